Source: an optimization exercise on an open RTL-to-GDS flow (aim: small area and few clock cycles). Production flows keep margins and buffers that such runs may drop.
At most, simulation tests tie the RTL to the original design; equivalence was not proved.
Runs are listed by start time; runs that overlapped did not see each other's results, and the first one shown may already differ from the original design.
Some runs may be left out. An edit can pass the tests and still lose a function that they never use.
The RTL of runs 2 and 5 was laid out without a check of its function.
Power figures rest on the tool's default switching activity, not on a simulated workload.

==> flow/design.v <==
`default_nettype none
package smpq_pkg;
   localparam int PRIO_W     = 64;
   localparam int OP_W       = 2;
   localparam int RSP_DATA_W = 16;
   localparam int REQ_DATA_W = PRIO_W + RSP_DATA_W;
   localparam int RSP_USER_W = 3;
   typedef enum logic [OP_W-1:0] {
      OP_PUSH = 2'd0,
      OP_POP  = 2'd1,
      OP_PEEK = 2'd2
   } op_type;
   typedef struct packed {
      logic push;
      logic pop;
   } cell_ctrl_type;
endpackage
`default_nettype wire
`default_nettype none
module smpq_cell
#(
   parameter int PAYLOAD_BITS = 16
) (
   input  wire logic                    clock,
   input  smpq_pkg::cell_ctrl_type           ctrl,
   input  wire logic                    occupied,
   input  wire logic [smpq_pkg::PRIO_W-1:0]       new_prio,
   input  wire logic [PAYLOAD_BITS-1:0] new_payload,
   input  wire logic                    left_le,
   input  wire logic [smpq_pkg::PRIO_W-1:0]       left_prio,
   input  wire logic [PAYLOAD_BITS-1:0] left_payload,
   input  wire logic [smpq_pkg::PRIO_W-1:0]       right_prio,
   input  wire logic [PAYLOAD_BITS-1:0] right_payload,
   output logic                         self_le,
   output logic [smpq_pkg::PRIO_W-1:0]            prio,
   output logic [PAYLOAD_BITS-1:0]      payload
);
   logic [smpq_pkg::PRIO_W-1:0]       prio_ff, prio_in;
   logic [PAYLOAD_BITS-1:0] payload_ff, payload_in;
   assign self_le = occupied && (prio_ff <= new_prio);
   always_comb begin
      prio_in    = prio_ff;
      payload_in = payload_ff;
      if (ctrl.push && !self_le) begin
         if (left_le) begin
            prio_in    = new_prio;
            payload_in = new_payload;
         end else begin
            prio_in    = left_prio;
            payload_in = left_payload;
         end
      end else if (ctrl.pop) begin
         prio_in    = right_prio;
         payload_in = right_payload;
      end
   end
   always_ff @(posedge clock) begin
      prio_ff    <= prio_in;
      payload_ff <= payload_in;
   end
   assign prio    = prio_ff;
   assign payload = payload_ff;
endmodule
`default_nettype wire
`default_nettype none
module stable_min_priority_queue
#(
   parameter int DEPTH        = 16,
   parameter int PAYLOAD_BITS = 16
) (
   input  wire logic                  clock,
   input  wire logic                  reset,
   input  wire logic                  req_tvalid,
   output logic                       req_tready,
   input  wire logic [smpq_pkg::REQ_DATA_W-1:0] req_tdata,   
   input  wire logic [smpq_pkg::OP_W-1:0]       req_tuser,   
   output logic                       rsp_tvalid,
   input  wire logic                  rsp_tready,
   output logic [smpq_pkg::RSP_DATA_W-1:0]      rsp_tdata,   
   output logic [smpq_pkg::RSP_USER_W-1:0]      rsp_tuser    
);
   localparam int CNT_W = $clog2(DEPTH + 1);
   logic [CNT_W-1:0] count_ff, count_in;
   logic             is_empty, is_full;
   logic [DEPTH-1:0] occupied;
   logic                    accept;
   smpq_pkg::op_type        op;
   logic [smpq_pkg::PRIO_W-1:0]       req_prio;
   logic [PAYLOAD_BITS-1:0] req_payload;
   logic [63:0]             req_payload_ext;
   smpq_pkg::cell_ctrl_type ctrl;
   logic [smpq_pkg::PRIO_W-1:0]       cell_prio    [DEPTH];
   logic [PAYLOAD_BITS-1:0] cell_payload [DEPTH];
   logic [DEPTH-1:0]        cell_le;
   logic [63:0]             head_ext;
   logic                  rsp_valid_ff, rsp_valid_in;
   logic [smpq_pkg::RSP_DATA_W-1:0] rsp_data_ff, rsp_data_in;
   logic [smpq_pkg::RSP_USER_W-1:0] rsp_user_ff, rsp_user_in;
   logic                  res_valid, res_empty, res_dropped;
   assign is_empty = (count_ff == '0);
   assign is_full  = (count_ff == CNT_W'(DEPTH));
   assign req_tready = !rsp_valid_ff || rsp_tready;
   assign accept     = req_tvalid && req_tready;
   assign op              = smpq_pkg::op_type'(req_tuser);
   assign req_prio        = req_tdata[smpq_pkg::PRIO_W-1:0];
   assign req_payload_ext = 64'(req_tdata[smpq_pkg::REQ_DATA_W-1:smpq_pkg::PRIO_W]);
   assign req_payload     = req_payload_ext[PAYLOAD_BITS-1:0];
   assign head_ext = 64'(cell_payload[0]);
   always_comb begin
      ctrl        = '0;
      res_valid   = 1'b0;
      res_dropped = 1'b0;
      res_empty   = is_empty;
      count_in    = count_ff;
      case (op)
         smpq_pkg::OP_PUSH: begin
            if (is_full) begin
               res_dropped = 1'b1;
            end else begin
               ctrl.push = accept;
               res_empty = 1'b0;
               if (accept) count_in = count_ff + 1'b1;
            end
         end
         smpq_pkg::OP_POP: begin
            if (!is_empty) begin
               ctrl.pop  = accept;
               res_valid = 1'b1;
               res_empty = (count_ff == CNT_W'(1));
               if (accept) count_in = count_ff - 1'b1;
            end
         end
         smpq_pkg::OP_PEEK: begin
            res_valid = !is_empty;
         end
         default: begin
         end
      endcase
   end
   for (genvar i = 0; i < DEPTH; i++) begin : g_cell
      logic [smpq_pkg::PRIO_W-1:0]       left_prio, right_prio;
      logic [PAYLOAD_BITS-1:0] left_payload, right_payload;
      logic                    left_le;
      assign occupied[i] = (count_ff > CNT_W'(i));
      if (i == 0) begin : g_head
         assign left_le      = 1'b1;
         assign left_prio    = '0;
         assign left_payload = '0;
      end else begin : g_body
         assign left_le      = cell_le[i-1];
         assign left_prio    = cell_prio[i-1];
         assign left_payload = cell_payload[i-1];
      end
      if (i == DEPTH - 1) begin : g_tail
         assign right_prio    = '0;
         assign right_payload = '0;
      end else begin : g_inner
         assign right_prio    = cell_prio[i+1];
         assign right_payload = cell_payload[i+1];
      end
      smpq_cell #(
         .PAYLOAD_BITS(PAYLOAD_BITS)
      ) u_cell (
         .clock        (clock),
         .ctrl         (ctrl),
         .occupied     (occupied[i]),
         .new_prio     (req_prio),
         .new_payload  (req_payload),
         .left_le      (left_le),
         .left_prio    (left_prio),
         .left_payload (left_payload),
         .right_prio   (right_prio),
         .right_payload(right_payload),
         .self_le      (cell_le[i]),
         .prio         (cell_prio[i]),
         .payload      (cell_payload[i])
      );
   end
   always_comb begin
      rsp_valid_in = rsp_valid_ff;
      rsp_data_in  = rsp_data_ff;
      rsp_user_in  = rsp_user_ff;
      if (accept) begin
         rsp_valid_in = 1'b1;
         rsp_data_in  = res_valid ? head_ext[smpq_pkg::RSP_DATA_W-1:0] : '0;
         rsp_user_in  = {res_dropped, res_empty, res_valid};
      end else if (rsp_tready) begin
         rsp_valid_in = 1'b0;
      end
   end
   always_ff @(posedge clock) begin
      if (reset) begin
         count_ff     <= '0;
         rsp_valid_ff <= 1'b0;
      end else begin
         count_ff     <= count_in;
         rsp_valid_ff <= rsp_valid_in;
      end
   end
   always_ff @(posedge clock) begin
      rsp_data_ff <= rsp_data_in;
      rsp_user_ff <= rsp_user_in;
   end
   assign rsp_tvalid = rsp_valid_ff;
   assign rsp_tdata  = rsp_data_ff;
   assign rsp_tuser  = rsp_user_ff;
endmodule
`default_nettype wire
==> flow/run.sh <==
#!/bin/bash
# synth_recipe.tcl (not shown) runs the flow's synth.tcl, then flattens the netlist and writes it again
# the make line also repeats each setting of config.mk as NAME=value (left out here)
make -C /OpenROAD-flow-scripts/flow DESIGN_CONFIG=/design/flow/config.mk WORK_HOME=/design/flow/orfs CLKGATE_MAP_FILE= SYNTH_SCRIPT=/design/flow/synth_recipe.tcl finish
==> flow/config.mk <==
export PLATFORM = sky130hd
export DESIGN_NAME = stable_min_priority_queue
export DESIGN_NICKNAME = stable_min_priority_queue
export VERILOG_FILES = /design/flow/design.v
export SDC_FILE = /design/flow/constraint.sdc
export NUM_CORES = 4
export LEC_CHECK = 0
export CAP_MARGIN = 20
export CORE_MARGIN = 2
export CORE_UTILIZATION = 40
export SLEW_MARGIN = 20
==> flow/constraint.sdc <==
create_clock -name core_clock -period 6.0 [get_ports {clock}]
set_input_delay 1.2000 -clock core_clock [delete_from_list [all_inputs] [get_ports {clock}]]
set_output_delay 1.2000 -clock core_clock [all_outputs]
set_load 0.01 [all_outputs]
==> summary.txt, run 1 <==
Synthesis
  – Avg Inst Size Synth: between 10 and 15 um2
  – Synth area leaders: edfxtp_1 44%, ha_1 15%, mux2i_1 11%, a21oi_1 9.0%, mux2_2 4.6%
  – Top FF cell, synth: edfxtp_1
  – Post-synthesis compound-gate area fraction: 13.9%
  – Count leader, synth: a21oi_1
  – Syn Std Cell Area: 88900 um2
  – Synth top area share: between 40% and 50%
  – Simple-gate share of the synthesized area: 8.32%
  – Cell taking the most area after synthesis: edfxtp_1
  – Mapped Cells: 8245
  – Distinct cells, synth: 75
  – Synthesized-area fraction occupied by adder cells: 14.5%
  – Post-synthesis xor/xnor area fraction: 0.0295%
  – Post-synth EDFFs: 1299
  – Synth Net Count: 9363
  – Proportion of synthesized area in mux cells: 15.9%
  – Largest family of logic cells by synthesized area: multiplexers
  – Synth warnings: 4
  – Sequential share of the synthesized area: a little over two fifths
  – Synth async-reset ratio: 0%
  – Top cells by count, synth: 1591 x a21oi_1, 1299 x edfxtp_1, 1032 x ha_1, 967 x mux2i_1, 791 x nor2_1
  – Synthesized flop and latch total: 1305

CTS
  – CTS tree: built
  – Skew-Pair Late Insertion Delay: 0.88 ns
  – CTS sink count: 1305
  – Post_cts resized: 0
  – CTS H-tree depth: 4
  – Num CTS Buffers: 159
  – Max Root-Sink Buffers: 3
  – Clock transition at path regs: 0.06 ns
  – Cts-stage hold buffer count: 0
  – Root buf cell: clkbuf_16
  – Post-CTS Setup Repair Bufs: 0

GRT
  – Remaining Overflow, GRT: 0
  – Global-route wire length before repair: approximately 480000 um
  – Vias in the first global route: 70357
  – Global Route Usage Sum: 28.8%
  – Initial antenna violation count: 10
  – Largest net degree at the start of global routing: 89

Run status
  – Run status: timing/DRC/antenna clean

Timing
  – Final period utilization: 92.6%
  – Slew @ Worst Pin: approximately 1.3 ns
  – Fin crit period: about 5.6 ns
  – Pins over their slew limit: 0
  – Final Skew: 0.0659 ns
  – Post-route setup TNS: 0 ns
  – Max Fclk: 180 MHz
  – RSZ-0062 raised after global routing: no
  – Hold Vio Cnt, Final: 0
  – # setup viols final: 0
  – Hold slack: between 0.5 and 0.6 ns
  – Rel. slew slack: 11.6%

Detailed routing
  – Vias: 71931
  – Drt via density: roughly 6.2
  – DRT iter0 DRCs: 7621
  – # DRC: 0
  – Router iterations before antenna repair: 9
  – Total wire length: 334000 um
  – Antenna Nets Post-Route: 0
  – Drt wl/cell: 28.9 um

Final layout
  – Post-Layout Inst Area: 103000 um2
  – Fin util: 46.3%
  – Cell Count, Final, Fillers Out: 11531
  – Nets: 9543
  – Share of cells above drive strength 1: 13.5%
  – Area Overhead vs Synth: 15.5%

Power and ir drop
  – P_leak: 44.5 nW
  – Peak supply drop: 0.300 mV
  – Pwr dens: 251 nW/um2

Flow run
  – Max Cap Viol: 0

Hold path
  – Hold WC Path Type: reg2reg

Floorplan
  – Core area: 222000 um2
  – Die width: between 400 and 500 um
  – Row count: 173
  – Area of the die: 226000 um2
  – Vert. Die Dim: about 480 um
  – Num ports: 107
  – Starting density of the core: between 40% and 50%

Worst setup path
  – Crit path DAT: 6.12 ns
  – Setup crit start kind: primary input
  – Crit end category: flip-flop
  – Critical path type: in2reg
  – Worst Path Required: 6.57 ns
  – Worst-path maximum fanout: 44

Placement
  – Post-detail-place hpwl: 241000 um
  – RePlAce Congestion: 0.993
  – Placed Area: 97500 um2
  – Placed cells: 11238
  – Buffers added on ports: 106
through the flow:
step                      power [mW]  worst slack (ns)
after floorplan                 14.0             0.394
after global placement          15.8            -0.381
after detailed placement        16.0            -0.412
after CTS                       25.8             0.440
after global routing            26.6             0.530
final                           25.8             0.444
state kept, by name (all words and copies together), names as in the netlist:
name                      flops
g_cell.u_cell.prio_ff      1024
g_cell.u_cell.payload_ff    256
rsp_data_ff                  16
count_ff                      5
rsp_user_ff                   3
rsp_valid_ff                  1
final timing paths:
| path | start | slack [ns] | to | depth (start not counted) |
|---|---|---|---|---|
| setup reg to reg | g_cell[2].u_cell.prio_ff[59] | 1.41 | g_cell[3].u_cell.prio_ff[35] | 12 |
| setup / recovery | req_tdata[13] | 0.44 | g_cell[3].u_cell.prio_ff[16] | 12 |
| hold / removal | rsp_valid_ff | 0.53 | rsp_valid_ff | 2 |
| hold reg to reg | rsp_valid_ff | 0.53 | rsp_valid_ff | 2 |
layout make-up:
type                       count  area, um2
fill                       20466     119000
multi-input combinational   6228      47300
sequential                  1305      39100
timing repair buffer         605       6840
clock buffer                 184       4070
tap                         2975       3720
clock inverter               106       1120
inverter                     126        473
antenna                        2       5.00
metal layers:
metal  vias to the layer above  part of all wire [%]  global-route usage, %
met5                         -                 0.014                      0
met4                         8                   5.5                   14.0
met3                       670                   8.9                   5.36
met2                      3457                    44                   44.4
met1                     35894                    42                   39.0
li1                      31902                     -                      -
logic make-up (layout without fill, tap and decap cells):
kind of cell | Yosys count | count (layout)
multiplexers | 1363 | 1363
AND/OR/NAND/NOR | 1592 | 1592
AO/OA/AOI/OAI | 2238 | 2238
other | 0 | 2
adder cells (fa/ha/maj) | 1032 | 1032
XOR/XNOR | 3 | 3
buffers and inverters | 712 | 1021
flip-flops | 1305 | 1305
power breakdown:
group	switching [mW]	internal, mW	total (mW)
logic	2.97	1.85	4.82
clock network	4.36	5.53	9.89
registers	0.406	10.7	11.1
worst max-delay path, stage by stage:
cell,delay (ns)
clkdlybuf4s50_1,0.63
inv_1,0.27
buf_4,0.25
ha_1,0.30
nand4_1,0.37
nor3_1,0.97
or4b_1,0.68
or4_4,0.49
nand2_1,0.26
nor2_4,0.08
buf_12,0.24
mux2_2,0.32
cell usage in the layout (no fill, tap or decap), types with 8 or more instances in the layout:
cell type        Yosys  final
clkbuf_16            0    159
a21oi_4              0     13
nand2b_1            30     18
a211oi_1            21     21
o221ai_1             8      8
nor4_1              31     30
a21oi_1           1591   1577
nor2b_1             34     34
clkbuf_1           401     25
clkinv_2             0     29
clkdlybuf4s50_1      0    106
o211ai_1            24     24
nor3_1              44     44
buf_4               20    335
inv_1              126    126
a221oi_1            28     28
a31oi_1             89     89
mux2_2             366    366
edfxtp_1          1299   1299
a21o_1             181    181
a2111o_1             9      9
bufinv_16            0     14
clkinv_1             0     40
mux2i_1            967    967
ha_1              1032   1032
nand3_1            160    159
nand4_1            216    216
nor2_1             791    789
nand2_1            184    182
and2_1              25     19
or3_1               11     11
o21ai_0            195    193
and4_1              24     24
mux2_1              30     30
a221o_1              8      8
o21a_1              17     16
nand2b_4             0     12
buf_12               0    163
Testbench counts, summed over its fixed seeds: cycles 12,008.
==> inputs of run 2 (changes only) <==
==> flow/design.v (replaced) <==
`default_nettype none
package smpq_pkg;
   localparam int PRIO_W     = 64;
   localparam int OP_W       = 2;
   localparam int RSP_DATA_W = 16;
   localparam int REQ_DATA_W = PRIO_W + RSP_DATA_W;
   localparam int RSP_USER_W = 3;
   typedef enum logic [OP_W-1:0] {
      OP_PUSH = 2'd0,
      OP_POP  = 2'd1,
      OP_PEEK = 2'd2
   } op_type;
   typedef struct packed {
      logic push;
      logic pop;
   } cell_ctrl_type;
endpackage
`default_nettype wire
`default_nettype none
module smpq_cell
#(
   parameter int PAYLOAD_BITS = 16,
   parameter int RANK_W       = 4
) (
   input  wire logic                         clock,
   input  wire logic                         reset,
   input  smpq_pkg::cell_ctrl_type           ctrl,
   input  wire logic                         write,       
   input  wire logic [smpq_pkg::PRIO_W-1:0]  new_prio_n,  
   input  wire logic [PAYLOAD_BITS-1:0]      new_payload,
   input  wire logic [smpq_pkg::PRIO_W-1:0]  new_prio,
   input  wire logic [RANK_W-1:0]            new_rank,    
   output logic                              valid,
   output logic                              self_le,     
   output logic                              is_head,     
   output logic [PAYLOAD_BITS-1:0]           payload
);
   logic [smpq_pkg::PRIO_W-1:0] prio_ff;
   logic [PAYLOAD_BITS-1:0]     payload_ff;
   logic [RANK_W-1:0]           rank_ff;
   logic                        valid_ff;
   logic le;
   smpq_cmp u_cmp (.k(prio_ff), .n_n(new_prio_n), .le(le));
   assign self_le = valid_ff && le;
   assign is_head = valid_ff && (rank_ff == '0);
   assign valid   = valid_ff;
   assign payload = payload_ff;
   always_ff @(posedge clock) begin
      if (write) begin
         prio_ff    <= new_prio;
         payload_ff <= new_payload;
      end
   end
   always_ff @(posedge clock) begin
      if (write)
         rank_ff <= new_rank;
      else if (ctrl.push && !self_le)
         rank_ff <= rank_ff + 1'b1;
      else if (ctrl.pop)
         rank_ff <= rank_ff - 1'b1;
   end
   always_ff @(posedge clock) begin
      if (reset)
         valid_ff <= 1'b0;
      else if (write)
         valid_ff <= 1'b1;
      else if (ctrl.pop && is_head)
         valid_ff <= 1'b0;
   end
endmodule
`default_nettype wire
`default_nettype none
module smpq_cmp_leaf (
   input  wire logic k,     
   input  wire logic n_n,   
   output logic      g_n,   
   output logic      p_n    
);
   assign g_n = !(k && n_n);
   assign p_n = !(k || n_n);
endmodule
module smpq_cmp_leaf_g (
   input  wire logic k,
   input  wire logic n_n,
   output logic      g_n
);
   assign g_n = !(k && n_n);
endmodule
module smpq_cmp_node_ni (
   input  wire logic g_hi_n,
   input  wire logic p_hi_n,
   input  wire logic g_lo_n,
   input  wire logic p_lo_n,
   output logic      g,
   output logic      p
);
   assign g = !(g_hi_n && (p_hi_n || g_lo_n));
   assign p = !(p_hi_n || p_lo_n);
endmodule
module smpq_cmp_node_ni_g (
   input  wire logic g_hi_n,
   input  wire logic p_hi_n,
   input  wire logic g_lo_n,
   output logic      g
);
   assign g = !(g_hi_n && (p_hi_n || g_lo_n));
endmodule
module smpq_cmp_node_pn (
   input  wire logic g_hi,
   input  wire logic p_hi,
   input  wire logic g_lo,
   input  wire logic p_lo,
   output logic      g_n,
   output logic      p_n
);
   assign g_n = !(g_hi || (p_hi && g_lo));
   assign p_n = !(p_hi && p_lo);
endmodule
module smpq_cmp_node_pn_g (
   input  wire logic g_hi,
   input  wire logic p_hi,
   input  wire logic g_lo,
   output logic      g_n
);
   assign g_n = !(g_hi || (p_hi && g_lo));
endmodule
`default_nettype wire
`default_nettype none
module smpq_cmp (
   input  wire logic [63:0] k,     
   input  wire logic [63:0] n_n,   
   output logic             le     
);
   logic l_g_n_63;
   logic l_p_n_63;
   logic l_g_n_62;
   logic l_p_n_62;
   logic n1_g_62;
   logic n1_p_62;
   logic l_g_n_61;
   logic l_p_n_61;
   logic l_g_n_60;
   logic l_p_n_60;
   logic n1_g_60;
   logic n1_p_60;
   logic n2_g_n_60;
   logic n2_p_n_60;
   logic l_g_n_59;
   logic l_p_n_59;
   logic l_g_n_58;
   logic l_p_n_58;
   logic n1_g_58;
   logic n1_p_58;
   logic l_g_n_57;
   logic l_p_n_57;
   logic l_g_n_56;
   logic l_p_n_56;
   logic n1_g_56;
   logic n1_p_56;
   logic n2_g_n_56;
   logic n2_p_n_56;
   logic n3_g_56;
   logic n3_p_56;
   logic l_g_n_55;
   logic l_p_n_55;
   logic l_g_n_54;
   logic l_p_n_54;
   logic n1_g_54;
   logic n1_p_54;
   logic l_g_n_53;
   logic l_p_n_53;
   logic l_g_n_52;
   logic l_p_n_52;
   logic n1_g_52;
   logic n1_p_52;
   logic n2_g_n_52;
   logic n2_p_n_52;
   logic l_g_n_51;
   logic l_p_n_51;
   logic l_g_n_50;
   logic l_p_n_50;
   logic n1_g_50;
   logic n1_p_50;
   logic l_g_n_49;
   logic l_p_n_49;
   logic l_g_n_48;
   logic l_p_n_48;
   logic n1_g_48;
   logic n1_p_48;
   logic n2_g_n_48;
   logic n2_p_n_48;
   logic n3_g_48;
   logic n3_p_48;
   logic n4_g_n_48;
   logic n4_p_n_48;
   logic l_g_n_47;
   logic l_p_n_47;
   logic l_g_n_46;
   logic l_p_n_46;
   logic n1_g_46;
   logic n1_p_46;
   logic l_g_n_45;
   logic l_p_n_45;
   logic l_g_n_44;
   logic l_p_n_44;
   logic n1_g_44;
   logic n1_p_44;
   logic n2_g_n_44;
   logic n2_p_n_44;
   logic l_g_n_43;
   logic l_p_n_43;
   logic l_g_n_42;
   logic l_p_n_42;
   logic n1_g_42;
   logic n1_p_42;
   logic l_g_n_41;
   logic l_p_n_41;
   logic l_g_n_40;
   logic l_p_n_40;
   logic n1_g_40;
   logic n1_p_40;
   logic n2_g_n_40;
   logic n2_p_n_40;
   logic n3_g_40;
   logic n3_p_40;
   logic l_g_n_39;
   logic l_p_n_39;
   logic l_g_n_38;
   logic l_p_n_38;
   logic n1_g_38;
   logic n1_p_38;
   logic l_g_n_37;
   logic l_p_n_37;
   logic l_g_n_36;
   logic l_p_n_36;
   logic n1_g_36;
   logic n1_p_36;
   logic n2_g_n_36;
   logic n2_p_n_36;
   logic l_g_n_35;
   logic l_p_n_35;
   logic l_g_n_34;
   logic l_p_n_34;
   logic n1_g_34;
   logic n1_p_34;
   logic l_g_n_33;
   logic l_p_n_33;
   logic l_g_n_32;
   logic l_p_n_32;
   logic n1_g_32;
   logic n1_p_32;
   logic n2_g_n_32;
   logic n2_p_n_32;
   logic n3_g_32;
   logic n3_p_32;
   logic n4_g_n_32;
   logic n4_p_n_32;
   logic n5_g_32;
   logic n5_p_32;
   logic l_g_n_31;
   logic l_p_n_31;
   logic l_g_n_30;
   logic l_p_n_30;
   logic n1_g_30;
   logic n1_p_30;
   logic l_g_n_29;
   logic l_p_n_29;
   logic l_g_n_28;
   logic l_p_n_28;
   logic n1_g_28;
   logic n1_p_28;
   logic n2_g_n_28;
   logic n2_p_n_28;
   logic l_g_n_27;
   logic l_p_n_27;
   logic l_g_n_26;
   logic l_p_n_26;
   logic n1_g_26;
   logic n1_p_26;
   logic l_g_n_25;
   logic l_p_n_25;
   logic l_g_n_24;
   logic l_p_n_24;
   logic n1_g_24;
   logic n1_p_24;
   logic n2_g_n_24;
   logic n2_p_n_24;
   logic n3_g_24;
   logic n3_p_24;
   logic l_g_n_23;
   logic l_p_n_23;
   logic l_g_n_22;
   logic l_p_n_22;
   logic n1_g_22;
   logic n1_p_22;
   logic l_g_n_21;
   logic l_p_n_21;
   logic l_g_n_20;
   logic l_p_n_20;
   logic n1_g_20;
   logic n1_p_20;
   logic n2_g_n_20;
   logic n2_p_n_20;
   logic l_g_n_19;
   logic l_p_n_19;
   logic l_g_n_18;
   logic l_p_n_18;
   logic n1_g_18;
   logic n1_p_18;
   logic l_g_n_17;
   logic l_p_n_17;
   logic l_g_n_16;
   logic l_p_n_16;
   logic n1_g_16;
   logic n1_p_16;
   logic n2_g_n_16;
   logic n2_p_n_16;
   logic n3_g_16;
   logic n3_p_16;
   logic n4_g_n_16;
   logic n4_p_n_16;
   logic l_g_n_15;
   logic l_p_n_15;
   logic l_g_n_14;
   logic l_p_n_14;
   logic n1_g_14;
   logic n1_p_14;
   logic l_g_n_13;
   logic l_p_n_13;
   logic l_g_n_12;
   logic l_p_n_12;
   logic n1_g_12;
   logic n1_p_12;
   logic n2_g_n_12;
   logic n2_p_n_12;
   logic l_g_n_11;
   logic l_p_n_11;
   logic l_g_n_10;
   logic l_p_n_10;
   logic n1_g_10;
   logic n1_p_10;
   logic l_g_n_9;
   logic l_p_n_9;
   logic l_g_n_8;
   logic l_p_n_8;
   logic n1_g_8;
   logic n1_p_8;
   logic n2_g_n_8;
   logic n2_p_n_8;
   logic n3_g_8;
   logic n3_p_8;
   logic l_g_n_7;
   logic l_p_n_7;
   logic l_g_n_6;
   logic l_p_n_6;
   logic n1_g_6;
   logic n1_p_6;
   logic l_g_n_5;
   logic l_p_n_5;
   logic l_g_n_4;
   logic l_p_n_4;
   logic n1_g_4;
   logic n1_p_4;
   logic n2_g_n_4;
   logic n2_p_n_4;
   logic l_g_n_3;
   logic l_p_n_3;
   logic l_g_n_2;
   logic l_p_n_2;
   logic n1_g_2;
   logic n1_p_2;
   logic l_g_n_1;
   logic l_p_n_1;
   logic l_g_n_0;
   logic n1_g_0;
   logic n2_g_n_0;
   logic n3_g_0;
   logic n4_g_n_0;
   logic n5_g_0;
   logic n6_g_n_0;
   smpq_cmp_leaf u_l63 (.k(k[63]), .n_n(n_n[63]), .g_n(l_g_n_63), .p_n(l_p_n_63));
   smpq_cmp_leaf u_l62 (.k(k[62]), .n_n(n_n[62]), .g_n(l_g_n_62), .p_n(l_p_n_62));
   smpq_cmp_node_ni u_n0 (.g_hi_n(l_g_n_63), .p_hi_n(l_p_n_63), .g_lo_n(l_g_n_62), .p_lo_n(l_p_n_62), .g(n1_g_62), .p(n1_p_62));
   smpq_cmp_leaf u_l61 (.k(k[61]), .n_n(n_n[61]), .g_n(l_g_n_61), .p_n(l_p_n_61));
   smpq_cmp_leaf u_l60 (.k(k[60]), .n_n(n_n[60]), .g_n(l_g_n_60), .p_n(l_p_n_60));
   smpq_cmp_node_ni u_n1 (.g_hi_n(l_g_n_61), .p_hi_n(l_p_n_61), .g_lo_n(l_g_n_60), .p_lo_n(l_p_n_60), .g(n1_g_60), .p(n1_p_60));
   smpq_cmp_node_pn u_n2 (.g_hi(n1_g_62), .p_hi(n1_p_62), .g_lo(n1_g_60), .p_lo(n1_p_60), .g_n(n2_g_n_60), .p_n(n2_p_n_60));
   smpq_cmp_leaf u_l59 (.k(k[59]), .n_n(n_n[59]), .g_n(l_g_n_59), .p_n(l_p_n_59));
   smpq_cmp_leaf u_l58 (.k(k[58]), .n_n(n_n[58]), .g_n(l_g_n_58), .p_n(l_p_n_58));
   smpq_cmp_node_ni u_n3 (.g_hi_n(l_g_n_59), .p_hi_n(l_p_n_59), .g_lo_n(l_g_n_58), .p_lo_n(l_p_n_58), .g(n1_g_58), .p(n1_p_58));
   smpq_cmp_leaf u_l57 (.k(k[57]), .n_n(n_n[57]), .g_n(l_g_n_57), .p_n(l_p_n_57));
   smpq_cmp_leaf u_l56 (.k(k[56]), .n_n(n_n[56]), .g_n(l_g_n_56), .p_n(l_p_n_56));
   smpq_cmp_node_ni u_n4 (.g_hi_n(l_g_n_57), .p_hi_n(l_p_n_57), .g_lo_n(l_g_n_56), .p_lo_n(l_p_n_56), .g(n1_g_56), .p(n1_p_56));
   smpq_cmp_node_pn u_n5 (.g_hi(n1_g_58), .p_hi(n1_p_58), .g_lo(n1_g_56), .p_lo(n1_p_56), .g_n(n2_g_n_56), .p_n(n2_p_n_56));
   smpq_cmp_node_ni u_n6 (.g_hi_n(n2_g_n_60), .p_hi_n(n2_p_n_60), .g_lo_n(n2_g_n_56), .p_lo_n(n2_p_n_56), .g(n3_g_56), .p(n3_p_56));
   smpq_cmp_leaf u_l55 (.k(k[55]), .n_n(n_n[55]), .g_n(l_g_n_55), .p_n(l_p_n_55));
   smpq_cmp_leaf u_l54 (.k(k[54]), .n_n(n_n[54]), .g_n(l_g_n_54), .p_n(l_p_n_54));
   smpq_cmp_node_ni u_n7 (.g_hi_n(l_g_n_55), .p_hi_n(l_p_n_55), .g_lo_n(l_g_n_54), .p_lo_n(l_p_n_54), .g(n1_g_54), .p(n1_p_54));
   smpq_cmp_leaf u_l53 (.k(k[53]), .n_n(n_n[53]), .g_n(l_g_n_53), .p_n(l_p_n_53));
   smpq_cmp_leaf u_l52 (.k(k[52]), .n_n(n_n[52]), .g_n(l_g_n_52), .p_n(l_p_n_52));
   smpq_cmp_node_ni u_n8 (.g_hi_n(l_g_n_53), .p_hi_n(l_p_n_53), .g_lo_n(l_g_n_52), .p_lo_n(l_p_n_52), .g(n1_g_52), .p(n1_p_52));
   smpq_cmp_node_pn u_n9 (.g_hi(n1_g_54), .p_hi(n1_p_54), .g_lo(n1_g_52), .p_lo(n1_p_52), .g_n(n2_g_n_52), .p_n(n2_p_n_52));
   smpq_cmp_leaf u_l51 (.k(k[51]), .n_n(n_n[51]), .g_n(l_g_n_51), .p_n(l_p_n_51));
   smpq_cmp_leaf u_l50 (.k(k[50]), .n_n(n_n[50]), .g_n(l_g_n_50), .p_n(l_p_n_50));
   smpq_cmp_node_ni u_n10 (.g_hi_n(l_g_n_51), .p_hi_n(l_p_n_51), .g_lo_n(l_g_n_50), .p_lo_n(l_p_n_50), .g(n1_g_50), .p(n1_p_50));
   smpq_cmp_leaf u_l49 (.k(k[49]), .n_n(n_n[49]), .g_n(l_g_n_49), .p_n(l_p_n_49));
   smpq_cmp_leaf u_l48 (.k(k[48]), .n_n(n_n[48]), .g_n(l_g_n_48), .p_n(l_p_n_48));
   smpq_cmp_node_ni u_n11 (.g_hi_n(l_g_n_49), .p_hi_n(l_p_n_49), .g_lo_n(l_g_n_48), .p_lo_n(l_p_n_48), .g(n1_g_48), .p(n1_p_48));
   smpq_cmp_node_pn u_n12 (.g_hi(n1_g_50), .p_hi(n1_p_50), .g_lo(n1_g_48), .p_lo(n1_p_48), .g_n(n2_g_n_48), .p_n(n2_p_n_48));
   smpq_cmp_node_ni u_n13 (.g_hi_n(n2_g_n_52), .p_hi_n(n2_p_n_52), .g_lo_n(n2_g_n_48), .p_lo_n(n2_p_n_48), .g(n3_g_48), .p(n3_p_48));
   smpq_cmp_node_pn u_n14 (.g_hi(n3_g_56), .p_hi(n3_p_56), .g_lo(n3_g_48), .p_lo(n3_p_48), .g_n(n4_g_n_48), .p_n(n4_p_n_48));
   smpq_cmp_leaf u_l47 (.k(k[47]), .n_n(n_n[47]), .g_n(l_g_n_47), .p_n(l_p_n_47));
   smpq_cmp_leaf u_l46 (.k(k[46]), .n_n(n_n[46]), .g_n(l_g_n_46), .p_n(l_p_n_46));
   smpq_cmp_node_ni u_n15 (.g_hi_n(l_g_n_47), .p_hi_n(l_p_n_47), .g_lo_n(l_g_n_46), .p_lo_n(l_p_n_46), .g(n1_g_46), .p(n1_p_46));
   smpq_cmp_leaf u_l45 (.k(k[45]), .n_n(n_n[45]), .g_n(l_g_n_45), .p_n(l_p_n_45));
   smpq_cmp_leaf u_l44 (.k(k[44]), .n_n(n_n[44]), .g_n(l_g_n_44), .p_n(l_p_n_44));
   smpq_cmp_node_ni u_n16 (.g_hi_n(l_g_n_45), .p_hi_n(l_p_n_45), .g_lo_n(l_g_n_44), .p_lo_n(l_p_n_44), .g(n1_g_44), .p(n1_p_44));
   smpq_cmp_node_pn u_n17 (.g_hi(n1_g_46), .p_hi(n1_p_46), .g_lo(n1_g_44), .p_lo(n1_p_44), .g_n(n2_g_n_44), .p_n(n2_p_n_44));
   smpq_cmp_leaf u_l43 (.k(k[43]), .n_n(n_n[43]), .g_n(l_g_n_43), .p_n(l_p_n_43));
   smpq_cmp_leaf u_l42 (.k(k[42]), .n_n(n_n[42]), .g_n(l_g_n_42), .p_n(l_p_n_42));
   smpq_cmp_node_ni u_n18 (.g_hi_n(l_g_n_43), .p_hi_n(l_p_n_43), .g_lo_n(l_g_n_42), .p_lo_n(l_p_n_42), .g(n1_g_42), .p(n1_p_42));
   smpq_cmp_leaf u_l41 (.k(k[41]), .n_n(n_n[41]), .g_n(l_g_n_41), .p_n(l_p_n_41));
   smpq_cmp_leaf u_l40 (.k(k[40]), .n_n(n_n[40]), .g_n(l_g_n_40), .p_n(l_p_n_40));
   smpq_cmp_node_ni u_n19 (.g_hi_n(l_g_n_41), .p_hi_n(l_p_n_41), .g_lo_n(l_g_n_40), .p_lo_n(l_p_n_40), .g(n1_g_40), .p(n1_p_40));
   smpq_cmp_node_pn u_n20 (.g_hi(n1_g_42), .p_hi(n1_p_42), .g_lo(n1_g_40), .p_lo(n1_p_40), .g_n(n2_g_n_40), .p_n(n2_p_n_40));
   smpq_cmp_node_ni u_n21 (.g_hi_n(n2_g_n_44), .p_hi_n(n2_p_n_44), .g_lo_n(n2_g_n_40), .p_lo_n(n2_p_n_40), .g(n3_g_40), .p(n3_p_40));
   smpq_cmp_leaf u_l39 (.k(k[39]), .n_n(n_n[39]), .g_n(l_g_n_39), .p_n(l_p_n_39));
   smpq_cmp_leaf u_l38 (.k(k[38]), .n_n(n_n[38]), .g_n(l_g_n_38), .p_n(l_p_n_38));
   smpq_cmp_node_ni u_n22 (.g_hi_n(l_g_n_39), .p_hi_n(l_p_n_39), .g_lo_n(l_g_n_38), .p_lo_n(l_p_n_38), .g(n1_g_38), .p(n1_p_38));
   smpq_cmp_leaf u_l37 (.k(k[37]), .n_n(n_n[37]), .g_n(l_g_n_37), .p_n(l_p_n_37));
   smpq_cmp_leaf u_l36 (.k(k[36]), .n_n(n_n[36]), .g_n(l_g_n_36), .p_n(l_p_n_36));
   smpq_cmp_node_ni u_n23 (.g_hi_n(l_g_n_37), .p_hi_n(l_p_n_37), .g_lo_n(l_g_n_36), .p_lo_n(l_p_n_36), .g(n1_g_36), .p(n1_p_36));
   smpq_cmp_node_pn u_n24 (.g_hi(n1_g_38), .p_hi(n1_p_38), .g_lo(n1_g_36), .p_lo(n1_p_36), .g_n(n2_g_n_36), .p_n(n2_p_n_36));
   smpq_cmp_leaf u_l35 (.k(k[35]), .n_n(n_n[35]), .g_n(l_g_n_35), .p_n(l_p_n_35));
   smpq_cmp_leaf u_l34 (.k(k[34]), .n_n(n_n[34]), .g_n(l_g_n_34), .p_n(l_p_n_34));
   smpq_cmp_node_ni u_n25 (.g_hi_n(l_g_n_35), .p_hi_n(l_p_n_35), .g_lo_n(l_g_n_34), .p_lo_n(l_p_n_34), .g(n1_g_34), .p(n1_p_34));
   smpq_cmp_leaf u_l33 (.k(k[33]), .n_n(n_n[33]), .g_n(l_g_n_33), .p_n(l_p_n_33));
   smpq_cmp_leaf u_l32 (.k(k[32]), .n_n(n_n[32]), .g_n(l_g_n_32), .p_n(l_p_n_32));
   smpq_cmp_node_ni u_n26 (.g_hi_n(l_g_n_33), .p_hi_n(l_p_n_33), .g_lo_n(l_g_n_32), .p_lo_n(l_p_n_32), .g(n1_g_32), .p(n1_p_32));
   smpq_cmp_node_pn u_n27 (.g_hi(n1_g_34), .p_hi(n1_p_34), .g_lo(n1_g_32), .p_lo(n1_p_32), .g_n(n2_g_n_32), .p_n(n2_p_n_32));
   smpq_cmp_node_ni u_n28 (.g_hi_n(n2_g_n_36), .p_hi_n(n2_p_n_36), .g_lo_n(n2_g_n_32), .p_lo_n(n2_p_n_32), .g(n3_g_32), .p(n3_p_32));
   smpq_cmp_node_pn u_n29 (.g_hi(n3_g_40), .p_hi(n3_p_40), .g_lo(n3_g_32), .p_lo(n3_p_32), .g_n(n4_g_n_32), .p_n(n4_p_n_32));
   smpq_cmp_node_ni u_n30 (.g_hi_n(n4_g_n_48), .p_hi_n(n4_p_n_48), .g_lo_n(n4_g_n_32), .p_lo_n(n4_p_n_32), .g(n5_g_32), .p(n5_p_32));
   smpq_cmp_leaf u_l31 (.k(k[31]), .n_n(n_n[31]), .g_n(l_g_n_31), .p_n(l_p_n_31));
   smpq_cmp_leaf u_l30 (.k(k[30]), .n_n(n_n[30]), .g_n(l_g_n_30), .p_n(l_p_n_30));
   smpq_cmp_node_ni u_n31 (.g_hi_n(l_g_n_31), .p_hi_n(l_p_n_31), .g_lo_n(l_g_n_30), .p_lo_n(l_p_n_30), .g(n1_g_30), .p(n1_p_30));
   smpq_cmp_leaf u_l29 (.k(k[29]), .n_n(n_n[29]), .g_n(l_g_n_29), .p_n(l_p_n_29));
   smpq_cmp_leaf u_l28 (.k(k[28]), .n_n(n_n[28]), .g_n(l_g_n_28), .p_n(l_p_n_28));
   smpq_cmp_node_ni u_n32 (.g_hi_n(l_g_n_29), .p_hi_n(l_p_n_29), .g_lo_n(l_g_n_28), .p_lo_n(l_p_n_28), .g(n1_g_28), .p(n1_p_28));
   smpq_cmp_node_pn u_n33 (.g_hi(n1_g_30), .p_hi(n1_p_30), .g_lo(n1_g_28), .p_lo(n1_p_28), .g_n(n2_g_n_28), .p_n(n2_p_n_28));
   smpq_cmp_leaf u_l27 (.k(k[27]), .n_n(n_n[27]), .g_n(l_g_n_27), .p_n(l_p_n_27));
   smpq_cmp_leaf u_l26 (.k(k[26]), .n_n(n_n[26]), .g_n(l_g_n_26), .p_n(l_p_n_26));
   smpq_cmp_node_ni u_n34 (.g_hi_n(l_g_n_27), .p_hi_n(l_p_n_27), .g_lo_n(l_g_n_26), .p_lo_n(l_p_n_26), .g(n1_g_26), .p(n1_p_26));
   smpq_cmp_leaf u_l25 (.k(k[25]), .n_n(n_n[25]), .g_n(l_g_n_25), .p_n(l_p_n_25));
   smpq_cmp_leaf u_l24 (.k(k[24]), .n_n(n_n[24]), .g_n(l_g_n_24), .p_n(l_p_n_24));
   smpq_cmp_node_ni u_n35 (.g_hi_n(l_g_n_25), .p_hi_n(l_p_n_25), .g_lo_n(l_g_n_24), .p_lo_n(l_p_n_24), .g(n1_g_24), .p(n1_p_24));
   smpq_cmp_node_pn u_n36 (.g_hi(n1_g_26), .p_hi(n1_p_26), .g_lo(n1_g_24), .p_lo(n1_p_24), .g_n(n2_g_n_24), .p_n(n2_p_n_24));
   smpq_cmp_node_ni u_n37 (.g_hi_n(n2_g_n_28), .p_hi_n(n2_p_n_28), .g_lo_n(n2_g_n_24), .p_lo_n(n2_p_n_24), .g(n3_g_24), .p(n3_p_24));
   smpq_cmp_leaf u_l23 (.k(k[23]), .n_n(n_n[23]), .g_n(l_g_n_23), .p_n(l_p_n_23));
   smpq_cmp_leaf u_l22 (.k(k[22]), .n_n(n_n[22]), .g_n(l_g_n_22), .p_n(l_p_n_22));
   smpq_cmp_node_ni u_n38 (.g_hi_n(l_g_n_23), .p_hi_n(l_p_n_23), .g_lo_n(l_g_n_22), .p_lo_n(l_p_n_22), .g(n1_g_22), .p(n1_p_22));
   smpq_cmp_leaf u_l21 (.k(k[21]), .n_n(n_n[21]), .g_n(l_g_n_21), .p_n(l_p_n_21));
   smpq_cmp_leaf u_l20 (.k(k[20]), .n_n(n_n[20]), .g_n(l_g_n_20), .p_n(l_p_n_20));
   smpq_cmp_node_ni u_n39 (.g_hi_n(l_g_n_21), .p_hi_n(l_p_n_21), .g_lo_n(l_g_n_20), .p_lo_n(l_p_n_20), .g(n1_g_20), .p(n1_p_20));
   smpq_cmp_node_pn u_n40 (.g_hi(n1_g_22), .p_hi(n1_p_22), .g_lo(n1_g_20), .p_lo(n1_p_20), .g_n(n2_g_n_20), .p_n(n2_p_n_20));
   smpq_cmp_leaf u_l19 (.k(k[19]), .n_n(n_n[19]), .g_n(l_g_n_19), .p_n(l_p_n_19));
   smpq_cmp_leaf u_l18 (.k(k[18]), .n_n(n_n[18]), .g_n(l_g_n_18), .p_n(l_p_n_18));
   smpq_cmp_node_ni u_n41 (.g_hi_n(l_g_n_19), .p_hi_n(l_p_n_19), .g_lo_n(l_g_n_18), .p_lo_n(l_p_n_18), .g(n1_g_18), .p(n1_p_18));
   smpq_cmp_leaf u_l17 (.k(k[17]), .n_n(n_n[17]), .g_n(l_g_n_17), .p_n(l_p_n_17));
   smpq_cmp_leaf u_l16 (.k(k[16]), .n_n(n_n[16]), .g_n(l_g_n_16), .p_n(l_p_n_16));
   smpq_cmp_node_ni u_n42 (.g_hi_n(l_g_n_17), .p_hi_n(l_p_n_17), .g_lo_n(l_g_n_16), .p_lo_n(l_p_n_16), .g(n1_g_16), .p(n1_p_16));
   smpq_cmp_node_pn u_n43 (.g_hi(n1_g_18), .p_hi(n1_p_18), .g_lo(n1_g_16), .p_lo(n1_p_16), .g_n(n2_g_n_16), .p_n(n2_p_n_16));
   smpq_cmp_node_ni u_n44 (.g_hi_n(n2_g_n_20), .p_hi_n(n2_p_n_20), .g_lo_n(n2_g_n_16), .p_lo_n(n2_p_n_16), .g(n3_g_16), .p(n3_p_16));
   smpq_cmp_node_pn u_n45 (.g_hi(n3_g_24), .p_hi(n3_p_24), .g_lo(n3_g_16), .p_lo(n3_p_16), .g_n(n4_g_n_16), .p_n(n4_p_n_16));
   smpq_cmp_leaf u_l15 (.k(k[15]), .n_n(n_n[15]), .g_n(l_g_n_15), .p_n(l_p_n_15));
   smpq_cmp_leaf u_l14 (.k(k[14]), .n_n(n_n[14]), .g_n(l_g_n_14), .p_n(l_p_n_14));
   smpq_cmp_node_ni u_n46 (.g_hi_n(l_g_n_15), .p_hi_n(l_p_n_15), .g_lo_n(l_g_n_14), .p_lo_n(l_p_n_14), .g(n1_g_14), .p(n1_p_14));
   smpq_cmp_leaf u_l13 (.k(k[13]), .n_n(n_n[13]), .g_n(l_g_n_13), .p_n(l_p_n_13));
   smpq_cmp_leaf u_l12 (.k(k[12]), .n_n(n_n[12]), .g_n(l_g_n_12), .p_n(l_p_n_12));
   smpq_cmp_node_ni u_n47 (.g_hi_n(l_g_n_13), .p_hi_n(l_p_n_13), .g_lo_n(l_g_n_12), .p_lo_n(l_p_n_12), .g(n1_g_12), .p(n1_p_12));
   smpq_cmp_node_pn u_n48 (.g_hi(n1_g_14), .p_hi(n1_p_14), .g_lo(n1_g_12), .p_lo(n1_p_12), .g_n(n2_g_n_12), .p_n(n2_p_n_12));
   smpq_cmp_leaf u_l11 (.k(k[11]), .n_n(n_n[11]), .g_n(l_g_n_11), .p_n(l_p_n_11));
   smpq_cmp_leaf u_l10 (.k(k[10]), .n_n(n_n[10]), .g_n(l_g_n_10), .p_n(l_p_n_10));
   smpq_cmp_node_ni u_n49 (.g_hi_n(l_g_n_11), .p_hi_n(l_p_n_11), .g_lo_n(l_g_n_10), .p_lo_n(l_p_n_10), .g(n1_g_10), .p(n1_p_10));
   smpq_cmp_leaf u_l9 (.k(k[9]), .n_n(n_n[9]), .g_n(l_g_n_9), .p_n(l_p_n_9));
   smpq_cmp_leaf u_l8 (.k(k[8]), .n_n(n_n[8]), .g_n(l_g_n_8), .p_n(l_p_n_8));
   smpq_cmp_node_ni u_n50 (.g_hi_n(l_g_n_9), .p_hi_n(l_p_n_9), .g_lo_n(l_g_n_8), .p_lo_n(l_p_n_8), .g(n1_g_8), .p(n1_p_8));
   smpq_cmp_node_pn u_n51 (.g_hi(n1_g_10), .p_hi(n1_p_10), .g_lo(n1_g_8), .p_lo(n1_p_8), .g_n(n2_g_n_8), .p_n(n2_p_n_8));
   smpq_cmp_node_ni u_n52 (.g_hi_n(n2_g_n_12), .p_hi_n(n2_p_n_12), .g_lo_n(n2_g_n_8), .p_lo_n(n2_p_n_8), .g(n3_g_8), .p(n3_p_8));
   smpq_cmp_leaf u_l7 (.k(k[7]), .n_n(n_n[7]), .g_n(l_g_n_7), .p_n(l_p_n_7));
   smpq_cmp_leaf u_l6 (.k(k[6]), .n_n(n_n[6]), .g_n(l_g_n_6), .p_n(l_p_n_6));
   smpq_cmp_node_ni u_n53 (.g_hi_n(l_g_n_7), .p_hi_n(l_p_n_7), .g_lo_n(l_g_n_6), .p_lo_n(l_p_n_6), .g(n1_g_6), .p(n1_p_6));
   smpq_cmp_leaf u_l5 (.k(k[5]), .n_n(n_n[5]), .g_n(l_g_n_5), .p_n(l_p_n_5));
   smpq_cmp_leaf u_l4 (.k(k[4]), .n_n(n_n[4]), .g_n(l_g_n_4), .p_n(l_p_n_4));
   smpq_cmp_node_ni u_n54 (.g_hi_n(l_g_n_5), .p_hi_n(l_p_n_5), .g_lo_n(l_g_n_4), .p_lo_n(l_p_n_4), .g(n1_g_4), .p(n1_p_4));
   smpq_cmp_node_pn u_n55 (.g_hi(n1_g_6), .p_hi(n1_p_6), .g_lo(n1_g_4), .p_lo(n1_p_4), .g_n(n2_g_n_4), .p_n(n2_p_n_4));
   smpq_cmp_leaf u_l3 (.k(k[3]), .n_n(n_n[3]), .g_n(l_g_n_3), .p_n(l_p_n_3));
   smpq_cmp_leaf u_l2 (.k(k[2]), .n_n(n_n[2]), .g_n(l_g_n_2), .p_n(l_p_n_2));
   smpq_cmp_node_ni u_n56 (.g_hi_n(l_g_n_3), .p_hi_n(l_p_n_3), .g_lo_n(l_g_n_2), .p_lo_n(l_p_n_2), .g(n1_g_2), .p(n1_p_2));
   smpq_cmp_leaf u_l1 (.k(k[1]), .n_n(n_n[1]), .g_n(l_g_n_1), .p_n(l_p_n_1));
   smpq_cmp_leaf_g u_l0 (.k(k[0]), .n_n(n_n[0]), .g_n(l_g_n_0));
   smpq_cmp_node_ni_g u_n57 (.g_hi_n(l_g_n_1), .p_hi_n(l_p_n_1), .g_lo_n(l_g_n_0), .g(n1_g_0));
   smpq_cmp_node_pn_g u_n58 (.g_hi(n1_g_2), .p_hi(n1_p_2), .g_lo(n1_g_0), .g_n(n2_g_n_0));
   smpq_cmp_node_ni_g u_n59 (.g_hi_n(n2_g_n_4), .p_hi_n(n2_p_n_4), .g_lo_n(n2_g_n_0), .g(n3_g_0));
   smpq_cmp_node_pn_g u_n60 (.g_hi(n3_g_8), .p_hi(n3_p_8), .g_lo(n3_g_0), .g_n(n4_g_n_0));
   smpq_cmp_node_ni_g u_n61 (.g_hi_n(n4_g_n_16), .p_hi_n(n4_p_n_16), .g_lo_n(n4_g_n_0), .g(n5_g_0));
   smpq_cmp_node_pn_g u_n62 (.g_hi(n5_g_32), .p_hi(n5_p_32), .g_lo(n5_g_0), .g_n(n6_g_n_0));
   assign le = n6_g_n_0;
endmodule
`default_nettype wire
`default_nettype none
module stable_min_priority_queue
#(
   parameter int DEPTH        = 16,
   parameter int PAYLOAD_BITS = 16
) (
   input  wire logic                  clock,
   input  wire logic                  reset,
   input  wire logic                  req_tvalid,
   output logic                       req_tready,
   input  wire logic [smpq_pkg::REQ_DATA_W-1:0] req_tdata,   
   input  wire logic [smpq_pkg::OP_W-1:0]       req_tuser,   
   output logic                       rsp_tvalid,
   input  wire logic                  rsp_tready,
   output logic [smpq_pkg::RSP_DATA_W-1:0]      rsp_tdata,   
   output logic [smpq_pkg::RSP_USER_W-1:0]      rsp_tuser    
);
   localparam int RANK_W = $clog2(DEPTH);
   localparam int CNT_W  = $clog2(DEPTH + 1);
   logic             is_empty, is_full, last_one;
   logic                    accept;
   smpq_pkg::op_type        op;
   logic [smpq_pkg::PRIO_W-1:0] req_prio, req_prio_n;
   logic [PAYLOAD_BITS-1:0] req_payload;
   smpq_pkg::cell_ctrl_type ctrl;
   logic [DEPTH-1:0]        valid, cell_le, cell_head, free_sel, write;
   logic [PAYLOAD_BITS-1:0] cell_payload [DEPTH];
   logic [PAYLOAD_BITS-1:0] head_payload;
   logic [CNT_W-1:0]        le_count;
   logic [RANK_W-1:0]       new_rank;
   logic                  rsp_valid_ff, rsp_valid_in;
   logic [smpq_pkg::RSP_DATA_W-1:0] rsp_data_ff, rsp_data_in;
   logic [smpq_pkg::RSP_USER_W-1:0] rsp_user_ff, rsp_user_in;
   logic                  res_valid, res_empty, res_dropped;
   assign is_empty = (valid == '0);
   assign is_full  = (valid == '1);
   assign last_one = ((valid & ~cell_head) == '0);
   assign req_tready = !rsp_valid_ff || rsp_tready;
   assign accept     = req_tvalid && req_tready;
   assign op          = smpq_pkg::op_type'(req_tuser);
   assign req_prio    = req_tdata[smpq_pkg::PRIO_W-1:0];
   assign req_prio_n  = ~req_prio;
   assign req_payload = req_tdata[smpq_pkg::PRIO_W +: PAYLOAD_BITS];
   always_comb begin
      ctrl        = '0;
      res_valid   = 1'b0;
      res_dropped = 1'b0;
      res_empty   = is_empty;
      case (op)
         smpq_pkg::OP_PUSH: begin
            if (is_full) begin
               res_dropped = 1'b1;
            end else begin
               ctrl.push = accept;
               res_empty = 1'b0;
            end
         end
         smpq_pkg::OP_POP: begin
            if (!is_empty) begin
               ctrl.pop  = accept;
               res_valid = 1'b1;
               res_empty = last_one;
            end
         end
         smpq_pkg::OP_PEEK: begin
            res_valid = !is_empty;
         end
         default: begin
         end
      endcase
   end
   always_comb begin
      free_sel = '0;
      for (int i = DEPTH - 1; i >= 0; i--)
         if (!valid[i]) free_sel = DEPTH'(1) << i;
   end
   assign write = ctrl.push ? free_sel : '0;
   always_comb begin
      le_count = '0;
      for (int i = 0; i < DEPTH; i++) le_count = le_count + CNT_W'(cell_le[i]);
   end
   assign new_rank = le_count[RANK_W-1:0];
   for (genvar i = 0; i < DEPTH; i++) begin : g_cell
      smpq_cell #(
         .PAYLOAD_BITS(PAYLOAD_BITS),
         .RANK_W      (RANK_W)
      ) u_cell (
         .clock      (clock),
         .reset      (reset),
         .ctrl       (ctrl),
         .write      (write[i]),
         .new_prio_n (req_prio_n),
         .new_payload(req_payload),
         .new_prio   (req_prio),
         .new_rank   (new_rank),
         .valid      (valid[i]),
         .self_le    (cell_le[i]),
         .is_head    (cell_head[i]),
         .payload    (cell_payload[i])
      );
   end
   always_comb begin
      head_payload = '0;
      for (int i = 0; i < DEPTH; i++)
         head_payload = head_payload | (cell_head[i] ? cell_payload[i] : '0);
   end
   always_comb begin
      rsp_valid_in = rsp_valid_ff;
      rsp_data_in  = rsp_data_ff;
      rsp_user_in  = rsp_user_ff;
      if (accept) begin
         rsp_valid_in = 1'b1;
         rsp_data_in  = res_valid ? head_payload[smpq_pkg::RSP_DATA_W-1:0] : '0;
         rsp_user_in  = {res_dropped, res_empty, res_valid};
      end else if (rsp_tready) begin
         rsp_valid_in = 1'b0;
      end
   end
   always_ff @(posedge clock) begin
      if (reset) begin
         rsp_valid_ff <= 1'b0;
      end else begin
         rsp_valid_ff <= rsp_valid_in;
      end
   end
   always_ff @(posedge clock) begin
      rsp_data_ff <= rsp_data_in;
      rsp_user_ff <= rsp_user_in;
   end
   assign rsp_tvalid = rsp_valid_ff;
   assign rsp_tdata  = rsp_data_ff;
   assign rsp_tuser  = rsp_user_ff;
endmodule
`default_nettype wire
--- a/flow/config.mk
+++ b/flow/config.mk
@@ -9,3 +9,5 @@
 export CORE_MARGIN = 2
 export CORE_UTILIZATION = 40
 export SLEW_MARGIN = 20
+export SYNTH_HIERARCHICAL = 1
+export SYNTH_MINIMUM_KEEP_SIZE = 0
==> summary.txt, run 2 <==
Synthesis
  – Synth warnings: 9 (+5)
  – Synth async-reset ratio: 0% (unchanged)
  – Distinct cells, synth: 46 (-39%)
  – Sequential share of the synthesized area: 62.2% (+18 points)
  – Top cells by count, synth: 1655 x nor2_1, 1382 x nand2_1, 1363 x edfxtp_1, 624 x o21ai_2, 336 x a21oi_2
  – Mapped Cells: 6111 (-26%)
  – Count leader, synth: nor2_1
  – Synth area leaders: edfxtp_1 62%, nor2_1 9.4%, o21ai_2 8.2%, nand2_1 7.8%, a21oi_2 4.4%
  – Avg Inst Size Synth: 10.9 um2 (+0.74%)
  – Synthesized flop and latch total: 1380 (+5.7%)
  – Synth Net Count: 6263 (-33%)
  – Syn Std Cell Area: 66400 um2 (-25%)
  – Post-synth EDFFs: 1363 (+4.9%)
  – Cell taking the most area after synthesis: edfxtp_1
  – Top FF cell, synth: edfxtp_1
  – Synth top area share: 61.6% (+18 points)

Placement
  – RePlAce Congestion: 0.863 (-13%)
  – Dpl ws: -1.26 ns (-0.847 ns)
  – Buffers added on ports: 106 (unchanged)
  – Post-detail-place hpwl: 121000 um (-50%)

GRT
  – Remaining Overflow, GRT: 0 (unchanged)
  – Global-route wire length before repair: 275000 um (-43%)
  – Vias in the first global route: 46313 (-34%)
  – Largest net degree at the start of global routing: 82 (-7.9%)
  – Initial antenna violation count: 0 (-10)
  – Global Route Usage Sum: 21.5% (-7.3 points)

Power and ir drop
  – Internal: 16.9 mW (-6.5%)
  – Comb power frac: 8.6% (-10 points)
  – Total power: 22.1 mW (-14%)
  – P_leak: 29.1 nW (-35%)
  – Clock share of power: 43.1% (+4.8 points)
  – Pwr dens: 270 nW/um2 (+7.2%)
  – Switching share of power: 23.5% (-6.5 points)
  – Sw Pwr: 5.19 mW (-33%)
  – Peak supply drop: 0.271 mV (-9.5%)
  – Reg power frac: 48.3% (+5.3 points)

Worst setup path
  – Worst R2R Setup Slack: 0.57 ns (-0.84 ns)
  – Crit path DAT: 6.39 ns (+0.27 ns)
  – Worst-path maximum fanout: 16 (-64%)
  – Worst Path Required: 6.52 ns (-0.05 ns)
  – Critical path type: in2reg
  – Setup crit start kind: primary input
  – R2R depth: 24 (+12)
  – Crit end category: flip-flop

Timing
  – Fin crit period: 5.87 ns (+0.317 ns)
  – Hold Vio Cnt, Final: 0 (unchanged)
  – Setup ws final: 0.127 ns (-0.317 ns)
  – Hold slack: 0.634 ns (+0.103 ns)
  – Max Fclk: 170 MHz (-5.4%)
  – Final period utilization: 97.9% (+5.3 points)
  – Pins over their slew limit: 0 (unchanged)
  – # setup viols final: 0 (unchanged)
  – Post-route setup TNS: 0 ns (unchanged)
  – Final Skew: 0.0538 ns (-0.0121 ns)
  – Slew @ Worst Pin: 0.944 ns (-0.368 ns)
  – Rel. slew slack: 36.9% (+25 points)

Detailed routing
  – Router iterations before antenna repair: 22 (+13)
  – Drt wl/cell: 20.0 um (-31%)
  – # DRC: 0 (unchanged)
  – Drt via density: 5.20 (-17%)
  – Antenna Nets Post-Route: 0 (unchanged)
  – DRT iter0 DRCs: 3596 (-53%)
  – Vias: 48146 (-33%)
  – Total wire length: 185000 um (-45%)

CTS
  – Max Root-Sink Buffers: 3 (unchanged)
  – CTS H-tree depth: 4 (unchanged)
  – Skew-Pair Late Insertion Delay: 0.79 ns (-0.09 ns)
  – Num CTS Buffers: 156 (-1.9%)
  – CTS sink count: 1380 (+5.7%)
  – Root buf cell: clkbuf_16
  – CTS tree: built
  – Clock transition at path regs: 0.06 ns (about the same)
  – Cts-stage hold buffer count: 0 (unchanged)

Floorplan
  – Core area: 165000 um2 (-26%)
  – Vert. Die Dim: 411 um (-13%)
  – Row count: 149 (-14%)
  – Starting density of the core: 40.2% (+0.12 points)
  – Die width: 411 um (-13%)
  – Area of the die: 169000 um2 (-25%)
  – Num ports: 107 (unchanged)

Hold path
  – Hold WC Path Type: reg2reg
  – WHS Path Cells: 2 (unchanged)

Final layout
  – Max reg flops: 1024 (unchanged)
  – Biggest regs: g_cell.u_cell.prio_ff x1024, g_cell.u_cell.payload_ff x256, g_cell.u_cell.rank_ff x64
  – Area Overhead vs Synth: 23.5%
  – Antenna diodes: 0 (-2)
  – Share of cells above drive strength 1: 30.5% (+17 points)
  – Nets: 7088 (-26%)
  – Commonest cells after routing, fill and taps aside: 1517 x nor2_1, 1365 x nand2_1, 1363 x edfxtp_1, 633 x o21ai_2, 477 x buf_4
  – Reg with most FFs: g_cell.u_cell.prio_ff
  – Commonest non-fill, non-tap cell in the layout: nor2_1

Flow run
  – Max Cap Viol: 0 (unchanged)

Run status
  – Run status: timing/DRC/antenna clean
[run 2: what timing repair did]
action	CTS	global route
gates resized for setup	155	261
pin swaps	29	71
setup buffers	65	34
cloned	11	9
endpoints found under the setup margin	48	48
[run 2: cell families (layout without fill, tap and decap cells)]
family / after synthesis / count (layout) / share of synthesized area, %
AOI/OAI and AO/OA: 1275 / 1275 / 16.0
muxes: 16 / 16 / 0.271
DFF: 1380 / 1380 / 62.2
buffers and inverters: 164 / 1116 / 0.927
xor gates and xnor gates: 50 / 50 / 0.660
adders and majority gates: 66 / 66 / 1.54
and+or+nand+nor: 3160 / 3160 / 18.5
[run 2: final cells by class]
class,instances,area [um2]
multi-input combinational,4567,25400
clock inverter,96,1040
clock buffer,189,4060
timing repair inverter,12,77.6
timing repair buffer,704,6750
inverter,115,653
tap,2189,2740
sequential,1380,41300
fill,14487,83000
[run 2: power by group through the flow]
stage	sequential [mW]	combinational (mW)	clock [mW]
6_report	10.7	1.90	9.52
5_1_grt	10.7	2.07	10.1
4_1_cts	10.7	1.85	9.71
3_5_place_dp	10.9	1.77	0
3_3_place_gp	10.9	1.74	0
2_1_floorplan	10.9	0.927	0
[run 2: Yosys stat by module, one instance, submodules excluded, excerpt]
module / flops+latches / cells inside
smpq_cmp_node_pn: 0 / 2
stable_min_priority_queue: 20 / 399
smpq_cmp_node_pn_g: 0 / 1
smpq_cmp_leaf_g: 0 / 1
smpq_cmp_node_ni: 0 / 2
smpq_cmp_node_ni_g: 0 / 1
smpq_cmp_leaf: 0 / 2
[run 2: critical path, cell delays in order]
cell and delay, ns:
clkbuf_4 0.14, clkinvlp_4 0.15, buf_4 0.17, nor2_2 0.15
nor2_2 0.08, a21oi_2 0.17, o21ai_2 0.12, a21oi_4 0.25
o21ai_2 0.09, buf_4 0.16, a21oi_4 0.13, and2_4 0.15
inv_1 0.05, fa_1 0.53, inv_2 0.05, fa_1 0.48
fa_1 0.54, inv_2 0.04, fa_1 0.48, inv_2 0.08
ha_4 0.13, inv_2 0.04, fa_1 0.52, inv_1 0.06
buf_12 0.15, mux2_2 0.26
[run 2: path summary, 6_finish.rpt]
| kind | startpoint | endpoint |
|---|---|---|
| max | req_tdata[7] | g_cell[11].u_cell.rank_ff[1] |
| min | rsp_valid_ff | rsp_valid_ff |
| max reg2reg | g_cell[9].u_cell.prio_ff[15] | g_cell[11].u_cell.rank_ff[1] |
| min reg2reg | rsp_valid_ff | rsp_valid_ff |
[run 2: metal layers]
| metal | routed length, um | track usage, % | vias up |
|---|---|---|---|
| met5 | 0 | 0 | - |
| met4 | 6400 | 8.05 | 0 |
| met3 | 9810 | 2.79 | 305 |
| met2 | 90500 | 36.7 | 1283 |
| met1 | 78100 | 28.0 | 23419 |
| li1 | - | - | 23139 |
[run 2: through the flow]
step	instances	util [%]	instance area, um2
floorplan	6111	-	66800
global placement	8848	45.4	74900
detailed placement	8848	45.4	74900
CTS	9209	49.1	81000
global route	9252	49.7	82000
finish	9252	49.7	82000
==> inputs of run 3 (changes only) <==
--- a/flow/design.v
+++ b/flow/design.v
@@ -20,7 +20,8 @@
 module smpq_cell
 #(
    parameter int PAYLOAD_BITS = 16,
-   parameter int RANK_W       = 4
+   parameter int RANK_W       = 4,
+   parameter bit WRITE_PORT   = 1'b0
 ) (
    input  wire logic                         clock,
    input  wire logic                         reset,
@@ -30,42 +31,59 @@
    input  wire logic [PAYLOAD_BITS-1:0]      new_payload,
    input  wire logic [smpq_pkg::PRIO_W-1:0]  new_prio,
    input  wire logic [RANK_W-1:0]            new_rank,    
+   input  wire logic [smpq_pkg::PRIO_W-1:0]  prev_prio,
+   input  wire logic [PAYLOAD_BITS-1:0]      prev_payload,
+   input  wire logic [RANK_W-1:0]            prev_rank,
+   input  wire logic                         prev_valid,
+   input  wire logic                         prev_le,
+   input  wire logic                         prev_head,
+   output logic [smpq_pkg::PRIO_W-1:0]       prio,
+   output logic [PAYLOAD_BITS-1:0]           payload,
+   output logic [RANK_W-1:0]                 rank,
    output logic                              valid,
    output logic                              self_le,     
-   output logic                              is_head,     
-   output logic [PAYLOAD_BITS-1:0]           payload
+   output logic                              is_head      
 );
    logic [smpq_pkg::PRIO_W-1:0] prio_ff;
    logic [PAYLOAD_BITS-1:0]     payload_ff;
    logic [RANK_W-1:0]           rank_ff;
    logic                        valid_ff;
+   logic                        take;
    logic le;
    smpq_cmp u_cmp (.k(prio_ff), .n_n(new_prio_n), .le(le));
    assign self_le = valid_ff && le;
    assign is_head = valid_ff && (rank_ff == '0);
-   assign valid   = valid_ff;
+   assign prio    = prio_ff;
    assign payload = payload_ff;
+   assign rank    = rank_ff;
+   assign valid   = valid_ff;
+   assign take = WRITE_PORT && write;
    always_ff @(posedge clock) begin
-      if (write) begin
+      if (take) begin
          prio_ff    <= new_prio;
          payload_ff <= new_payload;
+      end else begin
+         prio_ff    <= prev_prio;
+         payload_ff <= prev_payload;
       end
    end
    always_ff @(posedge clock) begin
-      if (write)
+      if (take)
          rank_ff <= new_rank;
-      else if (ctrl.push && !self_le)
-         rank_ff <= rank_ff + 1'b1;
+      else if (ctrl.push && !prev_le)
+         rank_ff <= prev_rank + 1'b1;
       else if (ctrl.pop)
-         rank_ff <= rank_ff - 1'b1;
+         rank_ff <= prev_rank - 1'b1;
+      else
+         rank_ff <= prev_rank;
    end
    always_ff @(posedge clock) begin
       if (reset)
          valid_ff <= 1'b0;
-      else if (write)
+      else if (take)
          valid_ff <= 1'b1;
-      else if (ctrl.pop && is_head)
-         valid_ff <= 1'b0;
+      else
+         valid_ff <= prev_valid && !(ctrl.pop && prev_head);
    end
 endmodule
 `default_nettype wire
@@ -512,7 +530,8 @@
 module stable_min_priority_queue
 #(
    parameter int DEPTH        = 16,
-   parameter int PAYLOAD_BITS = 16
+   parameter int PAYLOAD_BITS = 16,
+   parameter int WRITE_STRIDE = 2      
 ) (
    input  wire logic                  clock,
    input  wire logic                  reset,
@@ -533,8 +552,11 @@
    logic [smpq_pkg::PRIO_W-1:0] req_prio, req_prio_n;
    logic [PAYLOAD_BITS-1:0] req_payload;
    smpq_pkg::cell_ctrl_type ctrl;
-   logic [DEPTH-1:0]        valid, cell_le, cell_head, free_sel, write;
+   logic [DEPTH-1:0]        valid, cell_le, cell_head, free_in, free_sel, write;
+   logic                    push_wait;
+   logic [smpq_pkg::PRIO_W-1:0] cell_prio [DEPTH];
    logic [PAYLOAD_BITS-1:0] cell_payload [DEPTH];
+   logic [RANK_W-1:0]       cell_rank [DEPTH];
    logic [PAYLOAD_BITS-1:0] head_payload;
    logic [CNT_W-1:0]        le_count;
    logic [RANK_W-1:0]       new_rank;
@@ -545,7 +567,8 @@
    assign is_empty = (valid == '0);
    assign is_full  = (valid == '1);
    assign last_one = ((valid & ~cell_head) == '0);
-   assign req_tready = !rsp_valid_ff || rsp_tready;
+   assign push_wait  = (op == smpq_pkg::OP_PUSH) && !is_full && (free_in == '0);
+   assign req_tready = (!rsp_valid_ff || rsp_tready) && !push_wait;
    assign accept     = req_tvalid && req_tready;
    assign op          = smpq_pkg::op_type'(req_tuser);
    assign req_prio    = req_tdata[smpq_pkg::PRIO_W-1:0];
@@ -580,9 +603,11 @@
       endcase
    end
    always_comb begin
+      for (int i = 0; i < DEPTH; i++)
+         free_in[i] = (i % WRITE_STRIDE == 0) && !valid[(i + DEPTH - 1) % DEPTH];
       free_sel = '0;
       for (int i = DEPTH - 1; i >= 0; i--)
-         if (!valid[i]) free_sel = DEPTH'(1) << i;
+         if (free_in[i]) free_sel = DEPTH'(1) << i;
    end
    assign write = ctrl.push ? free_sel : '0;
    always_comb begin
@@ -591,22 +616,32 @@
    end
    assign new_rank = le_count[RANK_W-1:0];
    for (genvar i = 0; i < DEPTH; i++) begin : g_cell
+      localparam int P = (i + DEPTH - 1) % DEPTH;
       smpq_cell #(
          .PAYLOAD_BITS(PAYLOAD_BITS),
-         .RANK_W      (RANK_W)
+         .RANK_W      (RANK_W),
+         .WRITE_PORT  (i % WRITE_STRIDE == 0)
       ) u_cell (
-         .clock      (clock),
-         .reset      (reset),
-         .ctrl       (ctrl),
-         .write      (write[i]),
-         .new_prio_n (req_prio_n),
-         .new_payload(req_payload),
-         .new_prio   (req_prio),
-         .new_rank   (new_rank),
-         .valid      (valid[i]),
-         .self_le    (cell_le[i]),
-         .is_head    (cell_head[i]),
-         .payload    (cell_payload[i])
+         .clock       (clock),
+         .reset       (reset),
+         .ctrl        (ctrl),
+         .write       (write[i]),
+         .new_prio_n  (req_prio_n),
+         .new_payload (req_payload),
+         .new_prio    (req_prio),
+         .new_rank    (new_rank),
+         .prev_prio   (cell_prio[P]),
+         .prev_payload(cell_payload[P]),
+         .prev_rank   (cell_rank[P]),
+         .prev_valid  (valid[P]),
+         .prev_le     (cell_le[P]),
+         .prev_head   (cell_head[P]),
+         .prio        (cell_prio[i]),
+         .payload     (cell_payload[i]),
+         .rank        (cell_rank[i]),
+         .valid       (valid[i]),
+         .self_le     (cell_le[i]),
+         .is_head     (cell_head[i])
       );
    end
    always_comb begin
==> summary.txt, run 3 <==
Run status
  – Run status: timing/DRC/antenna clean

GRT
  – Global-route wire length before repair: 269000 um (-2.2%)
  – Vias in the first global route: 47719 (+3.0%)
  – Remaining Overflow, GRT: 0 (unchanged)
  – Largest net degree at the start of global routing: 105 (+28%)
  – Initial antenna violation count: 4 (+4)
  – Global Route Usage Sum: 21.9% (+0.41 points)

Worst setup path
  – Setup crit start kind: primary input
  – Crit end category: flip-flop
  – Crit path DAT: 6.55 ns (+0.16 ns)
  – Worst-path maximum fanout: 19 (+3)
  – Critical path type: in2reg
  – R2R depth: 23 (-4.2%)
  – Worst Path Required: 6.72 ns (+0.20 ns)

Placement
  – Placed cells: 9409 (+6.3%)
  – Placed Area: 68500 um2 (-8.6%)
  – Post-detail-place hpwl: 123000 um (+1.7%)
  – Buffers added on ports: 106 (unchanged)
  – RePlAce Congestion: 0.875 (+1.4%)

CTS
  – Num CTS Buffers: 151 (-3.2%)
  – CTS H-tree depth: 4 (unchanged)
  – CTS tree: built
  – Max Root-Sink Buffers: 3 (unchanged)
  – Clock transition at path regs: 0.06 ns (about the same)
  – Cts-stage hold buffer count: 0 (unchanged)
  – Skew-Pair Late Insertion Delay: 0.81 ns (+0.02 ns)
  – Root buf cell: clkbuf_16
  – CTS sink count: 1380 (unchanged)

Power and ir drop
  – P_leak: 29.0 nW (-0.25%)
  – Clock share of power: 40.0% (-3.1 points)
  – Pwr dens: 316 nW/um2 (+17%)
  – Sw Pwr: 6.56 mW (+26%)
  – Total power: 23.4 mW (+6.0%)
  – Reg power frac: 46.3% (-2.0 points)
  – Peak supply drop: 0.219 mV (-19%)
  – Comb power frac: 13.7% (+5.1 points)
  – Internal: 16.8 mW (-0.33%)
  – Switching share of power: 28.0% (+4.5 points)

Timing
  – Rel. slew slack: 24.2% (-13 points)
  – Final Skew: 0.0446 ns (-0.00924 ns)
  – # setup viols final: 0 (unchanged)
  – Max Fclk: 171 MHz (+0.62%)
  – Hold Vio Cnt, Final: 0 (unchanged)
  – Post-route setup TNS: 0 ns (unchanged)
  – Hold slack: 0.327 ns (-0.307 ns)
  – Fin crit period: 5.84 ns (-0.0360 ns)
  – Slew @ Worst Pin: 1.14 ns (+0.194 ns)
  – Final period utilization: 97.3% (-0.60 points)
  – Pins over their slew limit: 0 (unchanged)

Detailed routing
  – Drt via density: 5.05 (-3.0%)
  – Drt wl/cell: 17.9 um (-10%)
  – Total wire length: 174000 um (-6.1%)
  – # DRC: 0 (unchanged)
  – Antenna Nets Post-Route: 0 (unchanged)
  – Vias: 48880 (+1.5%)
  – DRT iter0 DRCs: 2970 (-17%)
  – Router iterations before antenna repair: 6 (-73%)

Final layout
  – Share of cells above drive strength 1: 32.3% (+1.8 points)
  – Post-Layout Inst Area: 74000 um2 (-9.8%)
  – Commonest non-fill, non-tap cell in the layout: nor2_1
  – Cell Count, Final, Fillers Out: 9682 (+4.6%)
  – Max reg flops: 1024 (unchanged)
  – Nets: 7677 (+8.3%)
  – Filler cell count: 14191 (-2.0%)
  – Commonest cells after routing, fill and taps aside: 1601 x nor2_1, 1378 x nand2_1, 1361 x dfxtp_1, 640 x mux2_2, 634 x o21ai_2
  – Reg with most FFs: g_cell.u_cell.prio_ff
  – Biggest regs: g_cell.u_cell.prio_ff x1024, g_cell.u_cell.payload_ff x256, g_cell.u_cell.rank_ff x64
  – Area Overhead vs Synth: 21.3%

Synthesis
  – Mapped Cells: 6930 (+13%)
  – Syn Std Cell Area: 60900 um2 (-8.2%)
  – Avg Inst Size Synth: 8.80 um2 (-19%)
  – Synth Net Count: 7066 (+13%)
  – Synth warnings: 12 (+3)

Flow run
  – Max Cap Viol: 0 (unchanged)

Floorplan
  – Area of the die: 156000 um2 (-8.1%)
  – Row count: 143 (-4.0%)
  – Vert. Die Dim: 394 um (-4.1%)
  – Num ports: 107 (unchanged)
  – Core area: 152000 um2 (-8.1%)
  – Starting density of the core: 40.2% (about the same)
  – Die width: 394 um (-4.1%)

Hold path
  – Hold WC Path Type: reg2reg
  – WHS Path Cells: 0 (-2)
-- run 3: repair_timing --
item | 4_1_cts | 5_1_grt
pin swaps | 10 | 22
cloned | 1 | 0
endpoints found under the hold margin | 0 | 0
gates resized for setup | 16 | 98
setup buffers | 3 | 5
setup endpoints to repair | 20 | 24
-- run 3: worst max-delay path, stage by stage --
cell and delay [ns]:
clkdlybuf4s50_1 0.53, clkinvlp_4 0.12, buf_12 0.16, buf_4 0.15, nand2_1 0.07, o21ai_2 0.06
a21oi_2 0.18, o21ai_2 0.14, a21oi_4 0.26, o21ai_2 0.10, a21oi_2 0.09, and2_1 0.15
inv_1 0.06, fa_1 0.48, inv_1 0.05, fa_1 0.47, fa_1 0.52, inv_1 0.05
fa_1 0.47, inv_1 0.05, ha_2 0.18, fa_2 0.37, xor2_2 0.16, buf_4 0.16
inv_1 0.06, a221oi_2 0.26
-- run 3: power groups by stage --
stage	Sequential [mW]	Combinational [mW]	Clock [mW]
2_1_floorplan	10.8	2.17	0
3_3_place_gp	11.0	3.08	0
3_5_place_dp	11.0	3.15	0
4_1_cts	10.8	3.18	9.56
5_1_grt	11.0	3.56	9.96
6_report	10.8	3.20	9.36
-- run 3: through the flow --
| stage | worst slack (ns) | util, % |
|---|---|---|
| final | 0.163 | 48.8 |
| after global routing | -0.0190 | 48.8 |
| after CTS | 0.00109 | 48.6 |
| after detailed placement | -1.11 | 45.2 |
| after global placement | -1.02 | 45.2 |
| after floorplan | 0.000248 | - |
-- run 3: layout make-up --
cell class              instances  area (um2)  share of cell area, %
multi-input cells            5289       32500                   44.0
repair buffers                570        5390                   7.29
clock buffers                 212        4330                   5.85
inverters                     148         646                  0.873
flip-flops and latches       1380       27800                   37.6
well taps                    2030        2540                   3.43
repair inverters                1        5.00                0.00677
diodes                          3        7.51                 0.0102
clock inverters                49         704                  0.952
-- run 3: layer usage --
layer / global-route usage (%) / vias to the layer above / wire length, um / part of all wire (%)
met2: 36.7 / 1045 / 81800 / 47
met4: 8.51 / 2 / 6060 / 3.5
met1: 28.6 / 23006 / 78300 / 45
met5: 0 / - / 13 / 0.0075
met3: 2.99 / 307 / 7400 / 4.3
li1: - / 24520 / - / -
-- run 3: worst paths after layout --
path                              endpoint                     startpoint  slack (ns)
max            g_cell[0].u_cell.rank_ff[2]                  req_tdata[47]        0.16
min          g_cell[15].u_cell.prio_ff[10]  g_cell[14].u_cell.prio_ff[10]        0.33
max reg2reg    g_cell[0].u_cell.rank_ff[2]   g_cell[1].u_cell.prio_ff[55]        0.96
min reg2reg  g_cell[15].u_cell.prio_ff[10]  g_cell[14].u_cell.prio_ff[10]        0.33
Testbench counts for the RTL of run 3, summed over its fixed seeds: cycles 12,516.
==> inputs of run 4 (changes only) <==
--- a/flow/config.mk
+++ b/flow/config.mk
@@ -5,9 +5,10 @@
 export SDC_FILE = /design/flow/constraint.sdc
 export NUM_CORES = 4
 export LEC_CHECK = 0
-export CAP_MARGIN = 20
+export CAP_MARGIN = 5
 export CORE_MARGIN = 2
-export CORE_UTILIZATION = 40
-export SLEW_MARGIN = 20
+export CORE_UTILIZATION = 60
+export CTS_BUF_LIST = sky130_fd_sc_hd__clkbuf_4 sky130_fd_sc_hd__clkbuf_8
+export SLEW_MARGIN = 5
 export SYNTH_HIERARCHICAL = 1
 export SYNTH_MINIMUM_KEEP_SIZE = 0
==> summary.txt, run 4 <==
Worst setup path
  – Most frequent CP cell: inv_1
  – Setup crit start kind: primary input
  – Highest-delay cell along the critical path: clkdlybuf4s50_1
  – Crit end category: flip-flop
  – Worst-path maximum fanout: 20 (+1)
  – Critical path type: in2reg
  – Worst Path Required: 6.80 ns (+0.08 ns)
  – Crit path DAT: 6.64 ns (+0.09 ns)
  – R2R depth: 22 (-4.3%)
  – CP max stage delay: 0.54 ns (about the same)

GRT
  – GRT met3 Usage: 4.29% (+1.3 points)
  – Remaining Overflow, GRT: 0 (unchanged)
  – Vias in the first global route: 47969 (+0.52%)
  – Initial antenna violation count: 2 (-2)
  – M2 GR Usage: 52.5% (+16 points)
  – Largest net degree at the start of global routing: 66 (-37%)
  – Global-route wire length before repair: 261000 um (-3.0%)
  – Most used routing layer: met2
  – Global Route Usage Sum: 31.9% (+10 points)
  – Met1 Resource Use GR: 42.2% (+14 points)

CTS
  – CTS tree: built
  – Root buf cell: clkbuf_8
  – Cts-stage hold buffer count: 0 (unchanged)
  – CTS sink count: 1380 (unchanged)
  – Clock transition at path regs: 0.06 ns (about the same)
  – CTS H-tree depth: 4 (unchanged)
  – Skew-Pair Late Insertion Delay: 0.92 ns (+0.11 ns)
  – Num CTS Buffers: 219 (+45%)
  – Max Root-Sink Buffers: 3 (unchanged)

Timing
  – Fin crit period: 5.84 ns (-0.000296 ns)
  – Rel. slew slack: 18.3% (-5.8 points)
  – Hold Vio Cnt, Final: 0 (unchanged)
  – Hold slack: 0.338 ns (+0.0112 ns)
  – Slew @ Worst Pin: 1.23 ns (+0.0877 ns)
  – # setup viols final: 0 (unchanged)
  – Pins over their slew limit: 0 (unchanged)
  – Post-route setup TNS: 0 ns (unchanged)
  – Max Fclk: 171 MHz (about the same)
  – Setup ws final: 0.164 ns (+0.000296 ns)
  – Final period utilization: 97.3% (about the same)
  – Final Skew: 0.0324 ns (-0.0122 ns)

Detailed routing
  – DRT iter0 DRCs: 2973 (+0.10%)
  – # DRC: 0 (unchanged)
  – Drt wl/cell: 18.2 um (+1.7%)
  – Drt via density: 5.43 (+7.5%)
  – Antenna Nets Post-Route: 0 (unchanged)
  – Vias: 49887 (+2.1%)
  – Router iterations before antenna repair: 6 (unchanged)
  – Total wire length: 167000 um (-3.5%)

Floorplan
  – Starting density of the core: 60.7% (+20 points)
  – Num ports: 107 (unchanged)
  – Core area: 100000 um2 (-34%)
  – Vert. Die Dim: 323 um (-18%)
  – Area of the die: 104000 um2 (-33%)
  – Die width: 323 um (-18%)
  – Row count: 116 (-19%)

Final layout
  – Commonest cells after routing, fill and taps aside: 1604 x nor2_1, 1385 x nand2_1, 1361 x dfxtp_1, 640 x mux2_2, 632 x o21ai_2
  – Nets: 7780 (+1.3%)
  – Max reg flops: 1024 (unchanged)
  – Reg area: 27800 um2 (unchanged)
  – Reg with most FFs: g_cell.u_cell.prio_ff
  – Biggest regs: g_cell.u_cell.prio_ff x1024, g_cell.u_cell.payload_ff x256, g_cell.u_cell.rank_ff x64
  – Multi-input logic area: 32400 um2 (-0.26%)
  – Filler cell count: 7757 (-45%)
  – Area Overhead vs Synth: 20.3%
  – Share of cells above drive strength 1: 34.1% (+1.8 points)
  – Commonest non-fill, non-tap cell in the layout: nor2_1

Synthesis
  – Syn Std Cell Area: 60900 um2 (unchanged)
  – Avg Inst Size Synth: 8.80 um2 (unchanged)
  – Synth warnings: 12 (unchanged)
  – Mapped Cells: 6930 (unchanged)
  – Synth Net Count: 7066 (unchanged)

Placement
  – Dpl ws: -1.34 ns (-0.231 ns)
  – RePlAce Congestion: 0.895 (+2.3%)
  – Buffers added on ports: 106 (unchanged)
  – Post-detail-place hpwl: 120000 um (-2.6%)

Power and ir drop
  – P_leak: 29.4 nW (+1.5%)
  – Clock share of power: 38.6% (-1.4 points)
  – Internal: 16.5 mW (-1.9%)
  – Pwr dens: 312 nW/um2 (-1.4%)
  – Sw Pwr: 6.36 mW (-3.1%)
  – Peak supply drop: 0.220 mV (+0.73%)
  – Reg power frac: 47.4% (+1.1 points)
  – Switching share of power: 27.8% (-0.25 points)
  – Comb power frac: 14.0% (+0.3 points)

Hold path
  – WHS Path Cells: 0 (unchanged)
  – Hold WC Path Type: reg2reg

Run status
  – Run status: timing/DRC/antenna clean

Flow run
  – Max Cap Viol: 0 (unchanged)
run 4: worst max-delay path, delay by kind of cell:
| family | cells | cell delay [ns] |
|---|---|---|
| buffers and inverters | 9 | 1.22 |
| AOI/OAI and AO/OA | 6 | 1.00 |
| adders and majority gates | 6 | 2.58 |
| xor gates and xnor gates | 1 | 0.17 |
| and+or+nand+nor | 3 | 0.42 |
run 4: stage by stage:
stage / power, mW / instance area [um2] / cells / utilization, %
floorplan: 12.9 / 61100 / 6930 / -
global placement: 14.1 / 67900 / 8768 / 67.6
detailed placement: 14.2 / 67900 / 8768 / 67.6
CTS: 23.0 / 73000 / 9179 / 72.6
global route: 23.9 / 73300 / 9189 / 73.0
finish: 22.9 / 73300 / 9189 / 73.0
run 4: path summary, 6_finish.rpt:
kind | startpoint | slack (ns) | to
setup / recovery | req_tdata[31] | 0.16 | g_cell[12].u_cell.rank_ff[2]
hold / removal | g_cell[8].u_cell.prio_ff[15] | 0.34 | g_cell[9].u_cell.prio_ff[15]
setup reg to reg | g_cell[7].u_cell.prio_ff[63] | 0.82 | g_cell[12].u_cell.rank_ff[2]
hold reg to reg | g_cell[8].u_cell.prio_ff[15] | 0.34 | g_cell[9].u_cell.prio_ff[15]
run 4: area by class of cell:
class | count | share of cell area, %
clock inverters | 34 | 0.452
flip-flops and latches | 1380 | 37.9
well taps | 1357 | 2.32
multi-input cells | 5289 | 44.2
diodes | 1 | 0.00341
repair buffers | 606 | 7.83
inverters | 148 | 0.875
clock buffers | 374 | 6.35
run 4: metal layers:
metal | up-vias | share of wire [%]
met5 | - | 0.0084
met4 | 2 | 4.0
met3 | 361 | 5.1
met2 | 1297 | 46
met1 | 23483 | 45
li1 | 24744 | -
run 4: power by group through the flow:
stage | Combinational (mW) | Clock, mW | Sequential, mW
final | 3.21 | 8.84 | 10.8
after detailed placement | 3.14 | 0 | 11.0
after CTS | 3.17 | 8.97 | 10.8
after floorplan | 2.17 | 0 | 10.8
after global placement | 3.06 | 0 | 11.0
after global routing | 3.54 | 9.38 | 11.0
run 4: timing repair:
action	4_1_cts	5_1_grt
setup buffers	3	9
resized for setup	6	97
setup endpoints to repair	24	16
pin swaps	0	16
==> inputs of run 5 (changes only) <==
--- a/flow/design.v
+++ b/flow/design.v
@@ -112,7 +112,7 @@
    output logic      g,
    output logic      p
 );
-   assign g = !(g_hi_n && (p_hi_n || g_lo_n));
+   smpq_cmp_node_ni_g u_g (.g_hi_n(g_hi_n), .p_hi_n(p_hi_n), .g_lo_n(g_lo_n), .g(g));
    assign p = !(p_hi_n || p_lo_n);
 endmodule
 module smpq_cmp_node_ni_g (
@@ -131,7 +131,7 @@
    output logic      g_n,
    output logic      p_n
 );
-   assign g_n = !(g_hi || (p_hi && g_lo));
+   smpq_cmp_node_pn_g u_g (.g_hi(g_hi), .p_hi(p_hi), .g_lo(g_lo), .g_n(g_n));
    assign p_n = !(p_hi && p_lo);
 endmodule
 module smpq_cmp_node_pn_g (
==> flow/config.mk (replaced) <==
export PLATFORM = sky130hd
export DESIGN_NAME = stable_min_priority_queue
export DESIGN_NICKNAME = stable_min_priority_queue
export VERILOG_FILES = /design/flow/design.v
export SDC_FILE = /design/flow/constraint.sdc
export NUM_CORES = 4
export LEC_CHECK = 0
export CAP_MARGIN = 20
export CORE_MARGIN = 2
export CORE_UTILIZATION = 40
export SLEW_MARGIN = 20
export SYNTH_HIERARCHICAL = 1
export SYNTH_MINIMUM_KEEP_SIZE = 0
==> summary.txt, run 5 <==
Placement
  – Post-detail-place hpwl: 123000 um (+2.6%)
  – Dpl ws: -1.22 ns (+0.125 ns)
  – RePlAce Congestion: 0.900 (+0.54%)
  – Buffers added on ports: 106 (unchanged)
  – Placed Area: 65800 um2 (-3.1%)
  – Placed cells: 9295 (+6.0%)

GRT
  – Initial antenna violation count: 4 (+2)
  – Largest net degree at the start of global routing: 94 (+42%)
  – Vias in the first global route: 48265 (+0.62%)
  – GRT met3 Usage: 3.18% (-1.1 points)
  – Most used routing layer: met2
  – Remaining Overflow, GRT: 0 (unchanged)
  – Global-route wire length before repair: 271000 um (+3.7%)
  – M2 GR Usage: 39.0% (-14 points)
  – Met1 Resource Use GR: 29.6% (-13 points)
  – Global Route Usage Sum: 23.0% (-8.9 points)

Synthesis
  – Mapped Cells: 6930 (unchanged)
  – Syn Std Cell Area: 58600 um2 (-3.8%)
  – Synth warnings: 12 (unchanged)
  – Avg Inst Size Synth: 8.46 um2 (-3.8%)
  – Synth Net Count: 7066 (unchanged)

Final layout
  – Post-Layout Inst Area: 71600 um2 (-2.3%)
  – Max reg flops: 1024 (unchanged)
  – Fin util: 49.2% (-24 points)
  – Biggest regs: g_cell.u_cell.prio_ff x1024, g_cell.u_cell.payload_ff x256, g_cell.u_cell.rank_ff x64
  – Commonest non-fill, non-tap cell in the layout: nor2_1
  – Nets: 7672 (-1.4%)
  – Reg with most FFs: g_cell.u_cell.prio_ff
  – Cell Count, Final, Fillers Out: 9572 (+4.2%)
  – Share of cells above drive strength 1: 24.3% (-9.8 points)
  – Area Overhead vs Synth: 22.2%
  – Commonest cells after routing, fill and taps aside: 1607 x nor2_1, 1383 x nand2_1, 1361 x dfxtp_1, 640 x mux2_2, 633 x o21ai_1

Floorplan
  – Die width: 387 um (+20%)
  – Starting density of the core: 40.3% (-20 points)
  – Area of the die: 150000 um2 (+44%)
  – Vert. Die Dim: 387 um (+20%)
  – Row count: 140 (+21%)
  – Num ports: 107 (unchanged)
  – Core area: 146000 um2 (+45%)

Worst setup path
  – Origin of the critical flop-to-flop path: g_cell[7].u_cell.prio_ff[43]
  – Highest-delay cell along the critical path: fa_1
  – CP max stage delay: 0.56 ns (+0.02 ns)
  – Crit end category: flip-flop
  – Crit path launch: req_tdata[46]
  – CP Cell Sequence: clkdlybuf4s50_1, inv_2, buf_12, nor2_1, nor2_1, nand2_1, nor2_2, a21oi_2, buf_4, o21ai_1, a21oi_4, and2_4, fa_1, fa_1, fa_1, inv_1, fa_1, inv_1, ha_2, fa_2, xor2_2, buf_4, inv_1, a221oi_1
  – Critical path type: in2reg
  – Worst-path maximum fanout: 15 (-25%)
  – Worst Path Required: 6.70 ns (-0.10 ns)
  – Crit path DAT: 6.56 ns (-0.08 ns)
  – Setup crit start kind: primary input
  – Most frequent CP cell: fa_1

Run status
  – Run status: timing/DRC/antenna clean

Power and ir drop
  – Peak supply drop: 0.207 mV (-5.8%)
  – Comb power frac: 13.3% (-0.7 points)
  – Clock share of power: 39.5% (+0.9 points)
  – Switching share of power: 27.9% (+0.073 points)
  – Pwr dens: 320 nW/um2 (+2.6%)
  – Total power: 22.9 mW (+0.20%)
  – Reg power frac: 47.3% (about the same)
  – P_leak: 28.1 nW (-4.6%)
  – Internal: 16.5 mW (about the same)
  – Sw Pwr: 6.39 mW (+0.46%)

Detailed routing
  – DRT iter0 DRCs: 3568 (+20%)
  – Drt wl/cell: 18.5 um (+1.4%)
  – Antenna Nets Post-Route: 0 (unchanged)
  – # DRC: 0 (unchanged)
  – Drt via density: 5.18 (-4.6%)
  – Router iterations before antenna repair: 6 (unchanged)
  – Vias: 49597 (-0.58%)
  – Total wire length: 177000 um (+5.6%)

CTS
  – Clock transition at path regs: 0.06 ns (about the same)
  – Root buf cell: clkbuf_16
  – Skew-Pair Late Insertion Delay: 0.80 ns (-0.12 ns)
  – CTS tree: built
  – Num CTS Buffers: 148 (-32%)
  – CTS sink count: 1380 (unchanged)
  – Cts-stage hold buffer count: 0 (unchanged)
  – Max Root-Sink Buffers: 3 (unchanged)
  – CTS H-tree depth: 4 (unchanged)

Timing
  – Final Skew: 0.0365 ns (+0.00407 ns)
  – Post-route setup TNS: 0 ns (unchanged)
  – # setup viols final: 0 (unchanged)
  – Slew @ Worst Pin: 1.17 ns (-0.0553 ns)
  – Fin crit period: 5.87 ns (+0.0301 ns)
  – Pins over their slew limit: 0 (unchanged)
  – Hold slack: 0.344 ns (+0.00569 ns)
  – Setup ws final: 0.134 ns (-0.0301 ns)
  – Final period utilization: 97.8% (+0.50 points)
  – Hold Vio Cnt, Final: 0 (unchanged)
  – Max Fclk: 170 MHz (-0.51%)
  – Rel. slew slack: 22.0% (+3.7 points)

Flow run
  – Max Cap Viol: 0 (unchanged)

Hold path
  – Hold WC Path Type: reg2reg
  – Worst hold start: g_cell[14].u_cell.prio_ff[17]
-- run 5: power groups by stage --
stage                     registers, mW  logic, mW  clock network, mW
after floorplan                    10.8       1.94                  0
after global placement             11.0       2.86                  0
after detailed placement           11.0       2.93                  0
after CTS                          10.8       2.96               9.22
after global routing               11.0       3.37               9.59
final                              10.8       3.04               9.05
-- run 5: area by class of cell --
class / instances / area [um2]
Inverter: 148 / 588
Fill cell: 13442 / 74000
Clock inverter: 40 / 551
Timing Repair Buffer: 569 / 5540
Sequential cell: 1380 / 27800
Clock buffer: 226 / 4290
Multi-Input combinational cell: 5289 / 30400
Tap cell: 1917 / 2400
Antenna cell: 3 / 7.51
-- run 5: final timing paths --
kind                                                      end  slack [ns]  cells after the start
worst max-delay path              g_cell[8].u_cell.rank_ff[2]        0.13                     24
worst min-delay path            g_cell[15].u_cell.prio_ff[17]        0.34                      0
worst max register to register    g_cell[8].u_cell.rank_ff[2]        0.83                     21
worst min register to register  g_cell[15].u_cell.prio_ff[17]        0.34                      0
-- run 5: routing by layer --
layer | vias up | wire, um
met4 | 0 | 6230
met2 | 1283 | 83600
met5 | - | 0
li1 | 24552 | -
met3 | 350 | 8820
met1 | 23412 | 78300
-- run 5: timing repair --
item | CTS | global route
setup buffers | 2 | 3
cloned | 0 | 3
endpoints found under the setup margin | 24 | 24
resized for setup | 47 | 212
pin swaps | 15 | 47
-- run 5: worst max-delay path: cells and delay by family --
kind / cells / cell delay, ns
adders and majority gates: 6 / 2.55
buffers and inverters: 8 / 1.16
and+or+nand+nor: 5 / 0.80
AOI/OAI and AO/OA: 4 / 0.64
xor gates and xnor gates: 1 / 0.17
==> inputs of run 6 (changes only) <==
--- a/flow/design.v
+++ b/flow/design.v
@@ -30,7 +30,7 @@
    input  wire logic [smpq_pkg::PRIO_W-1:0]  new_prio_n,  
    input  wire logic [PAYLOAD_BITS-1:0]      new_payload,
    input  wire logic [smpq_pkg::PRIO_W-1:0]  new_prio,
-   input  wire logic [RANK_W-1:0]            new_rank,    
+   input  wire logic [RANK_W-1:0]            fresh_rank,  
    input  wire logic [smpq_pkg::PRIO_W-1:0]  prev_prio,
    input  wire logic [PAYLOAD_BITS-1:0]      prev_payload,
    input  wire logic [RANK_W-1:0]            prev_rank,
@@ -49,13 +49,16 @@
    logic [RANK_W-1:0]           rank_ff;
    logic                        valid_ff;
    logic                        take;
+   logic                        fresh_ff;    
+   logic [RANK_W-1:0]           rank_now;    
    logic le;
    smpq_cmp u_cmp (.k(prio_ff), .n_n(new_prio_n), .le(le));
    assign self_le = valid_ff && le;
-   assign is_head = valid_ff && (rank_ff == '0);
+   assign rank_now = (WRITE_PORT && fresh_ff) ? fresh_rank : rank_ff;
+   assign is_head = valid_ff && (rank_now == '0);
    assign prio    = prio_ff;
    assign payload = payload_ff;
-   assign rank    = rank_ff;
+   assign rank    = rank_now;
    assign valid   = valid_ff;
    assign take = WRITE_PORT && write;
    always_ff @(posedge clock) begin
@@ -68,9 +71,10 @@
       end
    end
    always_ff @(posedge clock) begin
-      if (take)
-         rank_ff <= new_rank;
-      else if (ctrl.push && !prev_le)
+      fresh_ff <= take;
+   end
+   always_ff @(posedge clock) begin
+      if (ctrl.push && !prev_le)
          rank_ff <= prev_rank + 1'b1;
       else if (ctrl.pop)
          rank_ff <= prev_rank - 1'b1;
@@ -558,7 +562,8 @@
    logic [PAYLOAD_BITS-1:0] cell_payload [DEPTH];
    logic [RANK_W-1:0]       cell_rank [DEPTH];
    logic [PAYLOAD_BITS-1:0] head_payload;
-   logic [CNT_W-1:0]        le_count;
+   logic [DEPTH/4-1:0][2:0] grp_count;
+   logic [DEPTH/4-1:0][2:0] grp_count_ff;
    logic [RANK_W-1:0]       new_rank;
    logic                  rsp_valid_ff, rsp_valid_in;
    logic [smpq_pkg::RSP_DATA_W-1:0] rsp_data_ff, rsp_data_in;
@@ -611,10 +616,17 @@
    end
    assign write = ctrl.push ? free_sel : '0;
    always_comb begin
-      le_count = '0;
-      for (int i = 0; i < DEPTH; i++) le_count = le_count + CNT_W'(cell_le[i]);
+      for (int g = 0; g < DEPTH / 4; g++)
+         grp_count[g] = 3'(cell_le[4*g]) + 3'(cell_le[4*g+1])
+                      + 3'(cell_le[4*g+2]) + 3'(cell_le[4*g+3]);
+   end
+   always_ff @(posedge clock) begin
+      grp_count_ff <= grp_count;
+   end
+   always_comb begin
+      new_rank = '0;
+      for (int g = 0; g < DEPTH / 4; g++) new_rank = new_rank + RANK_W'(grp_count_ff[g]);
    end
-   assign new_rank = le_count[RANK_W-1:0];
    for (genvar i = 0; i < DEPTH; i++) begin : g_cell
       localparam int P = (i + DEPTH - 1) % DEPTH;
       smpq_cell #(
@@ -629,7 +641,7 @@
          .new_prio_n  (req_prio_n),
          .new_payload (req_payload),
          .new_prio    (req_prio),
-         .new_rank    (new_rank),
+         .fresh_rank  (new_rank),
          .prev_prio   (cell_prio[P]),
          .prev_payload(cell_payload[P]),
          .prev_rank   (cell_rank[P]),
--- a/flow/config.mk
+++ b/flow/config.mk
@@ -8,6 +8,9 @@
 export CAP_MARGIN = 20
 export CORE_MARGIN = 2
 export CORE_UTILIZATION = 40
+export CTS_CLUSTER_DIAMETER = 90
+export CTS_CLUSTER_SIZE = 24
+export GPL_TIMING_DRIVEN = 0
 export SLEW_MARGIN = 20
 export SYNTH_HIERARCHICAL = 1
 export SYNTH_MINIMUM_KEEP_SIZE = 0
==> summary.txt, run 6 <==
Run status
  – Run status: timing/DRC/antenna clean

Placement
  – Placed cells: 8894 (-4.3%)
  – RePlAce Congestion: 0.902 (+0.22%)
  – Dpl ws: 0.112 ns (+1.33 ns)
  – Buffers added on ports: 106 (unchanged)
  – Placed Area: 62200 um2 (-5.5%)
  – Post-detail-place hpwl: 122000 um (-0.69%)

Worst setup path
  – Critical path type: reg2reg
  – Most frequent CP cell: fa_1
  – Buffers and inverters on the worst path: 3 (-5)
  – Crit path DAT: 5.75 ns (-0.81 ns)
  – Setup crit start kind: flip-flop
  – Worst-path maximum fanout: 10 (-5)
  – Largest delay share family, worst path: adder cells
  – CP max stage delay: 0.64 ns (+0.08 ns)
  – CP Cell Sequence: fa_1, fa_1, ha_1, inv_1, fa_1, xnor2_1, xnor2_1, mux2_2, nor4_1, and2_1, buf_2, clkbuf_1, a221oi_1, a31oi_1
  – Worst Path Required: 6.48 ns (-0.22 ns)
  – Highest-delay cell along the critical path: clkbuf_1
  – Crit end category: flip-flop

CTS
  – Cts-stage hold buffer count: 0 (unchanged)
  – Root buf cell: clkbuf_16
  – Max Root-Sink Buffers: 3 (unchanged)
  – Post-CTS Setup Repair Bufs: 0 (-2)
  – Num CTS Buffers: 70 (-53%)
  – CTS H-tree depth: 3 (-1)
  – CTS sink count: 1400 (+1.4%)
  – CTS tree: built
  – Clock transition at path regs: 0.10 ns (+0.04 ns)
  – Skew-Pair Late Insertion Delay: 0.71 ns (-0.09 ns)
  – Post_cts resized: 0 (-100%)

Final layout
  – Max reg flops: 1024 (unchanged)
  – Share of cells above drive strength 1: 17.0% (-7.2 points)
  – Cell Count, Final, Fillers Out: 8989 (-6.1%)
  – Commonest non-fill, non-tap cell in the layout: nor2_1
  – Nets: 7194 (-6.2%)
  – Biggest regs: g_cell.u_cell.prio_ff x1024, g_cell.u_cell.payload_ff x256, g_cell.u_cell.rank_ff x64
  – Post-Layout Inst Area: 64400 um2 (-10%)
  – Reg with most FFs: g_cell.u_cell.prio_ff
  – Commonest cells after routing, fill and taps aside: 1667 x nor2_1, 1381 x dfxtp_1, 1366 x nand2_1, 672 x mux2_2, 672 x o21ai_1
  – Area Overhead vs Synth: 9.74%
  – Fin util: 44.2% (-5.0 points)

Hold path
  – Hold WC Path Type: reg2reg

Timing
  – Rel. slew slack: 18.0% (-4.0 points)
  – Hold slack: 0.346 ns (+0.00271 ns)
  – Fin crit period: 5.28 ns (-0.590 ns)
  – Max Fclk: 190 MHz (+11%)
  – # setup viols final: 0 (unchanged)
  – Final Skew: 0.0531 ns (+0.0166 ns)
  – Setup ws final: 0.723 ns (+0.590 ns)
  – Final period utilization: 87.9% (-9.8 points)
  – Slew @ Worst Pin: 1.22 ns (+0.0516 ns)
  – Pins over their slew limit: 0 (unchanged)
  – Post-route setup TNS: 0 ns (unchanged)
  – RSZ-0062 raised after global routing: no
  – Hold Vio Cnt, Final: 0 (unchanged)

GRT
  – Global Route Usage Sum: 22.4% (-0.56 points)
  – Vias in the first global route: 44546 (-7.7%)
  – Remaining Overflow, GRT: 0 (unchanged)
  – Global-route wire length before repair: 261000 um (-3.5%)
  – Initial antenna violation count: 12 (+8)
  – Largest net degree at the start of global routing: 33 (-65%)

Detailed routing
  – Vias: 46994 (-5.2%)
  – DRT iter0 DRCs: 3525 (-1.2%)
  – Router iterations before antenna repair: 5 (-1)
  – Total wire length: 174000 um (-1.8%)
  – Drt via density: 5.23 (+0.90%)
  – Drt wl/cell: 19.3 um (+4.5%)
  – # DRC: 0 (unchanged)
  – Antenna Nets Post-Route: 0 (unchanged)

Synthesis
  – Avg Inst Size Synth: 8.54 um2 (+1.0%)
  – Mapped Cells: 6866 (-0.92%)
  – Synth Net Count: 7007 (-0.83%)
  – Syn Std Cell Area: 58700 um2 (about the same)
  – Synth warnings: 12 (unchanged)

Floorplan
  – Row count: 140 (unchanged)
  – Area of the die: 150000 um2 (about the same)
  – Num ports: 107 (unchanged)
  – Core area: 146000 um2 (unchanged)
  – Die width: 387 um (about the same)
  – Starting density of the core: 40.3% (about the same)
  – Vert. Die Dim: 387 um (about the same)

Flow run
  – Max Cap Viol: 0 (unchanged)

Power and ir drop
  – Pwr dens: 297 nW/um2 (-7.4%)
  – Total power: 19.1 mW (-17%)
  – Peak supply drop: 0.199 mV (-4.0%)
  – P_leak: 24.4 nW (-13%)
-- run 6: final cells by class --
type,count,area (um2)
Antenna cell,3,7.51
Buffer,105,537
Clock buffer,76,1820
Clock inverter,12,208
Fill cell,14087,81200
Inverter,143,537
Multi-Input combinational cell,5218,29400
Sequential cell,1400,28200
Tap cell,1917,2400
Timing Repair Buffer,115,1250
-- run 6: metal layers --
layer	part of all wire [%]	vias up	GRT usage (%)
li1	-	23339	-
met1	45	22188	29.2
met2	47	1162	37.7
met3	4.8	293	3.23
met4	3.7	12	8.09
met5	0.040	-	0
-- run 6: power by group --
group,switching (mW),internal [mW],leakage [nW]
registers,0.622,10.2,11.6
clock network,3.14,2.34,0.989
logic,1.66,1.14,11.9
total,5.42,13.7,24.4
-- run 6: path summary, 6_finish.rpt --
kind	startpoint	to	slack (ns)	cells after the start
setup / recovery	grp_count_ff[1]	rsp_data_ff[8]	0.72	14
hold reg to reg	g_cell[10].u_cell.prio_ff[15]	g_cell[11].u_cell.prio_ff[15]	0.35	0
setup reg to reg	grp_count_ff[1]	rsp_data_ff[8]	0.72	14
hold / removal	g_cell[10].u_cell.prio_ff[15]	g_cell[11].u_cell.prio_ff[15]	0.35	0
Testbench counts for the RTL of run 6, summed over its fixed seeds: cycles 12,516.
==> inputs of run 7 (changes only) <==
--- a/flow/design.v
+++ b/flow/design.v
@@ -21,7 +21,8 @@
 #(
    parameter int PAYLOAD_BITS = 16,
    parameter int RANK_W       = 4,
-   parameter bit WRITE_PORT   = 1'b0
+   parameter bit WRITE_PORT   = 1'b0,
+   parameter bit INV          = 1'b0    
 ) (
    input  wire logic                         clock,
    input  wire logic                         reset,
@@ -29,6 +30,7 @@
    input  wire logic                         write,       
    input  wire logic [smpq_pkg::PRIO_W-1:0]  new_prio_n,  
    input  wire logic [PAYLOAD_BITS-1:0]      new_payload,
+   input  wire logic [PAYLOAD_BITS-1:0]      new_payload_n,
    input  wire logic [smpq_pkg::PRIO_W-1:0]  new_prio,
    input  wire logic [RANK_W-1:0]            fresh_rank,  
    input  wire logic [smpq_pkg::PRIO_W-1:0]  prev_prio,
@@ -38,7 +40,7 @@
    input  wire logic                         prev_le,
    input  wire logic                         prev_head,
    output logic [smpq_pkg::PRIO_W-1:0]       prio,
-   output logic [PAYLOAD_BITS-1:0]           payload,
+   output logic [PAYLOAD_BITS-1:0]           payload,     
    output logic [RANK_W-1:0]                 rank,
    output logic                              valid,
    output logic                              self_le,     
@@ -52,7 +54,11 @@
    logic                        fresh_ff;    
    logic [RANK_W-1:0]           rank_now;    
    logic le;
-   smpq_cmp u_cmp (.k(prio_ff), .n_n(new_prio_n), .le(le));
+   if (INV) begin : g_cmp_inv
+      smpq_cmp_inv u_cmp (.k_n(prio_ff), .n(new_prio), .le(le));
+   end else begin : g_cmp
+      smpq_cmp u_cmp (.k(prio_ff), .n_n(new_prio_n), .le(le));
+   end
    assign self_le = valid_ff && le;
    assign rank_now = (WRITE_PORT && fresh_ff) ? fresh_rank : rank_ff;
    assign is_head = valid_ff && (rank_now == '0);
@@ -61,11 +67,18 @@
    assign rank    = rank_now;
    assign valid   = valid_ff;
    assign take = WRITE_PORT && write;
-   always_ff @(posedge clock) begin
-      if (take) begin
-         prio_ff    <= new_prio;
-         payload_ff <= new_payload;
-      end else begin
+   if (WRITE_PORT) begin : g_write
+      always_ff @(posedge clock) begin
+         if (take) begin
+            prio_ff    <= INV ? ~new_prio : ~new_prio_n;
+            payload_ff <= INV ? ~new_payload : ~new_payload_n;
+         end else begin
+            prio_ff    <= ~prev_prio;
+            payload_ff <= ~prev_payload;
+         end
+      end
+   end else begin : g_shift
+      always_ff @(posedge clock) begin
          prio_ff    <= prev_prio;
          payload_ff <= prev_payload;
       end
@@ -108,6 +121,22 @@
 );
    assign g_n = !(k && n_n);
 endmodule
+module smpq_cmp_leaf_i (
+   input  wire logic k_n,   
+   input  wire logic n,     
+   output logic      g,     
+   output logic      p      
+);
+   assign g = !(k_n || n);
+   assign p = !(k_n && n);
+endmodule
+module smpq_cmp_leaf_i_g (
+   input  wire logic k_n,
+   input  wire logic n,
+   output logic      g
+);
+   assign g = !(k_n || n);
+endmodule
 module smpq_cmp_node_ni (
    input  wire logic g_hi_n,
    input  wire logic p_hi_n,
@@ -529,6 +558,387 @@
    smpq_cmp_node_pn_g u_n62 (.g_hi(n5_g_32), .p_hi(n5_p_32), .g_lo(n5_g_0), .g_n(n6_g_n_0));
    assign le = n6_g_n_0;
 endmodule
+module smpq_cmp_inv (
+   input  wire logic [63:0] k_n,   
+   input  wire logic [63:0] n,     
+   output logic             le     
+);
+   logic l_g_63;
+   logic l_p_63;
+   logic l_g_62;
+   logic l_p_62;
+   logic n1_g_n_62;
+   logic n1_p_n_62;
+   logic l_g_61;
+   logic l_p_61;
+   logic l_g_60;
+   logic l_p_60;
+   logic n1_g_n_60;
+   logic n1_p_n_60;
+   logic n2_g_60;
+   logic n2_p_60;
+   logic l_g_59;
+   logic l_p_59;
+   logic l_g_58;
+   logic l_p_58;
+   logic n1_g_n_58;
+   logic n1_p_n_58;
+   logic l_g_57;
+   logic l_p_57;
+   logic l_g_56;
+   logic l_p_56;
+   logic n1_g_n_56;
+   logic n1_p_n_56;
+   logic n2_g_56;
+   logic n2_p_56;
+   logic n3_g_n_56;
+   logic n3_p_n_56;
+   logic l_g_55;
+   logic l_p_55;
+   logic l_g_54;
+   logic l_p_54;
+   logic n1_g_n_54;
+   logic n1_p_n_54;
+   logic l_g_53;
+   logic l_p_53;
+   logic l_g_52;
+   logic l_p_52;
+   logic n1_g_n_52;
+   logic n1_p_n_52;
+   logic n2_g_52;
+   logic n2_p_52;
+   logic l_g_51;
+   logic l_p_51;
+   logic l_g_50;
+   logic l_p_50;
+   logic n1_g_n_50;
+   logic n1_p_n_50;
+   logic l_g_49;
+   logic l_p_49;
+   logic l_g_48;
+   logic l_p_48;
+   logic n1_g_n_48;
+   logic n1_p_n_48;
+   logic n2_g_48;
+   logic n2_p_48;
+   logic n3_g_n_48;
+   logic n3_p_n_48;
+   logic n4_g_48;
+   logic n4_p_48;
+   logic l_g_47;
+   logic l_p_47;
+   logic l_g_46;
+   logic l_p_46;
+   logic n1_g_n_46;
+   logic n1_p_n_46;
+   logic l_g_45;
+   logic l_p_45;
+   logic l_g_44;
+   logic l_p_44;
+   logic n1_g_n_44;
+   logic n1_p_n_44;
+   logic n2_g_44;
+   logic n2_p_44;
+   logic l_g_43;
+   logic l_p_43;
+   logic l_g_42;
+   logic l_p_42;
+   logic n1_g_n_42;
+   logic n1_p_n_42;
+   logic l_g_41;
+   logic l_p_41;
+   logic l_g_40;
+   logic l_p_40;
+   logic n1_g_n_40;
+   logic n1_p_n_40;
+   logic n2_g_40;
+   logic n2_p_40;
+   logic n3_g_n_40;
+   logic n3_p_n_40;
+   logic l_g_39;
+   logic l_p_39;
+   logic l_g_38;
+   logic l_p_38;
+   logic n1_g_n_38;
+   logic n1_p_n_38;
+   logic l_g_37;
+   logic l_p_37;
+   logic l_g_36;
+   logic l_p_36;
+   logic n1_g_n_36;
+   logic n1_p_n_36;
+   logic n2_g_36;
+   logic n2_p_36;
+   logic l_g_35;
+   logic l_p_35;
+   logic l_g_34;
+   logic l_p_34;
+   logic n1_g_n_34;
+   logic n1_p_n_34;
+   logic l_g_33;
+   logic l_p_33;
+   logic l_g_32;
+   logic l_p_32;
+   logic n1_g_n_32;
+   logic n1_p_n_32;
+   logic n2_g_32;
+   logic n2_p_32;
+   logic n3_g_n_32;
+   logic n3_p_n_32;
+   logic n4_g_32;
+   logic n4_p_32;
+   logic n5_g_n_32;
+   logic n5_p_n_32;
+   logic l_g_31;
+   logic l_p_31;
+   logic l_g_30;
+   logic l_p_30;
+   logic n1_g_n_30;
+   logic n1_p_n_30;
+   logic l_g_29;
+   logic l_p_29;
+   logic l_g_28;
+   logic l_p_28;
+   logic n1_g_n_28;
+   logic n1_p_n_28;
+   logic n2_g_28;
+   logic n2_p_28;
+   logic l_g_27;
+   logic l_p_27;
+   logic l_g_26;
+   logic l_p_26;
+   logic n1_g_n_26;
+   logic n1_p_n_26;
+   logic l_g_25;
+   logic l_p_25;
+   logic l_g_24;
+   logic l_p_24;
+   logic n1_g_n_24;
+   logic n1_p_n_24;
+   logic n2_g_24;
+   logic n2_p_24;
+   logic n3_g_n_24;
+   logic n3_p_n_24;
+   logic l_g_23;
+   logic l_p_23;
+   logic l_g_22;
+   logic l_p_22;
+   logic n1_g_n_22;
+   logic n1_p_n_22;
+   logic l_g_21;
+   logic l_p_21;
+   logic l_g_20;
+   logic l_p_20;
+   logic n1_g_n_20;
+   logic n1_p_n_20;
+   logic n2_g_20;
+   logic n2_p_20;
+   logic l_g_19;
+   logic l_p_19;
+   logic l_g_18;
+   logic l_p_18;
+   logic n1_g_n_18;
+   logic n1_p_n_18;
+   logic l_g_17;
+   logic l_p_17;
+   logic l_g_16;
+   logic l_p_16;
+   logic n1_g_n_16;
+   logic n1_p_n_16;
+   logic n2_g_16;
+   logic n2_p_16;
+   logic n3_g_n_16;
+   logic n3_p_n_16;
+   logic n4_g_16;
+   logic n4_p_16;
+   logic l_g_15;
+   logic l_p_15;
+   logic l_g_14;
+   logic l_p_14;
+   logic n1_g_n_14;
+   logic n1_p_n_14;
+   logic l_g_13;
+   logic l_p_13;
+   logic l_g_12;
+   logic l_p_12;
+   logic n1_g_n_12;
+   logic n1_p_n_12;
+   logic n2_g_12;
+   logic n2_p_12;
+   logic l_g_11;
+   logic l_p_11;
+   logic l_g_10;
+   logic l_p_10;
+   logic n1_g_n_10;
+   logic n1_p_n_10;
+   logic l_g_9;
+   logic l_p_9;
+   logic l_g_8;
+   logic l_p_8;
+   logic n1_g_n_8;
+   logic n1_p_n_8;
+   logic n2_g_8;
+   logic n2_p_8;
+   logic n3_g_n_8;
+   logic n3_p_n_8;
+   logic l_g_7;
+   logic l_p_7;
+   logic l_g_6;
+   logic l_p_6;
+   logic n1_g_n_6;
+   logic n1_p_n_6;
+   logic l_g_5;
+   logic l_p_5;
+   logic l_g_4;
+   logic l_p_4;
+   logic n1_g_n_4;
+   logic n1_p_n_4;
+   logic n2_g_4;
+   logic n2_p_4;
+   logic l_g_3;
+   logic l_p_3;
+   logic l_g_2;
+   logic l_p_2;
+   logic n1_g_n_2;
+   logic n1_p_n_2;
+   logic l_g_1;
+   logic l_p_1;
+   logic l_g_0;
+   logic n1_g_n_0;
+   logic n2_g_0;
+   logic n3_g_n_0;
+   logic n4_g_0;
+   logic n5_g_n_0;
+   logic n6_g_0;
+   smpq_cmp_leaf_i u_l63 (.k_n(k_n[63]), .n(n[63]), .g(l_g_63), .p(l_p_63));
+   smpq_cmp_leaf_i u_l62 (.k_n(k_n[62]), .n(n[62]), .g(l_g_62), .p(l_p_62));
+   smpq_cmp_node_pn u_n0 (.g_hi(l_g_63), .p_hi(l_p_63), .g_lo(l_g_62), .p_lo(l_p_62), .g_n(n1_g_n_62), .p_n(n1_p_n_62));
+   smpq_cmp_leaf_i u_l61 (.k_n(k_n[61]), .n(n[61]), .g(l_g_61), .p(l_p_61));
+   smpq_cmp_leaf_i u_l60 (.k_n(k_n[60]), .n(n[60]), .g(l_g_60), .p(l_p_60));
+   smpq_cmp_node_pn u_n1 (.g_hi(l_g_61), .p_hi(l_p_61), .g_lo(l_g_60), .p_lo(l_p_60), .g_n(n1_g_n_60), .p_n(n1_p_n_60));
+   smpq_cmp_node_ni u_n2 (.g_hi_n(n1_g_n_62), .p_hi_n(n1_p_n_62), .g_lo_n(n1_g_n_60), .p_lo_n(n1_p_n_60), .g(n2_g_60), .p(n2_p_60));
+   smpq_cmp_leaf_i u_l59 (.k_n(k_n[59]), .n(n[59]), .g(l_g_59), .p(l_p_59));
+   smpq_cmp_leaf_i u_l58 (.k_n(k_n[58]), .n(n[58]), .g(l_g_58), .p(l_p_58));
+   smpq_cmp_node_pn u_n3 (.g_hi(l_g_59), .p_hi(l_p_59), .g_lo(l_g_58), .p_lo(l_p_58), .g_n(n1_g_n_58), .p_n(n1_p_n_58));
+   smpq_cmp_leaf_i u_l57 (.k_n(k_n[57]), .n(n[57]), .g(l_g_57), .p(l_p_57));
+   smpq_cmp_leaf_i u_l56 (.k_n(k_n[56]), .n(n[56]), .g(l_g_56), .p(l_p_56));
+   smpq_cmp_node_pn u_n4 (.g_hi(l_g_57), .p_hi(l_p_57), .g_lo(l_g_56), .p_lo(l_p_56), .g_n(n1_g_n_56), .p_n(n1_p_n_56));
+   smpq_cmp_node_ni u_n5 (.g_hi_n(n1_g_n_58), .p_hi_n(n1_p_n_58), .g_lo_n(n1_g_n_56), .p_lo_n(n1_p_n_56), .g(n2_g_56), .p(n2_p_56));
+   smpq_cmp_node_pn u_n6 (.g_hi(n2_g_60), .p_hi(n2_p_60), .g_lo(n2_g_56), .p_lo(n2_p_56), .g_n(n3_g_n_56), .p_n(n3_p_n_56));
+   smpq_cmp_leaf_i u_l55 (.k_n(k_n[55]), .n(n[55]), .g(l_g_55), .p(l_p_55));
+   smpq_cmp_leaf_i u_l54 (.k_n(k_n[54]), .n(n[54]), .g(l_g_54), .p(l_p_54));
+   smpq_cmp_node_pn u_n7 (.g_hi(l_g_55), .p_hi(l_p_55), .g_lo(l_g_54), .p_lo(l_p_54), .g_n(n1_g_n_54), .p_n(n1_p_n_54));
+   smpq_cmp_leaf_i u_l53 (.k_n(k_n[53]), .n(n[53]), .g(l_g_53), .p(l_p_53));
+   smpq_cmp_leaf_i u_l52 (.k_n(k_n[52]), .n(n[52]), .g(l_g_52), .p(l_p_52));
+   smpq_cmp_node_pn u_n8 (.g_hi(l_g_53), .p_hi(l_p_53), .g_lo(l_g_52), .p_lo(l_p_52), .g_n(n1_g_n_52), .p_n(n1_p_n_52));
+   smpq_cmp_node_ni u_n9 (.g_hi_n(n1_g_n_54), .p_hi_n(n1_p_n_54), .g_lo_n(n1_g_n_52), .p_lo_n(n1_p_n_52), .g(n2_g_52), .p(n2_p_52));
+   smpq_cmp_leaf_i u_l51 (.k_n(k_n[51]), .n(n[51]), .g(l_g_51), .p(l_p_51));
+   smpq_cmp_leaf_i u_l50 (.k_n(k_n[50]), .n(n[50]), .g(l_g_50), .p(l_p_50));
+   smpq_cmp_node_pn u_n10 (.g_hi(l_g_51), .p_hi(l_p_51), .g_lo(l_g_50), .p_lo(l_p_50), .g_n(n1_g_n_50), .p_n(n1_p_n_50));
+   smpq_cmp_leaf_i u_l49 (.k_n(k_n[49]), .n(n[49]), .g(l_g_49), .p(l_p_49));
+   smpq_cmp_leaf_i u_l48 (.k_n(k_n[48]), .n(n[48]), .g(l_g_48), .p(l_p_48));
+   smpq_cmp_node_pn u_n11 (.g_hi(l_g_49), .p_hi(l_p_49), .g_lo(l_g_48), .p_lo(l_p_48), .g_n(n1_g_n_48), .p_n(n1_p_n_48));
+   smpq_cmp_node_ni u_n12 (.g_hi_n(n1_g_n_50), .p_hi_n(n1_p_n_50), .g_lo_n(n1_g_n_48), .p_lo_n(n1_p_n_48), .g(n2_g_48), .p(n2_p_48));
+   smpq_cmp_node_pn u_n13 (.g_hi(n2_g_52), .p_hi(n2_p_52), .g_lo(n2_g_48), .p_lo(n2_p_48), .g_n(n3_g_n_48), .p_n(n3_p_n_48));
+   smpq_cmp_node_ni u_n14 (.g_hi_n(n3_g_n_56), .p_hi_n(n3_p_n_56), .g_lo_n(n3_g_n_48), .p_lo_n(n3_p_n_48), .g(n4_g_48), .p(n4_p_48));
+   smpq_cmp_leaf_i u_l47 (.k_n(k_n[47]), .n(n[47]), .g(l_g_47), .p(l_p_47));
+   smpq_cmp_leaf_i u_l46 (.k_n(k_n[46]), .n(n[46]), .g(l_g_46), .p(l_p_46));
+   smpq_cmp_node_pn u_n15 (.g_hi(l_g_47), .p_hi(l_p_47), .g_lo(l_g_46), .p_lo(l_p_46), .g_n(n1_g_n_46), .p_n(n1_p_n_46));
+   smpq_cmp_leaf_i u_l45 (.k_n(k_n[45]), .n(n[45]), .g(l_g_45), .p(l_p_45));
+   smpq_cmp_leaf_i u_l44 (.k_n(k_n[44]), .n(n[44]), .g(l_g_44), .p(l_p_44));
+   smpq_cmp_node_pn u_n16 (.g_hi(l_g_45), .p_hi(l_p_45), .g_lo(l_g_44), .p_lo(l_p_44), .g_n(n1_g_n_44), .p_n(n1_p_n_44));
+   smpq_cmp_node_ni u_n17 (.g_hi_n(n1_g_n_46), .p_hi_n(n1_p_n_46), .g_lo_n(n1_g_n_44), .p_lo_n(n1_p_n_44), .g(n2_g_44), .p(n2_p_44));
+   smpq_cmp_leaf_i u_l43 (.k_n(k_n[43]), .n(n[43]), .g(l_g_43), .p(l_p_43));
+   smpq_cmp_leaf_i u_l42 (.k_n(k_n[42]), .n(n[42]), .g(l_g_42), .p(l_p_42));
+   smpq_cmp_node_pn u_n18 (.g_hi(l_g_43), .p_hi(l_p_43), .g_lo(l_g_42), .p_lo(l_p_42), .g_n(n1_g_n_42), .p_n(n1_p_n_42));
+   smpq_cmp_leaf_i u_l41 (.k_n(k_n[41]), .n(n[41]), .g(l_g_41), .p(l_p_41));
+   smpq_cmp_leaf_i u_l40 (.k_n(k_n[40]), .n(n[40]), .g(l_g_40), .p(l_p_40));
+   smpq_cmp_node_pn u_n19 (.g_hi(l_g_41), .p_hi(l_p_41), .g_lo(l_g_40), .p_lo(l_p_40), .g_n(n1_g_n_40), .p_n(n1_p_n_40));
+   smpq_cmp_node_ni u_n20 (.g_hi_n(n1_g_n_42), .p_hi_n(n1_p_n_42), .g_lo_n(n1_g_n_40), .p_lo_n(n1_p_n_40), .g(n2_g_40), .p(n2_p_40));
+   smpq_cmp_node_pn u_n21 (.g_hi(n2_g_44), .p_hi(n2_p_44), .g_lo(n2_g_40), .p_lo(n2_p_40), .g_n(n3_g_n_40), .p_n(n3_p_n_40));
+   smpq_cmp_leaf_i u_l39 (.k_n(k_n[39]), .n(n[39]), .g(l_g_39), .p(l_p_39));
+   smpq_cmp_leaf_i u_l38 (.k_n(k_n[38]), .n(n[38]), .g(l_g_38), .p(l_p_38));
+   smpq_cmp_node_pn u_n22 (.g_hi(l_g_39), .p_hi(l_p_39), .g_lo(l_g_38), .p_lo(l_p_38), .g_n(n1_g_n_38), .p_n(n1_p_n_38));
+   smpq_cmp_leaf_i u_l37 (.k_n(k_n[37]), .n(n[37]), .g(l_g_37), .p(l_p_37));
+   smpq_cmp_leaf_i u_l36 (.k_n(k_n[36]), .n(n[36]), .g(l_g_36), .p(l_p_36));
+   smpq_cmp_node_pn u_n23 (.g_hi(l_g_37), .p_hi(l_p_37), .g_lo(l_g_36), .p_lo(l_p_36), .g_n(n1_g_n_36), .p_n(n1_p_n_36));
+   smpq_cmp_node_ni u_n24 (.g_hi_n(n1_g_n_38), .p_hi_n(n1_p_n_38), .g_lo_n(n1_g_n_36), .p_lo_n(n1_p_n_36), .g(n2_g_36), .p(n2_p_36));
+   smpq_cmp_leaf_i u_l35 (.k_n(k_n[35]), .n(n[35]), .g(l_g_35), .p(l_p_35));
+   smpq_cmp_leaf_i u_l34 (.k_n(k_n[34]), .n(n[34]), .g(l_g_34), .p(l_p_34));
+   smpq_cmp_node_pn u_n25 (.g_hi(l_g_35), .p_hi(l_p_35), .g_lo(l_g_34), .p_lo(l_p_34), .g_n(n1_g_n_34), .p_n(n1_p_n_34));
+   smpq_cmp_leaf_i u_l33 (.k_n(k_n[33]), .n(n[33]), .g(l_g_33), .p(l_p_33));
+   smpq_cmp_leaf_i u_l32 (.k_n(k_n[32]), .n(n[32]), .g(l_g_32), .p(l_p_32));
+   smpq_cmp_node_pn u_n26 (.g_hi(l_g_33), .p_hi(l_p_33), .g_lo(l_g_32), .p_lo(l_p_32), .g_n(n1_g_n_32), .p_n(n1_p_n_32));
+   smpq_cmp_node_ni u_n27 (.g_hi_n(n1_g_n_34), .p_hi_n(n1_p_n_34), .g_lo_n(n1_g_n_32), .p_lo_n(n1_p_n_32), .g(n2_g_32), .p(n2_p_32));
+   smpq_cmp_node_pn u_n28 (.g_hi(n2_g_36), .p_hi(n2_p_36), .g_lo(n2_g_32), .p_lo(n2_p_32), .g_n(n3_g_n_32), .p_n(n3_p_n_32));
+   smpq_cmp_node_ni u_n29 (.g_hi_n(n3_g_n_40), .p_hi_n(n3_p_n_40), .g_lo_n(n3_g_n_32), .p_lo_n(n3_p_n_32), .g(n4_g_32), .p(n4_p_32));
+   smpq_cmp_node_pn u_n30 (.g_hi(n4_g_48), .p_hi(n4_p_48), .g_lo(n4_g_32), .p_lo(n4_p_32), .g_n(n5_g_n_32), .p_n(n5_p_n_32));
+   smpq_cmp_leaf_i u_l31 (.k_n(k_n[31]), .n(n[31]), .g(l_g_31), .p(l_p_31));
+   smpq_cmp_leaf_i u_l30 (.k_n(k_n[30]), .n(n[30]), .g(l_g_30), .p(l_p_30));
+   smpq_cmp_node_pn u_n31 (.g_hi(l_g_31), .p_hi(l_p_31), .g_lo(l_g_30), .p_lo(l_p_30), .g_n(n1_g_n_30), .p_n(n1_p_n_30));
+   smpq_cmp_leaf_i u_l29 (.k_n(k_n[29]), .n(n[29]), .g(l_g_29), .p(l_p_29));
+   smpq_cmp_leaf_i u_l28 (.k_n(k_n[28]), .n(n[28]), .g(l_g_28), .p(l_p_28));
+   smpq_cmp_node_pn u_n32 (.g_hi(l_g_29), .p_hi(l_p_29), .g_lo(l_g_28), .p_lo(l_p_28), .g_n(n1_g_n_28), .p_n(n1_p_n_28));
+   smpq_cmp_node_ni u_n33 (.g_hi_n(n1_g_n_30), .p_hi_n(n1_p_n_30), .g_lo_n(n1_g_n_28), .p_lo_n(n1_p_n_28), .g(n2_g_28), .p(n2_p_28));
+   smpq_cmp_leaf_i u_l27 (.k_n(k_n[27]), .n(n[27]), .g(l_g_27), .p(l_p_27));
+   smpq_cmp_leaf_i u_l26 (.k_n(k_n[26]), .n(n[26]), .g(l_g_26), .p(l_p_26));
+   smpq_cmp_node_pn u_n34 (.g_hi(l_g_27), .p_hi(l_p_27), .g_lo(l_g_26), .p_lo(l_p_26), .g_n(n1_g_n_26), .p_n(n1_p_n_26));
+   smpq_cmp_leaf_i u_l25 (.k_n(k_n[25]), .n(n[25]), .g(l_g_25), .p(l_p_25));
+   smpq_cmp_leaf_i u_l24 (.k_n(k_n[24]), .n(n[24]), .g(l_g_24), .p(l_p_24));
+   smpq_cmp_node_pn u_n35 (.g_hi(l_g_25), .p_hi(l_p_25), .g_lo(l_g_24), .p_lo(l_p_24), .g_n(n1_g_n_24), .p_n(n1_p_n_24));
+   smpq_cmp_node_ni u_n36 (.g_hi_n(n1_g_n_26), .p_hi_n(n1_p_n_26), .g_lo_n(n1_g_n_24), .p_lo_n(n1_p_n_24), .g(n2_g_24), .p(n2_p_24));
+   smpq_cmp_node_pn u_n37 (.g_hi(n2_g_28), .p_hi(n2_p_28), .g_lo(n2_g_24), .p_lo(n2_p_24), .g_n(n3_g_n_24), .p_n(n3_p_n_24));
+   smpq_cmp_leaf_i u_l23 (.k_n(k_n[23]), .n(n[23]), .g(l_g_23), .p(l_p_23));
+   smpq_cmp_leaf_i u_l22 (.k_n(k_n[22]), .n(n[22]), .g(l_g_22), .p(l_p_22));
+   smpq_cmp_node_pn u_n38 (.g_hi(l_g_23), .p_hi(l_p_23), .g_lo(l_g_22), .p_lo(l_p_22), .g_n(n1_g_n_22), .p_n(n1_p_n_22));
+   smpq_cmp_leaf_i u_l21 (.k_n(k_n[21]), .n(n[21]), .g(l_g_21), .p(l_p_21));
+   smpq_cmp_leaf_i u_l20 (.k_n(k_n[20]), .n(n[20]), .g(l_g_20), .p(l_p_20));
+   smpq_cmp_node_pn u_n39 (.g_hi(l_g_21), .p_hi(l_p_21), .g_lo(l_g_20), .p_lo(l_p_20), .g_n(n1_g_n_20), .p_n(n1_p_n_20));
+   smpq_cmp_node_ni u_n40 (.g_hi_n(n1_g_n_22), .p_hi_n(n1_p_n_22), .g_lo_n(n1_g_n_20), .p_lo_n(n1_p_n_20), .g(n2_g_20), .p(n2_p_20));
+   smpq_cmp_leaf_i u_l19 (.k_n(k_n[19]), .n(n[19]), .g(l_g_19), .p(l_p_19));
+   smpq_cmp_leaf_i u_l18 (.k_n(k_n[18]), .n(n[18]), .g(l_g_18), .p(l_p_18));
+   smpq_cmp_node_pn u_n41 (.g_hi(l_g_19), .p_hi(l_p_19), .g_lo(l_g_18), .p_lo(l_p_18), .g_n(n1_g_n_18), .p_n(n1_p_n_18));
+   smpq_cmp_leaf_i u_l17 (.k_n(k_n[17]), .n(n[17]), .g(l_g_17), .p(l_p_17));
+   smpq_cmp_leaf_i u_l16 (.k_n(k_n[16]), .n(n[16]), .g(l_g_16), .p(l_p_16));
+   smpq_cmp_node_pn u_n42 (.g_hi(l_g_17), .p_hi(l_p_17), .g_lo(l_g_16), .p_lo(l_p_16), .g_n(n1_g_n_16), .p_n(n1_p_n_16));
+   smpq_cmp_node_ni u_n43 (.g_hi_n(n1_g_n_18), .p_hi_n(n1_p_n_18), .g_lo_n(n1_g_n_16), .p_lo_n(n1_p_n_16), .g(n2_g_16), .p(n2_p_16));
+   smpq_cmp_node_pn u_n44 (.g_hi(n2_g_20), .p_hi(n2_p_20), .g_lo(n2_g_16), .p_lo(n2_p_16), .g_n(n3_g_n_16), .p_n(n3_p_n_16));
+   smpq_cmp_node_ni u_n45 (.g_hi_n(n3_g_n_24), .p_hi_n(n3_p_n_24), .g_lo_n(n3_g_n_16), .p_lo_n(n3_p_n_16), .g(n4_g_16), .p(n4_p_16));
+   smpq_cmp_leaf_i u_l15 (.k_n(k_n[15]), .n(n[15]), .g(l_g_15), .p(l_p_15));
+   smpq_cmp_leaf_i u_l14 (.k_n(k_n[14]), .n(n[14]), .g(l_g_14), .p(l_p_14));
+   smpq_cmp_node_pn u_n46 (.g_hi(l_g_15), .p_hi(l_p_15), .g_lo(l_g_14), .p_lo(l_p_14), .g_n(n1_g_n_14), .p_n(n1_p_n_14));
+   smpq_cmp_leaf_i u_l13 (.k_n(k_n[13]), .n(n[13]), .g(l_g_13), .p(l_p_13));
+   smpq_cmp_leaf_i u_l12 (.k_n(k_n[12]), .n(n[12]), .g(l_g_12), .p(l_p_12));
+   smpq_cmp_node_pn u_n47 (.g_hi(l_g_13), .p_hi(l_p_13), .g_lo(l_g_12), .p_lo(l_p_12), .g_n(n1_g_n_12), .p_n(n1_p_n_12));
+   smpq_cmp_node_ni u_n48 (.g_hi_n(n1_g_n_14), .p_hi_n(n1_p_n_14), .g_lo_n(n1_g_n_12), .p_lo_n(n1_p_n_12), .g(n2_g_12), .p(n2_p_12));
+   smpq_cmp_leaf_i u_l11 (.k_n(k_n[11]), .n(n[11]), .g(l_g_11), .p(l_p_11));
+   smpq_cmp_leaf_i u_l10 (.k_n(k_n[10]), .n(n[10]), .g(l_g_10), .p(l_p_10));
+   smpq_cmp_node_pn u_n49 (.g_hi(l_g_11), .p_hi(l_p_11), .g_lo(l_g_10), .p_lo(l_p_10), .g_n(n1_g_n_10), .p_n(n1_p_n_10));
+   smpq_cmp_leaf_i u_l9 (.k_n(k_n[9]), .n(n[9]), .g(l_g_9), .p(l_p_9));
+   smpq_cmp_leaf_i u_l8 (.k_n(k_n[8]), .n(n[8]), .g(l_g_8), .p(l_p_8));
+   smpq_cmp_node_pn u_n50 (.g_hi(l_g_9), .p_hi(l_p_9), .g_lo(l_g_8), .p_lo(l_p_8), .g_n(n1_g_n_8), .p_n(n1_p_n_8));
+   smpq_cmp_node_ni u_n51 (.g_hi_n(n1_g_n_10), .p_hi_n(n1_p_n_10), .g_lo_n(n1_g_n_8), .p_lo_n(n1_p_n_8), .g(n2_g_8), .p(n2_p_8));
+   smpq_cmp_node_pn u_n52 (.g_hi(n2_g_12), .p_hi(n2_p_12), .g_lo(n2_g_8), .p_lo(n2_p_8), .g_n(n3_g_n_8), .p_n(n3_p_n_8));
+   smpq_cmp_leaf_i u_l7 (.k_n(k_n[7]), .n(n[7]), .g(l_g_7), .p(l_p_7));
+   smpq_cmp_leaf_i u_l6 (.k_n(k_n[6]), .n(n[6]), .g(l_g_6), .p(l_p_6));
+   smpq_cmp_node_pn u_n53 (.g_hi(l_g_7), .p_hi(l_p_7), .g_lo(l_g_6), .p_lo(l_p_6), .g_n(n1_g_n_6), .p_n(n1_p_n_6));
+   smpq_cmp_leaf_i u_l5 (.k_n(k_n[5]), .n(n[5]), .g(l_g_5), .p(l_p_5));
+   smpq_cmp_leaf_i u_l4 (.k_n(k_n[4]), .n(n[4]), .g(l_g_4), .p(l_p_4));
+   smpq_cmp_node_pn u_n54 (.g_hi(l_g_5), .p_hi(l_p_5), .g_lo(l_g_4), .p_lo(l_p_4), .g_n(n1_g_n_4), .p_n(n1_p_n_4));
+   smpq_cmp_node_ni u_n55 (.g_hi_n(n1_g_n_6), .p_hi_n(n1_p_n_6), .g_lo_n(n1_g_n_4), .p_lo_n(n1_p_n_4), .g(n2_g_4), .p(n2_p_4));
+   smpq_cmp_leaf_i u_l3 (.k_n(k_n[3]), .n(n[3]), .g(l_g_3), .p(l_p_3));
+   smpq_cmp_leaf_i u_l2 (.k_n(k_n[2]), .n(n[2]), .g(l_g_2), .p(l_p_2));
+   smpq_cmp_node_pn u_n56 (.g_hi(l_g_3), .p_hi(l_p_3), .g_lo(l_g_2), .p_lo(l_p_2), .g_n(n1_g_n_2), .p_n(n1_p_n_2));
+   smpq_cmp_leaf_i u_l1 (.k_n(k_n[1]), .n(n[1]), .g(l_g_1), .p(l_p_1));
+   smpq_cmp_leaf_i_g u_l0 (.k_n(k_n[0]), .n(n[0]), .g(l_g_0));
+   smpq_cmp_node_pn_g u_n57 (.g_hi(l_g_1), .p_hi(l_p_1), .g_lo(l_g_0), .g_n(n1_g_n_0));
+   smpq_cmp_node_ni_g u_n58 (.g_hi_n(n1_g_n_2), .p_hi_n(n1_p_n_2), .g_lo_n(n1_g_n_0), .g(n2_g_0));
+   smpq_cmp_node_pn_g u_n59 (.g_hi(n2_g_4), .p_hi(n2_p_4), .g_lo(n2_g_0), .g_n(n3_g_n_0));
+   smpq_cmp_node_ni_g u_n60 (.g_hi_n(n3_g_n_8), .p_hi_n(n3_p_n_8), .g_lo_n(n3_g_n_0), .g(n4_g_0));
+   smpq_cmp_node_pn_g u_n61 (.g_hi(n4_g_16), .p_hi(n4_p_16), .g_lo(n4_g_0), .g_n(n5_g_n_0));
+   smpq_cmp_node_ni_g u_n62 (.g_hi_n(n5_g_n_32), .p_hi_n(n5_p_n_32), .g_lo_n(n5_g_n_0), .g(n6_g_0));
+   assign le = !n6_g_0;
+endmodule
 `default_nettype wire
 `default_nettype none
 module stable_min_priority_queue
@@ -554,7 +964,7 @@
    logic                    accept;
    smpq_pkg::op_type        op;
    logic [smpq_pkg::PRIO_W-1:0] req_prio, req_prio_n;
-   logic [PAYLOAD_BITS-1:0] req_payload;
+   logic [PAYLOAD_BITS-1:0] req_payload, req_payload_n;
    smpq_pkg::cell_ctrl_type ctrl;
    logic [DEPTH-1:0]        valid, cell_le, cell_head, free_in, free_sel, write;
    logic                    push_wait;
@@ -579,6 +989,7 @@
    assign req_prio    = req_tdata[smpq_pkg::PRIO_W-1:0];
    assign req_prio_n  = ~req_prio;
    assign req_payload = req_tdata[smpq_pkg::PRIO_W +: PAYLOAD_BITS];
+   assign req_payload_n = ~req_payload;
    always_comb begin
       ctrl        = '0;
       res_valid   = 1'b0;
@@ -627,12 +1038,18 @@
       new_rank = '0;
       for (int g = 0; g < DEPTH / 4; g++) new_rank = new_rank + RANK_W'(grp_count_ff[g]);
    end
+   localparam int N_WRITE = (DEPTH + WRITE_STRIDE - 1) / WRITE_STRIDE;
+   function automatic logic [DEPTH-1:0] stage_inv_f();
+      for (int i = 0; i < DEPTH; i++) stage_inv_f[i] = ((i / WRITE_STRIDE) % 2 == 0);
+   endfunction
+   localparam logic [DEPTH-1:0] STAGE_INV = stage_inv_f();
    for (genvar i = 0; i < DEPTH; i++) begin : g_cell
       localparam int P = (i + DEPTH - 1) % DEPTH;
       smpq_cell #(
          .PAYLOAD_BITS(PAYLOAD_BITS),
          .RANK_W      (RANK_W),
-         .WRITE_PORT  (i % WRITE_STRIDE == 0)
+         .WRITE_PORT  (i % WRITE_STRIDE == 0),
+         .INV         (STAGE_INV[i])
       ) u_cell (
          .clock       (clock),
          .reset       (reset),
@@ -640,6 +1057,7 @@
          .write       (write[i]),
          .new_prio_n  (req_prio_n),
          .new_payload (req_payload),
+         .new_payload_n(req_payload_n),
          .new_prio    (req_prio),
          .fresh_rank  (new_rank),
          .prev_prio   (cell_prio[P]),
@@ -659,7 +1077,8 @@
    always_comb begin
       head_payload = '0;
       for (int i = 0; i < DEPTH; i++)
-         head_payload = head_payload | (cell_head[i] ? cell_payload[i] : '0);
+         head_payload = head_payload
+                      | (cell_head[i] ? (STAGE_INV[i] ? ~cell_payload[i] : cell_payload[i]) : '0);
    end
    always_comb begin
       rsp_valid_in = rsp_valid_ff;
==> flow/flow/run.sh (new file) <==
#!/bin/bash
# Standard synthesis, then every combinational cell set to its smallest drive
# strength (the layout's repair steps size up again where needed), then the
# standard layout with clock tree synthesis run without dummy loads.
set -euo pipefail
R=orfs/results/$FLOW_PLATFORM/stable_min_priority_queue/base
bash standard.sh synth > flow_synth.log 2>&1
python3 flow/downsize.py "$FLOW_HOME/platforms/$FLOW_PLATFORM/lib/sky130_fd_sc_hd__tt_025C_1v80.lib" "$R/1_2_yosys.v" > flow_downsize.log 2>&1
rm -f "$R/1_synth.odb" "$R/1_synth.sdc"
bash standard.sh "CTS_ARGS=-sink_clustering_enable -repair_clock_nets -sink_clustering_size 24 -sink_clustering_max_diameter 90 -dont_use_dummy_load" finish > flow_layout.log 2>&1
==> flow/flow/downsize.py (new file) <==
#!/usr/bin/env python3
"""Gate sizing before placement: set every combinational cell in the synthesized
netlist to the smallest drive strength of its type; the flow's repair steps size
up again where slew, capacitance or timing need it. Flip-flops keep their cells."""
import re, sys

lib, netlist = sys.argv[1], sys.argv[2]
text = open(lib).read()
area = {m.group(1): float(m.group(3)) for m in re.finditer(
    r'cell\s*\(\s*"?(\w+)"?\s*\)\s*\{(.*?)area\s*:\s*([\d.]+)', text, re.S)}
seq = set(m.group(1) for m in re.finditer(r'cell\s*\(\s*"?(\w+)"?\s*\)\s*\{[^}]*?\bff\s*\(', text, re.S))
dont = set(sys.argv[3:])

def base(c):
    m = re.match(r'(sky130_fd_sc_hd__\w+?)_(\d+)$', c)
    return (m.group(1), int(m.group(2))) if m else (None, None)

smallest = {}
for c in area:
    b, n = base(c)
    if b is None or c in dont:
        continue
    if b not in smallest or (area[c], n != 1) < (area[smallest[b]], base(smallest[b])[1] != 1):
        smallest[b] = c

v = open(netlist).read()
count = 0
def sub(m):
    global count
    c = m.group(2)
    b, n = base(c)
    if b is None or c in seq or re.search(r'(df|dl|edf|sdf|sedf)', b) or 'conb' in b:
        return m.group(0)
    t = smallest.get(b, c)
    if t != c:
        count += 1
        return m.group(1) + t + m.group(3)
    return m.group(0)
v = re.sub(r'^(\s*)(sky130_fd_sc_hd__\w+)(\s)', sub, v, flags=re.M)
open(netlist, 'w').write(v)
print(f"downsized {count} cells")
==> flow/standard.sh (new file) <==
#!/bin/bash
# synth_recipe.tcl (not shown) runs the flow's synth.tcl, then flattens the netlist and writes it again
# the make line also repeats each setting of config.mk as NAME=value (left out here)
make -C /OpenROAD-flow-scripts/flow DESIGN_CONFIG=/design/flow/config.mk WORK_HOME=/design/flow/orfs CLKGATE_MAP_FILE= SYNTH_SCRIPT=/design/flow/synth_recipe.tcl "${@:-finish}"
removed: flow/run.sh
==> summary.txt, run 7 <==
Final layout
  – Area Overhead vs Synth: 9.36%
  – Max reg flops: 1024 (unchanged)
  – Commonest cells after routing, fill and taps aside: 1593 x nand2_1, 1529 x nor2_1, 1381 x dfxtp_1, 656 x mux2i_1, 582 x o21ai_1
  – Nets: 7281 (+1.2%)
  – Commonest non-fill, non-tap cell in the layout: nand2_1
  – Fin util: 44.2% (-0.066 points)
  – Reg with most FFs: g_cell.u_cell.prio_ff
  – Cell Count, Final, Fillers Out: 9019 (+0.33%)
  – Share of cells above drive strength 1: 1.23% (-16 points)
  – Biggest regs: g_cell.u_cell.prio_ff x1024, g_cell.u_cell.payload_ff x256, g_cell.u_cell.rank_ff x64

CTS
  – Root buf cell: clkbuf_16
  – Num CTS Buffers: 69 (-1.4%)
  – CTS tree: built
  – Clock transition at path regs: 0.09 ns (about the same)
  – Max Root-Sink Buffers: 3 (unchanged)
  – CTS H-tree depth: 3 (unchanged)
  – CTS sink count: 1400 (unchanged)
  – Skew-Pair Late Insertion Delay: 0.68 ns (-0.03 ns)

Timing
  – Slew @ Worst Pin: 1.16 ns (-0.0657 ns)
  – Max Fclk: 175 MHz (-7.6%)
  – Hold Vio Cnt, Final: 0 (unchanged)
  – # setup viols final: 0 (unchanged)
  – Fin crit period: 5.71 ns (+0.436 ns)
  – Final Skew: 0.0592 ns (+0.00609 ns)
  – Pins over their slew limit: 0 (unchanged)
  – Final period utilization: 95.2% (+7.3 points)
  – RSZ-0062 raised after global routing: no
  – Rel. slew slack: 22.9% (+5.0 points)

Synthesis
  – Mapped Cells: 6956 (+1.3%)
  – Synth Net Count: 7097 (+1.3%)
  – Avg Inst Size Synth: 8.12 um2 (-5.0%)
  – Synth warnings: 14 (+2)
  – Syn Std Cell Area: 56500 um2 (-3.7%)

Floorplan
  – Area of the die: 144000 um2 (-3.7%)
  – Core area: 140000 um2 (-3.9%)
  – Row count: 137 (-2.1%)
  – Vert. Die Dim: 380 um (-1.9%)
  – Starting density of the core: 40.4% (+0.082 points)
  – Die width: 380 um (-1.9%)
  – Num ports: 107 (unchanged)

Power and ir drop
  – P_leak: 25.9 nW (+6.0%)
  – Switching share of power: 28.2% (-0.21 points)
  – Comb power frac: 13.8% (-0.9 points)
  – Internal: 13.2 mW (-3.4%)
  – Pwr dens: 298 nW/um2 (+0.34%)
  – Clock share of power: 27.3% (-1.4 points)
  – Peak supply drop: 0.216 mV (+8.6%)
  – Reg power frac: 58.9% (+2.2 points)
  – Sw Pwr: 5.18 mW (-4.5%)

Detailed routing
  – Router iterations before antenna repair: 6 (+1)
  – Total wire length: 162000 um (-6.7%)
  – Antenna Nets Post-Route: 0 (unchanged)
  – # DRC: 0 (unchanged)
  – Drt via density: 5.16 (-1.3%)
  – DRT iter0 DRCs: 3703 (+5.0%)
  – Vias: 46555 (-0.93%)
  – Drt wl/cell: 18.0 um (-7.0%)

GRT
  – Remaining Overflow, GRT: 0 (unchanged)
  – Initial antenna violation count: 12 (unchanged)
  – Global-route wire length before repair: 248000 um (-5.1%)
  – Vias in the first global route: 43115 (-3.2%)
  – Global Route Usage Sum: 21.7% (-0.70 points)
  – Largest net degree at the start of global routing: 25 (-24%)

Placement
  – Post-detail-place hpwl: 116000 um (-4.8%)
  – Placed cells: 8945 (+0.57%)
  – Buffers added on ports: 106 (unchanged)
  – RePlAce Congestion: 0.897 (-0.54%)

Worst setup path
  – Worst-path maximum fanout: 10 (unchanged)
  – Crit end category: flip-flop
  – Crit path DAT: 6.15 ns (+0.40 ns)
  – Critical path type: reg2reg
  – Worst Path Required: 6.44 ns (-0.04 ns)
  – Setup crit start kind: flip-flop

Run status
  – Run status: timing/DRC/antenna clean

Hold path
  – Hold WC Path Type: reg2reg

Flow run
  – Max Cap Viol: 0 (unchanged)
==> run 7: what timing repair did <==
action / in CTS / in global routing
endpoints found under the setup margin: 0 / 2
gates resized for setup: 0 / 1
setup buffers: 0 / 0
hold buffers: 0 / 0
==> run 7: power by group through the flow <==
stage	combinational, mW	clock (mW)	sequential (mW)
final	2.54	5.01	10.8
after global routing	2.88	5.43	11.0
after CTS	2.53	5.13	10.8
after detailed placement	2.51	0	11.0
after global placement	2.44	0	11.0
after floorplan	1.74	0	10.8
==> run 7: worst paths after layout <==
| kind | endpoint | start | slack [ns] | cells past startpoint |
|---|---|---|---|---|
| worst max-delay path | rsp_data_ff[8] | grp_count_ff[1] | 0.29 | 14 |
| worst min-delay path | g_cell[9].u_cell.payload_ff[3] | g_cell[8].u_cell.payload_ff[3] | 0.33 | 0 |
| worst max register to register | rsp_data_ff[8] | grp_count_ff[1] | 0.29 | 14 |
| worst min register to register | g_cell[9].u_cell.payload_ff[3] | g_cell[8].u_cell.payload_ff[3] | 0.33 | 0 |
==> run 7: area by class of cell <==
| cell class | count | area [um2] |
|---|---|---|
| fillers | 13703 | 78100 |
| repair buffers | 113 | 1150 |
| flip-flops and latches | 1400 | 28200 |
| clock buffers | 69 | 1730 |
| plain buffers | 97 | 374 |
| inverters | 171 | 642 |
| well taps | 1876 | 2350 |
| multi-input cells | 5288 | 27300 |
| diodes | 5 | 12.5 |
==> run 7: worst max-delay path, stage by stage, from the launching register on <==
cell	delay [ns]
dfxtp_1	0.33
fa_1	0.50
fa_1	0.50
ha_1	0.14
inv_1	0.05
fa_1	0.43
xnor2_1	0.25
xnor2_2	0.26
mux2_1	0.41
nor4_1	0.31
and2_1	0.20
buf_1	0.81
clkbuf_1	0.65
a221oi_1	0.20
a31oi_1	0.40
==> run 7: per-stage QoR <==
| stage | total power [mW] | setup slack [ns] | setup TNS, ns | area [um2] | hold WS, ns |
|---|---|---|---|---|---|
| 3_3_place_gp | 13.5 | -1.38 | -83.98 | 59900 | 0.326 |
| 5_1_grt | 19.3 | 0.0931 | 0 | 61700 | 0.334 |
| 2_1_floorplan | 12.6 | 0.946 | 0 | 56500 | 0.323 |
| 3_5_place_dp | 13.5 | -0.0743 | -0.0743 | 60000 | 0.329 |
| 6_report | 18.4 | 0.288 | 0 | 61800 | 0.333 |
| 4_1_cts | 18.5 | 0.154 | 0 | 61700 | 0.334 |
==> run 7: layer usage <==
metal | global-route usage [%] | vias to the layer above | share of wire [%]
li1 | - | 23465 | -
met4 | 7.50 | 8 | 3.7
met3 | 3.07 | 255 | 5.8
met2 | 34.6 | 1240 | 44
met1 | 30.2 | 21587 | 47
met5 | 0 | - | 0.032
Testbench counts for the RTL of run 7, summed over its fixed seeds: cycles 12,516.
==> inputs of run 8 (changes only) <==
==> flow/flow/run.sh (replaced) <==
#!/bin/bash
# Standard synthesis, then every combinational cell set to its smallest drive
# strength (the layout's repair steps size up again where needed), then the
# standard layout with the smallest buffer on the ports and clock tree
# synthesis run without dummy loads.
set -euo pipefail
R=orfs/results/$FLOW_PLATFORM/stable_min_priority_queue/base
bash standard.sh synth > flow_synth.log 2>&1
python3 flow/downsize.py "$FLOW_HOME/platforms/$FLOW_PLATFORM/lib/sky130_fd_sc_hd__tt_025C_1v80.lib" "$R/1_2_yosys.v" > flow_downsize.log 2>&1
rm -f "$R/1_synth.odb" "$R/1_synth.sdc"
bash standard.sh "BUFFER_PORTS_ARGS=-buffer_cell sky130_fd_sc_hd__buf_1" "CTS_ARGS=-sink_clustering_enable -repair_clock_nets -sink_clustering_size 24 -sink_clustering_max_diameter 90 -dont_use_dummy_load" finish > flow_layout.log 2>&1
--- a/flow/config.mk
+++ b/flow/config.mk
@@ -7,7 +7,7 @@
 export LEC_CHECK = 0
 export CAP_MARGIN = 20
 export CORE_MARGIN = 2
-export CORE_UTILIZATION = 40
+export CORE_UTILIZATION = 55
 export CTS_CLUSTER_DIAMETER = 90
 export CTS_CLUSTER_SIZE = 24
 export GPL_TIMING_DRIVEN = 0
==> summary.txt, run 8 <==
Floorplan
  – Die width: 324 um (-15%)
  – Num ports: 107 (unchanged)
  – Row count: 117 (-15%)
  – Core area: 102000 um2 (-27%)
  – Starting density of the core: 55.5% (+15 points)
  – Vert. Die Dim: 324 um (-15%)
  – Area of the die: 105000 um2 (-27%)

Final layout
  – Nets: 7282 (+0.014%)
  – Cell Count, Final, Fillers Out: 8511 (-5.6%)
  – Biggest regs: g_cell.u_cell.prio_ff x1024, g_cell.u_cell.payload_ff x256, g_cell.u_cell.rank_ff x64
  – Area Overhead vs Synth: 7.09%
  – Share of cells above drive strength 1: 1.30% (+0.070 points)
  – Post-Layout Inst Area: 60500 um2 (-2.1%)
  – Commonest non-fill, non-tap cell in the layout: nand2_1
  – Reg with most FFs: g_cell.u_cell.prio_ff
  – Max reg flops: 1024 (unchanged)
  – Filler cell count: 9226 (-33%)
  – Commonest cells after routing, fill and taps aside: 1593 x nand2_1, 1529 x nor2_1, 1381 x dfxtp_1, 656 x mux2i_1, 582 x o21ai_1
  – Fin util: 59.4% (+15 points)

GRT
  – Global-route wire length before repair: 241000 um (-2.8%)
  – Vias in the first global route: 41835 (-3.0%)
  – Remaining Overflow, GRT: 0 (unchanged)
  – Initial antenna violation count: 5 (-7)
  – Largest net degree at the start of global routing: 29 (+16%)
  – Global Route Usage Sum: 29.2% (+7.5 points)

Synthesis
  – Syn Std Cell Area: 56500 um2 (unchanged)
  – Mapped Cells: 6956 (unchanged)
  – Synth Net Count: 7097 (unchanged)
  – Synth warnings: 14 (unchanged)
  – Avg Inst Size Synth: 8.12 um2 (unchanged)

Detailed routing
  – Vias: 46274 (-0.60%)
  – Total wire length: 158000 um (-2.3%)
  – Router iterations before antenna repair: 6 (unchanged)
  – # DRC: 0 (unchanged)
  – Drt wl/cell: 18.6 um (+3.5%)
  – DRT iter0 DRCs: 3645 (-1.6%)
  – Drt via density: 5.44 (+5.3%)
  – Antenna Nets Post-Route: 0 (unchanged)

Flow run
  – Max Cap Viol: 0 (unchanged)

CTS
  – Skew-Pair Late Insertion Delay: 0.70 ns (+0.02 ns)
  – Clock transition at path regs: 0.09 ns (about the same)
  – CTS tree: built
  – CTS H-tree depth: 3 (unchanged)
  – Post-CTS Setup Repair Bufs: 0 (unchanged)
  – Max Root-Sink Buffers: 3 (unchanged)
  – CTS sink count: 1400 (unchanged)
  – Num CTS Buffers: 68 (-1.4%)
  – Root buf cell: clkbuf_16

Worst setup path
  – Setup crit start kind: flip-flop
  – Worst-path maximum fanout: 10 (unchanged)
  – Crit end category: flip-flop
  – Critical path type: reg2reg
  – Crit path DAT: 6.28 ns (+0.13 ns)
  – Worst Path Required: 6.44 ns (about the same)

Placement
  – Post-detail-place hpwl: 111000 um (-4.3%)
  – RePlAce Congestion: 0.873 (-2.7%)
  – Placed Area: 58700 um2 (-2.1%)
  – Placed cells: 8436 (-5.7%)
  – Buffers added on ports: 106 (unchanged)

Timing
  – Fin crit period: 5.84 ns (+0.125 ns)
  – RSZ-0062 raised after global routing: no
  – Post-route setup TNS: 0 ns (unchanged)
  – # setup viols final: 0 (unchanged)
  – Final period utilization: 97.3% (+2.1 points)
  – Pins over their slew limit: 0 (unchanged)
  – Max Fclk: 171 MHz (-2.1%)
  – Final Skew: 0.0588 ns (-0.000387 ns)
  – Rel. slew slack: 16.7% (-6.2 points)
  – Slew @ Worst Pin: 1.25 ns (+0.0932 ns)
  – Hold Vio Cnt, Final: 0 (unchanged)

Power and ir drop
  – Pwr dens: 303 nW/um2 (+1.7%)
  – Peak supply drop: 0.255 mV (+18%)
  – P_leak: 25.6 nW (-1.0%)
  – Total power: 18.3 mW (-0.44%)

Run status
  – Run status: timing/DRC/antenna clean

Hold path
  – Hold WC Path Type: reg2reg
run 8: critical path, cell delays in order, from the launching register on:
cell and delay [ns]:
dfxtp_1 0.33, fa_1 0.49, fa_1 0.49, ha_1 0.13
inv_1 0.05, fa_1 0.43, xnor2_1 0.26, xnor2_2 0.26
mux2_1 0.41, nor4_1 0.55, and2_1 0.29, buf_1 0.66
clkbuf_1 0.66, a221oi_1 0.21, a31oi_1 0.37
run 8: final cells by class:
cell class / instances / area [um2] / area share, %
Tap cell: 1368 / 1710 / 2.83
Antenna cell: 4 / 10.0 / 0.0166
Multi-Input combinational cell: 5288 / 27300 / 45.1
Clock buffer: 68 / 1700 / 2.81
Sequential cell: 1400 / 28200 / 46.7
Buffer: 97 / 374 / 0.619
Timing Repair Buffer: 115 / 532 / 0.879
Inverter: 171 / 642 / 1.06
run 8: through the flow:
| step | setup slack [ns] | hold WS [ns] |
|---|---|---|
| final | 0.163 | 0.307 |
| after global routing | 0.103 | 0.331 |
| after CTS | 0.0289 | 0.323 |
| after detailed placement | 0.0665 | 0.336 |
| after global placement | -0.950 | 0.327 |
| after floorplan | 0.946 | 0.323 |
run 8: what timing repair did:
| item | CTS | global route |
|---|---|---|
| hold buffers | 0 | 0 |
| gates resized for setup | 0 | 1 |
| setup endpoints to repair | 0 | 3 |
run 8: path summary, 6_finish.rpt:
| check | from | cells after the start | to | slack [ns] |
|---|---|---|---|---|
| setup reg to reg | grp_count_ff[1] | 14 | rsp_data_ff[0] | 0.16 |
| hold / removal | g_cell[8].u_cell.payload_ff[8] | 0 | g_cell[9].u_cell.payload_ff[8] | 0.31 |
| hold reg to reg | g_cell[8].u_cell.payload_ff[8] | 0 | g_cell[9].u_cell.payload_ff[8] | 0.31 |
| setup / recovery | grp_count_ff[1] | 14 | rsp_data_ff[0] | 0.16 |
run 8: where the power goes:
part	switching, mW	internal (mW)	total [mW]
clock	2.94	2.04	4.98
sequential	0.627	10.2	10.8
combinational	1.60	0.892	2.49
run 8: per-layer routing:
| layer | part of all wire [%] | wire, um | track usage (%) | up-vias |
|---|---|---|---|---|
| met3 | 5.4 | 8590 | 2.89 | 229 |
| li1 | - | - | - | 23468 |
| met2 | 44 | 70300 | 46.3 | 1247 |
| met1 | 47 | 74500 | 42.0 | 21330 |
| met4 | 3.2 | 5060 | 9.19 | 0 |
| met5 | 0 | 0 | 0 | - |
==> inputs of run 9 (changes only) <==
--- a/flow/config.mk
+++ b/flow/config.mk
@@ -7,7 +7,7 @@
 export LEC_CHECK = 0
 export CAP_MARGIN = 20
 export CORE_MARGIN = 2
-export CORE_UTILIZATION = 55
+export CORE_UTILIZATION = 40
 export CTS_CLUSTER_DIAMETER = 90
 export CTS_CLUSTER_SIZE = 24
 export GPL_TIMING_DRIVEN = 0
==> summary.txt, run 9 <==
Run status
  – Run status: timing/DRC/antenna clean

Floorplan
  – Die width: 380 um (+17%)
  – Area of the die: 144000 um2 (+37%)
  – Vert. Die Dim: 380 um (+17%)
  – Num ports: 107 (unchanged)
  – Starting density of the core: 40.4% (-15 points)
  – Core area: 140000 um2 (+37%)
  – Row count: 137 (+17%)

Final layout
  – Commonest cells after routing, fill and taps aside: 1593 x nand2_1, 1529 x nor2_1, 1381 x dfxtp_1, 656 x mux2i_1, 582 x o21ai_1
  – Biggest regs: g_cell.u_cell.prio_ff x1024, g_cell.u_cell.payload_ff x256, g_cell.u_cell.rank_ff x64
  – Reg with most FFs: g_cell.u_cell.prio_ff
  – Nets: 7283 (+0.014%)
  – Filler cell count: 13809 (+50%)
  – Cell Count, Final, Fillers Out: 9027 (+6.1%)
  – Max reg flops: 1024 (unchanged)
  – Area Overhead vs Synth: 8.32%
  – Commonest non-fill, non-tap cell in the layout: nand2_1
  – Share of cells above drive strength 1: 1.36% (+0.056 points)

CTS
  – Post-CTS Setup Repair Bufs: 0 (unchanged)
  – CTS tree: built
  – Post_cts resized: 0 (unchanged)
  – CTS sink count: 1400 (unchanged)
  – Skew-Pair Late Insertion Delay: 0.68 ns (-0.02 ns)
  – Clock transition at path regs: 0.09 ns (about the same)
  – Max Root-Sink Buffers: 3 (unchanged)
  – Num CTS Buffers: 69 (+1.5%)
  – Root buf cell: clkbuf_16
  – CTS H-tree depth: 3 (unchanged)
  – Cts-stage hold buffer count: 0 (unchanged)

Detailed routing
  – Vias: 46591 (+0.69%)
  – Router iterations before antenna repair: 8 (+2)
  – Drt via density: 5.16 (-5.1%)
  – DRT iter0 DRCs: 3695 (+1.4%)
  – Total wire length: 163000 um (+2.7%)
  – Antenna Nets Post-Route: 0 (unchanged)
  – # DRC: 0 (unchanged)
  – Drt wl/cell: 18.0 um (-3.2%)

Worst setup path
  – Setup crit start kind: flip-flop
  – R2R depth: 14 (unchanged)
  – Worst-path maximum fanout: 10 (unchanged)
  – Origin of the critical flop-to-flop path: grp_count_ff[1]
  – Crit path DAT: 6.16 ns (-0.12 ns)
  – Worst r2r dst: rsp_data_ff[0]
  – Critical path type: reg2reg
  – CP Cell Sequence: fa_1, fa_1, ha_1, inv_1, fa_1, xnor2_1, xnor2_2, mux2_1, nor4_1, and2_1, buf_1, buf_1, a2111oi_0, a31oi_1
  – CP max stage delay: 0.74 ns (+0.08 ns)
  – Worst R2R Setup Slack: 0.29 ns (+0.13 ns)
  – Largest delay share family, worst path: adder cells
  – Highest-delay cell along the critical path: buf_1
  – Crit end category: flip-flop
  – Buffers and inverters on the worst path: 3 (unchanged)
  – Worst Path Required: 6.46 ns (+0.02 ns)
  – Most frequent CP cell: fa_1

Hold path
  – Worst hold start: g_cell[14].u_cell.payload_ff[2]
  – WHS Path Cells: 0 (unchanged)
  – Hold WC Path Type: reg2reg
  – Worst Hold End: g_cell[15].u_cell.payload_ff[2]

GRT
  – Global-route wire length before repair: 248000 um (+2.6%)
  – Global Route Usage Sum: 21.8% (-7.5 points)
  – Largest net degree at the start of global routing: 26 (-10%)
  – Initial antenna violation count: 14 (+9)
  – Remaining Overflow, GRT: 0 (unchanged)
  – Vias in the first global route: 42699 (+2.1%)

Placement
  – RePlAce Congestion: 0.926 (+6.0%)
  – Buffers added on ports: 106 (unchanged)
  – Post-detail-place hpwl: 116000 um (+4.1%)
  – Dpl ws: 0.219 ns (+0.153 ns)
  – Placed cells: 8946 (+6.0%)

Timing
  – Rel. slew slack: 22.3% (+5.6 points)
  – Final Skew: 0.0536 ns (-0.00525 ns)
  – Hold Vio Cnt, Final: 0 (unchanged)
  – Slew @ Worst Pin: 1.16 ns (-0.0842 ns)
  – # setup viols final: 0 (unchanged)
  – Setup ws final: 0.294 ns (+0.131 ns)
  – Final period utilization: 95.1% (-2.2 points)
  – RSZ-0062 raised after global routing: no
  – Fin crit period: 5.71 ns (-0.131 ns)
  – Max Fclk: 175 MHz (+2.3%)
  – Pins over their slew limit: 0 (unchanged)

Flow run
  – Max Cap Viol: 0 (unchanged)

Synthesis
  – Mapped Cells: 6956 (unchanged)
  – Synth Net Count: 7097 (unchanged)
  – Syn Std Cell Area: 56500 um2 (unchanged)
  – Avg Inst Size Synth: 8.12 um2 (unchanged)
  – Synth warnings: 14 (unchanged)

Power and ir drop
  – Peak supply drop: 0.211 mV (-17%)
  – Pwr dens: 300 nW/um2 (-0.92%)
  – P_leak: 25.7 nW (+0.10%)
## run 9: through the flow
step                total power [mW]  util, %  instance area, um2  setup TNS, ns  hold slack, ns
CTS                             18.5     43.7               61100              0           0.339
finish                          18.3     43.7               61200              0           0.336
global placement                13.4     42.3               59200         -55.28           0.327
detailed placement              13.5     42.5               59400              0           0.328
floorplan                       12.6        -               56500              0           0.323
global route                    19.2     43.7               61200              0           0.338
## run 9: cell type report
class	instances	area (um2)	share of cell area [%]
multi-input cells	5288	27300	44.6
inverters	171	642	1.05
diodes	11	27.5	0.0450
flip-flops and latches	1400	28200	46.1
clock buffers	69	1730	2.82
well taps	1876	2350	3.84
plain buffers	97	374	0.612
repair buffers	115	552	0.902
## run 9: worst max-delay path by stage
stage,startpoint,cells past startpoint,to,slack [ns]
2_1_floorplan,req_tuser[0],8,g_cell[11].u_cell.rank_ff[3],0.95
3_3_place_gp,req_tuser[0],9,g_cell[15].u_cell.rank_ff[3],-1.02
3_5_place_dp,grp_count_ff[1],15,rsp_data_ff[9],0.22
4_1_cts,grp_count_ff[1],15,rsp_data_ff[9],0.19
5_1_grt,grp_count_ff[1],14,rsp_data_ff[13],0.11
6_report,grp_count_ff[1],14,rsp_data_ff[0],0.29
## run 9: layer usage
metal / part of all wire, % / vias up / global-route usage, % / wire [um]
li1: - / 23493 / - / -
met4: 2.9 / 6 / 6.52 / 4740
met5: 0.030 / - / 0 / 49
met3: 5.7 / 197 / 3.01 / 9310
met2: 44 / 1124 / 34.4 / 71900
met1: 47 / 21771 / 30.7 / 76600
## run 9: report_power, final
part / switching (mW) / leakage [nW] / internal [mW] / total (mW)
sequential: 0.637 / 11.7 / 10.2 / 10.8
clock: 2.94 / 0.850 / 2.07 / 5.01
combinational: 1.60 / 13.1 / 0.893 / 2.50
==> inputs of run 10 (changes only) <==
--- a/flow/flow/run.sh
+++ b/flow/flow/run.sh
@@ -8,4 +8,4 @@
 bash standard.sh synth > flow_synth.log 2>&1
 python3 flow/downsize.py "$FLOW_HOME/platforms/$FLOW_PLATFORM/lib/sky130_fd_sc_hd__tt_025C_1v80.lib" "$R/1_2_yosys.v" > flow_downsize.log 2>&1
 rm -f "$R/1_synth.odb" "$R/1_synth.sdc"
-bash standard.sh "BUFFER_PORTS_ARGS=-buffer_cell sky130_fd_sc_hd__buf_1" "CTS_ARGS=-sink_clustering_enable -repair_clock_nets -sink_clustering_size 24 -sink_clustering_max_diameter 90 -dont_use_dummy_load" finish > flow_layout.log 2>&1
+bash standard.sh "BUFFER_PORTS_ARGS=-buffer_cell sky130_fd_sc_hd__buf_1" "CTS_ARGS=-sink_clustering_enable -repair_clock_nets -buf_list sky130_fd_sc_hd__clkbuf_8 -sink_clustering_size 14 -sink_clustering_max_diameter 70 -dont_use_dummy_load" finish > flow_layout.log 2>&1
==> summary.txt, run 10 <==
Run status
  – Run status: timing/DRC/antenna clean

Worst setup path
  – Highest-delay cell along the critical path: buf_1
  – Worst Path Required: 6.61 ns (+0.15 ns)
  – R2R depth: 14 (unchanged)
  – CP Cell Sequence: fa_1, fa_1, ha_1, inv_1, fa_1, xnor2_1, xnor2_2, mux2_1, nor4_1, and2_1, buf_1, clkbuf_1, a221oi_1, a31oi_1
  – Most frequent CP cell: fa_1
  – Crit path DAT: 6.39 ns (+0.23 ns)
  – Critical path depth: 14 (unchanged)
  – Worst r2r dst: rsp_data_ff[14]
  – Setup crit start kind: flip-flop
  – Crit end category: flip-flop
  – CP max stage delay: 0.83 ns (+0.09 ns)
  – Largest delay share family, worst path: adder cells
  – Origin of the critical flop-to-flop path: grp_count_ff[1]
  – Buffers and inverters on the worst path: 3 (unchanged)
  – Worst R2R Setup Slack: 0.23 ns (-0.07 ns)
  – Critical path type: reg2reg
  – Worst-path maximum fanout: 10 (unchanged)

Floorplan
  – Die width: 380 um (unchanged)
  – Num ports: 107 (unchanged)
  – Area of the die: 144000 um2 (unchanged)
  – Core area: 140000 um2 (unchanged)
  – Row count: 137 (unchanged)
  – Starting density of the core: 40.4% (unchanged)
  – Vert. Die Dim: 380 um (unchanged)

Timing
  – Hold Vio Cnt, Final: 0 (unchanged)
  – Post-route setup TNS: 0 ns (unchanged)
  – Final period utilization: 96.2% (+1.1 points)
  – Setup ws final: 0.229 ns (-0.0654 ns)
  – Pins over their slew limit: 0 (unchanged)
  – RSZ-0062 raised after global routing: no
  – Fin crit period: 5.77 ns (+0.0654 ns)
  – Final Skew: 0.0674 ns (+0.0138 ns)
  – Slew @ Worst Pin: 1.18 ns (+0.0123 ns)
  – Rel. slew slack: 21.5% (-0.82 points)
  – Max Fclk: 173 MHz (-1.1%)
  – # setup viols final: 0 (unchanged)

Power and ir drop
  – Internal: 12.8 mW (-3.0%)
  – Pwr dens: 295 nW/um2 (-1.6%)
  – Reg power frac: 60.2% (+1.1 points)
  – Comb power frac: 13.9% (+0.3 points)
  – Switching share of power: 29.1% (+0.85 points)
  – Clock share of power: 26.0% (-1.3 points)
  – Peak supply drop: 0.173 mV (-18%)
  – P_leak: 25.6 nW (about the same)
  – Total power: 18.0 mW (-1.8%)
  – Sw Pwr: 5.24 mW (+1.1%)

Detailed routing
  – Router iterations before antenna repair: 6 (-2)
  – Drt via density: 5.17 (+0.12%)
  – # DRC: 0 (unchanged)
  – Antenna Nets Post-Route: 0 (unchanged)
  – Total wire length: 164000 um (+0.55%)
  – DRT iter0 DRCs: 3889 (+5.3%)
  – Vias: 46889 (+0.64%)
  – Drt wl/cell: 18.0 um (about the same)

CTS
  – CTS H-tree depth: 3 (unchanged)
  – Clock transition at path regs: 0.09 ns (about the same)
  – CTS tree: built
  – Root buf cell: clkbuf_8
  – Skew-Pair Late Insertion Delay: 0.87 ns (+0.19 ns)
  – Num CTS Buffers: 113 (+64%)
  – CTS sink count: 1400 (unchanged)
  – Cts-stage hold buffer count: 0 (unchanged)
  – Max Root-Sink Buffers: 3 (unchanged)

Final layout
  – Commonest non-fill, non-tap cell in the layout: nand2_1
  – Biggest regs: g_cell.u_cell.prio_ff x1024, g_cell.u_cell.payload_ff x256, g_cell.u_cell.rank_ff x64
  – Area Overhead vs Synth: 8.07%
  – Max reg flops: 1024 (unchanged)
  – Commonest cells after routing, fill and taps aside: 1593 x nand2_1, 1529 x nor2_1, 1381 x dfxtp_1, 656 x mux2i_1, 582 x o21ai_1
  – Nets: 7329 (+0.63%)
  – Reg with most FFs: g_cell.u_cell.prio_ff
  – Share of cells above drive strength 1: 1.99% (+0.63 points)

GRT
  – Initial antenna violation count: 16 (+2)
  – Remaining Overflow, GRT: 0 (unchanged)
  – Global-route wire length before repair: 249000 um (+0.43%)
  – Vias in the first global route: 43095 (+0.93%)
  – Largest net degree at the start of global routing: 26 (unchanged)
  – Global Route Usage Sum: 21.9% (+0.15 points)

Hold path
  – Worst hold start: g_cell[6].u_cell.prio_ff[61]
  – WHS Path Cells: 0 (unchanged)
  – Worst Hold End: g_cell[7].u_cell.prio_ff[61]
  – Hold WC Path Type: reg2reg

Placement
  – Dpl ws: 0.219 ns (unchanged)
  – RePlAce Congestion: 0.926 (unchanged)
  – Buffers added on ports: 106 (unchanged)
  – Post-detail-place hpwl: 116000 um (unchanged)

Synthesis
  – Synth warnings: 14 (unchanged)
  – Synth Net Count: 7097 (unchanged)
  – Avg Inst Size Synth: 8.12 um2 (unchanged)
  – Mapped Cells: 6956 (unchanged)
  – Syn Std Cell Area: 56500 um2 (unchanged)

Flow run
  – Max Cap Viol: 0 (unchanged)
## run 10: worst max-delay path by stage
stage,startpoint,to,slack [ns]
floorplan,req_tuser[0],g_cell[11].u_cell.rank_ff[3],0.95
global placement,req_tuser[0],g_cell[15].u_cell.rank_ff[3],-1.02
detailed placement,grp_count_ff[1],rsp_data_ff[9],0.22
CTS,grp_count_ff[1],rsp_data_ff[9],0.15
global route,grp_count_ff[1],rsp_data_ff[13],0.08
finish,grp_count_ff[1],rsp_data_ff[14],0.23
## run 10: area by class of cell
cell class                      count  area [um2]
Sequential cell                  1400       28200
Fill cell                       13852       78800
Inverter                          171         642
Buffer                             97         374
Antenna cell                       12        30.0
Multi-Input combinational cell   5288       27300
Tap cell                         1876        2350
Timing Repair Buffer              117         578
Clock buffer                      113        1560
## run 10: routing by layer
metal	vias to the layer above	global-route usage, %	wire length, um
met4	6	7.63	5400
met2	1203	34.3	71700
li1	23550	-	-
met5	-	0	42
met3	249	3.24	9630
met1	21881	30.7	76800
## run 10: through the flow
step,hold WS [ns],area [um2],cells,util (%)
floorplan,0.323,56500,6956,-
global placement,0.327,59200,8938,42.3
detailed placement,0.328,59400,8946,42.5
CTS,0.305,60900,9059,43.6
global route,0.312,61000,9069,43.6
finish,0.321,61000,9074,43.6
## run 10: what timing repair did
action | 4_1_cts | 5_1_grt
hold endpoints to repair | 0 | 0
gates resized for setup | 0 | 1
endpoints found under the setup margin | 0 | 3
setup buffers | 0 | 0
## run 10: power by group through the flow
stage          Sequential, mW  Clock, mW  Combinational (mW)
3_5_place_dp             11.0          0                2.46
5_1_grt                  11.0       5.12                2.83
3_3_place_gp             11.0          0                2.39
4_1_cts                  10.8       4.81                2.48
6_report                 10.8       4.67                2.50
2_1_floorplan            10.8          0                1.74

==> afterwards: timing with drivers on the ports <==
Ports are ideal in the flow. The routed layouts listed here were re-timed in OpenROAD.
Step 1 sets driving cells, clkbuf_16 on the clock port and buf_2 on the other inputs (assumed; they add their load-dependent delay and slew).
Step 2 times the ports against the registers' clock, not the clock port: input delays grow and output delays shrink by t, the midpoint of the rising clock arrivals with the driver on.
Slacks: ideal / step 1 / step 2; pairs: ideal / step 1.
run	t (ns)	setup WS [ns]	worst hold slack (ns)	pins driven straight from the clock port
run 1	0.933	0.444 / 0.495 / -0.438	0.530 / 0.530 / 0.530	1
run 2	0.849	0.127 / 0.185 / -0.664	0.634 / 0.634 / 0.634	1
run 3	0.871	0.163 / 0.134 / -0.737	0.327 / 0.327 / 0.327	1
run 4	0.966	0.164 / 0.200 / -0.766	0.338 / 0.338 / 0.338	1
run 5	0.867	0.134 / 0.169 / -0.697	0.344 / 0.344 / 0.344	1
run 6	0.770	0.723 / 0.723 / 0.048	0.346 / 0.346 / 0.346	1
run 7	0.729	0.288 / 0.288 / -0.133	0.333 / 0.333 / 0.333	1
run 8	0.742	0.163 / 0.163 / 0.071	0.307 / 0.307 / 0.307	1
run 9	0.732	0.294 / 0.294 / 0.152	0.336 / 0.336 / 0.336	1
run 10	0.910	0.229 / 0.229 / 0.124	0.321 / 0.321 / 0.321	1
Met with ideal ports but missed after step 2: setup timing in 6 of these runs. For run 4, which loses most, drivers alone change the setup slack by +0.036 ns; drivers and shift together by -0.930 ns.
